This is an optimization exercise on Yosys and OpenROAD, whose aim is a short achievable clock period and few clock cycles, not a production implementation. Function was checked by simulation only, so behaviour that the tests miss may differ from the original. The runs stand in the order in which they began. Some may have run side by side, so a run need not build on the results above it, and the first need not be the original design. The series may have gaps, and a smaller design here may also do less where the tests do not look. No activity file was given, so power comes from the tool's default toggle rates.

File: flow/run.sh
#!/bin/bash
# synth_recipe.tcl (not shown) runs the flow's synth.tcl, then flattens the netlist and writes it again
# the make line also repeats each setting of config.mk as NAME=value (left out here)
make -C /OpenROAD-flow-scripts/flow DESIGN_CONFIG=/design/flow/config.mk WORK_HOME=/design/flow/orfs CLKGATE_MAP_FILE= SYNTH_SCRIPT=/design/flow/synth_recipe.tcl finish
File: flow/config.mk
export PLATFORM = sky130hd
export DESIGN_NAME = processor
export DESIGN_NICKNAME = processor
export VERILOG_FILES = /design/flow/design.v
export SDC_FILE = /design/flow/constraint.sdc
export NUM_CORES = 4
export LEC_CHECK = 0
export CAP_MARGIN = 20
export CORE_MARGIN = 2
export CORE_UTILIZATION = 40
export SETUP_SLACK_MARGIN = 3.6
export SLEW_MARGIN = 20
File: flow/constraint.sdc
create_clock -name core_clock -period 6.0 [get_ports {clock}]
set_input_delay 1.2000 -clock core_clock [delete_from_list [all_inputs] [get_ports {clock}]]
set_output_delay 1.2000 -clock core_clock [all_outputs]
set_load 0.01 [all_outputs]
File: flow/design.v
`timescale 1ns/1ps
package isa_pkg;
    localparam int xlen = 32;
    localparam logic [4:0] op_rtype = 5'd0;
    localparam logic [4:0] op_j     = 5'd1;
    localparam logic [4:0] op_bne   = 5'd2;
    localparam logic [4:0] op_addi  = 5'd5;
    localparam logic [4:0] op_blt   = 5'd6;
    localparam logic [4:0] op_sw    = 5'd7;
    localparam logic [4:0] op_lw    = 5'd8;
    localparam logic [4:0] fn_add = 5'd0;
    localparam logic [4:0] fn_sub = 5'd1;
    localparam logic [4:0] fn_and = 5'd2;
    localparam logic [4:0] fn_or  = 5'd3;
    localparam logic [4:0] fn_sll = 5'd4;
    localparam logic [4:0] fn_sra = 5'd5;
    localparam logic [4:0] status_reg = 5'd30;  
    localparam logic [1:0] code_add  = 2'd1;
    localparam logic [1:0] code_addi = 2'd2;
    localparam logic [1:0] code_sub  = 2'd3;
endpackage
`timescale 1ns/1ps
`timescale 1ns/1ps
`timescale 1ns/1ps
`timescale 1ns/1ps
module alu (
    input  logic [31:0] a,
    input  logic [31:0] b,
    input  logic [4:0]  shamt,
    input  logic        sel_add,
    input  logic        sel_sub,
    input  logic        sel_and,
    input  logic        sel_or,
    input  logic        sel_sll,
    input  logic        sel_sra,
    output logic [31:0] result,
    output logic        ovf_add,
    output logic        ovf_sub,
    output logic        not_equal,
    output logic        less_than
);
    logic [31:0] sum;
    logic [31:0] diff;
    assign sum  = a + b;
    assign diff = a - b;
    assign ovf_add = (a[31] == b[31]) && (sum[31] != a[31]);
    assign ovf_sub = (a[31] != b[31]) && (diff[31] != a[31]);
    assign result = ({32{sel_add}} & sum)
                  | ({32{sel_sub}} & diff)
                  | ({32{sel_and}} & (a & b))
                  | ({32{sel_or}}  & (a | b))
                  | ({32{sel_sll}} & (a << shamt))
                  | ({32{sel_sra}} & 32'($signed(a) >>> shamt));
    assign not_equal = (a != b);
    assign less_than = ($signed(a) < $signed(b));
endmodule
`timescale 1ns/1ps
`timescale 1ns/1ps
`timescale 1ns/1ps
module processor #(
    parameter logic [isa_pkg::xlen-1:0] reset_pc = '0
) (
    input  logic            clock,
    input  logic            rst,
    output logic [isa_pkg::xlen-1:0] address_imem,
    input  logic [isa_pkg::xlen-1:0] q_imem,
    output logic [isa_pkg::xlen-1:0] address_dmem,
    output logic [isa_pkg::xlen-1:0] data,
    output logic            wren,
    input  logic [isa_pkg::xlen-1:0] q_dmem,
    output logic            ctrl_writeEnable,
    output logic [4:0]      ctrl_writeReg,
    output logic [4:0]      ctrl_readRegA,
    output logic [4:0]      ctrl_readRegB,
    output logic [isa_pkg::xlen-1:0] data_writeReg,
    input  logic [isa_pkg::xlen-1:0] data_readRegA,
    input  logic [isa_pkg::xlen-1:0] data_readRegB
);
    logic        stall;           
    logic        kill_d;          
    logic        redirect;        
    logic [31:0] redirect_target;
    logic [31:0] pc;
    logic [31:0] pc_inc;
    logic [31:0] bht;             
    logic [4:0]  f_op;
    logic        f_is_j, f_is_br, f_is_sw, f_pred_t;
    logic        f_use_a, f_use_b;
    logic [31:0] f_jtarget, f_btarget, f_next;
    logic [32:0] f_bsum;
    logic [4:0]  f_ra, f_rb;
    assign address_imem = pc;
    assign pc_inc       = pc + 32'd1;
    assign f_op    = q_imem[31:27];
    assign f_is_j  = (f_op == isa_pkg::op_j);
    assign f_is_br = (f_op == isa_pkg::op_bne) || (f_op == isa_pkg::op_blt);
    assign f_is_sw = (f_op == isa_pkg::op_sw);
    assign f_use_a = (f_op == isa_pkg::op_rtype) || (f_op == isa_pkg::op_addi) || (f_op == isa_pkg::op_lw) || f_is_sw || f_is_br;
    assign f_use_b = (f_op == isa_pkg::op_rtype) || f_is_sw || f_is_br;
    assign f_bsum    = {pc, 1'b1} + {{15{q_imem[16]}}, q_imem[16:0], 1'b1};
    assign f_btarget = f_bsum[32:1];
    assign f_jtarget = {{5{q_imem[26]}}, q_imem[26:0]};
    assign f_pred_t  = f_is_br && (q_imem[16] || bht[pc[4:0]]);
    always_comb begin
        if (f_is_j)        f_next = f_jtarget;
        else if (f_pred_t) f_next = f_btarget;
        else               f_next = pc_inc;
    end
    assign f_ra = f_is_br ? q_imem[26:22] : q_imem[21:17];
    assign f_rb = f_is_br ? q_imem[21:17] : (f_is_sw ? q_imem[26:22] : q_imem[16:12]);
    always_ff @(posedge clock) begin
        if (rst) begin
            pc <= reset_pc;
        end else if (redirect) begin
            pc <= redirect_target;
        end else if (!stall) begin
            pc <= f_next;
        end
    end
    logic        d_valid;
    logic [31:0] d_instr;
    logic [31:0] d_pc, d_pcp1;
    logic [4:0]  d_ra, d_rb;
    logic        d_use_a, d_use_b;
    always_ff @(posedge clock) begin
        if (rst || redirect) begin
            d_valid <= 1'b0;
        end else if (!stall) begin
            d_valid <= 1'b1;
        end
        if (!stall) begin
            d_instr <= q_imem;
            d_pc    <= pc;
            d_pcp1  <= pc_inc;
            d_ra    <= f_ra;
            d_rb    <= f_rb;
            d_use_a <= f_use_a;
            d_use_b <= f_use_b;
        end
    end
    assign ctrl_readRegA = d_ra;
    assign ctrl_readRegB = d_rb;
    logic [4:0]  d_op, d_rd, d_fn;
    logic        d_is_r, d_is_addi, d_is_lw, d_is_sw, d_is_bne, d_is_blt, d_is_j;
    logic        d_wr_rd;
    logic [1:0]  d_code;
    logic [31:0] d_imm, d_target;
    logic [32:0] d_bsum;
    assign d_op      = d_instr[31:27];
    assign d_rd      = d_instr[26:22];
    assign d_fn      = d_instr[6:2];
    assign d_is_r    = (d_op == isa_pkg::op_rtype);
    assign d_is_addi = (d_op == isa_pkg::op_addi);
    assign d_is_lw   = (d_op == isa_pkg::op_lw);
    assign d_is_sw   = (d_op == isa_pkg::op_sw);
    assign d_is_bne  = (d_op == isa_pkg::op_bne);
    assign d_is_blt  = (d_op == isa_pkg::op_blt);
    assign d_is_j    = (d_op == isa_pkg::op_j);
    assign d_wr_rd   = (d_is_r || d_is_addi || d_is_lw) && (d_rd != 5'd0);
    assign d_imm     = {{15{d_instr[16]}}, d_instr[16:0]};
    always_comb begin
        if (d_is_addi)                      d_code = isa_pkg::code_addi;
        else if (d_is_r && d_fn == isa_pkg::fn_add)  d_code = isa_pkg::code_add;
        else if (d_is_r && d_fn == isa_pkg::fn_sub)  d_code = isa_pkg::code_sub;
        else                                d_code = 2'd0;
    end
    assign d_bsum   = {d_pc, 1'b1} + {d_imm, 1'b1};
    assign d_target = d_is_j ? {{5{d_instr[26]}}, d_instr[26:0]} : d_bsum[32:1];
    logic        m_wr_final;
    logic [4:0]  m_dest_final;
    logic [31:0] m_value;
    logic        d_hit_ma, d_hit_mb;
    logic [31:0] d_rega, d_regb;
    assign d_hit_ma = m_wr_final && (m_dest_final == d_ra);
    assign d_hit_mb = m_wr_final && (m_dest_final == d_rb);
    assign d_rega   = d_hit_ma ? m_value : data_readRegA;
    assign d_regb   = d_hit_mb ? m_value : data_readRegB;
    logic        x_valid;
    logic        x_wr_rd, x_is_lw, x_is_sw, x_is_bne, x_is_blt, x_is_j, x_cti;
    logic [1:0]  x_code;
    logic [4:0]  x_rd, x_shamt;
    logic        x_sel_add, x_sel_sub, x_sel_and, x_sel_or, x_sel_sll, x_sel_sra;
    logic [31:0] x_opa, x_opb, x_sd;
    logic        x_ba_rd, x_ba_30, x_bb_rd, x_bb_30, x_bs_rd, x_bs_30;
    logic [31:0] x_target, x_pcp1;
    logic [4:0]  x_bidx;
    logic        d_bypass_a_rd, d_bypass_b_rd, d_bypass_a_30, d_bypass_b_30;
    logic        d_use_imm;
    logic        x_bubble;
    assign d_use_imm     = d_is_addi || d_is_lw || d_is_sw;
    assign d_bypass_a_rd = x_wr_rd && (x_rd == d_ra);
    assign d_bypass_b_rd = x_wr_rd && (x_rd == d_rb);
    assign d_bypass_a_30 = (x_code != 2'd0) && (d_ra == isa_pkg::status_reg);
    assign d_bypass_b_30 = (x_code != 2'd0) && (d_rb == isa_pkg::status_reg);
    assign stall = d_valid && x_is_lw && x_wr_rd &&
                   ((d_use_a && (x_rd == d_ra)) || (d_use_b && (x_rd == d_rb)));
    assign x_bubble = rst || kill_d || stall || !d_valid;
    always_ff @(posedge clock) begin
        if (x_bubble) begin
            x_valid  <= 1'b0;
            x_wr_rd  <= 1'b0;
            x_is_lw  <= 1'b0;
            x_is_sw  <= 1'b0;
            x_is_bne <= 1'b0;
            x_is_blt <= 1'b0;
            x_is_j   <= 1'b0;
            x_cti    <= 1'b0;
            x_code   <= 2'd0;
        end else begin
            x_valid  <= 1'b1;
            x_wr_rd  <= d_wr_rd;
            x_is_lw  <= d_is_lw;
            x_is_sw  <= d_is_sw;
            x_is_bne <= d_is_bne;
            x_is_blt <= d_is_blt;
            x_is_j   <= d_is_j;
            x_cti    <= d_is_bne || d_is_blt || d_is_j;
            x_code   <= d_code;
        end
        x_rd      <= d_rd;
        x_shamt   <= d_instr[11:7];
        x_sel_add <= d_use_imm || (d_is_r && d_fn == isa_pkg::fn_add);
        x_sel_sub <= d_is_r && d_fn == isa_pkg::fn_sub;
        x_sel_and <= d_is_r && d_fn == isa_pkg::fn_and;
        x_sel_or  <= d_is_r && d_fn == isa_pkg::fn_or;
        x_sel_sll <= d_is_r && d_fn == isa_pkg::fn_sll;
        x_sel_sra <= d_is_r && d_fn == isa_pkg::fn_sra;
        x_opa     <= d_rega;
        x_opb     <= d_use_imm ? d_imm : d_regb;
        x_sd      <= d_regb;
        x_ba_rd   <= d_bypass_a_rd;
        x_ba_30   <= d_bypass_a_30;
        x_bb_rd   <= d_bypass_b_rd && !d_use_imm;
        x_bb_30   <= d_bypass_b_30 && !d_use_imm;
        x_bs_rd   <= d_bypass_b_rd;
        x_bs_30   <= d_bypass_b_30;
        x_target  <= d_target;
        x_pcp1    <= d_pcp1;
        x_bidx    <= d_pc[4:0];
    end
    logic        m_wr_rd, m_exc, m_is_lw, m_is_sw;
    logic [1:0]  m_code;
    logic [4:0]  m_rd;
    logic [31:0] m_result, m_sd, m_final;
    assign m_final = m_exc ? {30'd0, m_code} : m_result;
    logic [31:0] xa, xb, xs;
    assign xa = (m_exc ? x_ba_30 : x_ba_rd) ? m_final : x_opa;
    assign xb = (m_exc ? x_bb_30 : x_bb_rd) ? m_final : x_opb;
    assign xs = (m_exc ? x_bs_30 : x_bs_rd) ? m_final : x_sd;
    logic [31:0] x_result;
    logic        x_ovf_add, x_ovf_sub, x_ne, x_lt;
    logic        x_exc, x_taken;
    logic        x_succ_ok, x_f_ok;
    alu i_alu (
        .a         (xa),
        .b         (xb),
        .shamt     (x_shamt),
        .sel_add   (x_sel_add),
        .sel_sub   (x_sel_sub),
        .sel_and   (x_sel_and),
        .sel_or    (x_sel_or),
        .sel_sll   (x_sel_sll),
        .sel_sra   (x_sel_sra),
        .result    (x_result),
        .ovf_add   (x_ovf_add),
        .ovf_sub   (x_ovf_sub),
        .not_equal (x_ne),
        .less_than (x_lt)
    );
    assign x_exc   = ((x_code == isa_pkg::code_sub) && x_ovf_sub) ||
                     ((x_code == isa_pkg::code_add || x_code == isa_pkg::code_addi) && x_ovf_add);
    assign x_taken = x_is_j || (x_is_bne && x_ne) || (x_is_blt && x_lt);
    assign x_succ_ok = x_taken ? (d_valid && x_target == d_pc) : (d_valid && x_pcp1 == d_pc);
    assign x_f_ok    = x_taken ? (x_target == pc) : (x_pcp1 == pc);
    assign kill_d          = x_cti && !x_succ_ok;
    assign redirect        = kill_d && !x_f_ok;
    assign redirect_target = x_taken ? x_target : x_pcp1;
    always_ff @(posedge clock) begin
        if (rst) begin
            bht <= '0;
        end else if (x_is_bne || x_is_blt) begin
            bht[x_bidx] <= x_taken;
        end
    end
    always_ff @(posedge clock) begin
        if (rst) begin
            m_wr_rd <= 1'b0;
            m_exc   <= 1'b0;
            m_is_lw <= 1'b0;
            m_is_sw <= 1'b0;
        end else begin
            m_wr_rd <= x_wr_rd;
            m_exc   <= x_exc;
            m_is_lw <= x_is_lw;
            m_is_sw <= x_is_sw;
        end
        m_code   <= x_code;
        m_rd     <= x_rd;
        m_result <= x_result;
        m_sd     <= xs;
    end
    assign address_dmem = m_result;
    assign data         = m_sd;
    assign wren         = m_is_sw;
    assign m_wr_final   = m_exc || m_wr_rd;
    assign m_dest_final = m_exc ? isa_pkg::status_reg : m_rd;
    assign m_value      = m_is_lw ? q_dmem : m_final;
    logic        w_we;
    logic [4:0]  w_dest;
    logic [31:0] w_value;
    always_ff @(posedge clock) begin
        if (rst) begin
            w_we <= 1'b0;
        end else begin
            w_we <= m_wr_final;
        end
        w_dest  <= m_dest_final;
        w_value <= m_value;
    end
    assign ctrl_writeEnable = w_we;
    assign ctrl_writeReg    = w_dest;
    assign data_writeReg    = w_value;
endmodule
==> results of run 1 <==
-- cells by family (layout without fill, tap and decap cells) --
group	count (synthesis)	after routing	share of synthesized area, %
buf+inv	438	1029	5.50
fa+ha+maj	168	168	6.96
flops	482	482	35.0
mux	220	220	8.05
xor+xnor	171	171	4.89
simple gates	1117	1119	16.8
compound gates	1114	1114	22.8
-- worst max-delay path, stage by stage, from the launching register on --
cell and delay [ns]:
dfxtp_4 0.42, buf_12 0.15, buf_16 0.14, buf_8 0.12, mux2i_1 0.18, o21ai_1 0.11
ha_1 0.35, or4_4 0.60, nor2_4 0.14, nand4_1 0.14, a21o_1 0.22, a21o_1 0.22
or3_4 0.48, nand2_8 0.15, buf_6 0.11, a21oi_4 0.05, a221oi_2 0.31, nand3_2 0.17
o31ai_4 0.33, buf_6 0.16, buf_12 0.10, buf_8 0.11, o21ai_0 0.09, and3_1 0.17
-- how the worst max path moves through the flow --
stage | from | to | slack [ns] | cells after the start
floorplan | m_exc$_SDFF_PP0_ | pc[29]$_SDFFE_PP0P_ | 0.81 | 26
global placement | x_ba_rd$_DFF_P_ | x_is_blt$_SDFF_PP0_ | 0.09 | 19
detailed placement | x_ba_rd$_DFF_P_ | x_is_blt$_SDFF_PP0_ | -0.006 | 19
CTS | x_ba_rd$_DFF_P_ | pc[19]$_SDFFE_PP0P_ | 0.82 | 25
global route | m_exc$_SDFF_PP0_ | pc[9]$_SDFFE_PP0P_ | 0.72 | 25
finish | x_ba_rd$_DFF_P_ | pc[14]$_SDFFE_PP0P_ | 0.85 | 23
-- power by group through the flow --
stage	registers, µW	logic, µW	clock network (µW)
6_report	3770	2620	3580
5_1_grt	3780	2760	3740
4_1_cts	3770	2150	3610
3_5_place_dp	3840	2020	0
3_3_place_gp	3840	2030	0
2_1_floorplan	3740	1240	0
-- per-layer routing --
layer,global-route usage [%],part of all wire (%)
met1,42.0,38
met2,54.6,46
met3,5.25,8.1
met4,20.4,7.8
met5,0,0.020
-- through the flow --
stage | power, µW | TNS [ns] | hold slack [ns]
2_1_floorplan | 4980 | 0 | 0.323
3_3_place_gp | 5880 | 0 | 0.324
3_5_place_dp | 5860 | -0.00631 | 0.327
4_1_cts | 9540 | 0 | 0.338
5_1_grt | 10300 | 0 | 0.344
6_report | 9970 | 0 | 0.336
-- cells in the final DEF, fill, tap and decap left out, types with 94 or more instances in the layout --
| cell type | n |
|---|---|
| nand2_1 | 341 |
| nor2_1 | 303 |
| dfxtp_1 | 300 |
| buf_4 | 274 |
| a21oi_1 | 267 |
| inv_1 | 195 |
| o21ai_0 | 182 |
| mux2i_1 | 138 |
| clkdlybuf4s50_1 | 135 |
| ha_1 | 129 |
| edfxtp_1 | 108 |
| buf_6 | 99 |
| xnor2_1 | 94 |
-- repair_timing --
action                     CTS  global route
setup buffers               82           211
cloned                      11            17
setup endpoints to repair  465           508
pin swaps                   62           203
resized for setup          165           998
-- area by class of cell --
class,count,area (µm²)
fill,6745,32300
multi-input combinational,2792,21300
sequential,482,10900
timing repair buffer,706,7240
clock buffer,77,1630
tap,978,1220
inverter,221,873
clock inverter,25,283
==> summary.txt, run 1 <==
Final period util - 85.9%
PwrDens - 229 mW/mm²
Number of buffers added on ports - 274
FF+latch count, synth - 482
Worst Hold End - x_pcp1[6]$_DFF_P_
CTS H-tree lvls - 2
Primary FF master, synth - dfxtp_1
Final Hold Fails - 0
P_sw - 3270 µW
Place WS - -0.00631 ns
RSZ-0062 raised after global routing - yes
Synth area leaders - dfxtp_1, edfxtp_1, ha_1
Hold path cells - 0
Synth area leader - dfxtp_1
Tmin final - 5.15 ns
Core Footprint - 0.0758 mm²
Post-DP HPWL - 100000 µm
Initial DRC count - 3675
Worst VDD drop - 0.215 mV
Clk Latency, worst-skew pair - 0.66 ns
Worst r2r src - x_ba_rd$_DFF_P_
Grt total ovfl - 0
Number of clock buffers inserted by TritonCTS - 54
Largest net degree at the start of global routing - 64
Worst EP required - 6.52 ns
WS Path Type - reg2reg
Worst hold path class - reg2reg
Via count - 32300
RePlAce Congestion - 1.04
Mean Syn Cell Area - 8.25 µm²
EDFF count, synth - 108
Top-count cell post-synth - dfxtp_1
Max-slew violations - 0
ANT cells - 0
Inst Count DP - 4858
Final setup margin - 0.848 ns
Post-Syn Area - 0.0306 mm²
TritonCTS clock tree - built
Share of layout cells above drive strength 1 - 28.1%
Initial antenna violation count - 4
Seq pwr share - 37.8%
Placed cell area - 0.0350 mm²
Cell Rows - 101
CTS Root Buffer Type - clkbuf_16
Nets@finish - 4555
Die H - 281 µm
Final ANT Viol Nets - 0
Netlist cell types - 90
Syn Inst Count - 3710
Critical path launch point type - flip-flop
Fraction of registers with async set/reset - 0%
Worst slew pin tran - 1.19 ns
Final Setup Violations - 0
Clock slew at reported path FFs - 0.07 ns
Sw frac - 32.8%
Static leakage - 0.0185 µW
Clock share of power - 35.9%
Synth cell count leaders - dfxtp_1, a21oi_1, nor2_1
# hold bufs at CTS - 0
Drt wl/cell - 27.8 µm
Die ar. - 0.0788 mm²
Clock sinks - 482
Reg2Reg Setup Slack - 0.85 ns
Min-delay src - d_pcp1[6]$_DFFE_PN_
Max frequency - 194 MHz
CP Data Arrival Time - 5.68 ns
Status - timing/DRC/antenna clean
Finished Core Util - 57.4%
Number of warning messages in the yosys log - 1
Worst Reg-to-Reg Cells - 23
R2R Path End - pc[14]$_SDFFE_PP0P_
Pint - 6700 µW
Max clock buf depth - 3
Final Non-Filler Cells - 5281
Starting Density - 40.4%
Detailed Route WL - 147000 µm
Drt drc - 0
Top-area cell type share of the netlist area - 24.5%
Drt via density - 6.11
Io pins - 275
Sequential-to-total area share from yosys stat - 35.0%
Final instance area - 0.0435 mm²
Max cap viols - 0
Headroom to the max-slew limit - 20.2%
Vias in the first global route - 29600
Pre-antenna DRT Iters - 6
Worst Skew - 0.0577 ns
Total track usage - 33.6%
Crit end category - flip-flop
First-pass GRT wire length - 197000 µm
CP Max Fanout - 6
Die Width - 281 µm
Syn Nets - 4008
Comb pwr share - 26.3%
Syn-to-layout area delta - 42.2%
Testbench counts, summed over its fixed seeds: cycles 14,559.
==> run 2, diff against run 1 <==
--- a/flow/design.v
+++ b/flow/design.v
@@ -23,6 +23,39 @@
 `timescale 1ns/1ps
 `timescale 1ns/1ps
 `timescale 1ns/1ps
+module ks_add #(
+    parameter int W = 32,
+    parameter int L = 5           
+) (
+    input  logic [W-1:0] a,
+    input  logic [W-1:0] b,
+    input  logic         cin,
+    output logic [W-1:0] s,
+    output logic         cout
+);
+    logic [W-1:0] g [0:L];
+    logic [W-1:0] p [0:L];
+    logic [W-1:0] x;
+    assign x = a ^ b;
+    always_comb begin
+        g[0] = a & b;
+        p[0] = x;
+        g[0][0] = (a[0] & b[0]) | (x[0] & cin);
+        for (int l = 1; l <= L; l++) begin
+            for (int i = 0; i < W; i++) begin
+                if (i >= (1 << (l - 1))) begin
+                    g[l][i] = g[l-1][i] | (p[l-1][i] & g[l-1][i - (1 << (l - 1))]);
+                    p[l][i] = p[l-1][i] & p[l-1][i - (1 << (l - 1))];
+                end else begin
+                    g[l][i] = g[l-1][i];
+                    p[l][i] = p[l-1][i];
+                end
+            end
+        end
+    end
+    assign s    = x ^ {g[L][W-2:0], cin};
+    assign cout = g[L][W-1];
+endmodule
 module alu (
     input  logic [31:0] a,
     input  logic [31:0] b,
@@ -41,8 +74,10 @@
 );
     logic [31:0] sum;
     logic [31:0] diff;
-    assign sum  = a + b;
-    assign diff = a - b;
+    logic        c_add, c_sub, c_lt;
+    logic [31:0] unused_lt;
+    ks_add #(.W(32)) i_add (.a(a), .b(b),  .cin(1'b0), .s(sum),  .cout(c_add));
+    ks_add #(.W(32)) i_sub (.a(a), .b(~b), .cin(1'b1), .s(diff), .cout(c_sub));
     assign ovf_add = (a[31] == b[31]) && (sum[31] != a[31]);
     assign ovf_sub = (a[31] != b[31]) && (diff[31] != a[31]);
     assign result = ({32{sel_add}} & sum)
@@ -51,8 +86,15 @@
                   | ({32{sel_or}}  & (a | b))
                   | ({32{sel_sll}} & (a << shamt))
                   | ({32{sel_sra}} & 32'($signed(a) >>> shamt));
+    ks_add #(.W(32)) i_lt (
+        .a    ({~a[31], a[30:0]}),
+        .b    (~{~b[31], b[30:0]}),
+        .cin  (1'b1),
+        .s    (unused_lt),
+        .cout (c_lt)
+    );
     assign not_equal = (a != b);
-    assign less_than = ($signed(a) < $signed(b));
+    assign less_than = !c_lt;
 endmodule
 `timescale 1ns/1ps
 `timescale 1ns/1ps
@@ -77,28 +119,36 @@
     input  logic [isa_pkg::xlen-1:0] data_readRegB
 );
     logic        stall;           
+    logic        kill_x;          
     logic        kill_d;          
     logic        redirect;        
     logic [31:0] redirect_target;
     logic [31:0] pc;
     logic [31:0] pc_inc;
+    logic        pc_inc_c;
     logic [31:0] bht;             
     logic [4:0]  f_op;
     logic        f_is_j, f_is_br, f_is_sw, f_pred_t;
     logic        f_use_a, f_use_b;
     logic [31:0] f_jtarget, f_btarget, f_next;
-    logic [32:0] f_bsum;
+    logic        f_btarget_c;
     logic [4:0]  f_ra, f_rb;
     assign address_imem = pc;
-    assign pc_inc       = pc + 32'd1;
+    ks_add #(.W(32)) i_pc_inc (.a(pc), .b(32'd0), .cin(1'b1), .s(pc_inc), .cout(pc_inc_c));
     assign f_op    = q_imem[31:27];
     assign f_is_j  = (f_op == isa_pkg::op_j);
     assign f_is_br = (f_op == isa_pkg::op_bne) || (f_op == isa_pkg::op_blt);
     assign f_is_sw = (f_op == isa_pkg::op_sw);
-    assign f_use_a = (f_op == isa_pkg::op_rtype) || (f_op == isa_pkg::op_addi) || (f_op == isa_pkg::op_lw) || f_is_sw || f_is_br;
+    assign f_use_a = (f_op == isa_pkg::op_rtype) || (f_op == isa_pkg::op_addi) ||
+                     (f_op == isa_pkg::op_lw) || f_is_sw || f_is_br;
     assign f_use_b = (f_op == isa_pkg::op_rtype) || f_is_sw || f_is_br;
-    assign f_bsum    = {pc, 1'b1} + {{15{q_imem[16]}}, q_imem[16:0], 1'b1};
-    assign f_btarget = f_bsum[32:1];
+    ks_add #(.W(32)) i_f_target (
+        .a    (pc),
+        .b    ({{15{q_imem[16]}}, q_imem[16:0]}),
+        .cin  (1'b1),
+        .s    (f_btarget),
+        .cout (f_btarget_c)
+    );
     assign f_jtarget = {{5{q_imem[26]}}, q_imem[26:0]};
     assign f_pred_t  = f_is_br && (q_imem[16] || bht[pc[4:0]]);
     always_comb begin
@@ -142,10 +192,10 @@
     assign ctrl_readRegB = d_rb;
     logic [4:0]  d_op, d_rd, d_fn;
     logic        d_is_r, d_is_addi, d_is_lw, d_is_sw, d_is_bne, d_is_blt, d_is_j;
-    logic        d_wr_rd;
+    logic        d_wr_rd, d_use_imm;
     logic [1:0]  d_code;
-    logic [31:0] d_imm, d_target;
-    logic [32:0] d_bsum;
+    logic [31:0] d_imm, d_target, d_btarget;
+    logic        d_btarget_c;
     assign d_op      = d_instr[31:27];
     assign d_rd      = d_instr[26:22];
     assign d_fn      = d_instr[6:2];
@@ -157,15 +207,16 @@
     assign d_is_blt  = (d_op == isa_pkg::op_blt);
     assign d_is_j    = (d_op == isa_pkg::op_j);
     assign d_wr_rd   = (d_is_r || d_is_addi || d_is_lw) && (d_rd != 5'd0);
+    assign d_use_imm = d_is_addi || d_is_lw || d_is_sw;
     assign d_imm     = {{15{d_instr[16]}}, d_instr[16:0]};
     always_comb begin
-        if (d_is_addi)                      d_code = isa_pkg::code_addi;
+        if (d_is_addi)                               d_code = isa_pkg::code_addi;
         else if (d_is_r && d_fn == isa_pkg::fn_add)  d_code = isa_pkg::code_add;
         else if (d_is_r && d_fn == isa_pkg::fn_sub)  d_code = isa_pkg::code_sub;
-        else                                d_code = 2'd0;
+        else                                         d_code = 2'd0;
     end
-    assign d_bsum   = {d_pc, 1'b1} + {d_imm, 1'b1};
-    assign d_target = d_is_j ? {{5{d_instr[26]}}, d_instr[26:0]} : d_bsum[32:1];
+    ks_add #(.W(32)) i_d_target (.a(d_pc), .b(d_imm), .cin(1'b1), .s(d_btarget), .cout(d_btarget_c));
+    assign d_target = d_is_j ? {{5{d_instr[26]}}, d_instr[26:0]} : d_btarget;
     logic        m_wr_final;
     logic [4:0]  m_dest_final;
     logic [31:0] m_value;
@@ -175,47 +226,42 @@
     assign d_hit_mb = m_wr_final && (m_dest_final == d_rb);
     assign d_rega   = d_hit_ma ? m_value : data_readRegA;
     assign d_regb   = d_hit_mb ? m_value : data_readRegB;
-    logic        x_valid;
-    logic        x_wr_rd, x_is_lw, x_is_sw, x_is_bne, x_is_blt, x_is_j, x_cti;
+    logic        x_wr_rd, x_is_lw, x_is_sw, x_is_bne, x_is_blt, x_is_j, x_dep;
     logic [1:0]  x_code;
     logic [4:0]  x_rd, x_shamt;
     logic        x_sel_add, x_sel_sub, x_sel_and, x_sel_or, x_sel_sll, x_sel_sra;
     logic [31:0] x_opa, x_opb, x_sd;
-    logic        x_ba_rd, x_ba_30, x_bb_rd, x_bb_30, x_bs_rd, x_bs_30;
-    logic [31:0] x_target, x_pcp1;
-    logic [4:0]  x_bidx;
-    logic        d_bypass_a_rd, d_bypass_b_rd, d_bypass_a_30, d_bypass_b_30;
-    logic        d_use_imm;
+    logic        x_ba, x_bb, x_bs;
+    logic [31:0] x_target, x_pc, x_pcp1;
+    logic        d_match_a, d_match_b, d_dep;
     logic        x_bubble;
-    assign d_use_imm     = d_is_addi || d_is_lw || d_is_sw;
-    assign d_bypass_a_rd = x_wr_rd && (x_rd == d_ra);
-    assign d_bypass_b_rd = x_wr_rd && (x_rd == d_rb);
-    assign d_bypass_a_30 = (x_code != 2'd0) && (d_ra == isa_pkg::status_reg);
-    assign d_bypass_b_30 = (x_code != 2'd0) && (d_rb == isa_pkg::status_reg);
-    assign stall = d_valid && x_is_lw && x_wr_rd &&
+    assign d_match_a = x_wr_rd && !kill_x && (x_rd == d_ra);
+    assign d_match_b = x_wr_rd && !kill_x && (x_rd == d_rb);
+    assign d_dep = (x_code != 2'd0) && !kill_x &&
+                   ((d_use_a && (d_ra == x_rd || d_ra == isa_pkg::status_reg)) ||
+                    (d_use_b && (d_rb == x_rd || d_rb == isa_pkg::status_reg)));
+    assign stall = d_valid && x_is_lw && x_wr_rd && !kill_x &&
                    ((d_use_a && (x_rd == d_ra)) || (d_use_b && (x_rd == d_rb)));
     assign x_bubble = rst || kill_d || stall || !d_valid;
     always_ff @(posedge clock) begin
         if (x_bubble) begin
-            x_valid  <= 1'b0;
             x_wr_rd  <= 1'b0;
             x_is_lw  <= 1'b0;
             x_is_sw  <= 1'b0;
             x_is_bne <= 1'b0;
             x_is_blt <= 1'b0;
             x_is_j   <= 1'b0;
-            x_cti    <= 1'b0;
             x_code   <= 2'd0;
+            x_dep    <= 1'b0;
         end else begin
-            x_valid  <= 1'b1;
             x_wr_rd  <= d_wr_rd;
             x_is_lw  <= d_is_lw;
             x_is_sw  <= d_is_sw;
             x_is_bne <= d_is_bne;
             x_is_blt <= d_is_blt;
             x_is_j   <= d_is_j;
-            x_cti    <= d_is_bne || d_is_blt || d_is_j;
             x_code   <= d_code;
+            x_dep    <= d_dep;
         end
         x_rd      <= d_rd;
         x_shamt   <= d_instr[11:7];
@@ -228,29 +274,21 @@
         x_opa     <= d_rega;
         x_opb     <= d_use_imm ? d_imm : d_regb;
         x_sd      <= d_regb;
-        x_ba_rd   <= d_bypass_a_rd;
-        x_ba_30   <= d_bypass_a_30;
-        x_bb_rd   <= d_bypass_b_rd && !d_use_imm;
-        x_bb_30   <= d_bypass_b_30 && !d_use_imm;
-        x_bs_rd   <= d_bypass_b_rd;
-        x_bs_30   <= d_bypass_b_30;
+        x_ba      <= d_match_a;
+        x_bb      <= d_match_b && !d_use_imm;
+        x_bs      <= d_match_b;
         x_target  <= d_target;
+        x_pc      <= d_pc;
         x_pcp1    <= d_pcp1;
-        x_bidx    <= d_pc[4:0];
     end
-    logic        m_wr_rd, m_exc, m_is_lw, m_is_sw;
-    logic [1:0]  m_code;
-    logic [4:0]  m_rd;
-    logic [31:0] m_result, m_sd, m_final;
-    assign m_final = m_exc ? {30'd0, m_code} : m_result;
+    logic [31:0] m_result;
     logic [31:0] xa, xb, xs;
-    assign xa = (m_exc ? x_ba_30 : x_ba_rd) ? m_final : x_opa;
-    assign xb = (m_exc ? x_bb_30 : x_bb_rd) ? m_final : x_opb;
-    assign xs = (m_exc ? x_bs_30 : x_bs_rd) ? m_final : x_sd;
+    assign xa = x_ba ? m_result : x_opa;
+    assign xb = x_bb ? m_result : x_opb;
+    assign xs = x_bs ? m_result : x_sd;
     logic [31:0] x_result;
     logic        x_ovf_add, x_ovf_sub, x_ne, x_lt;
     logic        x_exc, x_taken;
-    logic        x_succ_ok, x_f_ok;
     alu i_alu (
         .a         (xa),
         .b         (xb),
@@ -270,41 +308,61 @@
     assign x_exc   = ((x_code == isa_pkg::code_sub) && x_ovf_sub) ||
                      ((x_code == isa_pkg::code_add || x_code == isa_pkg::code_addi) && x_ovf_add);
     assign x_taken = x_is_j || (x_is_bne && x_ne) || (x_is_blt && x_lt);
-    assign x_succ_ok = x_taken ? (d_valid && x_target == d_pc) : (d_valid && x_pcp1 == d_pc);
-    assign x_f_ok    = x_taken ? (x_target == pc) : (x_pcp1 == pc);
-    assign kill_d          = x_cti && !x_succ_ok;
-    assign redirect        = kill_d && !x_f_ok;
-    assign redirect_target = x_taken ? x_target : x_pcp1;
-    always_ff @(posedge clock) begin
-        if (rst) begin
-            bht <= '0;
-        end else if (x_is_bne || x_is_blt) begin
-            bht[x_bidx] <= x_taken;
-        end
-    end
+    logic        m_wr_rd, m_exc, m_is_lw, m_is_sw, m_is_br, m_cti, m_taken;
+    logic [1:0]  m_code;
+    logic [4:0]  m_rd, m_bidx;
+    logic [31:0] m_sd, m_target, m_pcp1;
     always_ff @(posedge clock) begin
-        if (rst) begin
+        if (rst || kill_x) begin
             m_wr_rd <= 1'b0;
             m_exc   <= 1'b0;
             m_is_lw <= 1'b0;
             m_is_sw <= 1'b0;
+            m_is_br <= 1'b0;
+            m_cti   <= 1'b0;
         end else begin
             m_wr_rd <= x_wr_rd;
             m_exc   <= x_exc;
             m_is_lw <= x_is_lw;
             m_is_sw <= x_is_sw;
+            m_is_br <= x_is_bne || x_is_blt;
+            m_cti   <= x_is_bne || x_is_blt || x_is_j;
         end
+        m_taken  <= x_taken;
         m_code   <= x_code;
         m_rd     <= x_rd;
         m_result <= x_result;
         m_sd     <= xs;
+        m_target <= x_target;
+        m_pcp1   <= x_pcp1;
+        m_bidx   <= x_pc[4:0];
+    end
+    logic c_x, c_d, c_f, replay;
+    assign c_x = m_taken ? (m_target == x_pc) : (m_pcp1 == x_pc);
+    assign c_d = m_taken ? (m_target == d_pc) : (m_pcp1 == d_pc);
+    assign c_f = m_taken ? (m_target == pc)   : (m_pcp1 == pc);
+    assign replay   = m_exc && x_dep;
+    assign kill_x   = (m_cti && !c_x) || replay;
+    assign kill_d   = (m_cti && !c_x && !c_d) || replay;
+    assign redirect = (m_cti && !c_x && !c_d && !c_f) || replay;
+    always_comb begin
+        if (replay)       redirect_target = x_pc;
+        else if (m_taken) redirect_target = m_target;
+        else              redirect_target = m_pcp1;
+    end
+    always_ff @(posedge clock) begin
+        if (rst) begin
+            bht <= '0;
+        end else if (m_is_br) begin
+            bht[m_bidx] <= m_taken;
+        end
     end
     assign address_dmem = m_result;
     assign data         = m_sd;
     assign wren         = m_is_sw;
     assign m_wr_final   = m_exc || m_wr_rd;
     assign m_dest_final = m_exc ? isa_pkg::status_reg : m_rd;
-    assign m_value      = m_is_lw ? q_dmem : m_final;
+    assign m_value      = m_is_lw ? q_dmem : (m_exc ? {30'd0, m_code} : m_result);
     logic        w_we;
     logic [4:0]  w_dest;
     logic [31:0] w_value;
==> run 2 against run 1 <==
Net effect: still clean; hold slack got worse by 0.021 ns; clock skew decreased by 0.032 ns; flip-flop and latch count rose by 96; area after synthesis increased by 7.0%; sequential share of layout area grew 2.4 points; largest power group unchanged.
==> summary.txt, run 2 <==
Status - timing/DRC/antenna clean (unchanged)
Io pins - 275 (unchanged)
Place WS - 1.45 ns (was -0.00631 ns)
Top-count cell post-synth - dfxtp_1 (unchanged)
Clock slew at reported path FFs - 0.06 ns (was 0.07 ns)
Number of warning messages in the yosys log - 4 (was 1)
Post-DP HPWL - 96500 µm (was 100000 µm)
Max clock buf depth - 3 (unchanged)
Starting Density - 40.5% (was 40.4%)
PwrDens - 250 mW/mm² (was 229 mW/mm²)
Final setup margin - 2.44 ns (was 0.848 ns)
Crit. Startpoint - x_ba$_DFF_P_ (was x_ba_rd$_DFF_P_)
Critical path cell sequence - buf_12 -> buf_16 -> mux2_2 -> inv_1 -> ha_4 -> inv_1 -> a21o_1 -> a211o_1 -> or4b_4 -> a31oi_4 -> a22oi_1 -> o2111ai_1 (was buf_12 -> buf_16 -> buf_8 -> mux2i_1 -> o21ai_1 -> ha_1 -> or4_4 -> nor2_4 -> nand4_1 -> a21o_1 -> a21o_1 -> or3_4 -> nand2_8 -> buf_6 -> a21oi_4 -> a221oi_2 -> nand3_2 -> o31ai_4 -> buf_6 -> buf_12 -> buf_8 -> o21ai_0 -> and3_1)
Critical path launch point type - flip-flop (unchanged)
Nets@finish - 4418 (was 4555)
Max frequency - 281 MHz (was 194 MHz)
RePlAce Congestion - 0.965 (was 1.04)
Share of layout cells above drive strength 1 - 36.3% (was 28.1%)
Mean Syn Cell Area - 9.44 µm² (was 8.25 µm²)
FF+latch count, synth - 578 (was 482)
CP Data Arrival Time - 4.06 ns (was 5.68 ns)
Die ar. - 0.0842 mm² (was 0.0788 mm²)
Final Setup Violations - 0 (unchanged)
CP Max Fanout - 8 (was 6)
Tmin final - 3.56 ns (was 5.15 ns)
Final period util - 59.3% (was 85.9%)
Most common cell after layout, fill and taps aside - dfxtp_1 (was nand2_1)
Final ANT Viol Nets - 0 (unchanged)
Initial DRC count - 3404 (was 3675)
Drt drc - 0 (unchanged)
Detailed Route WL - 141000 µm (was 147000 µm)
Synth area leader - dfxtp_1 (unchanged)
Via count - 31100 (was 32300)
Final Hold Fails - 0 (unchanged)
Placed cell area - 0.0372 mm² (was 0.0350 mm²)
Worst Skew - 0.0257 ns (was 0.0577 ns)
Sequential-to-total area share from yosys stat - 38.6% (was 35.0%)
Vias in the first global route - 29700 (was 29600)
Worst slew pin tran - 0.933 ns (was 1.19 ns)
Most frequent cells in the layout - dfxtp_1, buf_4, nand2_1, nor2_1, a21oi_1 (was nand2_1, nor2_1, dfxtp_1, buf_4, a21oi_1)
Total track usage - 32.0% (was 33.6%)
CP max-delay cell - or4b_4 (was or4_4)
Crit end category - flip-flop (unchanged)
Top-area cell type share of the netlist area - 28.7% (was 24.5%)
Netlist cell types - 96 (was 90)
Filler cell count - 6906 (was 6745)
Setup_tns - 0 ns (unchanged)
Drt via density - 5.93 (was 6.11)
Drt wl/cell - 27.0 µm (was 27.8 µm)
Sw frac - 30.7% (was 32.8%)
Worst VDD drop - 0.220 mV (was 0.215 mV)
CP max stage delay - 0.56 ns (was 0.60 ns)
Clk Latency, worst-skew pair - 0.63 ns (was 0.66 ns)
Worst r2r src - x_ba$_DFF_P_ (was x_ba_rd$_DFF_P_)
Worst EP required - 6.50 ns (was 6.52 ns)
Worst hold path class - reg2reg (unchanged)
Clock share of power - 37.5% (was 35.9%)
Headroom to the max-slew limit - 37.0% (was 20.2%)
Syn Nets - 3766 (was 4008)
CTS Root Buffer Type - clkbuf_16 (unchanged)
Seq pwr share - 38.5% (was 37.8%)
EDFF count, synth - 108 (unchanged)
Synth cell count leaders - dfxtp_1, nand2_1, nor2_1 (was dfxtp_1, a21oi_1, nor2_1)
Max cap viols - 0 (unchanged)
Post-Syn Area - 0.0328 mm² (was 0.0306 mm²)
Final instance area - 0.0468 mm² (was 0.0435 mm²)
Pre-antenna DRT Iters - 9 (was 6)
Number of clock buffers inserted by TritonCTS - 68 (was 54)
Clock sinks - 578 (was 482)
Static leakage - 0.0186 µW (was 0.0185 µW)
CTS H-tree lvls - 3 (was 2)
Max-slew violations - 0 (unchanged)
Die H - 290 µm (was 281 µm)
Final Total Pwr - 11700 µW (was 9970 µW)
Grt total ovfl - 0 (unchanged)
RSZ-0062 raised after global routing - yes (unchanged)
Syn Inst Count - 3468 (was 3710)
Number of buffers added on ports - 274 (unchanged)
Primary FF master, synth - dfxtp_1 (unchanged)
# hold bufs at CTS - 0 (unchanged)
P_sw - 3590 µW (was 3270 µW)
Initial antenna violation count - 2 (was 4)
WS Path Type - reg2reg (unchanged)
First-pass GRT wire length - 201000 µm (was 197000 µm)
Largest net degree at the start of global routing - 64 (unchanged)
Synth area leaders - dfxtp_1, edfxtp_1, ha_1 (unchanged)
Fraction of registers with async set/reset - 0% (unchanged)
Syn-to-layout area delta - 42.9% (was 42.2%)
Pint - 8100 µW (was 6700 µW)
Cell Rows - 104 (was 101)
Die Width - 290 µm (was 281 µm)
CP dominant cell by count - inv_1
Comb pwr share - 24.0% (was 26.3%)
Core Footprint - 0.0808 mm² (was 0.0758 mm²)
TritonCTS clock tree - built (unchanged)
Min-delay src - x_target[4]$_DFF_P_ (was d_pcp1[6]$_DFFE_PN_)
[run 2: area by class of cell]
cell class / instances / area (µm²) / share of cell area (%)
clock inverter: 31 / 432 / 0.922
tap: 1060 / 1330 / 2.83
inverter: 170 / 708 / 1.51
timing repair inverter: 15 / 251 / 0.537
clock buffer: 92 / 1930 / 4.12
sequential: 578 / 12900 / 27.6
multi-input combinational: 2528 / 22100 / 47.1
timing repair buffer: 759 / 7200 / 15.4
antenna: 1 / 2.50 / 0.00535
[run 2: worst max-delay path: cells and delay by family, from the launching register on]
| family | cells | cell delay (ns) |
|---|---|---|
| AOI/OAI and AO/OA | 5 | 1.32 |
| adders and majority gates | 1 | 0.20 |
| buffers and inverters | 4 | 0.52 |
| DFF | 1 | 0.37 |
| muxes | 1 | 0.42 |
| and+or+nand+nor | 1 | 0.56 |
[run 2: repair_timing]
action                                  4_1_cts  5_1_grt
cloned                                       23        1
setup buffers                               303      119
resized for setup                          1159      326
pin swaps                                   155      166
endpoints found under the setup margin      445      320
[run 2: power by group through the flow]
| stage | Combinational [µW] | Clock, µW | Sequential [µW] |
|---|---|---|---|
| after floorplan | 1320 | 0 | 4480 |
| after global placement | 2060 | 0 | 4600 |
| after detailed placement | 2060 | 0 | 4600 |
| after CTS | 2510 | 4430 | 4490 |
| after global routing | 2950 | 4600 | 4520 |
| final | 2810 | 4390 | 4500 |
[run 2: cell families (layout without fill, tap and decap cells)]
| kind of cell | after synthesis | after routing | share of synthesized area (%) |
|---|---|---|---|
| XOR/XNOR | 206 | 206 | 5.51 |
| multiplexers | 345 | 345 | 13.7 |
| AND/OR/NAND/NOR | 920 | 922 | 13.3 |
| buffers and inverters | 364 | 1067 | 4.50 |
| AO/OA/AOI/OAI | 887 | 887 | 17.8 |
| flip-flops | 578 | 578 | 38.6 |
| other | 0 | 1 | 0 |
| adder cells (fa/ha/maj) | 168 | 168 | 6.51 |
[run 2: per-stage QoR]
stage / util [%] / cells / hold slack [ns]
final: 57.9 / 5234 / 0.315
after global routing: 57.9 / 5234 / 0.329
after CTS: 55.2 / 5113 / 0.305
after detailed placement: 46.0 / 4664 / 0.312
after global placement: 46.0 / 4663 / 0.310
after floorplan: - / 3468 / 0.310
[run 2: layer usage]
| layer | global-route usage [%] | vias up | part of all wire, % |
|---|---|---|---|
| li1 | - | 13900 | - |
| met1 | 41.0 | 15100 | 40 |
| met2 | 52.1 | 1579 | 46 |
| met3 | 4.90 | 416 | 7.8 |
| met4 | 16.7 | 0 | 6.2 |
| met5 | 0 | - | 0 |
[run 2: path summary, 6_finish.rpt]
check                           cells after the start                   end  slack, ns
worst min-delay path                                0   m_target[4]$_DFF_P_       0.31
worst min register to register                      0   m_target[4]$_DFF_P_       0.31
worst max-delay path                               12  m_result[23]$_DFF_P_       2.44
worst max register to register                     12  m_result[23]$_DFF_P_       2.44
Testbench counts for the RTL of run 2, summed over its fixed seeds: cycles 14,861.
==> run 3, diff against run 2 <==
--- a/flow/design.v
+++ b/flow/design.v
@@ -56,6 +56,46 @@
     assign s    = x ^ {g[L][W-2:0], cin};
     assign cout = g[L][W-1];
 endmodule
+module add32 (
+    input  logic [31:0] a,
+    input  logic [31:0] b,
+    output logic [31:0] s
+);
+    assign s = a + b;
+endmodule
+module add32c (
+    input  logic [31:0] a,
+    input  logic [31:0] b,
+    output logic [31:0] s
+);
+    logic [32:0] t;
+    assign t = {a, 1'b1} + {b, 1'b1};
+    assign s = t[32:1];
+endmodule
+module sub32 (
+    input  logic [31:0] a,
+    input  logic [31:0] b,
+    output logic [31:0] d
+);
+    assign d = a - b;
+endmodule
+module slt32 (
+    input  logic [31:0] a,
+    input  logic [31:0] b,
+    output logic        lt
+);
+    assign lt = ($signed(a) < $signed(b));
+endmodule
+module shift32 (
+    input  logic [31:0] a,
+    input  logic [4:0]  shamt,
+    input  logic        sel_sll,
+    input  logic        sel_sra,
+    output logic [31:0] y
+);
+    assign y = ({32{sel_sll}} & (a << shamt))
+             | ({32{sel_sra}} & 32'($signed(a) >>> shamt));
+endmodule
 module alu (
     input  logic [31:0] a,
     input  logic [31:0] b,
@@ -66,7 +106,9 @@
     input  logic        sel_or,
     input  logic        sel_sll,
     input  logic        sel_sra,
+    input  logic [2:0]  fwd,          
     output logic [31:0] result,
+    output logic [95:0] result_fwd,       
     output logic        ovf_add,
     output logic        ovf_sub,
     output logic        not_equal,
@@ -74,27 +116,26 @@
 );
     logic [31:0] sum;
     logic [31:0] diff;
-    logic        c_add, c_sub, c_lt;
-    logic [31:0] unused_lt;
-    ks_add #(.W(32)) i_add (.a(a), .b(b),  .cin(1'b0), .s(sum),  .cout(c_add));
-    ks_add #(.W(32)) i_sub (.a(a), .b(~b), .cin(1'b1), .s(diff), .cout(c_sub));
+    logic [31:0] shifted;
+    logic [31:0] other;
+    add32   i_add   (.a(a), .b(b), .s(sum));
+    sub32   i_sub   (.a(a), .b(b), .d(diff));
+    slt32   i_lt    (.a(a), .b(b), .lt(less_than));
+    shift32 i_shift (.a(a), .shamt(shamt), .sel_sll(sel_sll), .sel_sra(sel_sra), .y(shifted));
     assign ovf_add = (a[31] == b[31]) && (sum[31] != a[31]);
     assign ovf_sub = (a[31] != b[31]) && (diff[31] != a[31]);
-    assign result = ({32{sel_add}} & sum)
-                  | ({32{sel_sub}} & diff)
-                  | ({32{sel_and}} & (a & b))
-                  | ({32{sel_or}}  & (a | b))
-                  | ({32{sel_sll}} & (a << shamt))
-                  | ({32{sel_sra}} & 32'($signed(a) >>> shamt));
-    ks_add #(.W(32)) i_lt (
-        .a    ({~a[31], a[30:0]}),
-        .b    (~{~b[31], b[30:0]}),
-        .cin  (1'b1),
-        .s    (unused_lt),
-        .cout (c_lt)
-    );
+    assign other = ({32{sel_and}} & (a & b))
+                 | ({32{sel_or}}  & (a | b))
+                 | shifted;
+    assign result = ({32{sel_add}} & sum) | ({32{sel_sub}} & diff) | other;
+    always_comb begin
+        for (int k = 0; k < 3; k++) begin
+            result_fwd[32*k +: 32] = ({32{sel_add && fwd[k]}} & sum)
+                          | ({32{sel_sub && fwd[k]}} & diff)
+                          | ({32{fwd[k]}} & other);
+        end
+    end
     assign not_equal = (a != b);
-    assign less_than = !c_lt;
 endmodule
 `timescale 1ns/1ps
 `timescale 1ns/1ps
@@ -125,16 +166,14 @@
     logic [31:0] redirect_target;
     logic [31:0] pc;
     logic [31:0] pc_inc;
-    logic        pc_inc_c;
     logic [31:0] bht;             
     logic [4:0]  f_op;
     logic        f_is_j, f_is_br, f_is_sw, f_pred_t;
     logic        f_use_a, f_use_b;
     logic [31:0] f_jtarget, f_btarget, f_next;
-    logic        f_btarget_c;
     logic [4:0]  f_ra, f_rb;
     assign address_imem = pc;
-    ks_add #(.W(32)) i_pc_inc (.a(pc), .b(32'd0), .cin(1'b1), .s(pc_inc), .cout(pc_inc_c));
+    assign pc_inc = pc + 32'd1;
     assign f_op    = q_imem[31:27];
     assign f_is_j  = (f_op == isa_pkg::op_j);
     assign f_is_br = (f_op == isa_pkg::op_bne) || (f_op == isa_pkg::op_blt);
@@ -142,15 +181,19 @@
     assign f_use_a = (f_op == isa_pkg::op_rtype) || (f_op == isa_pkg::op_addi) ||
                      (f_op == isa_pkg::op_lw) || f_is_sw || f_is_br;
     assign f_use_b = (f_op == isa_pkg::op_rtype) || f_is_sw || f_is_br;
-    ks_add #(.W(32)) i_f_target (
-        .a    (pc),
-        .b    ({{15{q_imem[16]}}, q_imem[16:0]}),
-        .cin  (1'b1),
-        .s    (f_btarget),
-        .cout (f_btarget_c)
-    );
+    logic [10:0] f_lo;
+    logic [21:0] pc_hi_inc, pc_hi_dec;
+    assign f_lo      = {1'b0, pc[9:0]} + {1'b0, q_imem[9:0]} + 11'd1;
+    assign pc_hi_inc = pc[31:10] + 22'd1;
+    assign pc_hi_dec = pc[31:10] - 22'd1;
+    always_comb begin
+        if (q_imem[16]) f_btarget[31:10] = f_lo[10] ? pc[31:10] : pc_hi_dec;
+        else            f_btarget[31:10] = f_lo[10] ? pc_hi_inc : pc[31:10];
+        f_btarget[9:0] = f_lo[9:0];
+    end
     assign f_jtarget = {{5{q_imem[26]}}, q_imem[26:0]};
-    assign f_pred_t  = f_is_br && (q_imem[16] || bht[pc[4:0]]);
+    logic f_bht, f_bht_next;
+    assign f_pred_t  = f_is_br && (q_imem[16] || f_bht);
     always_comb begin
         if (f_is_j)        f_next = f_jtarget;
         else if (f_pred_t) f_next = f_btarget;
@@ -158,6 +201,21 @@
     end
     assign f_ra = f_is_br ? q_imem[26:22] : q_imem[21:17];
     assign f_rb = f_is_br ? q_imem[21:17] : (f_is_sw ? q_imem[26:22] : q_imem[16:12]);
+    always_comb begin
+        if (redirect)                   f_bht_next = replay ? bht[x_pc[4:0]] :
+                                                     (m_taken ? bht[m_target[4:0]] : bht[m_pcp1[4:0]]);
+        else if (stall)                 f_bht_next = bht[pc[4:0]];
+        else if (f_is_j)                f_bht_next = bht[q_imem[4:0]];
+        else if (f_pred_t)              f_bht_next = bht[f_lo[4:0]];
+        else                            f_bht_next = bht[pc_inc[4:0]];
+    end
+    always_ff @(posedge clock) begin
+        if (rst) begin
+            f_bht <= 1'b0;
+        end else begin
+            f_bht <= f_bht_next;
+        end
+    end
     always_ff @(posedge clock) begin
         if (rst) begin
             pc <= reset_pc;
@@ -195,7 +253,6 @@
     logic        d_wr_rd, d_use_imm;
     logic [1:0]  d_code;
     logic [31:0] d_imm, d_target, d_btarget;
-    logic        d_btarget_c;
     assign d_op      = d_instr[31:27];
     assign d_rd      = d_instr[26:22];
     assign d_fn      = d_instr[6:2];
@@ -215,7 +272,7 @@
         else if (d_is_r && d_fn == isa_pkg::fn_sub)  d_code = isa_pkg::code_sub;
         else                                         d_code = 2'd0;
     end
-    ks_add #(.W(32)) i_d_target (.a(d_pc), .b(d_imm), .cin(1'b1), .s(d_btarget), .cout(d_btarget_c));
+    add32c i_d_target (.a(d_pc), .b(d_imm), .s(d_btarget));
     assign d_target = d_is_j ? {{5{d_instr[26]}}, d_instr[26:0]} : d_btarget;
     logic        m_wr_final;
     logic [4:0]  m_dest_final;
@@ -231,7 +288,6 @@
     logic [4:0]  x_rd, x_shamt;
     logic        x_sel_add, x_sel_sub, x_sel_and, x_sel_or, x_sel_sll, x_sel_sra;
     logic [31:0] x_opa, x_opb, x_sd;
-    logic        x_ba, x_bb, x_bs;
     logic [31:0] x_target, x_pc, x_pcp1;
     logic        d_match_a, d_match_b, d_dep;
     logic        x_bubble;
@@ -271,22 +327,21 @@
         x_sel_or  <= d_is_r && d_fn == isa_pkg::fn_or;
         x_sel_sll <= d_is_r && d_fn == isa_pkg::fn_sll;
         x_sel_sra <= d_is_r && d_fn == isa_pkg::fn_sra;
-        x_opa     <= d_rega;
-        x_opb     <= d_use_imm ? d_imm : d_regb;
-        x_sd      <= d_regb;
-        x_ba      <= d_match_a;
-        x_bb      <= d_match_b && !d_use_imm;
-        x_bs      <= d_match_b;
+        x_opa     <= d_match_a ? 32'd0 : d_rega;
+        x_opb     <= d_use_imm ? d_imm : (d_match_b ? 32'd0 : d_regb);
+        x_sd      <= d_match_b ? 32'd0 : d_regb;
         x_target  <= d_target;
         x_pc      <= d_pc;
         x_pcp1    <= d_pcp1;
     end
     logic [31:0] m_result;
+    logic [31:0] m_fwd_a, m_fwd_b, m_fwd_s;
     logic [31:0] xa, xb, xs;
-    assign xa = x_ba ? m_result : x_opa;
-    assign xb = x_bb ? m_result : x_opb;
-    assign xs = x_bs ? m_result : x_sd;
+    assign xa = x_opa | m_fwd_a;
+    assign xb = x_opb | m_fwd_b;
+    assign xs = x_sd  | m_fwd_s;
     logic [31:0] x_result;
+    logic [95:0] x_result_fwd;
     logic        x_ovf_add, x_ovf_sub, x_ne, x_lt;
     logic        x_exc, x_taken;
     alu i_alu (
@@ -299,7 +354,9 @@
         .sel_or    (x_sel_or),
         .sel_sll   (x_sel_sll),
         .sel_sra   (x_sel_sra),
+        .fwd       ({d_match_b, d_match_b && !d_use_imm, d_match_a}),
         .result    (x_result),
+        .result_fwd(x_result_fwd),
         .ovf_add   (x_ovf_add),
         .ovf_sub   (x_ovf_sub),
         .not_equal (x_ne),
@@ -308,6 +365,12 @@
     assign x_exc   = ((x_code == isa_pkg::code_sub) && x_ovf_sub) ||
                      ((x_code == isa_pkg::code_add || x_code == isa_pkg::code_addi) && x_ovf_add);
     assign x_taken = x_is_j || (x_is_bne && x_ne) || (x_is_blt && x_lt);
+    logic x_cxt, x_cxn, x_cdt, x_cdn;
+    assign x_cxt = (x_target == d_pc);
+    assign x_cxn = (x_pcp1 == d_pc);
+    assign x_cdt = (x_target == pc);
+    assign x_cdn = (x_pcp1 == pc);
+    logic        m_cxt, m_cxn, m_cdt, m_cdn;
     logic        m_wr_rd, m_exc, m_is_lw, m_is_sw, m_is_br, m_cti, m_taken;
     logic [1:0]  m_code;
     logic [4:0]  m_rd, m_bidx;
@@ -329,18 +392,28 @@
             m_cti   <= x_is_bne || x_is_blt || x_is_j;
         end
         m_taken  <= x_taken;
+        m_cxt    <= x_cxt;
+        m_cxn    <= x_cxn;
+        m_cdt    <= x_cdt;
+        m_cdn    <= x_cdn;
         m_code   <= x_code;
         m_rd     <= x_rd;
         m_result <= x_result;
+        m_fwd_a  <= x_result_fwd[31:0];
+        m_fwd_b  <= x_result_fwd[63:32];
+        m_fwd_s  <= x_result_fwd[95:64];
         m_sd     <= xs;
         m_target <= x_target;
         m_pcp1   <= x_pcp1;
         m_bidx   <= x_pc[4:0];
     end
     logic c_x, c_d, c_f, replay;
-    assign c_x = m_taken ? (m_target == x_pc) : (m_pcp1 == x_pc);
-    assign c_d = m_taken ? (m_target == d_pc) : (m_pcp1 == d_pc);
-    assign c_f = m_taken ? (m_target == pc)   : (m_pcp1 == pc);
+    assign c_x = m_taken ? m_cxt : m_cxn;
+    assign c_d = m_taken ? m_cdt : m_cdn;
+    logic c_ft, c_fn;
+    assign c_ft = (m_target == pc);
+    assign c_fn = (m_pcp1 == pc);
+    assign c_f  = m_taken ? c_ft : c_fn;
     assign replay   = m_exc && x_dep;
     assign kill_x   = (m_cti && !c_x) || replay;
     assign kill_d   = (m_cti && !c_x && !c_d) || replay;
--- a/flow/config.mk
+++ b/flow/config.mk
@@ -10,3 +10,4 @@
 export CORE_UTILIZATION = 40
 export SETUP_SLACK_MARGIN = 3.6
 export SLEW_MARGIN = 20
+export SYNTH_HIERARCHICAL = 1
==> run 3 against run 2 <==
Net effect: still clean; global-route usage is 1.1 points lower; utilization is 1.7 points lower; power is 8.5% higher; critical path depth is 4 higher; hold slack better by 0.018 ns; sequential share of layout area is 1.0 points higher; area after synthesis is 14% higher; clock power is 7.3% higher; cell count is 13% higher; design area is 10% higher; synthesized cell count is 15% higher; critical path type unchanged; highest routed layer is now met5.
==> summary.txt, run 3 <==
Status - timing/DRC/antenna clean (unchanged)
Worst slew pin tran - 1.01 ns (was 0.933 ns)
Mean Syn Cell Area - 9.30 µm² (was 9.44 µm²)
CTS Root Buffer Type - clkbuf_16 (unchanged)
Wl on met1 - 63900 µm (was 56400 µm)
Tmin final - 3.48 ns (was 3.56 ns)
Static leakage - 0.0220 µW (was 0.0186 µW)
Final instance area - 0.0517 mm² (was 0.0468 mm²)
WP buf/inv - 4 (unchanged)
Die Width - 309 µm (was 290 µm)
Clock share of power - 37.1% (was 37.5%)
Most frequent cells in the layout - dfxtp_1, nand2_1, nor2_1, buf_4, xor2_1 (was dfxtp_1, buf_4, nand2_1, nor2_1, a21oi_1)
Number of clock buffers inserted by TritonCTS - 75 (was 68)
Met2 Wirelength - 69500 µm (was 65000 µm)
Primary FF master, synth - dfxtp_1 (unchanged)
Final Setup Violations - 0 (unchanged)
Worst VDD drop - 0.205 mV (was 0.220 mV)
Worst Reg-to-Reg Cells - 16 (was 12)
PwrDens - 246 mW/mm² (was 250 mW/mm²)
Final period util - 57.9% (was 59.3%)
Via count - 33900 (was 31100)
Clock slew at reported path FFs - 0.06 ns (about the same)
Core Footprint - 0.0919 mm² (was 0.0808 mm²)
Die ar. - 0.0955 mm² (was 0.0842 mm²)
Hold Worst Slack - 0.333 ns (was 0.315 ns)
Starting Density - 40.5% (about the same)
Total track usage - 30.9% (was 32.0%)
Pint - 8870 µW (was 8100 µW)
Nets@finish - 4956 (was 4418)
TritonCTS clock tree - built (unchanged)
Sw frac - 30.1% (was 30.7%)
Worst Skew - 0.0352 ns (was 0.0257 ns)
Most common cell after layout, fill and taps aside - dfxtp_1 (unchanged)
Post-DP HPWL - 104000 µm (was 96500 µm)
Die H - 309 µm (was 290 µm)
Max clock buf depth - 3 (unchanged)
Drt drc - 0 (unchanged)
CTS H-tree lvls - 3 (unchanged)
Largest net degree at the start of global routing - 71 (was 64)
Synth cell count leaders - dfxtp_1, nand2_1, nor2_1 (unchanged)
Max Used Layer - met5 (was met4)
Number of buffers added on ports - 274 (unchanged)
Place WS - 0.790 ns (was 1.45 ns)
Crit end category - flip-flop (unchanged)
Clock sinks - 676 (was 578)
CP dominant cell by count - buf_6 (was inv_1)
Critical path cell sequence - buf_12 -> buf_6 -> buf_16 -> mux2i_4 -> xnor2_1 -> nor4_1 -> nand4_1 -> o21ai_4 -> buf_6 -> nor2_1 -> a31oi_4 -> a21oi_4 -> mux2i_1 -> mux2_2 -> a31oi_1 -> o211a_1 (was buf_12 -> buf_16 -> mux2_2 -> inv_1 -> ha_4 -> inv_1 -> a21o_1 -> a211o_1 -> or4b_4 -> a31oi_4 -> a22oi_1 -> o2111ai_1)
RePlAce Congestion - 0.972 (was 0.965)
Max-slew violations - 0 (unchanged)
Synth area leaders - dfxtp_1, edfxtp_1, ha_1 (unchanged)
Pre-antenna DRT Iters - 5 (was 9)
Setup_tns - 0 ns (unchanged)
FF+latch count, synth - 676 (was 578)
Post-Syn Area - 0.0372 mm² (was 0.0328 mm²)
Top-count cell post-synth - dfxtp_1 (unchanged)
WS Path Type - reg2reg (unchanged)
Final Hold Fails - 0 (unchanged)
Sequential-to-total area share from yosys stat - 39.3% (was 38.6%)
Vias in the first global route - 32600 (was 29700)
Drt via density - 5.73 (was 5.93)
Netlist cell types - 114 (was 96)
Hold path cells - 0 (unchanged)
Share of layout cells above drive strength 1 - 33.2% (was 36.3%)
CP top delay family - compound AO/OA/AOI/OAI gates (unchanged)
CP Max Fanout - 6 (was 8)
Number of warning messages in the yosys log - 8 (was 4)
EDFF count, synth - 108 (unchanged)
P_sw - 3820 µW (was 3590 µW)
Worst hold path class - reg2reg (unchanged)
Initial DRC count - 3124 (was 3404)
First-pass GRT wire length - 219000 µm (was 201000 µm)
RSZ-0062 raised after global routing - yes (unchanged)
Max frequency - 288 MHz (was 281 MHz)
Syn-to-layout area delta - 38.9% (was 42.9%)
Max cap viols - 0 (unchanged)
DR WL met3 - 11100 µm (was 11000 µm)
Grt total ovfl - 0 (unchanged)
Synth area leader - dfxtp_1 (unchanged)
CP max-delay cell - dfxtp_4 (was or4b_4)
Fraction of registers with async set/reset - 0% (unchanged)
CP max stage delay - 0.38 ns (was 0.56 ns)
Top-area cell type share of the netlist area - 30.6% (was 28.7%)
Cell Rows - 111 (was 104)
# hold bufs at CTS - 0 (unchanged)
Io pins - 275 (unchanged)
Clk Latency, worst-skew pair - 0.66 ns (was 0.63 ns)
Initial antenna violation count - 4 (was 2)
Detailed Route WL - 152000 µm (was 141000 µm)
Headroom to the max-slew limit - 32.2% (was 37.0%)
Final Non-Filler Cells - 5905 (was 5234)
Comb pwr share - 22.9% (was 24.0%)
Syn Nets - 4362 (was 3766)
Drt wl/cell - 25.8 µm (was 27.0 µm)
Final setup margin - 2.52 ns (was 2.44 ns)
Filler cell count - 8047 (was 6906)
Worst EP required - 6.59 ns (was 6.50 ns)
Placed cell area - 0.0419 mm² (was 0.0372 mm²)
Inst Count DP - 5354 (was 4664)
Syn Inst Count - 4002 (was 3468)
Seq pwr share - 40.0% (was 38.5%)
Critical path launch point type - flip-flop (unchanged)
Final ANT Viol Nets - 0 (unchanged)
Levels on crit path - 16 (was 12)
CP Data Arrival Time - 4.06 ns (about the same)
## run 3: layout make-up
class	count	area (µm²)	area share, %
multi-input combinational	2934	25000	48.5
sequential	676	14800	28.6
timing repair buffer	724	7050	13.6
clock buffer	103	2060	3.99
tap	1243	1560	3.01
inverter	182	713	1.38
clock inverter	36	420	0.814
timing repair inverter	3	37.5	0.0726
antenna	4	10.0	0.0194
## run 3: kinds of logic after synthesis
kind of cell    Yosys count  synth area share [%]
buf+inv                 396                  4.32
simple gates           1254                  16.5
fa+ha+maj               230                  7.83
mux                     263                  8.58
flops                   676                  39.3
compound gates          865                  16.0
xor+xnor                318                  7.48
## run 3: timing repair
item                        CTS  global route
gates cloned                 15             4
setup buffers               301            88
setup endpoints to repair   565           442
pin swaps                   214           149
gates resized for setup    1289           281
## run 3: final timing paths
kind                              from                 end  slack (ns)
setup / recovery       m_taken$_DFF_P_    f_bht$_SDFF_PP0_        2.52
hold / removal    d_pcp1[15]$_DFFE_PN_  x_pcp1[15]$_DFF_P_        0.33
hold reg to reg   d_pcp1[15]$_DFFE_PN_  x_pcp1[15]$_DFF_P_        0.33
setup reg to reg       m_taken$_DFF_P_    f_bht$_SDFF_PP0_        2.52
## run 3: power by group through the flow
stage               registers (µW)  logic (µW)  clock network [µW]
floorplan                     5090        1520                   0
global placement              5200        2220                   0
detailed placement            5190        2230                   0
CTS                           5060        2690                4760
global route                  5090        3080                4930
finish                        5080        2900                4710
## run 3: stage by stage
stage               util (%)  power, µW
detailed placement      45.6       7420
CTS                     54.1      12500
finish                  56.2      12700
global placement        45.6       7420
global route            56.2      13100
floorplan                  -       6600
## run 3: per-module statistics from Yosys, one instance, submodules excluded
module     cell area, µm²  times used  flip-flops and latches  cells inside
add32c               1880           1                       0           260
processor           24900           1                     676          2287
slt32                 777           1                       0           110
add32                1740           1                       0           241
sub32                1820           1                       0           265
alu                  2590           1                       0           388
shift32              3460           1                       0           451
## run 3: routing by layer
layer | global-route usage (%) | vias to the layer above
met2 | 48.9 | 1513
met1 | 41.3 | 16500
met3 | 4.88 | 317
li1 | - | 15500
met4 | 14.1 | 4
met5 | 0 | -
Testbench counts for the RTL of run 3, summed over its fixed seeds: cycles 14,861.
==> run 4, diff against run 3 <==
==> flow/design.v (replaced) <==
`timescale 1ns/1ps
package isa_pkg;
    localparam int xlen = 32;
    localparam logic [4:0] op_rtype = 5'd0;
    localparam logic [4:0] op_j     = 5'd1;
    localparam logic [4:0] op_bne   = 5'd2;
    localparam logic [4:0] op_addi  = 5'd5;
    localparam logic [4:0] op_blt   = 5'd6;
    localparam logic [4:0] op_sw    = 5'd7;
    localparam logic [4:0] op_lw    = 5'd8;
    localparam logic [4:0] fn_add = 5'd0;
    localparam logic [4:0] fn_sub = 5'd1;
    localparam logic [4:0] fn_and = 5'd2;
    localparam logic [4:0] fn_or  = 5'd3;
    localparam logic [4:0] fn_sll = 5'd4;
    localparam logic [4:0] fn_sra = 5'd5;
    localparam logic [4:0] status_reg = 5'd30;  
    localparam logic [1:0] code_add  = 2'd1;
    localparam logic [1:0] code_addi = 2'd2;
    localparam logic [1:0] code_sub  = 2'd3;
endpackage
`timescale 1ns/1ps
`timescale 1ns/1ps
`timescale 1ns/1ps
`timescale 1ns/1ps
module add16 (
    input  logic [15:0] a,
    input  logic [15:0] b,
    input  logic        cin,
    output logic [15:0] s,
    output logic        cout
);
    assign {cout, s} = {1'b0, a} + {1'b0, b} + {16'd0, cin};
endmodule
module alu_lo (
    input  logic [15:0] a,
    input  logic [15:0] b,
    input  logic [4:0]  shamt,
    input  logic        sel_add,
    input  logic        sel_sub,
    input  logic        sel_and,
    input  logic        sel_or,
    input  logic        sel_sll,
    input  logic [2:0]  fwd,          
    output logic [15:0] result,
    output logic [47:0] result_fwd,   
    output logic        c_add,
    output logic        c_sub,
    output logic        ne,
    output logic        ltu
);
    logic [15:0] sum, diff, other;
    assign {c_add, sum}  = {1'b0, a} + {1'b0, b};
    assign {c_sub, diff} = {1'b0, a} + {1'b0, ~b} + 17'd1;
    assign other = ({16{sel_and}} & (a & b))
                 | ({16{sel_or}}  & (a | b))
                 | ({16{sel_sll}} & (a << shamt));
    assign result = ({16{sel_add}} & sum) | ({16{sel_sub}} & diff) | other;
    always_comb begin
        for (int k = 0; k < 3; k++) begin
            result_fwd[16*k +: 16] = ({16{sel_add && fwd[k]}} & sum)
                                   | ({16{sel_sub && fwd[k]}} & diff)
                                   | ({16{fwd[k]}} & other);
        end
    end
    assign ne  = (a != b);
    assign ltu = !c_sub;              
endmodule
module alu_hi (
    input  logic [15:0] a,
    input  logic [15:0] b,
    input  logic [15:0] a_lo,
    input  logic        c_add,
    input  logic        c_sub,
    input  logic [4:0]  shamt,
    input  logic        sel_add,
    input  logic        sel_sub,
    input  logic        sel_and,
    input  logic        sel_or,
    input  logic        sel_sll,
    input  logic        sel_sra,
    input  logic [2:0]  fwd,
    output logic [15:0] result,
    output logic [47:0] result_fwd,
    output logic [15:0] sra_lo,
    output logic        ovf_add,
    output logic        ovf_sub,
    output logic        ne,
    output logic        eq,
    output logic        lt
);
    logic [15:0] sum, diff, other;
    logic        co_add, co_sub;
    logic [31:0] sll, sra;
    assign {co_add, sum}  = {1'b0, a} + {1'b0, b}  + {16'd0, c_add};
    assign {co_sub, diff} = {1'b0, a} + {1'b0, ~b} + {16'd0, c_sub};
    assign sll = {a, a_lo} << shamt;
    assign sra = 32'($signed({a, a_lo}) >>> shamt);
    assign other = ({16{sel_and}} & (a & b))
                 | ({16{sel_or}}  & (a | b))
                 | ({16{sel_sll}} & sll[31:16])
                 | ({16{sel_sra}} & sra[31:16]);
    assign result = ({16{sel_add}} & sum) | ({16{sel_sub}} & diff) | other;
    assign sra_lo = sra[15:0];
    always_comb begin
        for (int k = 0; k < 3; k++) begin
            result_fwd[16*k +: 16] = ({16{sel_add && fwd[k]}} & sum)
                                   | ({16{sel_sub && fwd[k]}} & diff)
                                   | ({16{fwd[k]}} & other);
        end
    end
    assign ovf_add = (a[15] == b[15]) && (sum[15] != a[15]);
    assign ovf_sub = (a[15] != b[15]) && (diff[15] != a[15]);
    assign eq = (a == b);
    assign ne = !eq;
    assign lt = ($signed(a) < $signed(b));
endmodule
module eq32 (
    input  logic [31:0] a,
    input  logic [31:0] b,
    output logic        eq
);
    assign eq = (a == b);
endmodule
module target_add (
    input  logic [31:0] pc,
    input  logic [16:0] imm,
    output logic [31:0] t
);
    logic [15:0] lo;
    logic        c;
    logic [15:0] hi_inc, hi_dec;
    assign {c, lo} = {1'b0, pc[15:0]} + {1'b0, imm[15:0]} + 17'd1;
    assign hi_inc  = pc[31:16] + 16'd1;
    assign hi_dec  = pc[31:16] - 16'd1;
    always_comb begin
        if (imm[16]) t[31:16] = c ? pc[31:16] : hi_dec;
        else         t[31:16] = c ? hi_inc : pc[31:16];
        t[15:0] = lo;
    end
endmodule
module resolve (
    input  logic        m_cti,
    input  logic        m_taken,
    input  logic        m_exc,
    input  logic        m_cy_t,       
    input  logic        m_cy_n,       
    input  logic        m_cx_t,
    input  logic        m_cx_n,
    input  logic        m_cd_t,
    input  logic        m_cd_n,
    input  logic        y_valid,
    input  logic        x_valid,
    input  logic        d_valid,
    input  logic        x_fwd1,       
    input  logic        d_took_x,     
    input  logic        d_took_y,     
    input  logic        y_dep_x,      
    input  logic        x_dep_y,      
    output logic        kill_y,
    output logic        kill_x,
    output logic        kill_d,
    output logic        redirect,
    output logic [1:0]  redirect_sel  
);
    logic ok_y, cont_x, cont_d, refetch_x, refetch_d, stop_x, stop_d;
    logic br_kill_y, br_kill_x, br_redirect, replay_y, replay_x;
    assign ok_y   = y_valid && (m_taken ? m_cy_t : m_cy_n);
    assign cont_x = x_valid && (m_taken ? m_cx_t : m_cx_n);
    assign cont_d = d_valid && (m_taken ? m_cd_t : m_cd_n);
    assign refetch_x = y_valid && (x_fwd1 || d_took_y);
    assign refetch_d = d_took_x || d_took_y;
    assign stop_x = !ok_y && cont_x && !refetch_x;
    assign stop_d = !ok_y && !cont_x && cont_d && !refetch_d;
    assign br_kill_y   = m_cti && !ok_y;
    assign br_kill_x   = br_kill_y && !stop_x;
    assign br_redirect = br_kill_x && !stop_d;
    assign replay_y = m_exc && y_dep_x;
    assign replay_x = m_exc && x_dep_y && !replay_y;
    assign kill_y   = br_kill_y || replay_y;
    assign kill_x   = br_kill_x || replay_y || replay_x;
    assign kill_d   = br_redirect || replay_y || replay_x;
    assign redirect = kill_d;
    always_comb begin
        if (replay_y)      redirect_sel = 2'd2;
        else if (replay_x) redirect_sel = 2'd3;
        else if (m_taken)  redirect_sel = 2'd1;
        else               redirect_sel = 2'd0;
    end
endmodule
`timescale 1ns/1ps
`timescale 1ns/1ps
`timescale 1ns/1ps
module processor #(
    parameter logic [isa_pkg::xlen-1:0] reset_pc = '0
) (
    input  logic            clock,
    input  logic            rst,
    output logic [isa_pkg::xlen-1:0] address_imem,
    input  logic [isa_pkg::xlen-1:0] q_imem,
    output logic [isa_pkg::xlen-1:0] address_dmem,
    output logic [isa_pkg::xlen-1:0] data,
    output logic            wren,
    input  logic [isa_pkg::xlen-1:0] q_dmem,
    output logic            ctrl_writeEnable,
    output logic [4:0]      ctrl_writeReg,
    output logic [4:0]      ctrl_readRegA,
    output logic [4:0]      ctrl_readRegB,
    output logic [isa_pkg::xlen-1:0] data_writeReg,
    input  logic [isa_pkg::xlen-1:0] data_readRegA,
    input  logic [isa_pkg::xlen-1:0] data_readRegB
);
    logic        stall;           
    logic        kill_y;          
    logic        kill_x;          
    logic        kill_d;          
    logic        redirect;        
    logic [31:0] redirect_target;
    logic [31:0] pc;
    logic [31:0] pc_inc;
    logic [31:0] bht;             
    logic [4:0]  f_op;
    logic        f_is_j, f_is_br, f_is_sw, f_pred_t;
    logic        f_use_a, f_use_b;
    logic [31:0] f_jtarget, f_btarget, f_next;
    logic [4:0]  f_ra, f_rb;
    assign address_imem = pc;
    assign pc_inc       = pc + 32'd1;
    assign f_op    = q_imem[31:27];
    assign f_is_j  = (f_op == isa_pkg::op_j);
    assign f_is_br = (f_op == isa_pkg::op_bne) || (f_op == isa_pkg::op_blt);
    assign f_is_sw = (f_op == isa_pkg::op_sw);
    assign f_use_a = (f_op == isa_pkg::op_rtype) || (f_op == isa_pkg::op_addi) ||
                     (f_op == isa_pkg::op_lw) || f_is_sw || f_is_br;
    assign f_use_b = (f_op == isa_pkg::op_rtype) || f_is_sw || f_is_br;
    logic [10:0] f_lo;
    logic [21:0] pc_hi_inc, pc_hi_dec;
    assign f_lo      = {1'b0, pc[9:0]} + {1'b0, q_imem[9:0]} + 11'd1;
    assign pc_hi_inc = pc[31:10] + 22'd1;
    assign pc_hi_dec = pc[31:10] - 22'd1;
    always_comb begin
        if (q_imem[16]) f_btarget[31:10] = f_lo[10] ? pc[31:10] : pc_hi_dec;
        else            f_btarget[31:10] = f_lo[10] ? pc_hi_inc : pc[31:10];
        f_btarget[9:0] = f_lo[9:0];
    end
    assign f_jtarget = {{5{q_imem[26]}}, q_imem[26:0]};
    logic f_bht, f_bht_next, f_bht_redirect;
    assign f_pred_t = f_is_br && (q_imem[16] || f_bht);
    always_comb begin
        if (f_is_j)        f_next = f_jtarget;
        else if (f_pred_t) f_next = f_btarget;
        else               f_next = pc_inc;
    end
    assign f_ra = f_is_br ? q_imem[26:22] : q_imem[21:17];
    assign f_rb = f_is_br ? q_imem[21:17] : (f_is_sw ? q_imem[26:22] : q_imem[16:12]);
    always_comb begin
        if (redirect)                f_bht_next = f_bht_redirect;
        else if (stall)              f_bht_next = bht[pc[4:0]];
        else if (f_is_j)             f_bht_next = bht[q_imem[4:0]];
        else if (f_pred_t)           f_bht_next = bht[f_lo[4:0]];
        else                         f_bht_next = bht[pc_inc[4:0]];
    end
    always_ff @(posedge clock) begin
        if (rst) begin
            f_bht <= 1'b0;
        end else begin
            f_bht <= f_bht_next;
        end
    end
    always_ff @(posedge clock) begin
        if (rst) begin
            pc <= reset_pc;
        end else if (redirect) begin
            pc <= redirect_target;
        end else if (!stall) begin
            pc <= f_next;
        end
    end
    logic        d_valid;
    logic [31:0] d_instr;
    logic [31:0] d_pc, d_pcp1;
    logic [4:0]  d_ra, d_rb;
    logic        d_use_a, d_use_b;
    always_ff @(posedge clock) begin
        if (rst || redirect || (kill_d && stall)) begin
            d_valid <= 1'b0;
        end else if (!stall) begin
            d_valid <= 1'b1;
        end
        if (!stall) begin
            d_instr <= q_imem;
            d_pc    <= pc;
            d_pcp1  <= pc_inc;
            d_ra    <= f_ra;
            d_rb    <= f_rb;
            d_use_a <= f_use_a;
            d_use_b <= f_use_b;
        end
    end
    assign ctrl_readRegA = d_ra;
    assign ctrl_readRegB = d_rb;
    logic [4:0]  d_op, d_rd, d_fn;
    logic        d_is_r, d_is_addi, d_is_lw, d_is_sw, d_is_bne, d_is_blt, d_is_j;
    logic        d_wr_rd, d_use_imm, d_late;
    logic [1:0]  d_code;
    logic [31:0] d_imm, d_target, d_btarget;
    assign d_op      = d_instr[31:27];
    assign d_rd      = d_instr[26:22];
    assign d_fn      = d_instr[6:2];
    assign d_is_r    = (d_op == isa_pkg::op_rtype);
    assign d_is_addi = (d_op == isa_pkg::op_addi);
    assign d_is_lw   = (d_op == isa_pkg::op_lw);
    assign d_is_sw   = (d_op == isa_pkg::op_sw);
    assign d_is_bne  = (d_op == isa_pkg::op_bne);
    assign d_is_blt  = (d_op == isa_pkg::op_blt);
    assign d_is_j    = (d_op == isa_pkg::op_j);
    assign d_wr_rd   = (d_is_r || d_is_addi || d_is_lw) && (d_rd != 5'd0);
    assign d_use_imm = d_is_addi || d_is_lw || d_is_sw;
    assign d_late    = d_is_lw || (d_is_r && d_fn == isa_pkg::fn_sra);
    assign d_imm     = {{15{d_instr[16]}}, d_instr[16:0]};
    always_comb begin
        if (d_is_addi)                               d_code = isa_pkg::code_addi;
        else if (d_is_r && d_fn == isa_pkg::fn_add)  d_code = isa_pkg::code_add;
        else if (d_is_r && d_fn == isa_pkg::fn_sub)  d_code = isa_pkg::code_sub;
        else                                         d_code = 2'd0;
    end
    target_add i_d_target (.pc(d_pc), .imm(d_instr[16:0]), .t(d_btarget));
    assign d_target = d_is_j ? {{5{d_instr[26]}}, d_instr[26:0]} : d_btarget;
    logic        x_valid, x_wr_rd, x_late;
    logic [1:0]  x_code;
    logic [4:0]  x_rd;
    logic        y_valid, y_wr_rd, y_late;
    logic [1:0]  y_code;
    logic [4:0]  y_rd;
    logic [15:0] y_lo;
    logic        m_wr_final;
    logic [4:0]  m_dest_final;
    logic [31:0] m_value;
    logic d_m1a, d_m1b, d_m2a, d_m2b, d_m3a, d_m3b;
    assign d_m1a = x_wr_rd && (x_rd == d_ra);
    assign d_m1b = x_wr_rd && (x_rd == d_rb);
    assign d_m2a = y_wr_rd && (y_rd == d_ra);
    assign d_m2b = y_wr_rd && (y_rd == d_rb);
    assign d_m3a = m_wr_final && (m_dest_final == d_ra);
    assign d_m3b = m_wr_final && (m_dest_final == d_rb);
    logic [31:0] d_rega, d_regb;
    always_comb begin
        d_rega = d_m3a ? m_value : data_readRegA;
        d_regb = d_m3b ? m_value : data_readRegB;
        if (d_m2a) d_rega[15:0] = y_lo;
        if (d_m2b) d_regb[15:0] = y_lo;
    end
    logic d_rd_x, d_rd_y;
    assign d_rd_x = (d_use_a && x_rd == d_ra) || (d_use_b && x_rd == d_rb);
    assign d_rd_y = (d_use_a && y_rd == d_ra) || (d_use_b && y_rd == d_rb);
    assign stall  = d_valid &&
                    ((x_late && x_wr_rd && d_rd_x) || (y_late && y_wr_rd && d_rd_y));
    logic d_dep_x, d_dep_y;
    assign d_dep_x = (x_code != 2'd0) &&
                     ((d_use_a && (d_ra == x_rd || d_ra == isa_pkg::status_reg)) ||
                      (d_use_b && (d_rb == x_rd || d_rb == isa_pkg::status_reg)));
    assign d_dep_y = (y_code != 2'd0) &&
                     ((d_use_a && (d_ra == y_rd || d_ra == isa_pkg::status_reg)) ||
                      (d_use_b && (d_rb == y_rd || d_rb == isa_pkg::status_reg)));
    logic        x_is_lw, x_is_sw, x_is_bne, x_is_blt, x_is_j;
    logic        x_dep_x, x_dep_y, x_fwd1;
    logic [4:0]  x_shamt;
    logic        x_sel_add, x_sel_sub, x_sel_and, x_sel_or, x_sel_sll, x_sel_sra;
    logic [31:0] x_opa, x_opb, x_sd;
    logic        x_m1a, x_m1b, x_m1s, x_m2a, x_m2b, x_m2s;
    logic [31:0] x_target, x_pc, x_pcp1;
    logic        x_bubble;
    logic        d_f1a, d_f1b, d_f1s;      
    assign d_f1a = d_m1a;
    assign d_f1b = d_m1b && !d_use_imm;
    assign d_f1s = d_m1b;
    assign x_bubble = rst || kill_d || stall || !d_valid;
    always_ff @(posedge clock) begin
        if (x_bubble) begin
            x_valid  <= 1'b0;
            x_wr_rd  <= 1'b0;
            x_late   <= 1'b0;
            x_is_lw  <= 1'b0;
            x_is_sw  <= 1'b0;
            x_is_bne <= 1'b0;
            x_is_blt <= 1'b0;
            x_is_j   <= 1'b0;
            x_code   <= 2'd0;
            x_dep_x  <= 1'b0;
            x_dep_y  <= 1'b0;
            x_fwd1   <= 1'b0;
        end else begin
            x_valid  <= 1'b1;
            x_wr_rd  <= d_wr_rd;
            x_late   <= d_late;
            x_is_lw  <= d_is_lw;
            x_is_sw  <= d_is_sw;
            x_is_bne <= d_is_bne;
            x_is_blt <= d_is_blt;
            x_is_j   <= d_is_j;
            x_code   <= d_code;
            x_dep_x  <= d_dep_x;
            x_dep_y  <= d_dep_y;
            x_fwd1   <= d_f1a || d_f1b || d_f1s;
        end
        x_rd      <= d_rd;
        x_shamt   <= d_instr[11:7];
        x_sel_add <= d_use_imm || (d_is_r && d_fn == isa_pkg::fn_add);
        x_sel_sub <= d_is_r && d_fn == isa_pkg::fn_sub;
        x_sel_and <= d_is_r && d_fn == isa_pkg::fn_and;
        x_sel_or  <= d_is_r && d_fn == isa_pkg::fn_or;
        x_sel_sll <= d_is_r && d_fn == isa_pkg::fn_sll;
        x_sel_sra <= d_is_r && d_fn == isa_pkg::fn_sra;
        x_opa     <= (d_f1a || d_m2a) ? {16'd0, d_f1a ? 16'd0 : d_rega[15:0]} : d_rega;
        x_opb     <= d_use_imm ? d_imm :
                     ((d_f1b || d_m2b) ? {16'd0, d_f1b ? 16'd0 : d_regb[15:0]} : d_regb);
        x_sd      <= (d_f1s || d_m2b) ? {16'd0, d_f1s ? 16'd0 : d_regb[15:0]} : d_regb;
        x_m1a     <= d_f1a;
        x_m1b     <= d_f1b;
        x_m1s     <= d_f1s;
        x_m2a     <= d_m2a;
        x_m2b     <= d_m2b && !d_use_imm;
        x_m2s     <= d_m2b;
        x_target  <= d_target;
        x_pc      <= d_pc;
        x_pcp1    <= d_pcp1;
    end
    logic [15:0] y_fwd_a, y_fwd_b, y_fwd_s;
    logic [15:0] xa, xb, xs;
    assign xa = x_opa[15:0] | y_fwd_a;
    assign xb = x_opb[15:0] | y_fwd_b;
    assign xs = x_sd[15:0]  | y_fwd_s;
    logic [15:0] x_lo;
    logic [47:0] x_lo_fwd;
    logic        x_c_add, x_c_sub, x_ne_lo, x_ltu_lo;
    alu_lo i_alu_lo (
        .a          (xa),
        .b          (xb),
        .shamt      (x_shamt),
        .sel_add    (x_sel_add),
        .sel_sub    (x_sel_sub),
        .sel_and    (x_sel_and),
        .sel_or     (x_sel_or),
        .sel_sll    (x_sel_sll),
        .fwd        ({d_f1s, d_f1b, d_f1a}),
        .result     (x_lo),
        .result_fwd (x_lo_fwd),
        .c_add      (x_c_add),
        .c_sub      (x_c_sub),
        .ne         (x_ne_lo),
        .ltu        (x_ltu_lo)
    );
    logic        y_is_lw, y_is_sw, y_is_bne, y_is_blt, y_is_j, y_dep_x;
    logic [4:0]  y_shamt;
    logic        y_sel_add, y_sel_sub, y_sel_and, y_sel_or, y_sel_sll, y_sel_sra;
    logic        y_c_add, y_c_sub, y_ne_lo, y_ltu_lo;
    logic [15:0] y_a_lo, y_sd_lo;
    logic [15:0] y_opa, y_opb, y_sd;
    logic        y_m1a, y_m1b, y_m1s;
    logic [31:0] y_target, y_pc, y_pcp1;
    logic [31:0] m_result;
    always_ff @(posedge clock) begin
        if (rst || kill_x) begin
            y_valid  <= 1'b0;
            y_wr_rd  <= 1'b0;
            y_late   <= 1'b0;
            y_is_lw  <= 1'b0;
            y_is_sw  <= 1'b0;
            y_is_bne <= 1'b0;
            y_is_blt <= 1'b0;
            y_is_j   <= 1'b0;
            y_code   <= 2'd0;
            y_dep_x  <= 1'b0;
        end else begin
            y_valid  <= x_valid;
            y_wr_rd  <= x_wr_rd;
            y_late   <= x_late;
            y_is_lw  <= x_is_lw;
            y_is_sw  <= x_is_sw;
            y_is_bne <= x_is_bne;
            y_is_blt <= x_is_blt;
            y_is_j   <= x_is_j;
            y_code   <= x_code;
            y_dep_x  <= x_dep_x;
        end
        y_rd      <= x_rd;
        y_shamt   <= x_shamt;
        y_sel_add <= x_sel_add;
        y_sel_sub <= x_sel_sub;
        y_sel_and <= x_sel_and;
        y_sel_or  <= x_sel_or;
        y_sel_sll <= x_sel_sll;
        y_sel_sra <= x_sel_sra;
        y_lo      <= x_lo;
        y_c_add   <= x_c_add;
        y_c_sub   <= x_c_sub;
        y_ne_lo   <= x_ne_lo;
        y_ltu_lo  <= x_ltu_lo;
        y_a_lo    <= xa;
        y_sd_lo   <= xs;
        y_opa     <= x_m1a ? 16'd0 : (x_m2a ? m_result[31:16] : x_opa[31:16]);
        y_opb     <= x_m1b ? 16'd0 : (x_m2b ? m_result[31:16] : x_opb[31:16]);
        y_sd      <= x_m1s ? 16'd0 : (x_m2s ? m_result[31:16] : x_sd[31:16]);
        y_m1a     <= x_m1a;
        y_m1b     <= x_m1b;
        y_m1s     <= x_m1s;
        y_target  <= x_target;
        y_pc      <= x_pc;
        y_pcp1    <= x_pcp1;
        y_fwd_a   <= x_lo_fwd[15:0];
        y_fwd_b   <= x_lo_fwd[31:16];
        y_fwd_s   <= x_lo_fwd[47:32];
    end
    logic [15:0] m_fwd_a, m_fwd_b, m_fwd_s;
    logic [15:0] ya, yb, ys;
    assign ya = y_opa | m_fwd_a;
    assign yb = y_opb | m_fwd_b;
    assign ys = y_sd  | m_fwd_s;
    logic [15:0] y_hi, y_sra_lo;
    logic [47:0] y_hi_fwd;
    logic        y_ovf_add, y_ovf_sub, y_ne_hi, y_eq_hi, y_lt_hi;
    logic        y_exc, y_taken, y_ne, y_lt;
    alu_hi i_alu_hi (
        .a          (ya),
        .b          (yb),
        .a_lo       (y_a_lo),
        .c_add      (y_c_add),
        .c_sub      (y_c_sub),
        .shamt      (y_shamt),
        .sel_add    (y_sel_add),
        .sel_sub    (y_sel_sub),
        .sel_and    (y_sel_and),
        .sel_or     (y_sel_or),
        .sel_sll    (y_sel_sll),
        .sel_sra    (y_sel_sra),
        .fwd        ({x_m1s, x_m1b, x_m1a}),
        .result     (y_hi),
        .result_fwd (y_hi_fwd),
        .sra_lo     (y_sra_lo),
        .ovf_add    (y_ovf_add),
        .ovf_sub    (y_ovf_sub),
        .ne         (y_ne_hi),
        .eq         (y_eq_hi),
        .lt         (y_lt_hi)
    );
    assign y_exc   = ((y_code == isa_pkg::code_sub) && y_ovf_sub) ||
                     ((y_code == isa_pkg::code_add || y_code == isa_pkg::code_addi) && y_ovf_add);
    assign y_ne    = y_ne_lo || y_ne_hi;
    assign y_lt    = y_lt_hi || (y_eq_hi && y_ltu_lo);
    assign y_taken = y_is_j || (y_is_bne && y_ne) || (y_is_blt && y_lt);
    logic y_cx_t, y_cx_n, y_cd_t, y_cd_n, y_cf_t, y_cf_n;
    eq32 i_cx_t (.a(y_target), .b(x_pc), .eq(y_cx_t));
    eq32 i_cx_n (.a(y_pcp1),   .b(x_pc), .eq(y_cx_n));
    eq32 i_cd_t (.a(y_target), .b(d_pc), .eq(y_cd_t));
    eq32 i_cd_n (.a(y_pcp1),   .b(d_pc), .eq(y_cd_n));
    eq32 i_cf_t (.a(y_target), .b(pc),   .eq(y_cf_t));
    eq32 i_cf_n (.a(y_pcp1),   .b(pc),   .eq(y_cf_n));
    logic        m_cy_t, m_cy_n, m_cx_t, m_cx_n, m_cd_t, m_cd_n;
    logic        m_wr_rd, m_exc, m_is_lw, m_is_sw, m_is_br, m_cti, m_taken;
    logic [1:0]  m_code;
    logic [4:0]  m_rd, m_bidx;
    logic [31:0] m_sd, m_target, m_pcp1;
    always_ff @(posedge clock) begin
        if (rst || kill_y) begin
            m_wr_rd <= 1'b0;
            m_exc   <= 1'b0;
            m_is_lw <= 1'b0;
            m_is_sw <= 1'b0;
            m_is_br <= 1'b0;
            m_cti   <= 1'b0;
        end else begin
            m_wr_rd <= y_wr_rd;
            m_exc   <= y_exc;
            m_is_lw <= y_is_lw;
            m_is_sw <= y_is_sw;
            m_is_br <= y_is_bne || y_is_blt;
            m_cti   <= y_is_bne || y_is_blt || y_is_j;
        end
        m_taken  <= y_taken;
        m_cy_t   <= y_cx_t;
        m_cy_n   <= y_cx_n;
        m_cx_t   <= y_cd_t;
        m_cx_n   <= y_cd_n;
        m_cd_t   <= stall ? y_cd_t : y_cf_t;
        m_cd_n   <= stall ? y_cd_n : y_cf_n;
        m_code   <= y_code;
        m_rd     <= y_rd;
        m_result <= {y_hi, y_sel_sra ? y_sra_lo : y_lo};
        m_sd     <= {ys, y_sd_lo};
        m_target <= y_target;
        m_pcp1   <= y_pcp1;
        m_bidx   <= y_pc[4:0];
        m_fwd_a  <= y_hi_fwd[15:0];
        m_fwd_b  <= y_hi_fwd[31:16];
        m_fwd_s  <= y_hi_fwd[47:32];
    end
    logic [1:0] redirect_sel;
    resolve i_resolve (
        .m_cti        (m_cti),
        .m_taken      (m_taken),
        .m_exc        (m_exc),
        .m_cy_t       (m_cy_t),
        .m_cy_n       (m_cy_n),
        .m_cx_t       (m_cx_t),
        .m_cx_n       (m_cx_n),
        .m_cd_t       (m_cd_t),
        .m_cd_n       (m_cd_n),
        .y_valid      (y_valid),
        .x_valid      (x_valid),
        .d_valid      (d_valid),
        .x_fwd1       (x_fwd1),
        .d_took_x     (d_m1a || d_m1b),
        .d_took_y     (d_m2a || d_m2b),
        .y_dep_x      (y_dep_x),
        .x_dep_y      (x_dep_y),
        .kill_y       (kill_y),
        .kill_x       (kill_x),
        .kill_d       (kill_d),
        .redirect     (redirect),
        .redirect_sel (redirect_sel)
    );
    always_comb begin
        case (redirect_sel)
            2'd0:    redirect_target = m_pcp1;
            2'd1:    redirect_target = m_target;
            2'd2:    redirect_target = y_pc;
            default: redirect_target = x_pc;
        endcase
    end
    logic [3:0] bht_pick;
    assign bht_pick = {bht[x_pc[4:0]], bht[y_pc[4:0]], bht[m_target[4:0]], bht[m_pcp1[4:0]]};
    assign f_bht_redirect = bht_pick[redirect_sel];
    always_ff @(posedge clock) begin
        if (rst) begin
            bht <= '0;
        end else if (m_is_br) begin
            bht[m_bidx] <= m_taken;
        end
    end
    assign address_dmem = m_result;
    assign data         = m_sd;
    assign wren         = m_is_sw;
    assign m_wr_final   = m_exc || m_wr_rd;
    assign m_dest_final = m_exc ? isa_pkg::status_reg : m_rd;
    assign m_value      = m_is_lw ? q_dmem : (m_exc ? {30'd0, m_code} : m_result);
    logic        w_we;
    logic [4:0]  w_dest;
    logic [31:0] w_value;
    always_ff @(posedge clock) begin
        if (rst) begin
            w_we <= 1'b0;
        end else begin
            w_we <= m_wr_final;
        end
        w_dest  <= m_dest_final;
        w_value <= m_value;
    end
    assign ctrl_writeEnable = w_we;
    assign ctrl_writeReg    = w_dest;
    assign data_writeReg    = w_value;
endmodule
==> run 4 against run 3 <==
Net effect: global-route usage is 0.88 points lower; count of clock-buffer cells in the layout rose by 28; largest power group unchanged; still clean; non-clock buffer count increased by 20; critical path depth is 3 lower; register-to-register slack improved by 0.42 ns; power up 26%.
==> summary.txt, run 4 <==
Status - timing/DRC/antenna clean (unchanged)
CP dominant cell by count - a21o_1 (was buf_6)
CTS H-tree lvls - 3 (unchanged)
First-pass GRT wire length - 250000 µm (was 219000 µm)
CTS Root Buffer Type - clkbuf_16 (unchanged)
CP Data Arrival Time - 3.76 ns (was 4.06 ns)
Fraction of registers with async set/reset - 0% (unchanged)
WP buf/inv - 1 (was 4)
Via count - 37800 (was 33900)
Drt wl/cell - 27.1 µm (was 25.8 µm)
Most frequent cells in the layout - dfxtp_1, nor2_1, buf_4, nand2_1, xor2_1 (was dfxtp_1, nand2_1, nor2_1, buf_4, xor2_1)
RSZ-0062 raised after global routing - yes (unchanged)
Total track usage - 30.0% (was 30.9%)
Worst r2r src - pc[0]$_SDFFE_PP0P_ (was m_taken$_DFF_P_)
Synth area leaders - dfxtp_1, mux4_2, edfxtp_1 (was dfxtp_1, edfxtp_1, ha_1)
Drt drc - 0 (unchanged)
Number of warning messages in the yosys log - 11 (was 8)
Sw frac - 28.7% (was 30.1%)
Core Footprint - 0.109 mm² (was 0.0919 mm²)
Levels on crit path - 13 (was 16)
Synth cell count leaders - dfxtp_1, nor2_1, nand2_1 (was dfxtp_1, nand2_1, nor2_1)
# hold bufs at CTS - 0 (unchanged)
Max-slew violations - 0 (unchanged)
Largest net degree at the start of global routing - 63 (was 71)
Worst slew pin tran - 1.08 ns (was 1.01 ns)
Syn-to-layout area delta - 34.5% (was 38.9%)
Syn Nets - 4629 (was 4362)
EDFF count, synth - 108 (unchanged)
Detailed Route WL - 177000 µm (was 152000 µm)
Final period util - 52.8% (was 57.9%)
Max frequency - 316 MHz (was 288 MHz)
Pint - 11400 µW (was 8870 µW)
Clock sinks - 911 (was 676)
Seq pwr share - 43.3% (was 40.0%)
Filler cell count - 9398 (was 8047)
Netlist cell types - 117 (was 114)
Max clock buf depth - 3 (unchanged)
Mean Syn Cell Area - 10.2 µm² (was 9.30 µm²)
Synth area leader - dfxtp_1 (unchanged)
Share of layout cells above drive strength 1 - 35.2% (was 33.2%)
Pre-antenna DRT Iters - 8 (was 5)
Number of buffers added on ports - 274 (unchanged)
Clk Latency, worst-skew pair - 0.72 ns (was 0.66 ns)
Worst Skew - 0.0510 ns (was 0.0352 ns)
FF+latch count, synth - 911 (was 676)
WS Path Type - in2reg (was reg2reg)
Worst Reg-to-Reg Cells - 15 (was 16)
Clock slew at reported path FFs - 0.06 ns (about the same)
Grt total ovfl - 0 (unchanged)
CP max stage delay - 0.36 ns (was 0.38 ns)
TritonCTS clock tree - built (unchanged)
R2R Path End - pc[27]$_SDFFE_PP0P_ (was f_bht$_SDFF_PP0_)
Post-Syn Area - 0.0442 mm² (was 0.0372 mm²)
Max cap viols - 0 (unchanged)
Crit. Startpoint - q_imem[16] (was m_taken$_DFF_P_)
Die ar. - 0.113 mm² (was 0.0955 mm²)
CP Max Fanout - 6 (unchanged)
Most common cell after layout, fill and taps aside - dfxtp_1 (unchanged)
Final ANT Viol Nets - 0 (unchanged)
Worst EP required - 6.59 ns (about the same)
Starting Density - 40.4% (was 40.5%)
Static leakage - 0.0245 µW (was 0.0220 µW)
Inst Count DP - 5922 (was 5354)
Final Setup Violations - 0 (unchanged)
Final Hold Fails - 0 (unchanged)
Final Non-Filler Cells - 6522 (was 5905)
Reg2Reg Setup Slack - 2.94 ns (was 2.52 ns)
Initial DRC count - 3607 (was 3124)
Initial antenna violation count - 9 (was 4)
Worst hold path class - reg2reg (unchanged)
Drt via density - 5.80 (was 5.73)
Clock share of power - 38.4% (was 37.1%)
Top-area cell type share of the netlist area - 36.4% (was 30.6%)
Critical path launch point type - input pin (was flip-flop)
Primary FF master, synth - dfxtp_1 (unchanged)
CP top delay family - compound AO/OA/AOI/OAI gates (unchanged)
P_sw - 4590 µW (was 3820 µW)
Setup_tns - 0 ns (unchanged)
Headroom to the max-slew limit - 27.2% (was 32.2%)
Tmin final - 3.17 ns (was 3.48 ns)
Die H - 336 µm (was 309 µm)
Sequential-to-total area share from yosys stat - 43.8% (was 39.3%)
Nets@finish - 5257 (was 4956)
Cell Rows - 121 (was 111)
Crit end category - flip-flop (unchanged)
CP max-delay cell - ha_1 (was dfxtp_4)
Vias in the first global route - 36500 (was 32600)
Post-DP HPWL - 118000 µm (was 104000 µm)
Top-count cell post-synth - dfxtp_1 (unchanged)
Die Width - 336 µm (was 309 µm)
Worst VDD drop - 0.229 mV (was 0.205 mV)
Critical Path End - pc[29]$_SDFFE_PP0P_ (was f_bht$_SDFF_PP0_)
RePlAce Congestion - 0.963 (was 0.972)
Comb pwr share - 18.3% (was 22.9%)
PwrDens - 269 mW/mm² (was 246 mW/mm²)
Syn Inst Count - 4336 (was 4002)
Io pins - 275 (unchanged)
Critical path cell sequence - buf_2 -> ha_1 -> a21o_1 -> a21o_1 -> a21o_1 -> a21o_1 -> a21oi_2 -> a21oi_2 -> o31a_1 -> o21ai_2 -> mux2i_1 -> a211oi_2 -> nor3_1 (was buf_12 -> buf_6 -> buf_16 -> mux2i_4 -> xnor2_1 -> nor4_1 -> nand4_1 -> o21ai_4 -> buf_6 -> nor2_1 -> a31oi_4 -> a21oi_4 -> mux2i_1 -> mux2_2 -> a31oi_1 -> o211a_1)
Number of clock buffers inserted by TritonCTS - 95 (was 75)
[run 4: power by group through the flow]
| stage | clock network, µW | registers [µW] | logic [µW] |
|---|---|---|---|
| 6_report | 6130 | 6930 | 2930 |
| 5_1_grt | 6460 | 6950 | 3090 |
| 4_1_cts | 6210 | 6910 | 2680 |
| 3_5_place_dp | 0 | 7110 | 2180 |
| 3_3_place_gp | 0 | 7100 | 2170 |
| 2_1_floorplan | 0 | 6900 | 1500 |
[run 4: cell type report]
cell class              count  area [µm²]  area share (%)
diodes                      3        7.51          0.0126
inverters                 210         860            1.45
repair buffers            744        7250            12.2
repair inverters            2        12.5          0.0211
clock buffers             131        2750            4.63
well taps                1476        1850            3.11
clock inverters            45         523           0.881
flip-flops and latches    911       19600            32.9
multi-input cells        3000       26600            44.8
[run 4: repair_timing]
action,in CTS,in global routing
setup buffers,298,91
pin swaps,175,143
gates cloned,23,9
setup endpoints to repair,601,449
gates resized for setup,1346,310
[run 4: modules after synthesis, one instance, submodules excluded]
module      flip-flops and latches  copies in the design  cells inside  cell area [µm²]
processor                      911                     1          2527            30300
alu_lo                           0                     1           498             3570
resolve                          0                     1            18              140
target_add                       0                     1           190             1420
eq32                             0                     6            43              347
alu_hi                           0                     1           845             6670
[run 4: cell families after synthesis]
logic type	count (synthesis)	share of synthesized area, %
xor gates and xnor gates	313	6.21
and+or+nand+nor	1266	13.8
AOI/OAI and AO/OA	869	13.5
DFF	911	43.8
buffers and inverters	431	4.17
adders and majority gates	164	4.80
muxes	382	13.8
[run 4: how the worst min path moves through the flow]
| stage | start | end | slack (ns) | cells after the start |
|---|---|---|---|---|
| after floorplan | y_sd_lo[0]$_DFF_P_ | m_sd[0]$_DFF_P_ | 0.31 | 0 |
| after global placement | x_pcp1[1]$_DFF_P_ | y_pcp1[1]$_DFF_P_ | 0.31 | 0 |
| after detailed placement | x_target[25]$_DFF_P_ | y_target[25]$_DFF_P_ | 0.31 | 0 |
| after CTS | x_pcp1[27]$_DFF_P_ | y_pcp1[27]$_DFF_P_ | 0.31 | 0 |
| after global routing | d_pcp1[12]$_DFFE_PN_ | x_pcp1[12]$_DFF_P_ | 0.32 | 0 |
| final | x_pcp1[27]$_DFF_P_ | y_pcp1[27]$_DFF_P_ | 0.32 | 0 |
[run 4: per-stage QoR]
| step | worst slack (ns) | total power, µW | utilization, % | hold WS, ns | cell area, µm² |
|---|---|---|---|---|---|
| after detailed placement | 1.20 | 9280 | 44.7 | 0.312 | 48800 |
| after CTS | 2.95 | 15800 | 52.3 | 0.314 | 57100 |
| after global placement | 1.23 | 9280 | 44.7 | 0.310 | 48800 |
| after global routing | 2.76 | 16500 | 54.4 | 0.325 | 59400 |
| final | 2.83 | 16000 | 54.4 | 0.318 | 59400 |
| after floorplan | 2.26 | 8400 | - | 0.310 | 44900 |
[run 4: worst reg2reg max path, stage by stage (launching register included)]
cell and delay, ns:
dfxtp_4 0.40, inv_1 0.11, ha_4 0.18, fa_2 0.36, nor2b_4 0.13, o21ai_2 0.07, a21boi_2 0.21, o21ai_2 0.10
a211oi_2 0.27, or3_4 0.18, a21oi_4 0.07, buf_4 0.16, nor2_4 0.22, a21oi_4 0.12, a221oi_2 0.21, a211oi_1 0.10
[run 4: layer usage]
metal,GRT usage [%],wire length (µm)
met1,38.2,70200
met2,48.2,80100
met3,6.34,14500
met4,14.9,11800
met5,0,54
Testbench counts for the RTL of run 4, summed over its fixed seeds: cycles 15,857.
==> run 5, diff against run 4 <==
--- a/flow/design.v
+++ b/flow/design.v
@@ -153,8 +153,6 @@
     input  logic        x_valid,
     input  logic        d_valid,
     input  logic        x_fwd1,       
-    input  logic        d_took_x,     
-    input  logic        d_took_y,     
     input  logic        y_dep_x,      
     input  logic        x_dep_y,      
     output logic        kill_y,
@@ -163,15 +161,14 @@
     output logic        redirect,
     output logic [1:0]  redirect_sel  
 );
-    logic ok_y, cont_x, cont_d, refetch_x, refetch_d, stop_x, stop_d;
+    logic ok_y, cont_x, cont_d, refetch_x, stop_x, stop_d;
     logic br_kill_y, br_kill_x, br_redirect, replay_y, replay_x;
     assign ok_y   = y_valid && (m_taken ? m_cy_t : m_cy_n);
     assign cont_x = x_valid && (m_taken ? m_cx_t : m_cx_n);
     assign cont_d = d_valid && (m_taken ? m_cd_t : m_cd_n);
-    assign refetch_x = y_valid && (x_fwd1 || d_took_y);
-    assign refetch_d = d_took_x || d_took_y;
+    assign refetch_x = y_valid && x_fwd1;
     assign stop_x = !ok_y && cont_x && !refetch_x;
-    assign stop_d = !ok_y && !cont_x && cont_d && !refetch_d;
+    assign stop_d = !ok_y && !cont_x && cont_d;
     assign br_kill_y   = m_cti && !ok_y;
     assign br_kill_x   = br_kill_y && !stop_x;
     assign br_redirect = br_kill_x && !stop_d;
@@ -337,10 +334,10 @@
     logic [4:0]  m_dest_final;
     logic [31:0] m_value;
     logic d_m1a, d_m1b, d_m2a, d_m2b, d_m3a, d_m3b;
-    assign d_m1a = x_wr_rd && (x_rd == d_ra);
-    assign d_m1b = x_wr_rd && (x_rd == d_rb);
-    assign d_m2a = y_wr_rd && (y_rd == d_ra);
-    assign d_m2b = y_wr_rd && (y_rd == d_rb);
+    assign d_m1a = x_wr_rd && !kill_x && (x_rd == d_ra);
+    assign d_m1b = x_wr_rd && !kill_x && (x_rd == d_rb);
+    assign d_m2a = y_wr_rd && !kill_y && (y_rd == d_ra);
+    assign d_m2b = y_wr_rd && !kill_y && (y_rd == d_rb);
     assign d_m3a = m_wr_final && (m_dest_final == d_ra);
     assign d_m3b = m_wr_final && (m_dest_final == d_rb);
     logic [31:0] d_rega, d_regb;
@@ -353,8 +350,21 @@
     logic d_rd_x, d_rd_y;
     assign d_rd_x = (d_use_a && x_rd == d_ra) || (d_use_b && x_rd == d_rb);
     assign d_rd_y = (d_use_a && y_rd == d_ra) || (d_use_b && y_rd == d_rb);
-    assign stall  = d_valid &&
-                    ((x_late && x_wr_rd && d_rd_x) || (y_late && y_wr_rd && d_rd_y));
+    logic stall_mv, stall_hold, stall_next;
+    logic f_rd_d, f_rd_x;
+    assign f_rd_d = (f_use_a && f_ra == d_rd) || (f_use_b && f_rb == d_rd);
+    assign f_rd_x = (f_use_a && f_ra == x_rd) || (f_use_b && f_rb == x_rd);
+    assign stall_mv   = (d_valid && d_late && d_wr_rd && f_rd_d) ||
+                        (x_late && x_wr_rd && !kill_x && f_rd_x);
+    assign stall_hold = d_valid && x_late && x_wr_rd && !kill_x && d_rd_x;
+    assign stall_next = redirect ? 1'b0 : (stall ? stall_hold : stall_mv);
+    always_ff @(posedge clock) begin
+        if (rst) begin
+            stall <= 1'b0;
+        end else begin
+            stall <= stall_next;
+        end
+    end
     logic d_dep_x, d_dep_y;
     assign d_dep_x = (x_code != 2'd0) &&
                      ((d_use_a && (d_ra == x_rd || d_ra == isa_pkg::status_reg)) ||
@@ -609,8 +619,6 @@
         .x_valid      (x_valid),
         .d_valid      (d_valid),
         .x_fwd1       (x_fwd1),
-        .d_took_x     (d_m1a || d_m1b),
-        .d_took_y     (d_m2a || d_m2b),
         .y_dep_x      (y_dep_x),
         .x_dep_y      (x_dep_y),
         .kill_y       (kill_y),
==> run 5 against run 4 <==
Net effect: still clean on timing, DRC and antenna; area after synthesis up 0.86%; register-to-register slack better by 0.11 ns; fmax increased by 3.8%; critical path depth shrank 1; flip-flop and latch count stayed put; largest cell class unchanged.
==> summary.txt, run 5 <==
Placed cell area - 0.0492 mm² (was 0.0488 mm²)
Met1 usage - 37.1% (was 38.2%)
TritonCTS clock tree - built (unchanged)
Drt via density - 5.81 (was 5.80)
CP max stage delay - 0.45 ns (was 0.36 ns)
Post-synthesis adder-cell area fraction - 4.78% (was 4.80%)
Pre-antenna DRT Iters - 5 (was 8)
Final instance area - 0.0613 mm² (was 0.0594 mm²)
Share of layout cells above drive strength 1 - 36.2% (was 35.2%)
Xor-xnor portion of the synthesized cell area - 6.59% (was 6.21%)
Met2 Track Usage GR - 46.5% (was 48.2%)
Io pins - 275 (unchanged)
Initial DRC count - 3740 (was 3607)
Final Hold Fails - 0 (unchanged)
CTS Root Buffer Type - clkbuf_16 (unchanged)
CP Data Arrival Time - 3.66 ns (was 3.76 ns)
Final Setup Violations - 0 (unchanged)
Critical path launch point type - input pin (unchanged)
Hold path cells - 0 (unchanged)
Die H - 338 µm (was 336 µm)
Netlist cell types - 115 (was 117)
Compound-Gate Fraction of Synth Area - 13.8% (was 13.5%)
Critical path cell sequence - buf_12 -> or3b_4 -> or3_4 -> a31oi_4 -> a21oi_4 -> buf_12 -> buf_4 -> mux2i_1 -> mux2_2 -> mux2i_2 -> a2111oi_2 -> a211oi_1 (was buf_2 -> ha_1 -> a21o_1 -> a21o_1 -> a21o_1 -> a21o_1 -> a21oi_2 -> a21oi_2 -> o31a_1 -> o21ai_2 -> mux2i_1 -> a211oi_2 -> nor3_1)
Post-DP HPWL - 115000 µm (was 118000 µm)
Top-area cell type share of the netlist area - 36.1% (was 36.4%)
Number of buffers added on ports - 274 (unchanged)
Max frequency - 328 MHz (was 316 MHz)
Crit end category - flip-flop (unchanged)
Post-Syn Area - 0.0445 mm² (was 0.0442 mm²)
Vias in the first global route - 36900 (was 36500)
Final period util - 50.8% (was 52.8%)
CP Max Fanout - 6 (unchanged)
Final setup margin - 2.95 ns (was 2.83 ns)
Worst EP required - 6.61 ns (was 6.59 ns)
Met3 usage - 6.50% (was 6.34%)
Die Width - 338 µm (was 336 µm)
Synth cell count leaders - dfxtp_1, nor2_1, nand2_1 (unchanged)
Multiplexer share of the synthesized area - 13.4% (was 13.8%)
RePlAce Congestion - 0.970 (was 0.963)
Core Footprint - 0.111 mm² (was 0.109 mm²)
RSZ-0062 raised after global routing - yes (unchanged)
Number of warning messages in the yosys log - 11 (unchanged)
Die ar. - 0.114 mm² (was 0.113 mm²)
Worst slew pin tran - 1.13 ns (was 1.08 ns)
Max-slew violations - 0 (unchanged)
Grt total ovfl - 0 (unchanged)
Drt drc - 0 (unchanged)
Nets@finish - 5353 (was 5257)
Reg2Reg Setup Slack - 3.05 ns (was 2.94 ns)
Tmin final - 3.05 ns (was 3.17 ns)
Synth area leader - dfxtp_1 (unchanged)
Static leakage - 0.0250 µW (was 0.0245 µW)
GR peak layer - met2 (unchanged)
PwrDens - 269 mW/mm² (about the same)
Largest net degree at the start of global routing - 67 (was 63)
CP max-delay cell - or3b_4 (was ha_1)
Via count - 38500 (was 37800)
Sequential-to-total area share from yosys stat - 43.4% (was 43.8%)
Initial antenna violation count - 7 (was 9)
Clock sinks - 911 (unchanged)
CTS H-tree lvls - 3 (unchanged)
Cell Rows - 122 (was 121)
Max clock buf depth - 3 (unchanged)
Hold Worst Slack - 0.314 ns (was 0.318 ns)
Clock slew at reported path FFs - 0.06 ns (about the same)
WP buf/inv - 3 (was 1)
Place WS - 1.37 ns (was 1.20 ns)
Worst VDD drop - 0.281 mV (was 0.229 mV)
Drt wl/cell - 26.2 µm (was 27.1 µm)
Final ANT Viol Nets - 0 (unchanged)
Syn-to-layout area delta - 37.6% (was 34.5%)
FF+latch count, synth - 911 (unchanged)
Detailed Route WL - 174000 µm (was 177000 µm)
Syn Inst Count - 4419 (was 4336)
Most common cell after layout, fill and taps aside - dfxtp_1 (unchanged)
WS Path Type - in2reg (unchanged)
Mean Syn Cell Area - 10.1 µm² (was 10.2 µm²)
Number of clock buffers inserted by TritonCTS - 97 (was 95)
Min-delay src - y_sd_lo[11]$_DFF_P_ (was x_pcp1[27]$_DFF_P_)
Largest family of logic cells by synthesized area - simple AND/OR/NAND/NOR gates (unchanged)
Worst Hold End - m_sd[11]$_DFF_P_ (was y_pcp1[27]$_DFF_P_)
Top-count cell post-synth - dfxtp_1 (unchanged)
Setup_tns - 0 ns (unchanged)
Total track usage - 28.8% (was 30.0%)
Simple-gate portion of the synthesized area - 14.0% (was 13.8%)
Final Non-Filler Cells - 6628 (was 6522)
Worst Reg-to-Reg Cells - 6 (was 15)
Primary FF master, synth - dfxtp_1 (unchanged)
Synth area leaders - dfxtp_1, mux4_2, edfxtp_1 (unchanged)
Clk Latency, worst-skew pair - 0.72 ns (about the same)
Inst Count DP - 6004 (was 5922)
Max cap viols - 0 (unchanged)
Syn Nets - 4713 (was 4629)
Most frequent cells in the layout - dfxtp_1, nor2_1, buf_4, nand2_1, xor2_1 (unchanged)
Headroom to the max-slew limit - 24.8% (was 27.2%)
Status - timing/DRC/antenna clean (unchanged)
Fraction of registers with async set/reset - 0% (unchanged)
Worst hold path class - reg2reg (unchanged)
First-pass GRT wire length - 245000 µm (was 250000 µm)
R2R Path End - f_bht$_SDFF_PP0_ (was pc[27]$_SDFFE_PP0P_)
Starting Density - 40.3% (was 40.4%)
# hold bufs at CTS - 0 (unchanged)
EDFF count, synth - 108 (unchanged)
Worst r2r src - x_pc[0]$_DFF_P_ (was pc[0]$_SDFFE_PP0P_)
CP top delay family - simple AND/OR/NAND/NOR gates (was compound AO/OA/AOI/OAI gates)
Worst Skew - 0.0375 ns (was 0.0510 ns)
CP dominant cell by count - buf_12 (was a21o_1)
==> run 5: modules after synthesis (local to each module, per instance) <==
module,cells inside,area (µm²)
alu_hi,845,6670
alu_lo,496,3480
eq32,43,347
processor,2612,30800
resolve,18,121
target_add,190,1420
==> run 5: worst register-to-register path: cells and delay by family (launching register included) <==
kind,cells,cell delay (ns)
multiplexers,2,1.12
flip-flops,1,0.92
AO/OA/AOI/OAI,4,0.77
==> run 5: how the worst max path moves through the flow <==
stage	start	end	slack [ns]	cells after the start
after global placement	q_imem[31]	f_bht$_SDFF_PP0_	1.36	10
after global routing	q_imem[31]	f_bht$_SDFF_PP0_	2.87	11
after detailed placement	q_imem[31]	f_bht$_SDFF_PP0_	1.37	10
after CTS	q_imem[30]	f_bht$_SDFF_PP0_	2.92	11
after floorplan	q_imem[31]	f_bht$_SDFF_PP0_	2.40	12
final	q_imem[31]	f_bht$_SDFF_PP0_	2.95	12
==> run 5: power breakdown <==
part           switching (µW)  internal (µW)  leakage [µW]
sequential                436           6570       0.00791
clock                    2640           3680       0.00166
combinational            1680           1510        0.0155
==> run 5: per-stage QoR <==
stage	power, µW	util (%)
3_5_place_dp	9460	44.5
6_report	16500	55.4
3_3_place_gp	9440	44.5
5_1_grt	17100	55.4
2_1_floorplan	8540	-
4_1_cts	16200	52.4
==> run 5: area by class of cell <==
class / instances / area (µm²)
clock buffer: 136 / 2830
antenna: 4 / 10.0
sequential: 911 / 19600
clock inverter: 40 / 547
tap: 1488 / 1860
inverter: 218 / 875
fill: 9535 / 49200
timing repair buffer: 767 / 7620
multi-input combinational: 3063 / 28000
timing repair inverter: 1 / 5.00
==> run 5: kinds of logic (layout without fill, tap and decap cells) <==
group,after synthesis,count (layout)
buffers and inverters,449,1162
other,0,4
and+or+nand+nor,1304,1308
xor gates and xnor gates,335,335
muxes,377,377
DFF,911,911
AOI/OAI and AO/OA,878,878
adders and majority gates,165,165
==> run 5: per-layer routing <==
metal  share of wire (%)  wire length (µm)
met5               0.016                28
met4                 4.3              7520
met3                 9.4             16300
met2                  47             81000
met1                  40             68700
==> run 5: repair_timing <==
item                        CTS  global route
resized for setup          1435           465
hold endpoints to repair      0             0
cloned                       17             7
setup endpoints to repair   554           383
pin swaps                   193           260
setup buffers               279           141
Testbench counts for the RTL of run 5, summed over its fixed seeds: cycles 15,839.
==> run 6, diff against run 5 <==
--- a/flow/design.v
+++ b/flow/design.v
@@ -230,15 +230,15 @@
     assign f_use_a = (f_op == isa_pkg::op_rtype) || (f_op == isa_pkg::op_addi) ||
                      (f_op == isa_pkg::op_lw) || f_is_sw || f_is_br;
     assign f_use_b = (f_op == isa_pkg::op_rtype) || f_is_sw || f_is_br;
-    logic [10:0] f_lo;
-    logic [21:0] pc_hi_inc, pc_hi_dec;
-    assign f_lo      = {1'b0, pc[9:0]} + {1'b0, q_imem[9:0]} + 11'd1;
-    assign pc_hi_inc = pc[31:10] + 22'd1;
-    assign pc_hi_dec = pc[31:10] - 22'd1;
+    logic [6:0]  f_lo;
+    logic [25:0] pc_hi_inc, pc_hi_dec;
+    assign f_lo      = {1'b0, pc[5:0]} + {1'b0, q_imem[5:0]} + 7'd1;
+    assign pc_hi_inc = pc[31:6] + 26'd1;
+    assign pc_hi_dec = pc[31:6] - 26'd1;
     always_comb begin
-        if (q_imem[16]) f_btarget[31:10] = f_lo[10] ? pc[31:10] : pc_hi_dec;
-        else            f_btarget[31:10] = f_lo[10] ? pc_hi_inc : pc[31:10];
-        f_btarget[9:0] = f_lo[9:0];
+        if (q_imem[16]) f_btarget[31:6] = f_lo[6] ? pc[31:6] : pc_hi_dec;
+        else            f_btarget[31:6] = f_lo[6] ? pc_hi_inc : pc[31:6];
+        f_btarget[5:0] = f_lo[5:0];
     end
     assign f_jtarget = {{5{q_imem[26]}}, q_imem[26:0]};
     logic f_bht, f_bht_next, f_bht_redirect;
@@ -250,11 +250,15 @@
     end
     assign f_ra = f_is_br ? q_imem[26:22] : q_imem[21:17];
     assign f_rb = f_is_br ? q_imem[21:17] : (f_is_sw ? q_imem[26:22] : q_imem[16:12]);
+    logic [63:0] bht_dbl;
+    logic [31:0] bht_rot;
+    assign bht_dbl = {1'b0, bht, bht[31:1]};    
+    assign bht_rot = bht_dbl[pc[4:0] +: 32];
     always_comb begin
         if (redirect)                f_bht_next = f_bht_redirect;
         else if (stall)              f_bht_next = bht[pc[4:0]];
         else if (f_is_j)             f_bht_next = bht[q_imem[4:0]];
-        else if (f_pred_t)           f_bht_next = bht[f_lo[4:0]];
+        else if (f_pred_t)           f_bht_next = bht_rot[q_imem[4:0]];
         else                         f_bht_next = bht[pc_inc[4:0]];
     end
     always_ff @(posedge clock) begin
==> run 6 against run 5 <==
Net effect: still clean on timing, DRC and antenna; flip-flop and latch count is the same; register-to-register slack worse by 0.07 ns; clock power down 6.5%; global-route usage rose by 0.38 points; die area up 7.1%; area after synthesis rose by 7.2%; critical path type is now reg2reg; highest routed layer unchanged.
==> summary.txt, run 6 <==
Status - timing/DRC/antenna clean (unchanged)
Number of warning messages in the yosys log - 11 (unchanged)
CP max stage delay - 0.53 ns (was 0.45 ns)
Initial DRC count - 4569 (was 3740)
CTS Root Buffer Type - clkbuf_16 (unchanged)
Io pins - 275 (unchanged)
Nets@finish - 5613 (was 5353)
Pre-antenna DRT Iters - 5 (unchanged)
Setup_tns - 0 ns (unchanged)
Worst EP required - 6.59 ns (was 6.61 ns)
WP buf/inv - 2 (was 3)
Grt total ovfl - 0 (unchanged)
First-pass GRT wire length - 267000 µm (was 245000 µm)
Synth area leaders - dfxtp_1, mux4_2, edfxtp_1 (unchanged)
Critical path launch point type - flip-flop (was input pin)
Netlist cell types - 118 (was 115)
Clk Latency, worst-skew pair - 0.72 ns (about the same)
Via count - 41300 (was 38500)
RSZ-0062 raised after global routing - yes (unchanged)
CTS H-tree lvls - 3 (unchanged)
PwrDens - 254 mW/mm² (was 269 mW/mm²)
Top-count cell post-synth - dfxtp_1 (unchanged)
Max frequency - 332 MHz (was 328 MHz)
Initial antenna violation count - 8 (was 7)
# hold bufs at CTS - 0 (unchanged)
Tmin final - 3.02 ns (was 3.05 ns)
Worst VDD drop - 0.223 mV (was 0.281 mV)
Reg2Reg Setup Slack - 2.98 ns (was 3.05 ns)
Clock sinks - 911 (unchanged)
Drt via density - 5.95 (was 5.81)
Headroom to the max-slew limit - 34.2% (was 24.8%)
Die H - 349 µm (was 338 µm)
Mean Syn Cell Area - 10.2 µm² (was 10.1 µm²)
Final Setup Violations - 0 (unchanged)
FF+latch count, synth - 911 (unchanged)
Xor-xnor portion of the synthesized cell area - 6.11% (was 6.59%)
Syn Inst Count - 4679 (was 4419)
Most common cell after layout, fill and taps aside - dfxtp_1 (unchanged)
Post-synthesis adder-cell area fraction - 4.44% (was 4.78%)
Simple-gate portion of the synthesized area - 13.4% (was 14.0%)
EDFF count, synth - 108 (unchanged)
Synth area leader - dfxtp_1 (unchanged)
Largest family of logic cells by synthesized area - multiplexers (was simple AND/OR/NAND/NOR gates)
Max clock buf depth - 3 (unchanged)
Sequential-to-total area share from yosys stat - 40.5% (was 43.4%)
Number of buffers added on ports - 274 (unchanged)
Compound-Gate Fraction of Synth Area - 13.0% (was 13.8%)
Fraction of registers with async set/reset - 0% (unchanged)
Critical path cell sequence - buf_8 -> buf_16 -> mux4_2 -> mux2_4 -> a221oi_2 -> o21ai_1 -> mux2_4 -> a2111oi_4 -> nor3b_2 -> a21oi_2 -> a41oi_2 (was buf_12 -> or3b_4 -> or3_4 -> a31oi_4 -> a21oi_4 -> buf_12 -> buf_4 -> mux2i_1 -> mux2_2 -> mux2i_2 -> a2111oi_2 -> a211oi_1)
Most frequent cells in the layout - dfxtp_1, nor2_1, buf_4, nand2_1, xor2_1 (unchanged)
CP Max Fanout - 7 (was 6)
Multiplexer share of the synthesized area - 18.2% (was 13.4%)
Primary FF master, synth - dfxtp_1 (unchanged)
Worst Skew - 0.0538 ns (was 0.0375 ns)
Drt wl/cell - 26.9 µm (was 26.2 µm)
RePlAce Congestion - 0.969 (was 0.970)
Final Hold Fails - 0 (unchanged)
Detailed Route WL - 187000 µm (was 174000 µm)
Drt drc - 0 (unchanged)
Final ANT Viol Nets - 0 (unchanged)
Largest net degree at the start of global routing - 72 (was 67)
WS Path Type - reg2reg (was in2reg)
Cell Rows - 126 (was 122)
CP top delay family - multiplexers (was simple AND/OR/NAND/NOR gates)
Max-slew violations - 0 (unchanged)
Post-Syn Area - 0.0477 mm² (was 0.0445 mm²)
Starting Density - 40.4% (was 40.3%)
Number of clock buffers inserted by TritonCTS - 94 (was 97)
Worst hold path class - reg2reg (unchanged)
Total track usage - 29.2% (was 28.8%)
Vias in the first global route - 39900 (was 36900)
Final period util - 50.3% (was 50.8%)
Share of layout cells above drive strength 1 - 36.6% (was 36.2%)
CP Data Arrival Time - 3.61 ns (was 3.66 ns)
Syn Nets - 4972 (was 4713)
Static leakage - 0.0263 µW (was 0.0250 µW)
Core Footprint - 0.118 mm² (was 0.111 mm²)
Die ar. - 0.122 mm² (was 0.114 mm²)
Die Width - 349 µm (was 338 µm)
Syn-to-layout area delta - 34.0% (was 37.6%)
TritonCTS clock tree - built (unchanged)
Top-area cell type share of the netlist area - 33.7% (was 36.1%)
Worst slew pin tran - 0.985 ns (was 1.13 ns)
CP max-delay cell - mux4_2 (was or3b_4)
Crit end category - flip-flop (unchanged)
Hold Worst Slack - 0.323 ns (was 0.314 ns)
Filler cell count - 10200 (was 9535)
Synth cell count leaders - dfxtp_1, nor2_1, nand2_1 (unchanged)
Max cap viols - 0 (unchanged)
CP dominant cell by count - mux2_4 (was buf_12)
Post-DP HPWL - 122000 µm (was 115000 µm)
Clock slew at reported path FFs - 0.07 ns (was 0.06 ns)
## run 6: changes by cell type after synthesis, sizes merged, moves of 33 or more
| cell | change |
|---|---|
| mux2i | +76 |
| mux2 | +34 |
| a211oi | -49 |
| mux4 | +70 |
| a22oi | -35 |
| o21ai | +33 |
## run 6: worst reg2reg max path, cell delays in order, from the launching register on
cell and delay (ns):
dfxtp_4 0.38, buf_8 0.15, buf_16 0.15, mux4_2 0.53, mux2_4 0.29, a221oi_2 0.28
o21ai_1 0.14, mux2_4 0.31, a2111oi_4 0.31, nor3b_2 0.09, a21oi_2 0.15, a41oi_2 0.11
## run 6: logic make-up (layout without fill, tap and decap cells)
| kind of cell | count (synthesis) | count (layout) |
|---|---|---|
| AOI/OAI and AO/OA | 902 | 902 |
| xor gates and xnor gates | 333 | 333 |
| adders and majority gates | 164 | 164 |
| buffers and inverters | 484 | 1198 |
| DFF | 911 | 911 |
| muxes | 557 | 557 |
| other | 0 | 4 |
| and+or+nand+nor | 1328 | 1334 |
## run 6: per-module statistics from Yosys, one instance, submodules excluded
module / flops+latches / area [µm²] / cells
processor: 911 / 33900 / 2870
alu_lo: 0 / 3570 / 498
alu_hi: 0 / 6670 / 845
resolve: 0 / 121 / 18
target_add: 0 / 1420 / 190
eq32: 0 / 347 / 43
## run 6: layout make-up
| type | instances | area [µm²] | area share [%] |
|---|---|---|---|
| antenna | 4 | 10.0 | 0.0156 |
| clock buffer | 130 | 2690 | 4.21 |
| clock inverter | 45 | 455 | 0.712 |
| inverter | 189 | 768 | 1.20 |
| multi-input combinational | 3290 | 30100 | 47.1 |
| sequential | 911 | 19600 | 30.6 |
| tap | 1536 | 1920 | 3.00 |
| timing repair buffer | 832 | 8430 | 13.2 |
| timing repair inverter | 2 | 12.5 | 0.0195 |
## run 6: power breakdown
group	leakage (µW)	total, µW	switching (µW)	internal (µW)
combinational	0.0169	3340	1740	1600
clock	0.00153	5900	2620	3270
sequential	0.00791	6990	427	6560
total	0.0263	16200	4790	11400
## run 6: per-stage QoR
stage / std cells / worst slack [ns] / util [%] / total power [µW] / cell area [µm²]
after floorplan: 4679 / 2.58 / - / 8660 / 48600
after global placement: 6250 / 1.63 / 44.0 / 9540 / 52100
after detailed placement: 6250 / 1.61 / 44.0 / 9560 / 52100
after CTS: 6779 / 3.06 / 51.7 / 16000 / 61200
after global routing: 6935 / 2.92 / 54.1 / 16800 / 64000
final: 6939 / 2.98 / 54.1 / 16200 / 64000
## run 6: worst paths after layout
check                                         from                end  depth (start not counted)
worst max-delay path            pc[1]$_SDFFE_PP0P_   f_bht$_SDFF_PP0_                         11
worst min-delay path             x_pcp1[7]$_DFF_P_  y_pcp1[7]$_DFF_P_                          0
worst max register to register  pc[1]$_SDFFE_PP0P_   f_bht$_SDFF_PP0_                         11
worst min register to register   x_pcp1[7]$_DFF_P_  y_pcp1[7]$_DFF_P_                          0
## run 6: what timing repair did
| item | CTS | global route |
|---|---|---|
| setup buffers | 325 | 145 |
| resized for setup | 1388 | 353 |
| pin swaps | 236 | 228 |
| setup endpoints to repair | 504 | 363 |
| cloned | 29 | 11 |
## run 6: layer usage
metal / GRT usage, % / vias to the layer above / routed length (µm)
li1: - / 18300 / -
met1: 37.2 / 20400 / 73800
met2: 48.9 / 2120 / 88500
met3: 5.30 / 471 / 15400
met4: 11.7 / 2 / 9260
met5: 0 / - / 19
Testbench counts for the RTL of run 6, summed over its fixed seeds: cycles 15,839.
==> run 7, diff against run 6 <==
--- a/flow/design.v
+++ b/flow/design.v
@@ -35,12 +35,14 @@
 module alu_lo (
     input  logic [15:0] a,
     input  logic [15:0] b,
+    input  logic [15:0] a_hi,
     input  logic [4:0]  shamt,
     input  logic        sel_add,
     input  logic        sel_sub,
     input  logic        sel_and,
     input  logic        sel_or,
     input  logic        sel_sll,
+    input  logic        sel_sra,
     input  logic [2:0]  fwd,          
     output logic [15:0] result,
     output logic [47:0] result_fwd,   
@@ -52,9 +54,12 @@
     logic [15:0] sum, diff, other;
     assign {c_add, sum}  = {1'b0, a} + {1'b0, b};
     assign {c_sub, diff} = {1'b0, a} + {1'b0, ~b} + 17'd1;
+    logic [31:0] sra;
+    assign sra = 32'($signed({a_hi, a}) >>> shamt);
     assign other = ({16{sel_and}} & (a & b))
                  | ({16{sel_or}}  & (a | b))
-                 | ({16{sel_sll}} & (a << shamt));
+                 | ({16{sel_sll}} & (a << shamt))
+                 | ({16{sel_sra}} & sra[15:0]);
     assign result = ({16{sel_add}} & sum) | ({16{sel_sub}} & diff) | other;
     always_comb begin
         for (int k = 0; k < 3; k++) begin
@@ -317,7 +322,6 @@
     assign d_is_j    = (d_op == isa_pkg::op_j);
     assign d_wr_rd   = (d_is_r || d_is_addi || d_is_lw) && (d_rd != 5'd0);
     assign d_use_imm = d_is_addi || d_is_lw || d_is_sw;
-    assign d_late    = d_is_lw || (d_is_r && d_fn == isa_pkg::fn_sra);
     assign d_imm     = {{15{d_instr[16]}}, d_instr[16:0]};
     always_comb begin
         if (d_is_addi)                               d_code = isa_pkg::code_addi;
@@ -327,6 +331,7 @@
     end
     target_add i_d_target (.pc(d_pc), .imm(d_instr[16:0]), .t(d_btarget));
     assign d_target = d_is_j ? {{5{d_instr[26]}}, d_instr[26:0]} : d_btarget;
+    logic [31:0] m_result;
     logic        x_valid, x_wr_rd, x_late;
     logic [1:0]  x_code;
     logic [4:0]  x_rd;
@@ -344,6 +349,7 @@
     assign d_m2b = y_wr_rd && !kill_y && (y_rd == d_rb);
     assign d_m3a = m_wr_final && (m_dest_final == d_ra);
     assign d_m3b = m_wr_final && (m_dest_final == d_rb);
+    assign d_late    = d_is_lw || (d_is_r && d_fn == isa_pkg::fn_sra && d_m1a);
     logic [31:0] d_rega, d_regb;
     always_comb begin
         d_rega = d_m3a ? m_value : data_readRegA;
@@ -377,7 +383,7 @@
                      ((d_use_a && (d_ra == y_rd || d_ra == isa_pkg::status_reg)) ||
                       (d_use_b && (d_rb == y_rd || d_rb == isa_pkg::status_reg)));
     logic        x_is_lw, x_is_sw, x_is_bne, x_is_blt, x_is_j;
-    logic        x_dep_x, x_dep_y, x_fwd1;
+    logic        x_dep_x, x_dep_y, x_fwd1, x_sra_y;
     logic [4:0]  x_shamt;
     logic        x_sel_add, x_sel_sub, x_sel_and, x_sel_or, x_sel_sll, x_sel_sra;
     logic [31:0] x_opa, x_opb, x_sd;
@@ -425,6 +431,7 @@
         x_sel_or  <= d_is_r && d_fn == isa_pkg::fn_or;
         x_sel_sll <= d_is_r && d_fn == isa_pkg::fn_sll;
         x_sel_sra <= d_is_r && d_fn == isa_pkg::fn_sra;
+        x_sra_y   <= d_is_r && d_fn == isa_pkg::fn_sra && d_m1a;
         x_opa     <= (d_f1a || d_m2a) ? {16'd0, d_f1a ? 16'd0 : d_rega[15:0]} : d_rega;
         x_opb     <= d_use_imm ? d_imm :
                      ((d_f1b || d_m2b) ? {16'd0, d_f1b ? 16'd0 : d_regb[15:0]} : d_regb);
@@ -447,15 +454,19 @@
     logic [15:0] x_lo;
     logic [47:0] x_lo_fwd;
     logic        x_c_add, x_c_sub, x_ne_lo, x_ltu_lo;
+    logic [15:0] xa_hi;
+    assign xa_hi = x_m2a ? m_result[31:16] : x_opa[31:16];
     alu_lo i_alu_lo (
         .a          (xa),
         .b          (xb),
+        .a_hi       (xa_hi),
         .shamt      (x_shamt),
         .sel_add    (x_sel_add),
         .sel_sub    (x_sel_sub),
         .sel_and    (x_sel_and),
         .sel_or     (x_sel_or),
         .sel_sll    (x_sel_sll),
+        .sel_sra    (x_sel_sra && !x_sra_y),
         .fwd        ({d_f1s, d_f1b, d_f1a}),
         .result     (x_lo),
         .result_fwd (x_lo_fwd),
@@ -464,7 +475,7 @@
         .ne         (x_ne_lo),
         .ltu        (x_ltu_lo)
     );
-    logic        y_is_lw, y_is_sw, y_is_bne, y_is_blt, y_is_j, y_dep_x;
+    logic        y_is_lw, y_is_sw, y_is_bne, y_is_blt, y_is_j, y_dep_x, y_sra_y;
     logic [4:0]  y_shamt;
     logic        y_sel_add, y_sel_sub, y_sel_and, y_sel_or, y_sel_sll, y_sel_sra;
     logic        y_c_add, y_c_sub, y_ne_lo, y_ltu_lo;
@@ -472,7 +483,6 @@
     logic [15:0] y_opa, y_opb, y_sd;
     logic        y_m1a, y_m1b, y_m1s;
     logic [31:0] y_target, y_pc, y_pcp1;
-    logic [31:0] m_result;
     always_ff @(posedge clock) begin
         if (rst || kill_x) begin
             y_valid  <= 1'b0;
@@ -505,6 +515,7 @@
         y_sel_or  <= x_sel_or;
         y_sel_sll <= x_sel_sll;
         y_sel_sra <= x_sel_sra;
+        y_sra_y   <= x_sra_y;
         y_lo      <= x_lo;
         y_c_add   <= x_c_add;
         y_c_sub   <= x_c_sub;
@@ -599,7 +610,7 @@
         m_cd_n   <= stall ? y_cd_n : y_cf_n;
         m_code   <= y_code;
         m_rd     <= y_rd;
-        m_result <= {y_hi, y_sel_sra ? y_sra_lo : y_lo};
+        m_result <= {y_hi, y_sra_y ? y_sra_lo : y_lo};
         m_sd     <= {ys, y_sd_lo};
         m_target <= y_target;
         m_pcp1   <= y_pcp1;
==> run 7 against run 6 <==
Net effect: still clean on timing, DRC and antenna; global-route usage is 1.1 points higher; count of clock-buffer cells in the layout is 6 higher; non-clock buffer count is 19 higher; first-iteration DRC count is 12% higher; critical endpoint is now pc[25]$_SDFFE_PP0P_; largest power group unchanged.
==> summary.txt, run 7 <==
Max frequency - 323 MHz (was 332 MHz)
Max cap viols - 0 (unchanged)
Pre-antenna DRT Iters - 7 (was 5)
Synth area leader - dfxtp_1 (unchanged)
Primary FF master, synth - dfxtp_1 (unchanged)
Top-area cell type share of the netlist area - 32.9% (was 33.7%)
First-pass GRT wire length - 284000 µm (was 267000 µm)
Via count - 43200 (was 41300)
Final Hold Fails - 0 (unchanged)
Top-count cell post-synth - dfxtp_1 (unchanged)
Setup_tns - 0 ns (unchanged)
Static leakage - 0.0270 µW (was 0.0263 µW)
Fraction of registers with async set/reset - 0% (unchanged)
FF+latch count, synth - 913 (was 911)
Io pins - 275 (unchanged)
Clock slew at reported path FFs - 0.07 ns (about the same)
Max-slew violations - 0 (unchanged)
Cell Rows - 128 (was 126)
Worst EP required - 6.62 ns (was 6.59 ns)
TritonCTS clock tree - built (unchanged)
Syn Nets - 5158 (was 4972)
Largest family of logic cells by synthesized area - multiplexers (unchanged)
Die ar. - 0.125 mm² (was 0.122 mm²)
CP Max Fanout - 6 (was 7)
Finished Core Util - 54.5% (was 54.1%)
CTS Root Buffer Type - clkbuf_16 (unchanged)
WS Path Type - in2reg (was reg2reg)
Final period util - 51.6% (was 50.3%)
Worst Skew - 0.0286 ns (was 0.0538 ns)
Initial antenna violation count - 11 (was 8)
Clk Latency, worst-skew pair - 0.71 ns (was 0.72 ns)
CP Data Arrival Time - 3.71 ns (was 3.61 ns)
Multiplexer share of the synthesized area - 18.9% (was 18.2%)
Worst Hold End - y_pcp1[1]$_DFF_P_ (was y_pcp1[7]$_DFF_P_)
Worst VDD drop - 0.238 mV (was 0.223 mV)
Reg2Reg Setup Slack - 2.95 ns (was 2.98 ns)
Nets@finish - 5804 (was 5613)
Critical path launch point type - input pin (was flip-flop)
Syn Inst Count - 4865 (was 4679)
Max clock buf depth - 3 (unchanged)
Drt drc - 0 (unchanged)
Compound-Gate Fraction of Synth Area - 13.4% (was 13.0%)
Most common cell after layout, fill and taps aside - dfxtp_1 (unchanged)
Final Setup Violations - 0 (unchanged)
Mean Syn Cell Area - 10.1 µm² (was 10.2 µm²)
Hold path cells - 0 (unchanged)
Filler cell count - 10400 (was 10200)
EDFF count, synth - 108 (unchanged)
RSZ-0062 raised after global routing - yes (unchanged)
Initial DRC count - 5098 (was 4569)
CTS H-tree lvls - 3 (unchanged)
Grt total ovfl - 0 (unchanged)
Total track usage - 30.3% (was 29.2%)
Xor-xnor portion of the synthesized cell area - 5.92% (was 6.11%)
Vias in the first global route - 41500 (was 39900)
Worst hold path class - reg2reg (unchanged)
Final ANT Viol Nets - 0 (unchanged)
Simple-gate portion of the synthesized area - 13.3% (was 13.4%)
Netlist cell types - 110 (was 118)
Syn-to-layout area delta - 35.4% (was 34.0%)
Die H - 354 µm (was 349 µm)
Number of buffers added on ports - 274 (unchanged)
Starting Density - 40.2% (was 40.4%)
Synth cell count leaders - dfxtp_1, nor2_1, nand2_1 (unchanged)
Clock sinks - 913 (was 911)
Worst slew pin tran - 1.14 ns (was 0.985 ns)
RePlAce Congestion - 0.967 (was 0.969)
Drt via density - 5.98 (was 5.95)
Worst Reg-to-Reg Cells - 14 (was 11)
PwrDens - 251 mW/mm² (was 254 mW/mm²)
Post-synthesis adder-cell area fraction - 4.32% (was 4.44%)
# hold bufs at CTS - 0 (unchanged)
Drt wl/cell - 27.7 µm (was 26.9 µm)
Detailed Route WL - 200000 µm (was 187000 µm)
Largest net degree at the start of global routing - 62 (was 72)
Tmin final - 3.10 ns (was 3.02 ns)
Most frequent cells in the layout - dfxtp_1, nor2_1, buf_4, nand2_1, mux4_2 (was dfxtp_1, nor2_1, buf_4, nand2_1, xor2_1)
Worst r2r src - m_taken$_DFF_P_ (was pc[1]$_SDFFE_PP0P_)
Core Footprint - 0.122 mm² (was 0.118 mm²)
Min-delay src - x_pcp1[1]$_DFF_P_ (was x_pcp1[7]$_DFF_P_)
Die Width - 354 µm (was 349 µm)
R2R Path End - pc[26]$_SDFFE_PP0P_ (was f_bht$_SDFF_PP0_)
Post-Syn Area - 0.0490 mm² (was 0.0477 mm²)
Crit end category - flip-flop (unchanged)
Number of clock buffers inserted by TritonCTS - 98 (was 94)
Headroom to the max-slew limit - 24.0% (was 34.2%)
Sequential-to-total area share from yosys stat - 39.5% (was 40.5%)
Post-DP HPWL - 131000 µm (was 122000 µm)
Synth area leaders - dfxtp_1, mux4_2, edfxtp_1 (unchanged)
Share of layout cells above drive strength 1 - 38.1% (was 36.6%)
Status - timing/DRC/antenna clean (unchanged)
Number of warning messages in the yosys log - 11 (unchanged)
-- run 7: changes by cell type in the layout (fill, tap and decap cells not counted), sizes merged, moves of 19 or more --
cell    change
nor2       -19
inv        +46
a22o       -28
a21oi      +19
mux2       +52
a211oi     +28
mux4       +25
buf        +23
o211ai     +32
mux2i      -55
nand2      +70
a22oi      +34
-- run 7: worst max path at each step --
| stage | endpoint | depth (start not counted) | start |
|---|---|---|---|
| after floorplan | stall$_SDFF_PP0_ | 9 | q_imem[27] |
| after global placement | pc[26]$_SDFFE_PP0P_ | 12 | q_imem[27] |
| after detailed placement | pc[26]$_SDFFE_PP0P_ | 12 | q_imem[27] |
| after CTS | stall$_SDFF_PP0_ | 11 | q_imem[31] |
| after global routing | pc[26]$_SDFFE_PP0P_ | 17 | q_imem[0] |
| final | pc[25]$_SDFFE_PP0P_ | 18 | q_imem[0] |
-- run 7: cell families after synthesis --
| logic type | Yosys count |
|---|---|
| AOI/OAI and AO/OA | 958 |
| xor gates and xnor gates | 331 |
| adders and majority gates | 164 |
| buffers and inverters | 547 |
| DFF | 913 |
| muxes | 579 |
| and+or+nand+nor | 1373 |
-- run 7: modules after synthesis (local to each module, per instance) --
module | flops+latches | times used | cells | area (µm²)
target_add | 0 | 1 | 190 | 1420
resolve | 0 | 1 | 18 | 121
processor | 913 | 1 | 2846 | 33600
alu_lo | 0 | 1 | 708 | 5110
eq32 | 0 | 6 | 43 | 347
alu_hi | 0 | 1 | 845 | 6670
-- run 7: area by class of cell --
type | instances | area, µm² | area share [%]
timing repair inverter | 1 | 5.00 | 0.00754
inverter | 234 | 965 | 1.45
multi-input combinational | 3412 | 31700 | 47.8
antenna | 3 | 7.51 | 0.0113
sequential | 913 | 19600 | 29.6
tap | 1625 | 2030 | 3.07
timing repair buffer | 851 | 8690 | 13.1
clock inverter | 49 | 492 | 0.741
clock buffer | 136 | 2820 | 4.25
-- run 7: critical path, cell delays in order --
cell      delay, ns
buf_12         0.11
inv_16         0.05
ha_4           0.11
inv_2          0.03
fa_2           0.35
a21o_1         0.19
a21oi_2        0.17
o21bai_2       0.10
buf_4          0.16
a211oi_4       0.25
buf_4          0.14
a211o_1        0.13
buf_12         0.13
buf_12         0.11
buf_16         0.12
buf_6          0.09
nor2_2         0.03
nor4b_2        0.23
-- run 7: layer usage --
layer | up-vias | routed length, µm | part of all wire, % | GRT usage (%)
met2 | 2434 | 92300 | 46 | 49.4
met5 | - | 50 | 0.025 | 0
li1 | 18900 | - | - | -
met1 | 21300 | 77500 | 39 | 38.6
met4 | 8 | 11300 | 5.6 | 13.4
met3 | 556 | 19000 | 9.5 | 6.40
-- run 7: what timing repair did --
action                      CTS  global route
cloned                       25             8
setup endpoints to repair   564           366
pin swaps                   226           197
setup buffers               393            91
gates resized for setup    1512           380
-- run 7: where the power goes --
group / leakage, µW / total (µW) / switching (µW) / internal [µW]
clock: 0.00160 / 6200 / 2700 / 3500
combinational: 0.0175 / 3430 / 1810 / 1620
sequential: 0.00794 / 6990 / 422 / 6570
-- run 7: per-stage QoR --
| stage | area (µm²) | hold slack, ns | setup slack, ns | power (µW) | std cells |
|---|---|---|---|---|---|
| 2_1_floorplan | 50000 | 0.310 | 2.35 | 8730 | 4865 |
| 3_5_place_dp | 53700 | 0.312 | 1.32 | 9690 | 6519 |
| 4_1_cts | 63900 | 0.313 | 2.93 | 16400 | 7122 |
| 3_3_place_gp | 53700 | 0.310 | 1.35 | 9680 | 6519 |
| 5_1_grt | 66300 | 0.316 | 2.83 | 17100 | 7223 |
| 6_report | 66300 | 0.307 | 2.90 | 16600 | 7224 |
Testbench counts for the RTL of run 7, summed over its fixed seeds: cycles 15,659.
==> run 8, diff against run 7 <==
--- a/flow/design.v
+++ b/flow/design.v
@@ -20,6 +20,30 @@
     localparam logic [1:0] code_sub  = 2'd3;
 endpackage
 `timescale 1ns/1ps
+module fetch_stage (
+    input  logic [31:0] bht,
+    input  logic [4:0]  pc_lo,         
+    input  logic [4:0]  offset,        
+    input  logic        f_bht,         
+    input  logic        is_j,
+    input  logic        pred_t,
+    input  logic        stall,
+    input  logic        redirect,
+    input  logic        bht_redirect,  
+    output logic        f_bht_next
+);
+    logic [63:0] bht_dbl;
+    logic [31:0] bht_rot;
+    assign bht_dbl = {1'b0, bht, bht[31:1]};    
+    assign bht_rot = bht_dbl[pc_lo +: 32];
+    always_comb begin
+        if (redirect)    f_bht_next = bht_redirect;
+        else if (stall)  f_bht_next = f_bht;
+        else if (is_j)   f_bht_next = bht[offset];
+        else if (pred_t) f_bht_next = bht_rot[offset];
+        else             f_bht_next = bht_rot[0];
+    end
+endmodule
 `timescale 1ns/1ps
 `timescale 1ns/1ps
 `timescale 1ns/1ps
@@ -35,14 +59,12 @@
 module alu_lo (
     input  logic [15:0] a,
     input  logic [15:0] b,
-    input  logic [15:0] a_hi,
     input  logic [4:0]  shamt,
     input  logic        sel_add,
     input  logic        sel_sub,
     input  logic        sel_and,
     input  logic        sel_or,
     input  logic        sel_sll,
-    input  logic        sel_sra,
     input  logic [2:0]  fwd,          
     output logic [15:0] result,
     output logic [47:0] result_fwd,   
@@ -54,12 +76,9 @@
     logic [15:0] sum, diff, other;
     assign {c_add, sum}  = {1'b0, a} + {1'b0, b};
     assign {c_sub, diff} = {1'b0, a} + {1'b0, ~b} + 17'd1;
-    logic [31:0] sra;
-    assign sra = 32'($signed({a_hi, a}) >>> shamt);
     assign other = ({16{sel_and}} & (a & b))
                  | ({16{sel_or}}  & (a | b))
-                 | ({16{sel_sll}} & (a << shamt))
-                 | ({16{sel_sra}} & sra[15:0]);
+                 | ({16{sel_sll}} & (a << shamt));
     assign result = ({16{sel_add}} & sum) | ({16{sel_sub}} & diff) | other;
     always_comb begin
         for (int k = 0; k < 3; k++) begin
@@ -255,17 +274,18 @@
     end
     assign f_ra = f_is_br ? q_imem[26:22] : q_imem[21:17];
     assign f_rb = f_is_br ? q_imem[21:17] : (f_is_sw ? q_imem[26:22] : q_imem[16:12]);
-    logic [63:0] bht_dbl;
-    logic [31:0] bht_rot;
-    assign bht_dbl = {1'b0, bht, bht[31:1]};    
-    assign bht_rot = bht_dbl[pc[4:0] +: 32];
-    always_comb begin
-        if (redirect)                f_bht_next = f_bht_redirect;
-        else if (stall)              f_bht_next = bht[pc[4:0]];
-        else if (f_is_j)             f_bht_next = bht[q_imem[4:0]];
-        else if (f_pred_t)           f_bht_next = bht_rot[q_imem[4:0]];
-        else                         f_bht_next = bht[pc_inc[4:0]];
-    end
+    fetch_stage i_fetch_bht (
+        .bht          (bht),
+        .pc_lo        (pc[4:0]),
+        .offset       (q_imem[4:0]),
+        .f_bht        (f_bht),
+        .is_j         (f_is_j),
+        .pred_t       (f_pred_t),
+        .stall        (stall),
+        .redirect     (redirect),
+        .bht_redirect (f_bht_redirect),
+        .f_bht_next   (f_bht_next)
+    );
     always_ff @(posedge clock) begin
         if (rst) begin
             f_bht <= 1'b0;
@@ -322,6 +342,7 @@
     assign d_is_j    = (d_op == isa_pkg::op_j);
     assign d_wr_rd   = (d_is_r || d_is_addi || d_is_lw) && (d_rd != 5'd0);
     assign d_use_imm = d_is_addi || d_is_lw || d_is_sw;
+    assign d_late    = d_is_lw || (d_is_r && d_fn == isa_pkg::fn_sra);
     assign d_imm     = {{15{d_instr[16]}}, d_instr[16:0]};
     always_comb begin
         if (d_is_addi)                               d_code = isa_pkg::code_addi;
@@ -331,7 +352,6 @@
     end
     target_add i_d_target (.pc(d_pc), .imm(d_instr[16:0]), .t(d_btarget));
     assign d_target = d_is_j ? {{5{d_instr[26]}}, d_instr[26:0]} : d_btarget;
-    logic [31:0] m_result;
     logic        x_valid, x_wr_rd, x_late;
     logic [1:0]  x_code;
     logic [4:0]  x_rd;
@@ -349,7 +369,6 @@
     assign d_m2b = y_wr_rd && !kill_y && (y_rd == d_rb);
     assign d_m3a = m_wr_final && (m_dest_final == d_ra);
     assign d_m3b = m_wr_final && (m_dest_final == d_rb);
-    assign d_late    = d_is_lw || (d_is_r && d_fn == isa_pkg::fn_sra && d_m1a);
     logic [31:0] d_rega, d_regb;
     always_comb begin
         d_rega = d_m3a ? m_value : data_readRegA;
@@ -383,7 +402,7 @@
                      ((d_use_a && (d_ra == y_rd || d_ra == isa_pkg::status_reg)) ||
                       (d_use_b && (d_rb == y_rd || d_rb == isa_pkg::status_reg)));
     logic        x_is_lw, x_is_sw, x_is_bne, x_is_blt, x_is_j;
-    logic        x_dep_x, x_dep_y, x_fwd1, x_sra_y;
+    logic        x_dep_x, x_dep_y, x_fwd1;
     logic [4:0]  x_shamt;
     logic        x_sel_add, x_sel_sub, x_sel_and, x_sel_or, x_sel_sll, x_sel_sra;
     logic [31:0] x_opa, x_opb, x_sd;
@@ -431,7 +450,6 @@
         x_sel_or  <= d_is_r && d_fn == isa_pkg::fn_or;
         x_sel_sll <= d_is_r && d_fn == isa_pkg::fn_sll;
         x_sel_sra <= d_is_r && d_fn == isa_pkg::fn_sra;
-        x_sra_y   <= d_is_r && d_fn == isa_pkg::fn_sra && d_m1a;
         x_opa     <= (d_f1a || d_m2a) ? {16'd0, d_f1a ? 16'd0 : d_rega[15:0]} : d_rega;
         x_opb     <= d_use_imm ? d_imm :
                      ((d_f1b || d_m2b) ? {16'd0, d_f1b ? 16'd0 : d_regb[15:0]} : d_regb);
@@ -454,19 +472,15 @@
     logic [15:0] x_lo;
     logic [47:0] x_lo_fwd;
     logic        x_c_add, x_c_sub, x_ne_lo, x_ltu_lo;
-    logic [15:0] xa_hi;
-    assign xa_hi = x_m2a ? m_result[31:16] : x_opa[31:16];
     alu_lo i_alu_lo (
         .a          (xa),
         .b          (xb),
-        .a_hi       (xa_hi),
         .shamt      (x_shamt),
         .sel_add    (x_sel_add),
         .sel_sub    (x_sel_sub),
         .sel_and    (x_sel_and),
         .sel_or     (x_sel_or),
         .sel_sll    (x_sel_sll),
-        .sel_sra    (x_sel_sra && !x_sra_y),
         .fwd        ({d_f1s, d_f1b, d_f1a}),
         .result     (x_lo),
         .result_fwd (x_lo_fwd),
@@ -475,7 +489,7 @@
         .ne         (x_ne_lo),
         .ltu        (x_ltu_lo)
     );
-    logic        y_is_lw, y_is_sw, y_is_bne, y_is_blt, y_is_j, y_dep_x, y_sra_y;
+    logic        y_is_lw, y_is_sw, y_is_bne, y_is_blt, y_is_j, y_dep_x;
     logic [4:0]  y_shamt;
     logic        y_sel_add, y_sel_sub, y_sel_and, y_sel_or, y_sel_sll, y_sel_sra;
     logic        y_c_add, y_c_sub, y_ne_lo, y_ltu_lo;
@@ -483,6 +497,7 @@
     logic [15:0] y_opa, y_opb, y_sd;
     logic        y_m1a, y_m1b, y_m1s;
     logic [31:0] y_target, y_pc, y_pcp1;
+    logic [31:0] m_result;
     always_ff @(posedge clock) begin
         if (rst || kill_x) begin
             y_valid  <= 1'b0;
@@ -515,7 +530,6 @@
         y_sel_or  <= x_sel_or;
         y_sel_sll <= x_sel_sll;
         y_sel_sra <= x_sel_sra;
-        y_sra_y   <= x_sra_y;
         y_lo      <= x_lo;
         y_c_add   <= x_c_add;
         y_c_sub   <= x_c_sub;
@@ -610,7 +624,7 @@
         m_cd_n   <= stall ? y_cd_n : y_cf_n;
         m_code   <= y_code;
         m_rd     <= y_rd;
-        m_result <= {y_hi, y_sra_y ? y_sra_lo : y_lo};
+        m_result <= {y_hi, y_sel_sra ? y_sra_lo : y_lo};
         m_sd     <= {ys, y_sd_lo};
         m_target <= y_target;
         m_pcp1   <= y_pcp1;
==> run 8 against run 7 <==
Net effect: largest cell class unchanged; register-to-register slack got worse by 0.07 ns; critical endpoint is now f_bht$_SDFF_PP0_; design area fell by 4.9%; hold slack improved by 0.017 ns; sequential power down 1%.
==> summary.txt, run 8 <==
Netlist cell types - 121 (was 110)
Finished Core Util - 53.6% (was 54.5%)
Die Width - 348 µm (was 354 µm)
Detailed Route WL - 189000 µm (was 200000 µm)
Sequential-to-total area share from yosys stat - 40.9% (was 39.5%)
Critical path cell sequence - buf_12 -> mux4_2 -> mux4_2 -> and3_1 -> a311o_1 -> a211oi_2 -> a21oi_2 -> a31oi_1 -> o22ai_1 -> nor2b_1 (was buf_12 -> inv_16 -> ha_4 -> inv_2 -> fa_2 -> a21o_1 -> a21oi_2 -> o21bai_2 -> buf_4 -> a211oi_4 -> buf_4 -> a211o_1 -> buf_12 -> buf_12 -> buf_16 -> buf_6 -> nor2_2 -> nor4b_2)
FF+latch count, synth - 911 (was 913)
Post-DP HPWL - 124000 µm (was 131000 µm)
EDFF count, synth - 108 (unchanged)
CP top delay family - multiplexers (was buffers and inverters)
Largest net degree at the start of global routing - 85 (was 62)
Initial antenna violation count - 4 (was 11)
Synth area leader - dfxtp_1 (unchanged)
Primary FF master, synth - dfxtp_1 (unchanged)
Headroom to the max-slew limit - 26.1% (was 24.0%)
Die ar. - 0.121 mm² (was 0.125 mm²)
Most frequent cells in the layout - dfxtp_1, nor2_1, nand2_1, buf_4, xor2_1 (was dfxtp_1, nor2_1, buf_4, nand2_1, mux4_2)
Clk Latency, worst-skew pair - 0.71 ns (about the same)
Drt wl/cell - 27.4 µm (was 27.7 µm)
Final Hold Fails - 0 (unchanged)
Syn-to-layout area delta - 33.6% (was 35.4%)
Filler cell count - 10100 (was 10400)
WP buf/inv - 1 (was 9)
Clock sinks - 911 (was 913)
Drt via density - 6.03 (was 5.98)
RePlAce Congestion - 0.962 (was 0.967)
Max cap viols - 0 (unchanged)
CP dominant cell by count - mux4_2 (was buf_12)
Worst slew pin tran - 1.11 ns (was 1.14 ns)
Total track usage - 30.1% (was 30.3%)
Most common cell after layout, fill and taps aside - dfxtp_1 (unchanged)
CP Max Fanout - 7 (was 6)
Number of clock buffers inserted by TritonCTS - 96 (was 98)
RSZ-0062 raised after global routing - yes (unchanged)
Vias in the first global route - 40500 (was 41500)
Cell Rows - 126 (was 128)
Syn Nets - 4952 (was 5158)
Via count - 41600 (was 43200)
Placed cell area - 0.0517 mm² (was 0.0537 mm²)
Post-Syn Area - 0.0472 mm² (was 0.0490 mm²)
Number of buffers added on ports - 274 (unchanged)
Syn Inst Count - 4658 (was 4865)
Synth area leaders - dfxtp_1, mux4_2, edfxtp_1 (unchanged)
Mean Syn Cell Area - 10.1 µm² (about the same)
Core Footprint - 0.118 mm² (was 0.122 mm²)
Initial DRC count - 4445 (was 5098)
First-pass GRT wire length - 273000 µm (was 284000 µm)
CTS H-tree lvls - 3 (unchanged)
CP Data Arrival Time - 3.67 ns (was 3.71 ns)
Status - timing/DRC/antenna clean (unchanged)
Nets@finish - 5583 (was 5804)
Multi-input gate area - 0.0294 mm² (was 0.0317 mm²)
Max clock buf depth - 3 (unchanged)
Top-area cell type share of the netlist area - 34.1% (was 32.9%)
Fraction of registers with async set/reset - 0% (unchanged)
Max-slew violations - 0 (unchanged)
Starting Density - 40.1% (was 40.2%)
Drt drc - 0 (unchanged)
CP max stage delay - 0.54 ns (was 0.35 ns)
TritonCTS clock tree - built (unchanged)
Worst EP required - 6.55 ns (was 6.62 ns)
Final Setup Violations - 0 (unchanged)
CP max-delay cell - mux4_2 (was fa_2)
Worst Skew - 0.0402 ns (was 0.0286 ns)
Final period util - 52.0% (was 51.6%)
Hold Worst Slack - 0.324 ns (was 0.307 ns)
Io pins - 275 (unchanged)
Tmin final - 3.12 ns (was 3.10 ns)
Worst VDD drop - 0.198 mV (was 0.238 mV)
Max frequency - 320 MHz (was 323 MHz)
Synth cell count leaders - dfxtp_1, nor2_1, nand2_1 (unchanged)
Crit end category - flip-flop (unchanged)
Die H - 348 µm (was 354 µm)
Pre-antenna DRT Iters - 7 (unchanged)
Worst hold path class - reg2reg (unchanged)
Share of layout cells above drive strength 1 - 34.8% (was 38.1%)
PwrDens - 260 mW/mm² (was 251 mW/mm²)
CTS Root Buffer Type - clkbuf_16 (unchanged)
Reg area - 0.0196 mm² (about the same)
Final Total Pwr - 16400 µW (was 16600 µW)
Grt total ovfl - 0 (unchanged)
Final ANT Viol Nets - 0 (unchanged)
Clock slew at reported path FFs - 0.06 ns (was 0.07 ns)
Top-count cell post-synth - dfxtp_1 (unchanged)
Static leakage - 0.0258 µW (was 0.0270 µW)
# hold bufs at CTS - 0 (unchanged)
Final instance area - 0.0631 mm² (was 0.0663 mm²)
Critical path launch point type - flip-flop (was input pin)
WS Path Type - reg2reg (was in2reg)
Number of warning messages in the yosys log - 12 (was 11)
Setup_tns - 0 ns (unchanged)
## run 8: changes by cell type after synthesis, moves of 21 or more
cell      change
mux2_2       -77
clkbuf_1     -50
inv_1        -38
mux4_2       -38
a211oi_1     -33
a22o_1       +32
mux2i_1      +26
nand2_1      +25
a22oi_1      -24
nor2_1       -21
## run 8: cell families (layout without fill, tap and decap cells)
group                      after synthesis  after routing  synth area share (%)
buffers and inverters                  445           1156                  4.00
AOI/OAI and AO/OA                      940            941                  14.0
other                                    0              3                     0
and+or+nand+nor                       1386           1386                  14.1
muxes                                  489            489                  16.5
DFF                                    911            911                  40.9
xor gates and xnor gates               322            322                  5.97
adders and majority gates              165            165                  4.51
## run 8: through the flow
stage                     setup slack (ns)  instances
after floorplan                       2.55       4658
after global placement                1.26       6274
after detailed placement              1.25       6274
after CTS                             2.95       6799
after global routing                  2.79       6907
final                                 2.88       6909
## run 8: what timing repair did
| item | CTS | global route |
|---|---|---|
| gates cloned | 21 | 6 |
| pin swaps | 209 | 186 |
| endpoints found under the setup margin | 499 | 344 |
| setup buffers | 325 | 101 |
| resized for setup | 1388 | 277 |
| endpoints found under the hold margin | 0 | 0 |
## run 8: worst register-to-register path, stage by stage, from the launching register on
cell      delay [ns]
dfxtp_4         0.45
buf_12          0.15
mux4_2          0.54
mux4_2          0.53
and3_1          0.21
a311o_1         0.33
a211oi_2        0.26
a21oi_2         0.08
a31oi_1         0.21
o22ai_1         0.10
nor2b_1         0.14
## run 8: metal layers
metal  share of wire (%)  wire length, µm  track usage [%]
met5              0.0074               14                0
met4                 6.9            13000             16.9
met3                 8.7            16400             5.62
met1                  39            73800             38.2
met2                  45            86200             48.3
## run 8: cell type report
class | instances | share of cell area, %
Sequential cell | 911 | 31.0
Multi-Input combinational cell | 3303 | 46.7
Clock buffer | 135 | 4.46
Tap cell | 1536 | 3.05
Clock inverter | 44 | 1.02
Antenna cell | 3 | 0.0119
Timing Repair Buffer | 783 | 12.5
Inverter | 194 | 1.26
## run 8: report_power, final
group | internal (µW) | switching (µW)
Sequential | 6530 | 372
Combinational | 1420 | 1670
Clock | 3790 | 2650
Total | 11700 | 4680
## run 8: path summary, 6_finish.rpt
check | start | end | depth (start not counted) | slack [ns]
worst max register to register | pc[0]$_SDFFE_PP0P_ | f_bht$_SDFF_PP0_ | 10 | 2.88
worst max-delay path | pc[0]$_SDFFE_PP0P_ | f_bht$_SDFF_PP0_ | 10 | 2.88
worst min-delay path | x_pcp1[4]$_DFF_P_ | y_pcp1[4]$_DFF_P_ | 0 | 0.32
worst min register to register | x_pcp1[4]$_DFF_P_ | y_pcp1[4]$_DFF_P_ | 0 | 0.32
## run 8: Yosys stat by module (local to each module, per instance)
module       cells  flops+latches  cell area, µm²  copies in the design
alu_lo         515              0            3660                     1
resolve         18              0             121                     1
target_add     190              0            1420                     1
processor     2554            911           30500                     1
alu_hi         845              0            6670                     1
eq32            43              0             347                     6
fetch_stage    278              0            2720                     1
Testbench counts for the RTL of run 8, summed over its fixed seeds: cycles 15,839.
==> run 9, diff against run 8 <==
--- a/flow/design.v
+++ b/flow/design.v
@@ -20,30 +20,6 @@
     localparam logic [1:0] code_sub  = 2'd3;
 endpackage
 `timescale 1ns/1ps
-module fetch_stage (
-    input  logic [31:0] bht,
-    input  logic [4:0]  pc_lo,         
-    input  logic [4:0]  offset,        
-    input  logic        f_bht,         
-    input  logic        is_j,
-    input  logic        pred_t,
-    input  logic        stall,
-    input  logic        redirect,
-    input  logic        bht_redirect,  
-    output logic        f_bht_next
-);
-    logic [63:0] bht_dbl;
-    logic [31:0] bht_rot;
-    assign bht_dbl = {1'b0, bht, bht[31:1]};    
-    assign bht_rot = bht_dbl[pc_lo +: 32];
-    always_comb begin
-        if (redirect)    f_bht_next = bht_redirect;
-        else if (stall)  f_bht_next = f_bht;
-        else if (is_j)   f_bht_next = bht[offset];
-        else if (pred_t) f_bht_next = bht_rot[offset];
-        else             f_bht_next = bht_rot[0];
-    end
-endmodule
 `timescale 1ns/1ps
 `timescale 1ns/1ps
 `timescale 1ns/1ps
@@ -274,18 +250,13 @@
     end
     assign f_ra = f_is_br ? q_imem[26:22] : q_imem[21:17];
     assign f_rb = f_is_br ? q_imem[21:17] : (f_is_sw ? q_imem[26:22] : q_imem[16:12]);
-    fetch_stage i_fetch_bht (
-        .bht          (bht),
-        .pc_lo        (pc[4:0]),
-        .offset       (q_imem[4:0]),
-        .f_bht        (f_bht),
-        .is_j         (f_is_j),
-        .pred_t       (f_pred_t),
-        .stall        (stall),
-        .redirect     (redirect),
-        .bht_redirect (f_bht_redirect),
-        .f_bht_next   (f_bht_next)
-    );
+    always_comb begin
+        if (redirect)                f_bht_next = f_bht_redirect;
+        else if (stall)              f_bht_next = bht[pc[4:0]];
+        else if (f_is_j)             f_bht_next = bht[q_imem[4:0]];
+        else if (f_pred_t)           f_bht_next = 1'b0;
+        else                         f_bht_next = bht[pc_inc[4:0]];
+    end
     always_ff @(posedge clock) begin
         if (rst) begin
             f_bht <= 1'b0;
==> run 9 against run 8 <==
Net effect: utilization rose by 0.42 points; still clean on timing, DRC and antenna; power shrank 2.2%; largest power group unchanged; register-to-register slack improved by 0.21 ns; highest routed layer unchanged.
==> summary.txt, run 9 <==
Worst slew pin tran - 1.19 ns (was 1.11 ns)
Sequential-to-total area share from yosys stat - 42.9% (was 40.9%)
CTS H-tree lvls - 3 (unchanged)
Syn-to-layout area delta - 34.4% (was 33.6%)
Worst r2r src - m_fwd_b[4]$_DFF_P_ (was pc[0]$_SDFFE_PP0P_)
Drt drc - 0 (unchanged)
Fraction of registers with async set/reset - 0% (unchanged)
Clock slew at reported path FFs - 0.07 ns (was 0.06 ns)
Syn Inst Count - 4381 (was 4658)
Final period util - 49.7% (was 52.0%)
Headroom to the max-slew limit - 20.8% (was 26.1%)
Final ANT Viol Nets - 0 (unchanged)
Initial DRC count - 3618 (was 4445)
Final Total Pwr - 16100 µW (was 16400 µW)
Setup_tns - 0 ns (unchanged)
Worst VDD drop - 0.223 mV (was 0.198 mV)
First-pass GRT wire length - 250000 µm (was 273000 µm)
Reg2Reg Setup Slack - 3.09 ns (was 2.88 ns)
Final Hold Fails - 0 (unchanged)
Share of layout cells above drive strength 1 - 36.1% (was 34.8%)
Drt via density - 5.82 (was 6.03)
Static leakage - 0.0248 µW (was 0.0258 µW)
Initial antenna violation count - 7 (was 4)
Max frequency - 335 MHz (was 320 MHz)
RSZ-0062 raised after global routing - yes (unchanged)
Tmin final - 2.98 ns (was 3.12 ns)
CTS Root Buffer Type - clkbuf_16 (unchanged)
Most frequent cells in the layout - dfxtp_1, nor2_1, buf_4, nand2_1, xor2_1 (was dfxtp_1, nor2_1, nand2_1, buf_4, xor2_1)
FF+latch count, synth - 911 (unchanged)
Io pins - 275 (unchanged)
Number of buffers added on ports - 274 (unchanged)
Worst Reg-to-Reg Cells - 11 (was 10)
Synth area leaders - dfxtp_1, mux4_2, edfxtp_1 (unchanged)
CP Max Fanout - 5 (was 7)
Via count - 38500 (was 41600)
Clk Latency, worst-skew pair - 0.71 ns (about the same)
Critical Path End - pc[14]$_SDFFE_PP0P_ (was f_bht$_SDFF_PP0_)
Core Footprint - 0.112 mm² (was 0.118 mm²)
Primary FF master, synth - dfxtp_1 (unchanged)
Top-count cell post-synth - dfxtp_1 (unchanged)
Max cap viols - 0 (unchanged)
Multi-input gate area - 0.0276 mm² (was 0.0294 mm²)
TritonCTS clock tree - built (unchanged)
Max-slew violations - 0 (unchanged)
EDFF count, synth - 108 (unchanged)
WS Path Type - in2reg (was reg2reg)
Synth cell count leaders - dfxtp_1, nor2_1, nand2_1 (unchanged)
Final Setup Violations - 0 (unchanged)
Netlist cell types - 117 (was 121)
Number of warning messages in the yosys log - 11 (was 12)
RePlAce Congestion - 0.931 (was 0.962)
Filler cell count - 9755 (was 10100)
Critical path launch point type - input pin (was flip-flop)
R2R Path End - m_exc$_SDFF_PP0_ (was f_bht$_SDFF_PP0_)
Worst EP required - 6.62 ns (was 6.55 ns)
Vias in the first global route - 37500 (was 40500)
Post-DP HPWL - 118000 µm (was 124000 µm)
Number of clock buffers inserted by TritonCTS - 96 (unchanged)
Nets@finish - 5324 (was 5583)
Clock sinks - 911 (unchanged)
Worst hold path class - reg2reg (unchanged)
Reg area - 0.0195 mm² (was 0.0196 mm²)
Die H - 340 µm (was 348 µm)
Max clock buf depth - 3 (unchanged)
Pre-antenna DRT Iters - 6 (was 7)
Grt total ovfl - 0 (unchanged)
CP Data Arrival Time - 3.60 ns (was 3.67 ns)
Most common cell after layout, fill and taps aside - dfxtp_1 (unchanged)
Worst Skew - 0.0514 ns (was 0.0402 ns)
Drt wl/cell - 26.4 µm (was 27.4 µm)
Status - timing/DRC/antenna clean (unchanged)
Die ar. - 0.115 mm² (was 0.121 mm²)
Cell Rows - 123 (was 126)
Crit end category - flip-flop (unchanged)
Mean Syn Cell Area - 10.3 µm² (was 10.1 µm²)
Die Width - 340 µm (was 348 µm)
PwrDens - 265 mW/mm² (was 260 mW/mm²)
Starting Density - 40.2% (was 40.1%)
Top-area cell type share of the netlist area - 35.7% (was 34.1%)
Post-Syn Area - 0.0450 mm² (was 0.0472 mm²)
Largest net degree at the start of global routing - 63 (was 85)
Syn Nets - 4675 (was 4952)
Synth area leader - dfxtp_1 (unchanged)
Crit. Startpoint - q_imem[3] (was pc[0]$_SDFFE_PP0P_)
Detailed Route WL - 174000 µm (was 189000 µm)
Total track usage - 28.8% (was 30.1%)
[run 9: changes by cell type after synthesis, moves of 17 or more]
cell / delta
nand2_1: -109
mux2i_1: -58
inv_1: +41
a211oi_1: +37
a22o_1: -33
mux4_2: -33
a22oi_1: +27
nand2b_1: -24
nor2_1: -23
mux2_2: +19
nor2b_1: +19
buf_2: -18
o21ai_0: -18
a21oi_1: -17
[run 9: worst min-delay path by stage]
stage | startpoint | endpoint | slack [ns] | depth (start not counted)
6_report | x_target[17]$_DFF_P_ | y_target[17]$_DFF_P_ | 0.31 | 0
3_5_place_dp | x_pcp1[0]$_DFF_P_ | y_pcp1[0]$_DFF_P_ | 0.31 | 0
4_1_cts | x_target[17]$_DFF_P_ | y_target[17]$_DFF_P_ | 0.32 | 0
5_1_grt | x_pcp1[4]$_DFF_P_ | y_pcp1[4]$_DFF_P_ | 0.33 | 0
2_1_floorplan | y_sd_lo[0]$_DFF_P_ | m_sd[0]$_DFF_P_ | 0.31 | 0
3_3_place_gp | x_pcp1[24]$_DFF_P_ | y_pcp1[24]$_DFF_P_ | 0.31 | 0
[run 9: per-module statistics from Yosys (local to each module, per instance)]
module	area, µm²	times used	flip-flops and latches
target_add	1420	1	0
alu_hi	6670	1	0
alu_lo	3480	1	0
eq32	347	6	0
processor	31300	1	911
resolve	121	1	0
[run 9: critical path: stages]
cell             delay (ns)
clkdlybuf4s15_2        0.31
ha_4                   0.35
o21ai_1                0.09
o21bai_2               0.24
a2111o_1               0.25
o211ai_1               0.14
buf_6                  0.21
buf_12                 0.13
buf_12                 0.12
buf_16                 0.12
a211o_1                0.24
a211oi_2               0.19
[run 9: per-stage QoR]
stage          cells  cell area [µm²]  setup slack [ns]  utilization, %  hold slack (ns)
6_report        6610            60600              3.02            54.1            0.314
5_1_grt         6608            60600              2.95            54.0            0.325
4_1_cts         6474            57900              2.94            51.7            0.320
3_5_place_dp    5982            49700              1.28            44.4            0.312
3_3_place_gp    5981            49700              1.36            44.4            0.310
2_1_floorplan   4381            45800              2.59               -            0.310
[run 9: routing by layer]
metal | track usage (%) | wire length (µm)
met1 | 36.0 | 69200
met2 | 46.7 | 80100
met3 | 4.87 | 12500
met4 | 17.5 | 12600
met5 | 0 | 38
[run 9: area by class of cell]
type / instances / share of cell area [%]
timing repair inverter: 1 / 0.0124
clock inverter: 41 / 0.845
clock buffer: 134 / 4.57
inverter: 230 / 1.53
timing repair buffer: 775 / 12.1
sequential: 911 / 32.3
antenna: 3 / 0.0124
multi-input combinational: 3015 / 45.6
tap: 1500 / 3.10
[run 9: what timing repair did]
action | CTS | global route
endpoints found under the setup margin | 492 | 406
hold buffers | 0 | 0
resized for setup | 1315 | 375
setup buffers | 303 | 128
cloned | 14 | 5
pin swaps | 196 | 203
[run 9: kinds of logic after synthesis]
family | count (synthesis) | share of synthesized area (%)
and+or+nand+nor | 1207 | 13.1
DFF | 911 | 42.9
AOI/OAI and AO/OA | 883 | 13.6
buffers and inverters | 458 | 4.13
muxes | 420 | 15.0
xor gates and xnor gates | 337 | 6.55
adders and majority gates | 165 | 4.73
[run 9: power by group]
part	leakage [µW]	switching (µW)	total (µW)	internal (µW)
clock network	0.00159	2570	6130	3550
registers	0.00791	385	6930	6540
logic	0.0153	1600	3020	1420
Testbench counts for the RTL of run 9, summed over its fixed seeds: cycles 16,016.
==> run 10, diff against run 9 <==
--- a/flow/design.v
+++ b/flow/design.v
@@ -250,11 +250,15 @@
     end
     assign f_ra = f_is_br ? q_imem[26:22] : q_imem[21:17];
     assign f_rb = f_is_br ? q_imem[21:17] : (f_is_sw ? q_imem[26:22] : q_imem[16:12]);
+    logic [63:0] bht_dbl;
+    logic [31:0] bht_rot;
+    assign bht_dbl = {1'b0, bht, bht[31:1]};    
+    assign bht_rot = bht_dbl[pc[4:0] +: 32];
     always_comb begin
         if (redirect)                f_bht_next = f_bht_redirect;
         else if (stall)              f_bht_next = bht[pc[4:0]];
         else if (f_is_j)             f_bht_next = bht[q_imem[4:0]];
-        else if (f_pred_t)           f_bht_next = 1'b0;
+        else if (f_pred_t)           f_bht_next = bht_rot[q_imem[4:0]];
         else                         f_bht_next = bht[pc_inc[4:0]];
     end
     always_ff @(posedge clock) begin
==> flow/flow/run.sh (new file) <==
#!/bin/bash
# The standard layout (standard.sh, synthesis included, unchanged) with
# two layout settings changed:
#  - ports are buffered with buf_4 cells; ORFS's default pick is a delay
#    cell, which the footprint-matching resizer can only swap for other
#    delay cells;
#  - the resizer may swap a gate for any cell of the same function, not
#    only one of the same footprint.
# make's full output goes to standard.log; ORFS keeps each step's own log
# under orfs/logs/.
set -euo pipefail
export BUFFER_PORTS_ARGS="-buffer_cell sky130_fd_sc_hd__buf_4"
bash standard.sh MATCH_CELL_FOOTPRINT=0 finish > standard.log 2>&1
==> flow/standard.sh (new file) <==
#!/bin/bash
# synth_recipe.tcl (not shown) runs the flow's synth.tcl, then flattens the netlist and writes it again
# the make line also repeats each setting of config.mk as NAME=value (left out here)
make -C /OpenROAD-flow-scripts/flow DESIGN_CONFIG=/design/flow/config.mk WORK_HOME=/design/flow/orfs CLKGATE_MAP_FILE= SYNTH_SCRIPT=/design/flow/synth_recipe.tcl "${@:-finish}"
removed: flow/run.sh
==> run 10 against run 9 <==
Net effect: non-clock buffer count fell by 28; critical path type is now reg2reg; highest routed layer is now met4; synthesized cell count grew 6.8%; die area is 5.9% higher; first-iteration DRC count is 22% higher; critical endpoint is now pc[29]$_SDFFE_PP0P_; hold slack improved by 0.0033 ns; clock skew up 0.0019 ns; via count up 6.1%; still clean; cell count up 3.7%.
==> summary.txt, run 10 <==
First-pass GRT wire length - 259000 µm (was 250000 µm)
Primary FF master, synth - dfxtp_1 (unchanged)
Post-Syn Area - 0.0477 mm² (was 0.0450 mm²)
Worst r2r src - m_taken$_DFF_P_ (was m_fwd_b[4]$_DFF_P_)
Core Footprint - 0.118 mm² (was 0.112 mm²)
Pint - 11800 µW (was 11500 µW)
Clk Latency, worst-skew pair - 0.71 ns (about the same)
Finished Core Util - 52.9% (was 54.1%)
Clock slew at reported path FFs - 0.06 ns (was 0.07 ns)
Starting Density - 40.4% (was 40.2%)
Die Width - 349 µm (was 340 µm)
Max cap viols - 0 (unchanged)
Max frequency - 338 MHz (was 335 MHz)
Worst Hold End - y_target[18]$_DFF_P_ (was y_target[17]$_DFF_P_)
Synth area leaders - dfxtp_1, mux4_2, edfxtp_1 (unchanged)
Most frequent cells in the layout - dfxtp_1, buf_4, nor2_1, nand2_1, xor2_1 (was dfxtp_1, nor2_1, buf_4, nand2_1, xor2_1)
Clock share of power - 38.4% (was 38.1%)
Synth area leader - dfxtp_1 (unchanged)
Io pins - 275 (unchanged)
Clock sinks - 911 (unchanged)
DR WL met3 - 16100 µm (was 12500 µm)
Met2 Wirelength - 86000 µm (was 80100 µm)
Most common cell after layout, fill and taps aside - dfxtp_1 (unchanged)
Drt drc - 0 (unchanged)
EDFF count, synth - 108 (unchanged)
P_sw - 4760 µW (was 4560 µW)
CTS H-tree lvls - 3 (unchanged)
Post-DP HPWL - 120000 µm (was 118000 µm)
Vias in the first global route - 39000 (was 37500)
Syn Nets - 4972 (was 4675)
Seq pwr share - 42.4% (was 43.1%)
Top-area cell type share of the netlist area - 33.7% (was 35.7%)
Worst EP required - 6.59 ns (was 6.62 ns)
Syn-to-layout area delta - 31.1% (was 34.4%)
CTS Root Buffer Type - clkbuf_16 (unchanged)
Comb pwr share - 19.2% (was 18.8%)
Mean Syn Cell Area - 10.2 µm² (was 10.3 µm²)
Status - timing/DRC/antenna clean (unchanged)
Initial DRC count - 4403 (was 3618)
Hold path cells - 0 (unchanged)
Largest net degree at the start of global routing - 61 (was 63)
Die ar. - 0.122 mm² (was 0.115 mm²)
CP Max Fanout - 5 (unchanged)
PwrDens - 264 mW/mm² (was 265 mW/mm²)
Final Setup Violations - 0 (unchanged)
Fraction of registers with async set/reset - 0% (unchanged)
Number of buffers added on ports - 274 (unchanged)
Netlist cell types - 118 (was 117)
RePlAce Congestion - 0.976 (was 0.931)
Reg2Reg Setup Slack - 3.04 ns (was 3.09 ns)
Nets@finish - 5527 (was 5324)
Cell Rows - 126 (was 123)
Max-slew violations - 0 (unchanged)
WS Path Type - reg2reg (was in2reg)
TritonCTS clock tree - built (unchanged)
Min-delay src - x_target[18]$_DFF_P_ (was x_target[17]$_DFF_P_)
R2R Path End - pc[29]$_SDFFE_PP0P_ (was m_exc$_SDFF_PP0_)
FF+latch count, synth - 911 (unchanged)
Number of warning messages in the yosys log - 11 (unchanged)
Drt wl/cell - 26.6 µm (was 26.4 µm)
Sequential-to-total area share from yosys stat - 40.5% (was 42.9%)
Worst Skew - 0.0533 ns (was 0.0514 ns)
Crit end category - flip-flop (unchanged)
Max clock buf depth - 3 (unchanged)
Tmin final - 2.96 ns (was 2.98 ns)
Top-count cell post-synth - dfxtp_1 (unchanged)
Via count - 40900 (was 38500)
Static leakage - 0.0260 µW (was 0.0248 µW)
Filler cell count - 10200 (was 9755)
Pre-antenna DRT Iters - 6 (unchanged)
Drt via density - 5.96 (was 5.82)
RSZ-0062 raised after global routing - yes (unchanged)
CP max-delay cell - o31ai_4 (was ha_4)
CP Data Arrival Time - 3.54 ns (was 3.60 ns)
Wl on met1 - 72500 µm (was 69200 µm)
Grt total ovfl - 0 (unchanged)
Share of layout cells above drive strength 1 - 37.0% (was 36.1%)
Final Total Pwr - 16500 µW (was 16100 µW)
Detailed Route WL - 183000 µm (was 174000 µm)
Critical path cell sequence - mux2_4 -> and3_4 -> o31ai_4 -> buf_6 -> nor4_4 -> nor4b_4 -> a311o_1 -> nor2_4 -> o21a_4 -> a21boi_2 -> a211oi_1 -> o21a_1 (was clkdlybuf4s15_2 -> ha_4 -> o21ai_1 -> o21bai_2 -> a2111o_1 -> o211ai_1 -> buf_6 -> buf_12 -> buf_12 -> buf_16 -> a211o_1 -> a211oi_2)
Number of clock buffers inserted by TritonCTS - 96 (unchanged)
Worst hold path class - reg2reg (unchanged)
Setup_tns - 0 ns (unchanged)
Sw frac - 28.8% (was 28.4%)
Critical path launch point type - flip-flop (was input pin)
Initial antenna violation count - 4 (was 7)
Syn Inst Count - 4679 (was 4381)
Final Hold Fails - 0 (unchanged)
Die H - 349 µm (was 340 µm)
CP max stage delay - 0.41 ns (was 0.35 ns)
Synth cell count leaders - dfxtp_1, nor2_1, nand2_1 (unchanged)
Total track usage - 28.2% (was 28.8%)
Final period util - 49.3% (was 49.7%)
Worst slew pin tran - 0.951 ns (was 1.19 ns)
Worst VDD drop - 0.257 mV (was 0.223 mV)
Max Used Layer - met4 (was met5)
Final ANT Viol Nets - 0 (unchanged)
Headroom to the max-slew limit - 36.5% (was 20.8%)
Worst Reg-to-Reg Cells - 12 (was 11)
-- run 10: cell count changes after synthesis, sizes merged, moves of 15 or more --
cell / delta
a211oi: -31
a22o: +29
a22oi: -37
buf: +28
clkbuf: +38
inv: -43
mux2i: +84
mux4: +43
nand3: +18
nor2: +63
o21ai: +33
o31ai: +15
-- run 10: final cells by class --
cell class | count | area [µm²] | share of cell area (%)
diodes | 2 | 5.00 | 0.00800
repair buffers | 747 | 7260 | 11.6
clock inverters | 45 | 612 | 0.978
multi-input cells | 3287 | 29700 | 47.4
repair inverters | 2 | 12.5 | 0.0200
inverters | 189 | 757 | 1.21
flip-flops and latches | 911 | 19600 | 31.2
clock buffers | 133 | 2770 | 4.43
well taps | 1536 | 1920 | 3.07
-- run 10: worst max path at each step --
stage / from / cells past startpoint / slack [ns] / to
2_1_floorplan: q_imem[16] / 10 / 2.58 / pc[30]$_SDFFE_PP0P_
3_3_place_gp: q_imem[0] / 15 / 1.65 / pc[27]$_SDFFE_PP0P_
3_5_place_dp: q_imem[0] / 15 / 1.59 / pc[27]$_SDFFE_PP0P_
4_1_cts: m_taken$_DFF_P_ / 12 / 3.08 / pc[29]$_SDFFE_PP0P_
5_1_grt: q_imem[16] / 10 / 2.95 / pc[29]$_SDFFE_PP0P_
6_report: m_taken$_DFF_P_ / 12 / 3.04 / pc[29]$_SDFFE_PP0P_
-- run 10: kinds of logic (layout without fill, tap and decap cells) --
kind of cell / count (synthesis) / after routing / synth area share [%]
AO/OA/AOI/OAI: 902 / 902 / 13.0
flip-flops: 911 / 911 / 40.5
other: 0 / 2 / 0
buffers and inverters: 484 / 1116 / 4.41
multiplexers: 557 / 557 / 18.2
AND/OR/NAND/NOR: 1328 / 1331 / 13.4
adder cells (fa/ha/maj): 164 / 164 / 4.44
XOR/XNOR: 333 / 333 / 6.11
-- run 10: layer usage --
| layer | vias to the layer above | track usage, % |
|---|---|---|
| met1 | 20200 | 36.9 |
| met2 | 2150 | 47.1 |
| met4 | 0 | 9.72 |
| met5 | - | 0 |
| met3 | 425 | 4.85 |
| li1 | 18100 | - |
-- run 10: per-module statistics from Yosys (local to each module, per instance) --
module	cells inside	flops+latches	cell area, µm²	times used
alu_hi	845	0	6670	1
alu_lo	498	0	3570	1
eq32	43	0	347	6
processor	2870	911	33900	1
resolve	18	0	121	1
target_add	190	0	1420	1
-- run 10: through the flow --
| step | std cells | setup slack [ns] | hold slack (ns) | instance area, µm² |
|---|---|---|---|---|
| floorplan | 4679 | 2.58 | 0.310 | 48500 |
| global placement | 6242 | 1.65 | 0.310 | 51300 |
| detailed placement | 6244 | 1.59 | 0.312 | 51400 |
| CTS | 6728 | 3.08 | 0.310 | 60200 |
| global route | 6850 | 2.95 | 0.327 | 62600 |
| finish | 6852 | 3.04 | 0.318 | 62600 |
-- run 10: worst max-delay path: cells and delay by family, from the launching register on --
family | cells | cell delay, ns
DFF | 1 | 0.37
buffers and inverters | 1 | 0.19
and+or+nand+nor | 4 | 0.62
muxes | 1 | 0.32
AOI/OAI and AO/OA | 6 | 1.34
-- run 10: timing repair --
action,4_1_cts,5_1_grt
setup endpoints to repair,449,342
pin swaps,182,192
hold buffers,0,0
gates cloned,20,11
resized for setup,670,317
setup buffers,286,111
-- run 10: power groups by stage --
stage	combinational, µW	clock [µW]	sequential [µW]
after floorplan	1720	0	6940
after global placement	2300	0	7190
after detailed placement	2310	0	7190
after CTS	2890	6410	6990
after global routing	3350	6660	7030
final	3160	6340	7000
Testbench counts for the RTL of run 10, summed over its fixed seeds: cycles 15,839.

## afterwards: timing with drivers on the ports
The flow's constraints put no driver on any port. The routed layouts listed below were extracted and timed again, unchanged, in two steps.
Step 1 (the two cells are an assumption about what drives the block):
set clk [get_ports {clock}]
set_driving_cell -lib_cell sky130_fd_sc_hd__clkbuf_16 $clk
set_driving_cell -lib_cell sky130_fd_sc_hd__buf_2 [delete_from_list [all_inputs] $clk]
Step 2, shift: input delay + t, output delay - t, t = (earliest + latest rising clock arrival at the registers) / 2. This alone moves slack from input paths to output paths.
Three values: ideal ports, drivers, drivers and shift; two values: the first two.
run | t, ns | setup WS [ns] | worst setup path after step 2 | worst register clock-pin slew, ns | worst data-port slew with drivers (ns)
run 1 | 0.694 | 0.848 / 0.848 / 0.617 | input to register | 0.08 / 0.08 | 0.09
run 2 | 0.680 | 2.441 / 2.441 / 2.187 | input to register | 0.07 / 0.07 | 0.15
run 3 | 0.710 | 2.525 / 2.525 / 1.904 | input to register | 0.07 / 0.07 | 0.11
run 4 | 0.768 | 2.835 / 2.815 / 2.047 | input to register | 0.07 / 0.07 | 0.16
run 5 | 0.774 | 2.950 / 2.946 / 2.172 | input to register | 0.07 / 0.07 | 0.12
run 6 | 0.773 | 2.984 / 2.984 / 2.292 | input to register | 0.07 / 0.07 | 0.18
run 7 | 0.769 | 2.903 / 2.929 / 2.160 | input to register | 0.07 / 0.07 | 0.30
run 8 | 0.766 | 2.877 / 2.877 / 2.154 | input to register | 0.07 / 0.07 | 0.09
run 9 | 0.758 | 3.018 / 3.042 / 2.283 | input to register | 0.07 / 0.07 | 0.11
run 10 | 0.764 | 3.044 / 3.017 / 2.253 | input to register | 0.08 / 0.08 | 0.21
After both steps every run listed still meets setup and hold. For run 10, which loses most, drivers alone change the setup slack by -0.027 ns; drivers and shift together by -0.791 ns.
